From an optimization exercise on the open Yosys and OpenROAD flow, aimed at small area, a short achievable clock period and few clock cycles per item; shortcuts taken in it are not production practice. Where RTL was checked, it was by simulation tests only, not by an equivalence proof against the original. The runs stand in the order in which they began. Some may have run side by side, so a run need not build on the results above it, and the first need not be the original design. The series may have gaps, and a smaller design here may also do less where the tests do not look. The RTL of runs 3, 5 to 9 and 13 was laid out without a check of its function.

==> flow/design.v <==
package exec_pkg;
	localparam int XLEN    = 32;
	localparam int MODE_W  = 5;
	localparam int SUB_W   = 2;
	localparam int DEST_W  = 4;
	localparam int FDEST_W = 2;
	localparam int EXC_W   = 8;
	localparam logic [MODE_W-1:0] MODE_UARITH = 5'd1;
	localparam logic [MODE_W-1:0] MODE_SARITH = 5'd2;
	localparam logic [MODE_W-1:0] MODE_SHIFT  = 5'd5;
	localparam logic [MODE_W-1:0] MODE_LOGIC  = 5'd6;
	localparam logic [MODE_W-1:0] MODE_MOVE   = 5'd9;
	localparam logic [MODE_W-1:0] MODE_CMP    = 5'd17;
	localparam logic [MODE_W-1:0] MODE_SEXT   = 5'd18;
	localparam logic [SUB_W-1:0] ARITH_ADD = 2'd0;
	localparam logic [SUB_W-1:0] ARITH_SUB = 2'd1;
	localparam logic [SUB_W-1:0] ARITH_MUL = 2'd2;
	localparam logic [SUB_W-1:0] ARITH_DIV = 2'd3;
	localparam logic [SUB_W-1:0] SH_LEFT   = 2'd0;
	localparam logic [SUB_W-1:0] SH_RIGHT  = 2'd1;
	localparam logic [SUB_W-1:0] ROT_LEFT  = 2'd2;
	localparam logic [SUB_W-1:0] ROT_RIGHT = 2'd3;
	localparam logic [SUB_W-1:0] LG_AND = 2'd0;
	localparam logic [SUB_W-1:0] LG_OR  = 2'd1;
	localparam logic [SUB_W-1:0] LG_NOT = 2'd2;
	localparam logic [SUB_W-1:0] LG_XOR = 2'd3;
	localparam logic [SUB_W-1:0] CMP_UNSIGNED = 2'd0;
	localparam logic [SUB_W-1:0] CMP_SIGNED   = 2'd1;
	localparam logic [SUB_W-1:0] SEXT_BYTE    = 2'd0;
	localparam logic [SUB_W-1:0] SEXT_HALF    = 2'd1;
	localparam int unsigned SHIFT_MAX = 32;  
	localparam int MUL_BITS_PER_STEP  = 4;   
	localparam logic [EXC_W-1:0] EXC_DIV_ZERO = 8'd5;
	localparam logic [EXC_W-1:0] EXC_SHIFT_L  = 8'd6;
	localparam logic [EXC_W-1:0] EXC_SHIFT_R  = 8'd7;
	typedef union packed {
		logic [2*XLEN-1:0] product;
		struct packed {
			logic [XLEN-1:0] remainder;  
			logic [XLEN-1:0] quotient;   
		} division;
	} wide_result_u;
endpackage
import exec_pkg::*;
module int_mul (
	input  logic              clk,
	input  logic              rst,
	input  logic              start,
	input  logic              signed_op,
	input  logic [XLEN-1:0]   x1,
	input  logic [XLEN-1:0]   x2,
	output logic              done,
	output logic [2*XLEN-1:0] product
);
	logic busy, wide, last_step;
	logic [3:0] step;
	logic [2*XLEN-1:0] ma, mb, acc, acc_next;
	assign last_step = busy && (step == (wide ? 4'(2*XLEN/MUL_BITS_PER_STEP - 1)
		: 4'(XLEN/MUL_BITS_PER_STEP - 1)));
	always_comb begin
		acc_next = acc;
		for (int j = 0; j < MUL_BITS_PER_STEP; j++) begin
			if (mb[j])
				acc_next = acc_next + (ma << j);
		end
	end
	always_ff @(posedge clk) begin
		if (rst) begin
			busy <= 1'b0;
			step <= '0;
		end else if (start) begin
			busy <= 1'b1;
			step <= '0;
		end else if (busy) begin
			step <= step + 4'd1;
			if (last_step)
				busy <= 1'b0;
		end
	end
	always_ff @(posedge clk) begin
		if (start) begin
			ma   <= signed_op ? {{XLEN{x1[XLEN-1]}}, x1} : {{XLEN{1'b0}}, x1};
			mb   <= signed_op ? {{XLEN{x2[XLEN-1]}}, x2} : {{XLEN{1'b0}}, x2};
			acc  <= '0;
			wide <= signed_op;
		end else if (busy) begin
			acc <= acc_next;
			ma  <= ma << MUL_BITS_PER_STEP;  
			mb  <= mb >> MUL_BITS_PER_STEP;
		end
	end
	assign done    = last_step;
	assign product = acc_next;
endmodule
import exec_pkg::*;
module int_div (
	input  logic            clk,
	input  logic            rst,
	input  logic            start,
	input  logic            signed_op,
	input  logic [XLEN-1:0] x1,
	input  logic [XLEN-1:0] x2,
	output logic            done,
	output logic [XLEN-1:0] quotient,
	output logic [XLEN-1:0] remainder
);
	logic busy, neg_q, neg_r, iterate;
	logic [5:0] step;
	logic [XLEN-1:0] mag1, mag2, quo, rem, dvs;
	logic [XLEN:0] shifted, trial;
	assign mag1 = (signed_op && x1[XLEN-1]) ? -x1 : x1;
	assign mag2 = (signed_op && x2[XLEN-1]) ? -x2 : x2;
	assign iterate = busy && (step != 6'(XLEN));
	assign shifted = {rem, quo[XLEN-1]};
	assign trial   = shifted - {1'b0, dvs};
	always_ff @(posedge clk) begin
		if (rst) begin
			busy <= 1'b0;
			step <= '0;
		end else if (start) begin
			busy <= 1'b1;
			step <= '0;
		end else if (busy) begin
			step <= step + 6'd1;
			if (step == 6'(XLEN))
				busy <= 1'b0;  
		end
	end
	always_ff @(posedge clk) begin
		if (start) begin
			quo   <= mag1;
			rem   <= '0;
			dvs   <= mag2;
			neg_q <= signed_op && (x1[XLEN-1] ^ x2[XLEN-1]);
			neg_r <= signed_op && x1[XLEN-1];
		end else if (iterate) begin
			if (!trial[XLEN]) begin
				rem <= trial[XLEN-1:0];
				quo <= {quo[XLEN-2:0], 1'b1};
			end else begin
				rem <= shifted[XLEN-1:0];  
				quo <= {quo[XLEN-2:0], 1'b0};
			end
		end
	end
	assign done      = busy && (step == 6'(XLEN));
	assign quotient  = neg_q ? -quo : quo;
	assign remainder = neg_r ? -rem : rem;  
endmodule
import exec_pkg::*;
module int_arith (
	input  logic             clk,
	input  logic             rst,
	input  logic             start,
	input  logic             signed_op,
	input  logic [SUB_W-1:0] sub_op,
	input  logic [XLEN-1:0]  x1,
	input  logic [XLEN-1:0]  x2,
	output logic             done,
	output exec_pkg::wide_result_u result
);
	logic [2*XLEN-1:0] a_ext, b_ext, sum_r, product;
	logic [XLEN-1:0] quotient, remainder;
	logic as_start, as_done, mul_start, mul_done, div_start, div_done;
	assign a_ext = signed_op ? {{XLEN{x1[XLEN-1]}}, x1} : {{XLEN{1'b0}}, x1};
	assign b_ext = signed_op ? {{XLEN{x2[XLEN-1]}}, x2} : {{XLEN{1'b0}}, x2};
	assign as_start  = start && ((sub_op == ARITH_ADD) || (sub_op == ARITH_SUB));
	assign mul_start = start && (sub_op == ARITH_MUL);
	assign div_start = start && (sub_op == ARITH_DIV);
	always_ff @(posedge clk) begin
		if (rst)
			as_done <= 1'b0;
		else
			as_done <= as_start;
	end
	always_ff @(posedge clk) begin
		if (as_start)
			sum_r <= (sub_op == ARITH_SUB) ? a_ext - b_ext : a_ext + b_ext;  
	end
	int_mul u_mul (
		.clk       (clk),
		.rst       (rst),
		.start     (mul_start),
		.signed_op (signed_op),
		.x1        (x1),
		.x2        (x2),
		.done      (mul_done),
		.product   (product)
	);
	int_div u_div (
		.clk       (clk),
		.rst       (rst),
		.start     (div_start),
		.signed_op (signed_op),
		.x1        (x1),
		.x2        (x2),
		.done      (div_done),
		.quotient  (quotient),
		.remainder (remainder)
	);
	assign done = as_done || mul_done || div_done;
	always_comb begin
		result = '0;
		case (sub_op)
			ARITH_MUL: result.product = product;
			ARITH_DIV: begin
				result.division.quotient  = quotient;
				result.division.remainder = remainder;
			end
			default:   result.product = sum_r;
		endcase
	end
endmodule
import exec_pkg::*;
module exec_simple (
	input  logic [MODE_W-1:0] mode,
	input  logic [SUB_W-1:0]  sub_op,
	input  logic [XLEN-1:0]   x1,
	input  logic [XLEN-1:0]   x2,
	output logic [XLEN-1:0]   y_lo,
	output logic [XLEN-1:0]   y_hi
);
	logic [5:0] amt, amt_inv;
	logic [2*XLEN-1:0] wide_left;
	logic [XLEN-1:0] right_part, spill;
	logic nz1, nz2, lt;
	assign amt        = x2[5:0];           
	assign amt_inv    = 6'd32 - amt;
	assign wide_left  = {{XLEN{1'b0}}, x1} << amt;
	assign right_part = x1 >> amt;
	assign spill      = x1 << amt_inv;     
	assign nz1        = (x1 != '0);
	assign nz2        = (x2 != '0);
	always_comb begin
		case (sub_op)
			CMP_UNSIGNED: lt = (x1 < x2);
			CMP_SIGNED:   lt = ($signed(x1) < $signed(x2));
			default:      lt = 1'b0;
		endcase
	end
	always_comb begin
		y_lo = '0;
		y_hi = '0;
		case (mode)
			MODE_SHIFT: begin
				case (sub_op)
					SH_LEFT: begin
						y_lo = wide_left[XLEN-1:0];
						y_hi = wide_left[2*XLEN-1:XLEN];
					end
					SH_RIGHT: begin
						y_lo = right_part;
						y_hi = spill;
					end
					ROT_LEFT: begin
						y_lo = wide_left[XLEN-1:0] | wide_left[2*XLEN-1:XLEN];
						y_hi = wide_left[2*XLEN-1:XLEN];  
					end
					ROT_RIGHT: begin
						y_lo = right_part | spill;
						y_hi = spill;
					end
				endcase
			end
			MODE_LOGIC: begin
				case (sub_op)
					LG_AND: begin
						y_lo    = x1 & x2;
						y_hi[0] = nz1 && nz2;
					end
					LG_OR: begin
						y_lo    = x1 | x2;
						y_hi[0] = nz1 || nz2;
					end
					LG_NOT: begin
						y_lo    = ~x2;
						y_hi[0] = !nz2;
					end
					LG_XOR: begin
						y_lo    = x1 ^ x2;
						y_hi[0] = nz1 ^ nz2;
					end
				endcase
			end
			MODE_CMP: begin
				y_hi[0] = (x1 == x2);
				y_hi[1] = lt;
			end
			MODE_MOVE: begin
				y_lo = x2;
			end
			MODE_SEXT: begin
				case (sub_op)
					SEXT_BYTE: y_lo = {{(XLEN-8){x2[7]}}, x2[7:0]};
					SEXT_HALF: y_lo = {{(XLEN-16){x2[15]}}, x2[15:0]};
					default:   y_lo = '0;
				endcase
			end
			default: begin
				y_lo = '0;  
				y_hi = '0;
			end
		endcase
	end
endmodule
import exec_pkg::*;
module exec_unit (
	input  logic               clk,
	input  logic               rst,
	input  logic               in_valid,
	output logic               in_ready,
	input  logic [MODE_W-1:0]  mode,
	input  logic [SUB_W-1:0]   sub_op,
	input  logic [XLEN-1:0]    x1,
	input  logic [XLEN-1:0]    x2,
	input  logic [DEST_W-1:0]  dest_sel,
	input  logic [FDEST_W-1:0] flag_sel,
	output logic               out_valid,
	input  logic               out_ready,
	output logic [XLEN-1:0]    y_lo,
	output logic [XLEN-1:0]    y_hi,
	output logic [DEST_W-1:0]  dest,
	output logic [FDEST_W-1:0] flag_dest,
	output logic               exc,
	output logic [EXC_W-1:0]   exc_code
);
	logic busy, fresh, accept, finish;
	logic [MODE_W-1:0] op_mode;
	logic [SUB_W-1:0] op_sub;
	logic [XLEN-1:0] op_x1, op_x2;
	logic [DEST_W-1:0] op_dest;
	logic [FDEST_W-1:0] op_flag;
	logic is_arith, known, div_zero, shift_range, raise;
	logic arith_start, arith_done, arith_signed;
	logic [EXC_W-1:0] code;
	logic [XLEN-1:0] simple_lo, simple_hi, res_lo, res_hi;
	exec_pkg::wide_result_u arith_res;
	assign in_ready = !busy && !out_valid;
	assign accept   = in_valid && in_ready;
	assign is_arith     = (op_mode == MODE_UARITH) || (op_mode == MODE_SARITH);
	assign arith_signed = (op_mode == MODE_SARITH);
	assign known = is_arith || (op_mode == MODE_SHIFT) || (op_mode == MODE_LOGIC) ||
		(op_mode == MODE_MOVE) || (op_mode == MODE_CMP) || (op_mode == MODE_SEXT);
	assign div_zero    = is_arith && (op_sub == ARITH_DIV) && (op_x2 == '0);
	assign shift_range = (op_mode == MODE_SHIFT) && (op_x2 > SHIFT_MAX);
	assign raise       = div_zero || shift_range;
	assign code = div_zero ? EXC_DIV_ZERO :
		((op_sub == SH_RIGHT) || (op_sub == ROT_RIGHT)) ? EXC_SHIFT_R : EXC_SHIFT_L;
	assign arith_start = fresh && is_arith && !raise;  
	assign finish = busy && (arith_done || (fresh && !(is_arith && !raise)));
	assign res_lo = raise ? '0 : is_arith ? arith_res.product[XLEN-1:0] : simple_lo;
	assign res_hi = raise ? '0 : is_arith ? arith_res.product[2*XLEN-1:XLEN] : simple_hi;
	exec_simple u_simple (
		.mode   (op_mode),
		.sub_op (op_sub),
		.x1     (op_x1),
		.x2     (op_x2),
		.y_lo   (simple_lo),
		.y_hi   (simple_hi)
	);
	int_arith u_arith (
		.clk       (clk),
		.rst       (rst),
		.start     (arith_start),
		.signed_op (arith_signed),
		.sub_op    (op_sub),
		.x1        (op_x1),
		.x2        (op_x2),
		.done      (arith_done),
		.result    (arith_res)
	);
	always_ff @(posedge clk) begin
		if (rst) begin
			busy      <= 1'b0;
			fresh     <= 1'b0;
			out_valid <= 1'b0;
			exc       <= 1'b0;
		end else begin
			fresh <= accept;
			if (accept)
				busy <= 1'b1;
			else if (finish)
				busy <= 1'b0;
			if (finish) begin
				out_valid <= 1'b1;
				exc       <= raise;
			end else if (out_valid && out_ready) begin
				out_valid <= 1'b0;  
			end
		end
	end
	always_ff @(posedge clk) begin
		if (accept) begin
			op_mode <= mode;
			op_sub  <= sub_op;
			op_x1   <= x1;
			op_x2   <= x2;
			op_dest <= dest_sel;
			op_flag <= flag_sel;
		end
	end
	always_ff @(posedge clk) begin
		if (finish) begin
			y_lo      <= res_lo;
			y_hi      <= res_hi;
			dest      <= (raise || !known) ? '0 : op_dest;  
			flag_dest <= (raise || !known) ? '0 : op_flag;
			exc_code  <= raise ? code : '0;
		end
	end
endmodule
==> flow/run.sh <==
#!/bin/bash
# synth_recipe.tcl (not shown) runs the flow's synth.tcl, then flattens the netlist and writes it again
# the make line also repeats each setting of config.mk as NAME=value (left out here)
make -C /OpenROAD-flow-scripts/flow DESIGN_CONFIG=/design/flow/config.mk WORK_HOME=/design/flow/orfs CLKGATE_MAP_FILE= SYNTH_SCRIPT=/design/flow/synth_recipe.tcl finish
==> flow/config.mk <==
export PLATFORM = sky130hd
export DESIGN_NAME = exec_unit
export DESIGN_NICKNAME = exec_unit
export VERILOG_FILES = /design/flow/design.v
export SDC_FILE = /design/flow/constraint.sdc
export NUM_CORES = 4
export LEC_CHECK = 0
export CAP_MARGIN = 20
export CORE_MARGIN = 2
export CORE_UTILIZATION = 40
export PLACE_DENSITY = 0.6
export SLEW_MARGIN = 20
==> flow/constraint.sdc <==
create_clock -name core_clock -period 11.0 [get_ports {clk}]
set_input_delay 2.2000 -clock core_clock [delete_from_list [all_inputs] [get_ports {clk}]]
set_output_delay 2.2000 -clock core_clock [all_outputs]
set_load 0.01 [all_outputs]
==> flow_summary.ini, run 1 <==
[logic_synthesis]
synth_top_area_cell = edfxtp_1
synthArstFlopShare_pct = 0
yosysWarningCount = 5
yosysSeqAreaShare_pct = 25.15
ys_top_cells_by_area = edfxtp_1, ha_1, o21ai_0
synth_area_per_cell_um2 = 7.892
postSynthCellCount = 6965
synth_edf_count = 385
synth_ff_type = edfxtp_1
synth_top_area_share_pct = 21.03
ys_types = 104
synthesis.area_mm2 = 0.05497
synth-seq-cells = 498
synth_common_cells = nand2_1, o21ai_0, a21oi_1, nor2_1, ha_1
synth.most_common_cell = nand2_1

[clock_network]
cts_tree = built
cts-root-buf = clkbuf_16
cts.path.max_buffers = 3
h-tree-depth = 2
cts_sinks = 498
numCtsBuffers = 61
cts_hold_buf = 0
clk_pin_slew_ns = 0.06
clk_latency_ns = 0.72

[run_status]
status = finished clean

[timing]
fin_crit_ns = 10.50
slew_viol_final = 0
post-route-period-util_pct = 95.47
rsz0062_at_grt = no
clock.fmax_mhz = 95.22
holdWs_ns = 0.4985
maxSlewHeadroom_pct = 20.56
worstMarginPinSlew_ns = 1.192
timing.final.ws_setup_ns = 0.4980
hold_viol_final = 0
fin_skew_ns = 0.03830
setup_viol = 0

[floorplan]
die_w_um = 374.7
fp-row-count = 136
die_area_mm2 = 0.1404
core_mm2 = 0.1370
chipHeight_um = 374.7
start_util_pct = 40.13
pin_count = 162

[final_layout]
post-route-util_pct = 45.12
ff_latch_area_mm2 = 0.01383
syn_to_final_growth_pct = 12.44
design_area_mm2 = 0.06180
fin_nets = 7560
fillerInstances = 13760
drive_above_1_share_pct = 9.664
multiInputGateArea_mm2 = 0.03883

[place]
hpwlAfterDp_um = 209400
place_congestion = 1.042
place_ws_ns = -0.1862
port_buffers = 156
placed_cell_area_mm2 = 0.05943

[setup_path]
crit_type = reg -> reg
arrival_ns = 10.91
slowest_delay_ns = 0.50
cp-start-kind = flip-flop
worstPathMaxFanout = 7
r2r_cells = 42
critPathRequiredTime_ns = 11.41
cpMaxStageDelayCell = edfxtp_1
cp_top_family = compound AO/OA/AOI/OAI gates
path_depth = 42
worst-r2r-setup-slack_ns = 0.50
cp_num_buf_inv = 3
end_kind = flip-flop

[routing]
ant_nets = 0
firstDrtPassIters = 6
routed_via_density = 6.392
drt-initial-drc-count = 5840
post_drt_wl_per_cell_um = 29.85
route.vias.total = 56740
drc = 0
drt_wl_total_um = 264900

[grt]
antenna_found_initial = 15
grt_usage_pct = 36.41
grt_overflow = 0
grt_start_max_net_pins = 164
grt_pass1_wl_um = 377100
grt_pass1_vias = 53730

[worst_hold_path]
hold_class = reg -> reg
whs_path_depth = 2

[flow_run]
max-cap-violations = 0
## per-stage QoR
step,instances,TNS [ns]
2_1_floorplan,6969,0
3_3_place_gp,8752,-0.2890
3_5_place_dp,8752,-0.1862
4_1_cts,8866,0
5_1_grt,8872,0
6_report,8876,0
## layer usage
layer / share of wire (%) / wire (um) / global-route usage [%]
met5: 0.0049 / 13 / 0
met4: 7.2 / 19140 / 22.01
met3: 7.9 / 20950 / 5.732
met2: 42 / 112500 / 55.45
met1: 42 / 112300 / 48.43
## worst reg2reg max path: cells and delay by family, from the launching register on
family          cells  cell delay (ns)
mux                 1             0.30
flops               1             0.50
xor+xnor            4             0.60
fa+ha+maj           4             1.61
compound gates     24             5.82
buf+inv             3             0.51
simple gates        6             0.84
## sequential cells by signal, indices dropped and copies added, names as in the netlist, 2 cells and up
register and flops:
u_arith.u_mul.ma 64, flag_dest 2, u_arith.u_mul.step 4, op_mode 5, op_dest 4, op_flag 2
op_x1 32, u_arith.u_mul.mb 40, u_arith.u_div.rem 32, u_arith.u_div.dvs 32, u_arith.u_div.step 6, u_arith.u_mul.acc 64
dest 4, exc_code 3, y_lo 32, op_x2 32, u_arith.u_div.quo 32, u_arith.sum_r 64
op_sub 2, y_hi 32
## repair_timing
item	CTS	global route
gates resized for setup	4	56
setup buffers	0	6
endpoints found under the setup margin	1	32
pin swaps	0	6
## layout by cell type, fill, tap and decap left out, types with 64 or more instances in the layout
cell and count:
nand3_1 134, o21bai_1 64, nor3_1 121, mux2_2 117
inv_1 233, o21ai_0 638, a31oi_1 100, mux2i_1 178
a21oi_1 609, nand4_1 109, dfxtp_1 112, a211oi_1 93
xnor2_1 312, nor2_1 505, ha_1 437, nand2_1 818
edfxtp_1 385, buf_4 295, xor2_1 128, a21o_1 248
clkdlybuf4s50_1 156
## final timing paths
| kind | from | to |
|---|---|---|
| max | u_arith.u_mul.ma[4] | y_hi[12] |
| min | u_arith.u_mul.acc[0] | u_arith.u_mul.acc[0] |
| max reg2reg | u_arith.u_mul.ma[4] | y_hi[12] |
| min reg2reg | u_arith.u_mul.acc[0] | u_arith.u_mul.acc[0] |
## kinds of logic after synthesis
logic type,share of synthesized area [%]
DFF,25.15
AOI/OAI and AO/OA,28.56
xor gates and xnor gates,7.163
muxes,6.558
buffers and inverters,4.915
and+or+nand+nor,17.28
adders and majority gates,10.37
other,0.006822
## layout make-up
| class | count | area share, % |
|---|---|---|
| diodes | 4 | 0.01620 |
| clock buffers | 82 | 2.759 |
| clock inverters | 32 | 0.6337 |
| inverters | 245 | 1.494 |
| multi-input cells | 5765 | 62.82 |
| flip-flops and latches | 498 | 22.37 |
| well taps | 1794 | 3.632 |
| repair buffers | 456 | 6.272 |
Testbench counts, summed over its fixed seeds: cycles 206,328, ops 32,000.
Power of run 1 is not shown: the default activity estimate is doubtful for this run.
==> inputs of run 2 (changes only) <==
==> flow/design.v (replaced) <==
package exec_pkg;
	localparam int XLEN    = 32;
	localparam int MODE_W  = 5;
	localparam int SUB_W   = 2;
	localparam int DEST_W  = 4;
	localparam int FDEST_W = 2;
	localparam int EXC_W   = 8;
	localparam logic [MODE_W-1:0] MODE_UARITH = 5'd1;
	localparam logic [MODE_W-1:0] MODE_SARITH = 5'd2;
	localparam logic [MODE_W-1:0] MODE_SHIFT  = 5'd5;
	localparam logic [MODE_W-1:0] MODE_LOGIC  = 5'd6;
	localparam logic [MODE_W-1:0] MODE_MOVE   = 5'd9;
	localparam logic [MODE_W-1:0] MODE_CMP    = 5'd17;
	localparam logic [MODE_W-1:0] MODE_SEXT   = 5'd18;
	localparam logic [SUB_W-1:0] ARITH_ADD = 2'd0;
	localparam logic [SUB_W-1:0] ARITH_SUB = 2'd1;
	localparam logic [SUB_W-1:0] ARITH_MUL = 2'd2;
	localparam logic [SUB_W-1:0] ARITH_DIV = 2'd3;
	localparam logic [SUB_W-1:0] SH_LEFT   = 2'd0;
	localparam logic [SUB_W-1:0] SH_RIGHT  = 2'd1;
	localparam logic [SUB_W-1:0] ROT_LEFT  = 2'd2;
	localparam logic [SUB_W-1:0] ROT_RIGHT = 2'd3;
	localparam logic [SUB_W-1:0] LG_AND = 2'd0;
	localparam logic [SUB_W-1:0] LG_OR  = 2'd1;
	localparam logic [SUB_W-1:0] LG_NOT = 2'd2;
	localparam logic [SUB_W-1:0] LG_XOR = 2'd3;
	localparam logic [SUB_W-1:0] CMP_UNSIGNED = 2'd0;
	localparam logic [SUB_W-1:0] CMP_SIGNED   = 2'd1;
	localparam logic [SUB_W-1:0] SEXT_BYTE    = 2'd0;
	localparam logic [SUB_W-1:0] SEXT_HALF    = 2'd1;
	localparam int unsigned SHIFT_MAX = 32;  
	localparam int MUL_BITS_PER_STEP  = 4;   
	localparam logic [EXC_W-1:0] EXC_DIV_ZERO = 8'd5;
	localparam logic [EXC_W-1:0] EXC_SHIFT_L  = 8'd6;
	localparam logic [EXC_W-1:0] EXC_SHIFT_R  = 8'd7;
	typedef union packed {
		logic [2*XLEN-1:0] product;
		struct packed {
			logic [XLEN-1:0] remainder;  
			logic [XLEN-1:0] quotient;   
		} division;
	} wide_result_u;
endpackage
import exec_pkg::*;
module int_mul (
	input  logic [XLEN:0]     acc,    
	input  logic [XLEN:0]     m,      
	input  logic [3:0]        d,      
	input  logic              neg3,   
	output logic [XLEN+4:0]   sum
);
	localparam int W = XLEN + 5;
	logic [W-1:0] me, t0, t1, t2, t3, s1, c1, s2, c2, s3, c3;
	assign me = {{4{m[XLEN]}}, m};
	assign t0 = d[0] ? me : '0;
	assign t1 = d[1] ? (me << 1) : '0;
	assign t2 = d[2] ? (me << 2) : '0;
	assign t3 = d[3] ? ((me << 3) ^ {W{neg3}}) : '0;
	assign s1 = {{4{acc[XLEN]}}, acc} ^ t0 ^ t1;
	assign c1 = (({{4{acc[XLEN]}}, acc} & t0) | ({{4{acc[XLEN]}}, acc} & t1) | (t0 & t1)) << 1;
	assign s2 = t2 ^ t3 ^ s1;
	assign c2 = ((t2 & t3) | (t2 & s1) | (t3 & s1)) << 1;
	assign s3 = s2 ^ c1 ^ c2;
	assign c3 = ((s2 & c1) | (s2 & c2) | (c1 & c2)) << 1;
	assign sum = s3 + c3 + {{(W-1){1'b0}}, neg3};
endmodule
import exec_pkg::*;
module int_div (
	input  logic [XLEN-1:0] rem,
	input  logic [XLEN-1:0] quo,
	input  logic [XLEN-1:0] dvs,
	output logic [XLEN-1:0] rem_next,
	output logic [XLEN-1:0] quo_next
);
	logic [XLEN:0] shifted, trial;
	assign shifted = {rem, quo[XLEN-1]};
	assign trial   = shifted - {1'b0, dvs};
	assign rem_next = trial[XLEN] ? shifted[XLEN-1:0] : trial[XLEN-1:0];
	assign quo_next = {quo[XLEN-2:0], !trial[XLEN]};
endmodule
module lzc32 (
	input  logic [31:0] v,
	output logic [5:0]  n
);
	always_comb begin
		n = 6'd32;
		for (int i = 0; i < 32; i++)
			if (v[i])
				n = 6'(31 - i);
	end
endmodule
import exec_pkg::*;
module int_arith (
	input  logic            neg,
	input  logic [XLEN-1:0] x,
	output logic [XLEN-1:0] y
);
	assign y = (x ^ {XLEN{neg}}) + {{(XLEN-1){1'b0}}, neg};
endmodule
import exec_pkg::*;
module exec_simple (
	input  logic [MODE_W-1:0] mode,
	input  logic [SUB_W-1:0]  sub_op,
	input  logic [XLEN-1:0]   x1,
	input  logic [XLEN-1:0]   x2,
	input  logic [2*XLEN-1:0] wide,     
	output logic [5:0]        sh_amt,   
	output logic [XLEN-1:0]   y_lo,
	output logic [XLEN-1:0]   y_hi
);
	logic is_arith, ext, sub, nz1, nz2, eq, lt;
	logic [XLEN:0] sum;
	logic [XLEN-1:0] wlo, whi;
	assign is_arith = (mode == MODE_UARITH) || (mode == MODE_SARITH);
	assign ext = (mode == MODE_SARITH) || ((mode == MODE_CMP) && (sub_op == CMP_SIGNED));
	assign sub = (mode == MODE_CMP) || (is_arith && (sub_op == ARITH_SUB));
	assign sum = {ext & x1[XLEN-1], x1} + ({ext & x2[XLEN-1], x2} ^ {(XLEN+1){sub}}) + {{XLEN{1'b0}}, sub};
	assign nz1 = (x1 != '0);
	assign nz2 = (x2 != '0);
	assign eq  = (x1 == x2);
	assign lt  = sum[XLEN] && !sub_op[1];
	assign sh_amt = sub_op[0] ? x2[5:0] : 6'd32 - x2[5:0];
	assign whi = wide[2*XLEN-1:XLEN];
	assign wlo = wide[XLEN-1:0];
	always_comb begin
		y_lo = '0;
		y_hi = '0;
		case (mode)
			MODE_UARITH, MODE_SARITH: begin
				case (sub_op)
					ARITH_ADD, ARITH_SUB: begin
						y_lo = sum[XLEN-1:0];
						y_hi = (mode == MODE_UARITH && sub_op == ARITH_ADD) ?
							{{(XLEN-1){1'b0}}, sum[XLEN]} : {XLEN{sum[XLEN]}};
					end
					default: y_lo = x1;  
				endcase
			end
			MODE_SHIFT: begin
				case (sub_op)
					SH_LEFT: begin
						y_lo = wlo;
						y_hi = whi;
					end
					SH_RIGHT: begin
						y_lo = whi;
						y_hi = wlo;
					end
					ROT_LEFT: begin
						y_lo = whi | wlo;
						y_hi = whi;
					end
					ROT_RIGHT: begin
						y_lo = whi | wlo;
						y_hi = wlo;
					end
				endcase
			end
			MODE_LOGIC: begin
				case (sub_op)
					LG_AND: begin
						y_lo    = x1 & x2;
						y_hi[0] = nz1 && nz2;
					end
					LG_OR: begin
						y_lo    = x1 | x2;
						y_hi[0] = nz1 || nz2;
					end
					LG_NOT: begin
						y_lo    = ~x2;
						y_hi[0] = !nz2;
					end
					LG_XOR: begin
						y_lo    = x1 ^ x2;
						y_hi[0] = nz1 ^ nz2;
					end
				endcase
			end
			MODE_CMP: begin
				y_hi[0] = eq;
				y_hi[1] = lt;
			end
			MODE_MOVE: y_lo = x2;
			MODE_SEXT: begin
				case (sub_op)
					SEXT_BYTE: y_lo = {{(XLEN-8){x2[7]}}, x2[7:0]};
					SEXT_HALF: y_lo = {{(XLEN-16){x2[15]}}, x2[15:0]};
					default:   y_lo = '0;
				endcase
			end
			default: ;
		endcase
	end
endmodule
import exec_pkg::*;
module exec_unit (
	input  logic               clk,
	input  logic               rst,
	input  logic               in_valid,
	output logic               in_ready,
	input  logic [MODE_W-1:0]  mode,
	input  logic [SUB_W-1:0]   sub_op,
	input  logic [XLEN-1:0]    x1,
	input  logic [XLEN-1:0]    x2,
	input  logic [DEST_W-1:0]  dest_sel,
	input  logic [FDEST_W-1:0] flag_sel,
	output logic               out_valid,
	input  logic               out_ready,
	output logic [XLEN-1:0]    y_lo,
	output logic [XLEN-1:0]    y_hi,
	output logic [DEST_W-1:0]  dest,
	output logic [FDEST_W-1:0] flag_dest,
	output logic               exc,
	output logic [EXC_W-1:0]   exc_code
);
	localparam logic [2:0] ST_MUL = 3'd0, ST_MAG = 3'd1, ST_NORM = 3'd2, ST_DIV = 3'd3, ST_FIX = 3'd4;
	logic busy, accept;
	logic [2:0] st;
	logic [4:0] cnt;
	logic [XLEN-1:0] b;       
	logic bs;                 
	logic hx;                 
	logic msg, neg_a, neg_b, neg_q, neg_r;
	logic [1:0] code_lo;
	logic is_arith, sgn, is_mul, is_div, div_zero, sh_bad, raise, long_op, known;
	assign is_arith = (mode == MODE_UARITH) || (mode == MODE_SARITH);
	assign sgn      = (mode == MODE_SARITH);
	assign is_mul   = is_arith && (sub_op == ARITH_MUL);
	assign is_div   = is_arith && (sub_op == ARITH_DIV);
	assign div_zero = is_div && (x2 == '0);
	assign sh_bad   = (mode == MODE_SHIFT) && ((x2[XLEN-1:6] != '0) || (x2[5] && (x2[4:0] != '0)));
	assign raise    = div_zero || sh_bad;
	assign long_op  = is_mul || (is_div && !div_zero);
	assign known    = is_arith || (mode == MODE_SHIFT) || (mode == MODE_LOGIC) ||
		(mode == MODE_MOVE) || (mode == MODE_CMP) || (mode == MODE_SEXT);
	assign in_ready = !busy && (!out_valid || out_ready);
	assign accept   = in_valid && in_ready;
	logic [5:0] sh_amt, norm_amt, lza, lzb;
	logic [XLEN-1:0] sh_src, simple_lo, simple_hi;
	logic [2*XLEN-1:0] wide;
	assign sh_src = busy ? y_lo : x1;
	assign wide   = {sh_src, {XLEN{1'b0}}} >> (busy ? norm_amt : sh_amt);
	exec_simple u_simple (
		.mode   (mode),
		.sub_op (sub_op),
		.x1     (x1),
		.x2     (x2),
		.wide   (wide),
		.sh_amt (sh_amt),
		.y_lo   (simple_lo),
		.y_hi   (simple_hi)
	);
	logic last;
	logic [XLEN+4:0] msum;
	assign last = (cnt == 5'd0);
	int_mul u_mul (
		.acc  ({hx, y_hi}),
		.m    ({bs, b}),
		.d    (y_lo[3:0]),
		.neg3 (msg && last && y_lo[3]),
		.sum  (msum)
	);
	logic [XLEN-1:0] rem_next, quo_next;
	int_div u_div (
		.rem      (y_hi),
		.quo      (y_lo),
		.dvs      (b),
		.rem_next (rem_next),
		.quo_next (quo_next)
	);
	lzc32 u_lza (.v(y_lo), .n(lza));
	lzc32 u_lzb (.v(b),    .n(lzb));
	assign norm_amt = 6'd1 + lzb - lza;
	logic [XLEN-1:0] neg_lo, neg_other;
	int_arith u_neg_lo (
		.neg (st == ST_MAG ? neg_a : neg_q),
		.x   (y_lo),
		.y   (neg_lo)
	);
	int_arith u_neg_other (
		.neg (st == ST_MAG ? neg_b : neg_r),
		.x   (st == ST_MAG ? b : y_hi),
		.y   (neg_other)
	);
	always_ff @(posedge clk) begin
		if (rst) begin
			busy      <= 1'b0;
			out_valid <= 1'b0;
		end else begin
			if (out_valid && out_ready)
				out_valid <= 1'b0;
			if (accept) begin
				busy      <= long_op;
				out_valid <= !long_op;
			end else if (busy) begin
				case (st)
					ST_MUL: if (last) begin
						busy      <= 1'b0;
						out_valid <= 1'b1;
					end
					ST_NORM: if (lza > lzb && !(neg_q || neg_r)) begin
						busy      <= 1'b0;
						out_valid <= 1'b1;
					end
					ST_DIV: if (last && !(neg_q || neg_r)) begin
						busy      <= 1'b0;
						out_valid <= 1'b1;
					end
					ST_FIX: begin
						busy      <= 1'b0;
						out_valid <= 1'b1;
					end
					default: ;
				endcase
			end
		end
	end
	always_ff @(posedge clk) begin
		if (accept) begin
			y_lo      <= raise ? '0 : simple_lo;
			y_hi      <= raise ? '0 : simple_hi;
			hx        <= 1'b0;
			b         <= x2;
			bs        <= sgn && x2[XLEN-1];
			msg       <= sgn;
			neg_a     <= sgn && x1[XLEN-1];
			neg_b     <= sgn && x2[XLEN-1];
			neg_q     <= sgn && (x1[XLEN-1] ^ x2[XLEN-1]);
			neg_r     <= sgn && x1[XLEN-1];
			cnt       <= 5'd7;
			st        <= is_mul ? ST_MUL : (sgn && (x1[XLEN-1] || x2[XLEN-1])) ? ST_MAG : ST_NORM;
			dest      <= (raise || !known) ? '0 : dest_sel;
			flag_dest <= (raise || !known) ? '0 : flag_sel;
			exc       <= raise;
			code_lo   <= div_zero ? 2'd1 : sub_op[0] ? 2'd3 : 2'd2;
		end else if (busy) begin
			case (st)
				ST_MUL: begin
					{hx, y_hi} <= msum[XLEN+4:4];
					y_lo       <= {msum[3:0], y_lo[XLEN-1:4]};
					cnt        <= cnt - 5'd1;
				end
				ST_MAG: begin
					y_lo <= neg_lo;
					b    <= neg_other;
					st   <= ST_NORM;
				end
				ST_NORM: begin
					if (lza > lzb) begin
						y_hi <= y_lo;
						y_lo <= '0;
						st   <= ST_FIX;
					end else begin
						{y_hi, y_lo} <= wide;
						cnt <= 5'(lzb - lza);
						st  <= ST_DIV;
					end
				end
				ST_DIV: begin
					y_hi <= rem_next;
					y_lo <= quo_next;
					cnt  <= cnt - 5'd1;
					if (last)
						st <= ST_FIX;
				end
				ST_FIX: begin
					y_lo <= neg_lo;
					y_hi <= neg_other;
				end
				default: ;
			endcase
		end
	end
	assign exc_code = exc ? {5'd0, 1'b1, code_lo} : '0;
endmodule
==> flow_summary.ini, run 2 <==
[run_status]
status = finished clean

[timing]
hold_viol_final = 0
fin_skew_ns = 0.01437
rsz0062_at_grt = no
clock.fmax_mhz = 119.8
setup_viol = 0
maxSlewHeadroom_pct = 20.64
worstMarginPinSlew_ns = 1.183
fin_crit_ns = 8.346
slew_viol_final = 0
tns_ns = 0
post-route-period-util_pct = 75.87

[logic_synthesis]
synthesis.area_mm2 = 0.02788
synth_top_area_cell = edfxtp_1
yosysSeqAreaShare_pct = 12.64
ys_types = 98
synth_area_per_cell_um2 = 7.404
synth_common_cells = nand2_1, a21oi_1, o21ai_0, nor2_1, inv_1
synth.most_common_cell = nand2_1
synth_ff_type = edfxtp_1
synthArstFlopShare_pct = 0
yosysWarningCount = 3
synth-seq-cells = 120
postSynthCellCount = 3766
ys_top_cells_by_area = edfxtp_1, ha_1, fa_1
synth_top_area_share_pct = 12.06
synth_edf_count = 112

[flow_run]
max-cap-violations = 0

[routing]
drc = 0
firstDrtPassIters = 9
route.vias.total = 30680
post_drt_wl_per_cell_um = 29.98
drt_wl_total_um = 140800
drt-initial-drc-count = 4137
ant_nets = 0
routed_via_density = 6.532

[setup_path]
arrival_ns = 8.57
worstPathMaxFanout = 14
cp-startpoint = mode[3]
cp-start-kind = primary input
r2r-start = b[0]
critPathRequiredTime_ns = 11.22
end_kind = flip-flop
timing.rr.end = y_hi[14]
worst-r2r-setup-slack_ns = 3.23
r2r_cells = 23
crit_type = in -> reg
timing.critical_path.to = y_hi[28]

[clock_network]
cts_hold_buf = 0
cts_sinks = 120
cts_resized = 0
postCtsSetupBuffers = 0
cts_tree = built
clk_latency_ns = 0.47
cts-root-buf = clkbuf_16
clk_pin_slew_ns = 0.07
h-tree-depth = 4
numCtsBuffers = 17
cts.path.max_buffers = 2

[final_layout]
drive_above_1_share_pct = 6.278
reg_top3 = b x32, y_hi x32, y_lo x32
final_cell_mix = nand2_1, a21oi_1, o21ai_0, nor2_1, inv_1
final_common_cell = nand2_1
fin_nets = 4124
syn_to_final_growth_pct = 10.55
fillerInstances = 7058

[grt]
grt_usage_pct = 38.52
antenna_found_initial = 11
grt_overflow = 0
grt_pass1_wl_um = 200500
grt_pass1_vias = 28140
grt_start_max_net_pins = 88

[place]
port_buffers = 156
place_congestion = 1.080
hpwlAfterDp_um = 108500

[floorplan]
core_mm2 = 0.06883
pin_count = 162
fp-row-count = 96
start_util_pct = 40.51
chipHeight_um = 268.0
die_area_mm2 = 0.07184
die_w_um = 268.0

[worst_hold_path]
hold_class = reg -> reg
[run 2: changes by cell type in the layout (fill, tap and decap cells not counted), moves of 152 or more]
cell,delta
a21o_1,-199
a21oi_1,-272
buf_4,-201
edfxtp_1,-273
ha_1,-246
nand2_1,-466
nor2_1,-190
o21ai_0,-317
xnor2_1,-152
[run 2: layout make-up]
type	instances	area, um^2	area share (%)
multi-input cells	3065	22180	71.94
flip-flops and latches	120	3525	11.43
repair buffers	251	2291	7.432
well taps	931	1165	3.779
inverters	291	1092	3.543
clock buffers	24	481.7	1.563
clock inverters	8	76.32	0.2476
diodes	7	17.52	0.05683
[run 2: kinds of logic after synthesis]
kind of cell               after synthesis  synth area share [%]
AOI/OAI and AO/OA                     1230                 28.08
and+or+nand+nor                       1097                 18.68
buffers and inverters                  585                 8.252
adders and majority gates              297                 16.18
muxes                                  222                 9.441
xor gates and xnor gates               214                 6.722
DFF                                    120                 12.64
other                                    1               0.01345
[run 2: per-layer routing]
metal / up-vias / GRT usage [%] / routed length, um
li1: 13570 / - / -
met3: 436 / 9.548 / 16430
met5: - / 1.149 / 147
met1: 14550 / 49.72 / 54500
met4: 8 / 25.34 / 11080
met2: 2114 / 56.87 / 58680
[run 2: worst min-delay path by stage]
stage	cells after the start	start	slack, ns	to
detailed placement	2	cnt[4]	0.48	cnt[4]
global route	2	cnt[4]	0.54	cnt[4]
finish	2	cnt[4]	0.51	cnt[4]
CTS	2	cnt[4]	0.49	cnt[4]
floorplan	2	cnt[4]	0.46	cnt[4]
global placement	2	cnt[4]	0.48	cnt[4]
[run 2: worst max-delay path, stage by stage]
cell             delay [ns]
clkdlybuf4s50_1        0.62
or3_1                  0.50
nor3_2                 0.45
nor2_4                 0.18
xnor2_1                0.25
inv_1                  0.08
fa_1                   0.40
nor2b_1                0.17
o21ai_0                0.14
a21oi_1                0.30
o2111ai_1              0.27
o31ai_2                0.50
a31oi_1                0.32
o211ai_1               0.32
xor2_1                 0.56
nand3b_1               0.71
o221ai_1               0.25
or2_2                  0.34
[run 2: stage by stage]
step                      utilization (%)  std cells  setup WS [ns]  hold WS [ns]  instance area, um^2
after floorplan                         -       3770          4.186        0.4559                27900
after global placement              43.90       4656          2.473        0.4761                30220
after global routing                44.77       4691          2.423        0.5387                30810
after detailed placement            43.90       4656          2.399        0.4780                30220
final                               44.79       4697          2.654        0.5061                30830
after CTS                           44.72       4688          2.863        0.4932                30780
Testbench counts for the RTL of run 2, summed over its fixed seeds: cycles 72,541, ops 32,000.
Power of run 2 is not shown: the default activity estimate is doubtful for this run.
==> inputs of run 3 (changes only) <==
==> flow/design.v (replaced) <==
package exec_pkg;
	localparam int XLEN    = 32;
	localparam int MODE_W  = 5;
	localparam int SUB_W   = 2;
	localparam int DEST_W  = 4;
	localparam int FDEST_W = 2;
	localparam int EXC_W   = 8;
	localparam logic [MODE_W-1:0] MODE_UARITH = 5'd1;
	localparam logic [MODE_W-1:0] MODE_SARITH = 5'd2;
	localparam logic [MODE_W-1:0] MODE_SHIFT  = 5'd5;
	localparam logic [MODE_W-1:0] MODE_LOGIC  = 5'd6;
	localparam logic [MODE_W-1:0] MODE_MOVE   = 5'd9;
	localparam logic [MODE_W-1:0] MODE_CMP    = 5'd17;
	localparam logic [MODE_W-1:0] MODE_SEXT   = 5'd18;
	localparam logic [SUB_W-1:0] ARITH_ADD = 2'd0;
	localparam logic [SUB_W-1:0] ARITH_SUB = 2'd1;
	localparam logic [SUB_W-1:0] ARITH_MUL = 2'd2;
	localparam logic [SUB_W-1:0] ARITH_DIV = 2'd3;
	localparam logic [SUB_W-1:0] SH_LEFT   = 2'd0;
	localparam logic [SUB_W-1:0] SH_RIGHT  = 2'd1;
	localparam logic [SUB_W-1:0] ROT_LEFT  = 2'd2;
	localparam logic [SUB_W-1:0] ROT_RIGHT = 2'd3;
	localparam logic [SUB_W-1:0] LG_AND = 2'd0;
	localparam logic [SUB_W-1:0] LG_OR  = 2'd1;
	localparam logic [SUB_W-1:0] LG_NOT = 2'd2;
	localparam logic [SUB_W-1:0] LG_XOR = 2'd3;
	localparam logic [SUB_W-1:0] CMP_UNSIGNED = 2'd0;
	localparam logic [SUB_W-1:0] CMP_SIGNED   = 2'd1;
	localparam logic [SUB_W-1:0] SEXT_BYTE    = 2'd0;
	localparam logic [SUB_W-1:0] SEXT_HALF    = 2'd1;
	localparam int unsigned SHIFT_MAX = 32;  
	localparam int MUL_BITS_PER_STEP  = 4;   
	localparam logic [EXC_W-1:0] EXC_DIV_ZERO = 8'd5;
	localparam logic [EXC_W-1:0] EXC_SHIFT_L  = 8'd6;
	localparam logic [EXC_W-1:0] EXC_SHIFT_R  = 8'd7;
	typedef union packed {
		logic [2*XLEN-1:0] product;
		struct packed {
			logic [XLEN-1:0] remainder;  
			logic [XLEN-1:0] quotient;   
		} division;
	} wide_result_u;
endpackage
import exec_pkg::*;
module int_mul (
	input  logic [XLEN+4:0] acc,
	input  logic [XLEN:0]   m,       
	input  logic [2:0]      g0,      
	input  logic [2:0]      g1,      
	input  logic            cin,
	output logic [XLEN+4:0] sum
);
	localparam int W = XLEN + 5;
	logic [W-1:0] me, r0, r1, s, c;
	logic one0, two0, neg0, one1, two1, neg1;
	assign me = {{4{m[XLEN]}}, m};
	assign one0 = g0[1] ^ g0[0];
	assign two0 = (g0[2] & !g0[1] & !g0[0]) | (!g0[2] & g0[1] & g0[0]);
	assign neg0 = g0[2] & !(g0[1] & g0[0]);
	assign one1 = g1[1] ^ g1[0];
	assign two1 = (g1[2] & !g1[1] & !g1[0]) | (!g1[2] & g1[1] & g1[0]);
	assign neg1 = g1[2] & !(g1[1] & g1[0]);
	assign r0 = ((one0 ? me : '0) | (two0 ? (me << 1) : '0)) ^ {W{neg0}};
	assign r1 = ((((one1 ? me : '0) | (two1 ? (me << 1) : '0)) ^ {W{neg1}}) << 2) | {{(W-2){1'b0}}, neg1, neg1};
	assign s = acc ^ r0 ^ r1;
	assign c = {((acc[W-2:0] & r0[W-2:0]) | (acc[W-2:0] & r1[W-2:0]) | (r0[W-2:0] & r1[W-2:0])), neg0};
	assign sum = s + c + {{(W-1){1'b0}}, cin | neg1};
endmodule
import exec_pkg::*;
module int_div (
	input  logic [XLEN-1:0] v,
	output logic [5:0]      n
);
	always_comb begin
		n = 6'd32;
		for (int i = 0; i < XLEN; i++)
			if (v[i])
				n = 6'(XLEN - 1 - i);
	end
endmodule
import exec_pkg::*;
module int_arith (
	input  logic            do_mul,
	input  logic            do_corr,    
	input  logic            do_div,
	input  logic            do_neg,
	input  logic            neg_hi,     
	input  logic            neg_dvs,    
	input  logic            pb,         
	input  logic            hx,
	input  logic [XLEN-1:0] y_hi,
	input  logic [XLEN-1:0] y_lo,
	output logic [XLEN+4:0] acc,
	output logic [2:0]      g0,
	output logic [2:0]      g1,
	output logic            cin
);
	always_comb begin
		acc = '0;
		g0  = 3'b000;
		g1  = 3'b000;
		cin = 1'b0;
		if (do_mul || do_corr)
			acc = {{4{hx}}, hx, y_hi};
		else if (do_div)
			acc = {4'd0, y_hi, y_lo[XLEN-1]};
		else if (do_neg)
			acc = ~{5'd0, neg_hi ? y_hi : y_lo};
		if (do_mul) begin
			g0 = {y_lo[1:0], pb};
			g1 = y_lo[3:1];
		end else if (do_corr)
			g0 = 3'b001;
		else if (do_div)
			g0 = neg_dvs ? 3'b001 : 3'b110;
		cin = do_neg;
	end
endmodule
import exec_pkg::*;
module exec_simple (
	input  logic [MODE_W-1:0] mode,
	input  logic [SUB_W-1:0]  sub_op,
	input  logic [XLEN-1:0]   x1,
	input  logic [XLEN-1:0]   x2,
	input  logic [XLEN-1:0]   rot,      
	input  logic [XLEN-1:0]   spill,    
	output logic [XLEN-1:0]   y_lo,
	output logic [XLEN-1:0]   y_hi
);
	logic ext, sub, nz1, nz2, eq, lt, flag0;
	logic is_arith, is_shift, is_logic, use_sum;
	logic [XLEN:0] sum;
	logic [3:0] tt;            
	logic [XLEN-1:0] fill;     
	logic fill_bit;
	assign is_arith = (mode == MODE_UARITH) || (mode == MODE_SARITH);
	assign is_shift = (mode == MODE_SHIFT);
	assign is_logic = (mode == MODE_LOGIC);
	assign use_sum  = is_arith && !sub_op[1];
	assign ext = mode[4] ? sub_op[0] : mode[1];
	assign sub = mode[4] | sub_op[0];
	assign sum = {ext & x1[XLEN-1], x1} + ({ext & x2[XLEN-1], x2} ^ {(XLEN+1){sub}}) + {{XLEN{1'b0}}, sub};
	assign nz1 = (x1 != '0);
	assign nz2 = (x2 != '0);
	assign eq  = (x1 == x2);
	assign lt  = sum[XLEN] && !sub_op[1];
	always_comb begin
		case (sub_op)
			LG_AND:  flag0 = nz1 && nz2;
			LG_OR:   flag0 = nz1 || nz2;
			LG_NOT:  flag0 = !nz2;
			default: flag0 = nz1 ^ nz2;
		endcase
	end
	always_comb begin
		tt = 4'b0000;
		case (mode)
			MODE_UARITH, MODE_SARITH: tt = 4'b1100;    
			MODE_LOGIC: begin
				case (sub_op)
					LG_AND:  tt = 4'b1000;
					LG_OR:   tt = 4'b1110;
					LG_NOT:  tt = 4'b0101;
					default: tt = 4'b0110;
				endcase
			end
			MODE_MOVE: tt = 4'b1010;
			MODE_SEXT: tt = sub_op[1] ? 4'b0000 : 4'b1010;
			default: ;
		endcase
	end
	assign fill_bit = sub_op[0] ? x2[15] : x2[7];
	assign fill = (mode == MODE_SEXT && !sub_op[1]) ?
		(sub_op[0] ? {{16{1'b1}}, 16'd0} : {{24{1'b1}}, 8'd0}) : '0;
	always_comb begin
		for (int i = 0; i < XLEN; i++)
			y_lo[i] = fill[i] ? fill_bit : tt[{x1[i], x2[i]}];
		y_hi = '0;
		if (use_sum) begin
			y_lo = sum[XLEN-1:0];
			y_hi = (!mode[1] && !sub_op[0]) ? {{(XLEN-1){1'b0}}, sum[XLEN]} : {XLEN{sum[XLEN]}};
		end else if (is_shift) begin
			y_lo = sub_op[1] ? rot : (rot & ~spill);
			y_hi = rot & spill;
		end else if (is_logic) begin
			y_hi[0] = flag0;
		end else if (mode == MODE_CMP) begin
			y_hi[0] = eq;
			y_hi[1] = lt;
		end
	end
endmodule
import exec_pkg::*;
module exec_unit (
	input  logic               clk,
	input  logic               rst,
	input  logic               in_valid,
	output logic               in_ready,
	input  logic [MODE_W-1:0]  mode,
	input  logic [SUB_W-1:0]   sub_op,
	input  logic [XLEN-1:0]    x1,
	input  logic [XLEN-1:0]    x2,
	input  logic [DEST_W-1:0]  dest_sel,
	input  logic [FDEST_W-1:0] flag_sel,
	output logic               out_valid,
	input  logic               out_ready,
	output logic [XLEN-1:0]    y_lo,
	output logic [XLEN-1:0]    y_hi,
	output logic [DEST_W-1:0]  dest,
	output logic [FDEST_W-1:0] flag_dest,
	output logic               exc,
	output logic [EXC_W-1:0]   exc_code
);
	localparam logic [2:0] ST_MUL = 3'd0, ST_MAG = 3'd1, ST_NORM = 3'd2, ST_DIV = 3'd3,
		ST_FIXQ = 3'd4, ST_FIXR = 3'd5, ST_CORR = 3'd6;
	logic busy, accept;
	logic [2:0] st;
	logic [4:0] cnt;
	logic [XLEN-1:0] b;       
	logic bs;                 
	logic hx;                 
	logic pb, corr, neg_q, neg_r;
	logic [1:0] code_lo;
	logic is_arith, sgn, is_mul, is_div, div_zero, sh_bad, raise, long_op, known;
	assign is_arith = (mode == MODE_UARITH) || (mode == MODE_SARITH);
	assign sgn      = (mode == MODE_SARITH);
	assign is_mul   = is_arith && (sub_op == ARITH_MUL);
	assign is_div   = is_arith && (sub_op == ARITH_DIV);
	assign div_zero = is_div && (x2 == '0);
	assign sh_bad   = (mode == MODE_SHIFT) && ((x2[XLEN-1:6] != '0) || (x2[5] && (x2[4:0] != '0)));
	assign raise    = div_zero || sh_bad;
	assign long_op  = is_mul || (is_div && !div_zero);
	assign known    = is_arith || (mode == MODE_SHIFT) || (mode == MODE_LOGIC) ||
		(mode == MODE_MOVE) || (mode == MODE_CMP) || (mode == MODE_SEXT);
	assign in_ready = !busy && (!out_valid || out_ready);
	assign accept   = in_valid && in_ready;
	logic [5:0] norm_amt, lza, lzb_raw, lzb, th_amt;
	logic [4:0] rot_amt;
	logic [XLEN-1:0] rot_src, rot, therm, spill, simple_lo, simple_hi;
	logic [2*XLEN-1:0] rot2;
	assign rot_src = busy ? y_lo : x1;
	assign rot_amt = busy ? norm_amt[4:0] : (sub_op[0] ? 5'd0 - x2[4:0] : x2[4:0]);
	assign rot2    = {rot_src, rot_src} << rot_amt;
	assign rot     = rot2[2*XLEN-1:XLEN];
	assign th_amt  = busy ? {1'b0, norm_amt[4:0]} : x2[5:0];
	always_comb begin
		for (int i = 0; i < XLEN; i++)
			therm[i] = (6'(i) < th_amt);
		for (int i = 0; i < XLEN; i++)
			spill[i] = (!busy && sub_op[0]) ? therm[XLEN-1-i] : therm[i];
	end
	exec_simple u_simple (
		.mode   (mode),
		.sub_op (sub_op),
		.x1     (x1),
		.x2     (x2),
		.rot    (rot),
		.spill  (spill),
		.y_lo   (simple_lo),
		.y_hi   (simple_hi)
	);
	logic last, do_mul, do_div, do_neg, do_corr;
	logic [XLEN+4:0] acc_in, sum;
	logic [2:0] g0, g1;
	logic cin;
	assign last    = (cnt == 5'd0);
	assign do_mul  = (st == ST_MUL);
	assign do_corr = (st == ST_CORR);
	assign do_div  = (st == ST_DIV);
	assign do_neg  = (st == ST_MAG) || (st == ST_FIXQ) || (st == ST_FIXR);
	int_arith u_sel (
		.do_mul  (do_mul),
		.do_corr (do_corr),
		.do_div  (do_div),
		.do_neg  (do_neg),
		.neg_hi  (st == ST_FIXR),
		.neg_dvs (bs),
		.pb      (pb),
		.hx      (hx),
		.y_hi    (y_hi),
		.y_lo    (y_lo),
		.acc     (acc_in),
		.g0      (g0),
		.g1      (g1),
		.cin     (cin)
	);
	int_mul u_add (
		.acc (acc_in),
		.m   ({bs, b}),
		.g0  (g0),
		.g1  (g1),
		.cin (cin),
		.sum (sum)
	);
	int_div u_lza (.v(y_lo), .n(lza));
	int_div u_lzb (.v(b ^ {XLEN{bs}}), .n(lzb_raw));
	assign lzb      = lzb_raw[5] ? 6'd31 : lzb_raw;
	assign norm_amt = 6'd31 + lza - lzb;  
	logic [2:0] st_fix;
	assign st_fix = neg_q ? ST_FIXQ : ST_FIXR;
	always_ff @(posedge clk) begin
		if (rst) begin
			busy      <= 1'b0;
			out_valid <= 1'b0;
		end else begin
			if (out_valid && out_ready)
				out_valid <= 1'b0;
			if (accept) begin
				busy      <= long_op;
				out_valid <= !long_op;
			end else if (busy) begin
				if ((do_mul && last && !corr) || do_corr ||
					(((st == ST_NORM && lza > lzb) || (do_div && last)) && !neg_q && !neg_r) ||
					(st == ST_FIXQ && !neg_r) || st == ST_FIXR) begin
					busy      <= 1'b0;
					out_valid <= 1'b1;
				end
			end
		end
	end
	always_ff @(posedge clk) begin
		if (accept) begin
			y_lo      <= raise ? '0 : simple_lo;
			y_hi      <= raise ? '0 : simple_hi;
			hx        <= 1'b0;
			b         <= x2;
			bs        <= sgn && x2[XLEN-1];
			pb        <= 1'b0;
			corr      <= !sgn && x1[XLEN-1];
			neg_q     <= sgn && (x1[XLEN-1] ^ x2[XLEN-1]);
			neg_r     <= sgn && x1[XLEN-1];
			cnt       <= 5'd7;
			st        <= is_mul ? ST_MUL : (sgn && x1[XLEN-1]) ? ST_MAG : ST_NORM;
			dest      <= (raise || !known) ? '0 : dest_sel;
			flag_dest <= (raise || !known) ? '0 : flag_sel;
			exc       <= raise;
			code_lo   <= div_zero ? 2'd1 : sub_op[0] ? 2'd3 : 2'd2;
		end else if (busy) begin
			case (st)
				ST_MUL: begin
					{hx, y_hi} <= sum[XLEN+4:4];
					y_lo       <= {sum[3:0], y_lo[XLEN-1:4]};
					pb         <= y_lo[3];
					cnt        <= cnt - 5'd1;
					if (last)
						st <= ST_CORR;
				end
				ST_MAG: begin
					y_lo <= sum[XLEN-1:0];
					st   <= ST_NORM;
				end
				ST_NORM: begin
					if (lza > lzb) begin
						y_hi <= y_lo;
						y_lo <= '0;
						st   <= st_fix;
					end else begin
						y_hi <= rot & spill;
						y_lo <= rot & ~spill;
						cnt <= 5'(lzb - lza);
						st  <= ST_DIV;
					end
				end
				ST_DIV: begin
					y_hi <= sum[XLEN+4] ? {y_hi[XLEN-2:0], y_lo[XLEN-1]} : sum[XLEN-1:0];
					y_lo <= {y_lo[XLEN-2:0], !sum[XLEN+4]};
					cnt  <= cnt - 5'd1;
					if (last)
						st <= st_fix;
				end
				ST_FIXQ: begin
					y_lo <= sum[XLEN-1:0];
					st   <= ST_FIXR;
				end
				ST_FIXR, ST_CORR: y_hi <= sum[XLEN-1:0];
				default: ;
			endcase
		end
	end
	assign exc_code = exc ? {5'd0, 1'b1, code_lo} : '0;
endmodule
--- a/flow/config.mk
+++ b/flow/config.mk
@@ -6,7 +6,9 @@
 export NUM_CORES = 4
 export LEC_CHECK = 0
+export ABC_AREA = 1
 export CAP_MARGIN = 20
 export CORE_MARGIN = 2
 export CORE_UTILIZATION = 40
 export PLACE_DENSITY = 0.6
+export SETUP_SLACK_MARGIN = 5
 export SLEW_MARGIN = 20
==> flow_summary.ini, run 3 <==
[run_status]
status = finished clean

[timing]
fin_crit_ns = 6.114
rsz0062_at_grt = yes
maxSlewHeadroom_pct = 28.56
clock.fmax_mhz = 163.5
setup_viol = 0
tns_ns = 0
slew_viol_final = 0
worstMarginPinSlew_ns = 1.070
fin_skew_ns = 0.01283
hold_viol_final = 0
post-route-period-util_pct = 55.59

[clock_network]
clk_pin_slew_ns = 0.07
cts.path.max_buffers = 2
numCtsBuffers = 17
h-tree-depth = 4
cts-root-buf = clkbuf_16
cts_sinks = 121
cts_tree = built
clk_latency_ns = 0.46

[final_layout]
final_cell_mix = nand2_1, inv_1, o21ai_0, a21oi_1, nor2_1
multiInputGateArea_mm2 = 0.01615
fin_nets = 3766
fillerInstances = 5530
ff_latch_area_mm2 = 0.003545
reg_top3 = b x32, y_hi x32, y_lo x32
drive_above_1_share_pct = 14.46
final_common_cell = nand2_1
syn_to_final_growth_pct = 23.09

[floorplan]
die_area_mm2 = 0.05506
die_w_um = 234.6
pin_count = 162
start_util_pct = 40.49
core_mm2 = 0.05255
chipHeight_um = 234.6
fp-row-count = 84

[logic_synthesis]
postSynthCellCount = 3436
synthArstFlopShare_pct = 0
synth_ff_type = edfxtp_1
yosysSeqAreaShare_pct = 16.65
synth_edf_count = 112
synth_top_area_cell = edfxtp_1
ys_top_cells_by_area = edfxtp_1, nand2_1, inv_1
ys_types = 69
synth_common_cells = nand2_1, inv_1, o21ai_0, nor2_1, a21oi_1
synth_top_area_share_pct = 15.81
synthesis.area_mm2 = 0.02128
synth-seq-cells = 121
yosysWarningCount = 4
synth_area_per_cell_um2 = 6.193
synth.most_common_cell = nand2_1

[worst_hold_path]
hold_class = reg -> reg

[place]
place_congestion = 1.045
port_buffers = 156
hpwlAfterDp_um = 82230

[grt]
grt_start_max_net_pins = 70
antenna_found_initial = 2
grt_usage_pct = 36.71
grt_pass1_vias = 22900
grt_pass1_wl_um = 152000
grt_overflow = 0

[routing]
drc = 0
drt_wl_total_um = 109100
post_drt_wl_per_cell_um = 25.59
firstDrtPassIters = 6
routed_via_density = 6.081
drt-initial-drc-count = 3836
route.vias.total = 25930
ant_nets = 0

[flow_run]
max-cap-violations = 0

[setup_path]
worstPathMaxFanout = 17
slowest_delay_ns = 0.53
cp-start-kind = flip-flop
arrival_ns = 6.32
crit_type = reg -> reg
end_kind = flip-flop
cp_common_cell = nand2_1
critPathRequiredTime_ns = 11.20
cpMaxStageDelayCell = a31oi_1
-- run 3: logic make-up (layout without fill, tap and decap cells) --
family / Yosys count / count (layout) / synth area share (%)
AND/OR/NAND/NOR: 1190 / 1190 / 22.82
AO/OA/AOI/OAI: 1090 / 1091 / 30.41
buffers and inverters: 718 / 852 / 13.49
XOR/XNOR: 188 / 188 / 7.738
adder cells (fa/ha/maj): 123 / 123 / 8.644
flip-flops: 121 / 121 / 16.65
multiplexers: 5 / 5 / 0.2352
other: 1 / 6 / 0.01762
-- run 3: timing repair --
action / 4_1_cts / 5_1_grt
setup endpoints to repair: 64 / 64
setup buffers: 8 / 56
gates resized for setup: 91 / 323
hold buffers: 0 / 0
pin swaps: 4 / 87
cloned: 3 / 12
-- run 3: worst max-delay path: cells and delay by family (launching register included) --
family / cells / cell delay, ns
compound gates: 9 / 1.94
xor+xnor: 1 / 0.21
fa+ha+maj: 2 / 0.80
buf+inv: 5 / 0.74
flops: 1 / 0.42
simple gates: 13 / 1.73
-- run 3: path summary, 6_finish.rpt --
path / startpoint / to / slack, ns / cells after the start
max: st[0] / y_lo[31] / 4.89 / 30
min: hx / hx / 0.51 / 2
max reg2reg: st[0] / y_lo[31] / 4.89 / 30
min reg2reg: hx / hx / 0.51 / 2
-- run 3: final cells by class --
type                            count  area share, %
Clock buffer                       17          1.624
Sequential cell                   121          13.53
Timing Repair Buffer              286          11.36
Multi-Input combinational cell   2602          61.67
Tap cell                          688          3.287
Antenna cell                        1       0.009554
Timing Repair inverter              1        0.03344
Inverter                          533          7.792
Clock inverter                     15         0.6927
-- run 3: routing by layer --
layer  wire [um]  track usage (%)
met1       43310            48.69
met3       11870            7.460
met4        7811            21.92
met2       46110            54.93
met5           0                0
-- run 3: per-stage QoR --
step                      hold WS (ns)  setup slack (ns)  cell area, um^2  cells  utilization (%)
after floorplan                 0.4534             5.408            21290   3440                -
after global placement          0.4786             3.538            23310   4151            44.36
after detailed placement        0.4888             3.539            23320   4151            44.37
after CTS                       0.5026             4.902            24340   4194            46.31
after global routing            0.5355             4.547            26190   4263            49.84
final                           0.5070             4.886            26190   4264            49.84
Power of run 3 is not shown: the default activity estimate is doubtful for this run.
==> inputs of run 4 (changes only) <==
--- a/flow/design.v
+++ b/flow/design.v
@@ -212,8 +212,6 @@
 	output logic [EXC_W-1:0]   exc_code
 );
-	localparam logic [2:0] ST_MUL = 3'd0, ST_MAG = 3'd1, ST_NORM = 3'd2, ST_DIV = 3'd3,
-		ST_FIXQ = 3'd4, ST_FIXR = 3'd5, ST_CORR = 3'd6;
+	logic s_mul, s_corr, s_mag, s_norm, s_div, s_fixq, s_fixr;
 	logic busy, accept;
-	logic [2:0] st;
 	logic [4:0] cnt;
 	logic [XLEN-1:0] b;       
@@ -238,9 +236,12 @@
 	logic [4:0] rot_amt;
 	logic [XLEN-1:0] rot_src, rot, therm, spill, simple_lo, simple_hi;
-	logic [2*XLEN-1:0] rot2;
+	logic [XLEN-1:0] r0, r1, r2, r3;
 	assign rot_src = busy ? y_lo : x1;
 	assign rot_amt = busy ? norm_amt[4:0] : (sub_op[0] ? 5'd0 - x2[4:0] : x2[4:0]);
-	assign rot2    = {rot_src, rot_src} << rot_amt;
-	assign rot     = rot2[2*XLEN-1:XLEN];
+	assign r0  = rot_amt[0] ? {rot_src[XLEN-2:0], rot_src[XLEN-1]} : rot_src;
+	assign r1  = rot_amt[1] ? {r0[XLEN-3:0], r0[XLEN-1:XLEN-2]} : r0;
+	assign r2  = rot_amt[2] ? {r1[XLEN-5:0], r1[XLEN-1:XLEN-4]} : r1;
+	assign r3  = rot_amt[3] ? {r2[XLEN-9:0], r2[XLEN-1:XLEN-8]} : r2;
+	assign rot = rot_amt[4] ? {r3[XLEN-17:0], r3[XLEN-1:XLEN-16]} : r3;
 	assign th_amt  = busy ? {1'b0, norm_amt[4:0]} : x2[5:0];
 	always_comb begin
@@ -265,8 +266,8 @@
 	logic cin;
 	assign last    = (cnt == 5'd0);
-	assign do_mul  = (st == ST_MUL);
-	assign do_corr = (st == ST_CORR);
-	assign do_div  = (st == ST_DIV);
-	assign do_neg  = (st == ST_MAG) || (st == ST_FIXQ) || (st == ST_FIXR);
+	assign do_mul  = s_mul;
+	assign do_corr = s_corr;
+	assign do_div  = s_div;
+	assign do_neg  = s_mag || s_fixq || s_fixr;
 	int_arith u_sel (
 		.do_mul  (do_mul),
@@ -274,5 +275,5 @@
 		.do_div  (do_div),
 		.do_neg  (do_neg),
-		.neg_hi  (st == ST_FIXR),
+		.neg_hi  (s_fixr),
 		.neg_dvs (bs),
 		.pb      (pb),
@@ -297,6 +298,7 @@
 	assign lzb      = lzb_raw[5] ? 6'd31 : lzb_raw;
 	assign norm_amt = 6'd31 + lza - lzb;  
-	logic [2:0] st_fix;
-	assign st_fix = neg_q ? ST_FIXQ : ST_FIXR;
+	logic qz, div_end;
+	assign qz      = (lza > lzb);    
+	assign div_end = (s_norm && qz) || (s_div && last);
 	always_ff @(posedge clk) begin
 		if (rst) begin
@@ -310,7 +312,6 @@
 				out_valid <= !long_op;
 			end else if (busy) begin
-				if ((do_mul && last && !corr) || do_corr ||
-					(((st == ST_NORM && lza > lzb) || (do_div && last)) && !neg_q && !neg_r) ||
-					(st == ST_FIXQ && !neg_r) || st == ST_FIXR) begin
+				if ((s_mul && last && !corr) || s_corr || (div_end && !neg_q && !neg_r) ||
+					(s_fixq && !neg_r) || s_fixr) begin
 					busy      <= 1'b0;
 					out_valid <= 1'b1;
@@ -321,4 +322,23 @@
 	always_ff @(posedge clk) begin
 		if (accept) begin
+			s_mul  <= is_mul;
+			s_mag  <= is_div && !div_zero && sgn && x1[XLEN-1];
+			s_norm <= is_div && !div_zero && !(sgn && x1[XLEN-1]);
+			s_corr <= 1'b0;
+			s_div  <= 1'b0;
+			s_fixq <= 1'b0;
+			s_fixr <= 1'b0;
+		end else if (busy) begin
+			s_mul  <= s_mul && !last;
+			s_corr <= s_mul && last && corr;
+			s_mag  <= 1'b0;
+			s_norm <= s_mag;
+			s_div  <= (s_norm && !qz) || (s_div && !last);
+			s_fixq <= div_end && neg_q;
+			s_fixr <= (div_end && !neg_q && neg_r) || (s_fixq && neg_r);
+		end
+	end
+	always_ff @(posedge clk) begin
+		if (accept) begin
 			y_lo      <= raise ? '0 : simple_lo;
 			y_hi      <= raise ? '0 : simple_hi;
@@ -331,5 +351,4 @@
 			neg_r     <= sgn && x1[XLEN-1];
 			cnt       <= 5'd7;
-			st        <= is_mul ? ST_MUL : (sgn && x1[XLEN-1]) ? ST_MAG : ST_NORM;
 			dest      <= (raise || !known) ? '0 : dest_sel;
 			flag_dest <= (raise || !known) ? '0 : flag_sel;
@@ -337,43 +356,29 @@
 			code_lo   <= div_zero ? 2'd1 : sub_op[0] ? 2'd3 : 2'd2;
 		end else if (busy) begin
-			case (st)
-				ST_MUL: begin
-					{hx, y_hi} <= sum[XLEN+4:4];
-					y_lo       <= {sum[3:0], y_lo[XLEN-1:4]};
-					pb         <= y_lo[3];
-					cnt        <= cnt - 5'd1;
-					if (last)
-						st <= ST_CORR;
-				end
-				ST_MAG: begin
-					y_lo <= sum[XLEN-1:0];
-					st   <= ST_NORM;
-				end
-				ST_NORM: begin
-					if (lza > lzb) begin
-						y_hi <= y_lo;
-						y_lo <= '0;
-						st   <= st_fix;
-					end else begin
-						y_hi <= rot & spill;
-						y_lo <= rot & ~spill;
-						cnt <= 5'(lzb - lza);
-						st  <= ST_DIV;
-					end
-				end
-				ST_DIV: begin
-					y_hi <= sum[XLEN+4] ? {y_hi[XLEN-2:0], y_lo[XLEN-1]} : sum[XLEN-1:0];
-					y_lo <= {y_lo[XLEN-2:0], !sum[XLEN+4]};
-					cnt  <= cnt - 5'd1;
-					if (last)
-						st <= st_fix;
-				end
-				ST_FIXQ: begin
-					y_lo <= sum[XLEN-1:0];
-					st   <= ST_FIXR;
+			if (s_mul) begin
+				{hx, y_hi} <= sum[XLEN+4:4];
+				y_lo       <= {sum[3:0], y_lo[XLEN-1:4]};
+				pb         <= y_lo[3];
+			end
+			if (s_mul || s_div)
+				cnt <= cnt - 5'd1;
+			if (s_mag || s_fixq)
+				y_lo <= sum[XLEN-1:0];
+			if (s_fixr || s_corr)
+				y_hi <= sum[XLEN-1:0];
+			if (s_norm) begin
+				if (qz) begin
+					y_hi <= y_lo;
+					y_lo <= '0;
+				end else begin
+					y_hi <= rot & spill;
+					y_lo <= rot & ~spill;
+					cnt  <= 5'(lzb - lza);
 				end
-				ST_FIXR, ST_CORR: y_hi <= sum[XLEN-1:0];
-				default: ;
-			endcase
+			end
+			if (s_div) begin
+				y_hi <= sum[XLEN+4] ? {y_hi[XLEN-2:0], y_lo[XLEN-1]} : sum[XLEN-1:0];
+				y_lo <= {y_lo[XLEN-2:0], !sum[XLEN+4]};
+			end
 		end
 	end
==> flow_summary.ini, run 4 <==
[logic_synthesis]
synth_edf_count = 112
synth_area_per_cell_um2 = 6.126
synthesis.area_mm2 = 0.02146
synth_common_cells = nand2_1, inv_1, o21ai_0, a21oi_1, nor2_1
yosysSeqAreaShare_pct = 16.88
ys_top_cells_by_area = edfxtp_1, nand2_1, o21ai_0
ys_types = 62
synth.most_common_cell = nand2_1
postSynthCellCount = 3503
yosysWarningCount = 4
synth_top_area_cell = edfxtp_1
synth_ff_type = edfxtp_1
synthArstFlopShare_pct = 0
synth-seq-cells = 125
synth_top_area_share_pct = 15.67

[final_layout]
syn_to_final_growth_pct = 20.24
fin_nets = 3818
fillerInstances = 5613
ff_latch_area_mm2 = 0.003631
reg_top3 = b x32, y_hi x32, y_lo x32
multiInputGateArea_mm2 = 0.01594
drive_above_1_share_pct = 10.01
design_area_mm2 = 0.02580
final_common_cell = nand2_1
final_cell_mix = nand2_1, inv_1, o21ai_0, a21oi_1, nor2_1

[place]
hpwlAfterDp_um = 85620
place_congestion = 1.040
port_buffers = 156
placed_cell_area_mm2 = 0.02350
place_ws_ns = 3.580

[timing]
setup_viol = 0
slew_viol_final = 0
holdWs_ns = 0.5089
worstMarginPinSlew_ns = 1.169
rsz0062_at_grt = yes
hold_viol_final = 0
fin_skew_ns = 0.01433
fin_crit_ns = 5.912
timing.final.ws_setup_ns = 5.088
post-route-period-util_pct = 53.75
tns_ns = 0
clock.fmax_mhz = 169.1
maxSlewHeadroom_pct = 21.27

[clock_network]
clk_pin_slew_ns = 0.06
clk_latency_ns = 0.46
h-tree-depth = 4
cts-root-buf = clkbuf_16
cts.path.max_buffers = 2
cts_sinks = 125
numCtsBuffers = 17
cts_tree = built

[routing]
drc = 0
post_drt_wl_per_cell_um = 26.13
ant_nets = 0
route.met3.wl_um = 12960
highest_layer = met4
drt-initial-drc-count = 4248
met2WireLength_um = 47790
drt_wl_total_um = 112800
firstDrtPassIters = 8
m1WireLength_um = 43450
routed_via_density = 6.160
route.vias.total = 26590

[setup_path]
crit_type = in -> reg
r2r_cells = 23
timing.rr.end = y_lo[19]
end_kind = flip-flop
worstPathMaxFanout = 6
crit_chain = clkdlybuf4s50_1 > inv_1 > nand4_1 > nor4_1 > nand2_1 > inv_2 > ha_1 > o21ai_0 > a21oi_1 > o21ai_0 > o211ai_1 > o41ai_1 > o31ai_1 > nand2_1
r2r-start = y_lo[1]
worst-r2r-setup-slack_ns = 5.14
cp-start-kind = primary input
arrival_ns = 6.10
cp_top_family = simple AND/OR/NAND/NOR gates
critPathRequiredTime_ns = 11.19
cp_num_buf_inv = 3
cpMaxStageDelayCell = nor4_1
slowest_delay_ns = 0.85

[worst_hold_path]
hp-start = pb
hold_class = reg -> reg
whs_path_depth = 2
holdPathEnd = pb

[floorplan]
die_w_um = 235.6
die_area_mm2 = 0.05552
pin_count = 162
start_util_pct = 40.68
core_mm2 = 0.05276
chipHeight_um = 235.6
fp-row-count = 84

[run_status]
status = finished clean

[grt]
grt_pass1_vias = 23590
grt_start_max_net_pins = 68
grt_overflow = 0
grt_pass1_wl_um = 157300
grt_usage_pct = 38.01
antenna_found_initial = 5

[flow_run]
max-cap-violations = 0
## run 4: kinds of logic after synthesis
| family | share of synthesized area [%] |
|---|---|
| compound gates | 30.73 |
| xor+xnor | 7.754 |
| fa+ha+maj | 8.570 |
| buf+inv | 12.44 |
| flops | 16.88 |
| mux | 0.1866 |
| other cells | 0.01747 |
| simple gates | 23.41 |
## run 4: cell type report
cell class	count	area share [%]
Inverter	490	7.239
Timing Repair inverter	2	0.04849
Clock buffer	20	1.896
Tap cell	688	3.336
Multi-Input combinational cell	2700	61.77
Timing Repair Buffer	278	11.20
Antenna cell	2	0.01940
Sequential cell	125	14.07
Clock inverter	12	0.4267
## run 4: worst max-delay path by stage
stage	from	endpoint	slack, ns	cells past startpoint
finish	x2[16]	y_hi[0]	5.09	14
global placement	sub_op[0]	y_hi[4]	3.70	25
global route	s_mul	y_lo[31]	4.88	30
CTS	s_mul	y_lo[31]	5.01	30
detailed placement	sub_op[0]	y_hi[18]	3.58	25
floorplan	mode[4]	y_hi[30]	5.41	24
## run 4: what timing repair did
action,in CTS,in global routing
hold buffers,0,0
gates resized for setup,73,182
setup buffers,8,51
setup endpoints to repair,64,64
cloned,2,15
endpoints found under the hold margin,0,0
pin swaps,6,26
## run 4: worst register-to-register path: cells and delay by family, from the launching register on
family	cells	cell delay, ns
simple gates	3	0.29
buf+inv	6	1.11
xor+xnor	2	0.71
compound gates	9	1.71
fa+ha+maj	3	1.32
flops	1	0.46
## run 4: through the flow
step           instances  util, %
2_1_floorplan       3507        -
3_3_place_gp        4207    44.54
3_5_place_dp        4207    44.54
4_1_cts             4249    46.29
5_1_grt             4315    48.90
6_report            4317    48.91
## run 4: layer usage
layer | vias to the layer above | GRT usage (%)
met5 | - | 0
li1 | 12120 | -
met4 | 0 | 24.82
met3 | 373 | 7.985
met1 | 12250 | 48.96
met2 | 1847 | 57.49
Testbench counts for the RTL of run 4, summed over its fixed seeds: cycles 73,067, ops 32,000.
Power of run 4 is not shown: the default activity estimate is doubtful for this run.
==> inputs of run 5 (changes only) <==
--- a/flow/design.v
+++ b/flow/design.v
@@ -72,9 +72,31 @@
 	output logic [5:0]      n
 );
+	logic [15:0] a1; logic       c1 [16];
+	logic [7:0]  a2; logic [1:0] c2 [8];
+	logic [3:0]  a3; logic [2:0] c3 [4];
+	logic [1:0]  a4; logic [3:0] c4 [2];
 	always_comb begin
-		n = 6'd32;
-		for (int i = 0; i < XLEN; i++)
-			if (v[i])
-				n = 6'(XLEN - 1 - i);
+		for (int i = 0; i < 16; i++) begin
+			a1[i] = v[2*i+1] | v[2*i];
+			c1[i] = !v[2*i+1];
+		end
+		for (int i = 0; i < 8; i++) begin
+			a2[i] = a1[2*i+1] | a1[2*i];
+			c2[i] = a1[2*i+1] ? {1'b0, c1[2*i+1]} : {1'b1, c1[2*i]};
+		end
+		for (int i = 0; i < 4; i++) begin
+			a3[i] = a2[2*i+1] | a2[2*i];
+			c3[i] = a2[2*i+1] ? {1'b0, c2[2*i+1]} : {1'b1, c2[2*i]};
+		end
+		for (int i = 0; i < 2; i++) begin
+			a4[i] = a3[2*i+1] | a3[2*i];
+			c4[i] = a3[2*i+1] ? {1'b0, c3[2*i+1]} : {1'b1, c3[2*i]};
+		end
+		if (a4[1])
+			n = {2'b00, c4[1]};
+		else if (a4[0])
+			n = {2'b01, c4[0]};
+		else
+			n = 6'd32;
 	end
 endmodule
==> flow/flow/run.sh (new file) <==
#!/bin/bash
# The standard layout, with plain buffers on the ports
set -euo pipefail
bash standard.sh "BUFFER_PORTS_ARGS=-buffer_cell sky130_fd_sc_hd__buf_2" finish > standard_flow.log 2>&1
==> flow/standard.sh (new file) <==
#!/bin/bash
# synth_recipe.tcl (not shown) runs the flow's synth.tcl, then flattens the netlist and writes it again
# the make line also repeats each setting of config.mk as NAME=value (left out here)
make -C /OpenROAD-flow-scripts/flow DESIGN_CONFIG=/design/flow/config.mk WORK_HOME=/design/flow/orfs CLKGATE_MAP_FILE= SYNTH_SCRIPT=/design/flow/synth_recipe.tcl "${@:-finish}"
--- a/flow/config.mk
+++ b/flow/config.mk
@@ -10,4 +10,5 @@
 export CORE_MARGIN = 2
 export CORE_UTILIZATION = 40
+export CTS_BUF_LIST = sky130_fd_sc_hd__clkbuf_4 sky130_fd_sc_hd__clkbuf_8
 export PLACE_DENSITY = 0.6
 export SETUP_SLACK_MARGIN = 5
removed: flow/run.sh
==> flow_summary.ini, run 5 <==
[logic_synthesis]
synth.most_common_cell = nand2_1
yosysSeqAreaShare_pct = 15.17
synth_common_cells = nand2_1, inv_1, nand3_1, o21ai_0, nor2_1
synth_top_area_share_pct = 20.75
yosysWarningCount = 8
synth_ff_type = edfxtp_1
synth_area_per_cell_um2 = 5.745
synth_edf_count = 112
synthesis.area_mm2 = 0.02388
ys_top_cells_by_area = nand2_1, edfxtp_1, nand3_1
synthArstFlopShare_pct = 0
ys_types = 60
synth_top_area_cell = nand2_1
synth-seq-cells = 125
postSynthCellCount = 4157

[grt]
grt_usage_pct = 41.72
antenna_found_initial = 15
grt_start_max_net_pins = 75
grt_pass1_vias = 27290
grt_overflow = 0
grt_pass1_wl_um = 185300

[floorplan]
core_mm2 = 0.05902
pin_count = 162
die_area_mm2 = 0.06168
die_w_um = 248.4
fp-row-count = 89
chipHeight_um = 248.4
start_util_pct = 40.47

[clock_network]
cts_tree = built
cts.path.max_buffers = 2
clk_latency_ns = 0.58
numCtsBuffers = 17
cts-root-buf = clkbuf_8
cts_sinks = 125
h-tree-depth = 4
clk_pin_slew_ns = 0.11

[routing]
drc = 0
drt_wl_total_um = 131600
drt-initial-drc-count = 4291
routed_via_density = 6.036
ant_nets = 0
firstDrtPassIters = 9
post_drt_wl_per_cell_um = 26.36
route.vias.total = 30130

[setup_path]
cp_common_cell = nand2_1
worst-r2r-setup-slack_ns = 5.12
arrival_ns = 6.30
cp_num_buf_inv = 3
end_kind = flip-flop
cp_top_family = simple AND/OR/NAND/NOR gates
worstPathMaxFanout = 32
crit_type = reg -> reg
slowest_delay_ns = 0.59
critPathRequiredTime_ns = 11.42
cp-start-kind = flip-flop
cpMaxStageDelayCell = edfxtp_1
crit_chain = inv_2 > nand2_1 > nor3_2 > nand2_1 > o311ai_0 > nand2_1 > inv_1 > ha_1 > inv_1 > fa_1 > nand2_1 > nand3_1 > nand2_4 > nand2_1 > nand2_1 > nand2_1 > nand3_1 > nand2_1 > nand2_1 > nand2_1 > nand3_1 > nand3_1 > nand3_1 > nand2_1

[place]
port_buffers = 156
hpwlAfterDp_um = 104900
place_congestion = 1.071

[final_layout]
fin_nets = 4403
reg_top3 = b x32, y_hi x32, y_lo x32
syn_to_final_growth_pct = 7.481
final_cell_mix = nand2_1, inv_1, nand3_1, nor2_1, o21ai_0
final_common_cell = nand2_1
drive_above_1_share_pct = 8.666

[timing]
setup_viol = 0
post-route-period-util_pct = 53.42
hold_viol_final = 0
slew_viol_final = 0
fin_skew_ns = 0.02644
clock.fmax_mhz = 170.2
fin_crit_ns = 5.876
tns_ns = 0
worstMarginPinSlew_ns = 1.052
maxSlewHeadroom_pct = 29.77
rsz0062_at_grt = yes

[worst_hold_path]
hold_class = reg -> reg

[flow_run]
max-cap-violations = 0

[run_status]
status = finished clean
## run 5: changes by cell type in the layout (fill, tap and decap cells not counted), moves of 74 or more
cell and delta:
buf_2 +156, clkdlybuf4s50_1 -153, inv_1 +76, nand2_1 +553
nand3_1 +379, o21ai_0 -74, o21ai_1 -87
## run 5: stage by stage
step	hold slack [ns]	cell area, um^2	cells	worst slack, ns	util [%]
floorplan	0.4639	23900	4161	5.981	-
global placement	0.4849	24950	4940	4.560	42.27
detailed placement	0.4838	24950	4940	4.509	42.27
CTS	0.5078	25420	4972	5.010	43.07
global route	0.5314	25650	4986	4.964	43.47
finish	0.5095	25670	4992	5.124	43.49
## run 5: cell type report
| class | count | area (um^2) |
|---|---|---|
| multi-input combinational | 3286 | 17330 |
| inverter | 567 | 2153 |
| fill | 6674 | 33350 |
| sequential | 125 | 3627 |
| tap | 773 | 967.2 |
| antenna | 7 | 17.52 |
| clock buffer | 17 | 234.0 |
| timing repair buffer | 202 | 1146 |
| clock inverter | 15 | 195.2 |
## run 5: repair_timing
item,in CTS,in global routing
gates cloned,0,3
pin swaps,0,5
setup endpoints to repair,52,65
hold buffers,0,0
setup buffers,0,9
gates resized for setup,9,33
## run 5: worst reg2reg max path, stage by stage, from the launching register on
cell and delay (ns):
edfxtp_1 0.59, inv_2 0.26, nand2_1 0.17, nor3_2 0.28
nand2_1 0.23, o311ai_0 0.38, nand2_1 0.19, inv_1 0.09
ha_1 0.17, inv_1 0.07, fa_1 0.50, nand2_1 0.25
nand3_1 0.27, nand2_4 0.24, nand2_1 0.22, nand2_1 0.10
nand2_1 0.09, nand3_1 0.08, nand2_1 0.10, nand2_1 0.05
nand2_1 0.23, nand3_1 0.36, nand3_1 0.17, nand3_1 0.40
nand2_1 0.25
## run 5: routing by layer
layer | up-vias | track usage, % | share of wire [%]
li1 | 13790 | - | -
met4 | 2 | 32.48 | 9.3
met3 | 484 | 8.371 | 11
met5 | - | 0 | 0.0084
met1 | 13800 | 52.83 | 38
met2 | 2056 | 61.93 | 41
## run 5: logic make-up after synthesis
logic type	Yosys count	share of synthesized area [%]
and+or+nand+nor	2245	40.16
AOI/OAI and AO/OA	756	18.23
buffers and inverters	753	13.08
xor gates and xnor gates	154	5.648
DFF	125	15.17
adders and majority gates	123	7.701
other	1	0.01570
## run 5: worst paths after layout
| kind | startpoint | to | cells past startpoint |
|---|---|---|---|
| max reg2reg | y_lo[11] | y_lo[30] | 24 |
| max | y_lo[11] | y_lo[30] | 24 |
| min reg2reg | neg_r | s_fixr | 2 |
| min | neg_r | s_fixr | 2 |
Power of run 5 is not shown: the default activity estimate is doubtful for this run.
==> inputs of run 6 (changes only) <==
--- a/flow/design.v
+++ b/flow/design.v
@@ -106,9 +106,11 @@
 	input  logic            do_corr,    
 	input  logic            do_div,
-	input  logic            do_neg,
+	input  logic            sel_mc,     
+	input  logic            neg_lo,     
 	input  logic            neg_hi,     
+	input  logic            mul_corr,   
 	input  logic            neg_dvs,    
 	input  logic            pb,         
-	input  logic            hx,
+	input  logic            hx,         
 	input  logic [XLEN-1:0] y_hi,
 	input  logic [XLEN-1:0] y_lo,
@@ -118,23 +120,19 @@
 	output logic            cin
 );
+	assign acc = ({(XLEN+5){sel_mc}} & {{4{hx}}, hx, y_hi}) |
+		({(XLEN+5){do_div}} & {{3{hx}}, hx, y_hi, y_lo[XLEN-1]}) |
+		({(XLEN+5){neg_lo}} & ~{5'd0, y_lo}) |
+		({(XLEN+5){neg_hi}} & ~{5'd0, y_hi});
+	assign cin = neg_lo | neg_hi;
 	always_comb begin
-		acc = '0;
-		g0  = 3'b000;
-		g1  = 3'b000;
-		cin = 1'b0;
-		if (do_mul || do_corr)
-			acc = {{4{hx}}, hx, y_hi};
-		else if (do_div)
-			acc = {4'd0, y_hi, y_lo[XLEN-1]};
-		else if (do_neg)
-			acc = ~{5'd0, neg_hi ? y_hi : y_lo};
+		g0 = 3'b000;
+		g1 = 3'b000;
 		if (do_mul) begin
 			g0 = {y_lo[1:0], pb};
 			g1 = y_lo[3:1];
 		end else if (do_corr)
-			g0 = 3'b001;
+			g0 = (mul_corr || !neg_dvs) ? 3'b001 : 3'b110;
 		else if (do_div)
-			g0 = neg_dvs ? 3'b001 : 3'b110;
-		cin = do_neg;
+			g0 = (!hx ^ neg_dvs) ? 3'b110 : 3'b001;
 	end
 endmodule
@@ -235,4 +233,5 @@
 );
 	logic s_mul, s_corr, s_mag, s_norm, s_div, s_fixq, s_fixr;
+	logic sel_mc, sel_nlo;    
 	logic busy, accept;
 	logic [4:0] cnt;
@@ -240,5 +239,5 @@
 	logic bs;                 
 	logic hx;                 
-	logic pb, corr, neg_q, neg_r;
+	logic pb, corr, mul_op, neg_q, neg_r;
 	logic [1:0] code_lo;
 	logic is_arith, sgn, is_mul, is_div, div_zero, sh_bad, raise, long_op, known;
@@ -260,5 +259,5 @@
 	logic [XLEN-1:0] r0, r1, r2, r3;
 	assign rot_src = busy ? y_lo : x1;
-	assign rot_amt = busy ? norm_amt[4:0] : (sub_op[0] ? 5'd0 - x2[4:0] : x2[4:0]);
+	assign rot_amt = busy ? (norm_amt[4:0] & {5{!norm_amt[5]}}) : (sub_op[0] ? 5'd0 - x2[4:0] : x2[4:0]);
 	assign r0  = rot_amt[0] ? {rot_src[XLEN-2:0], rot_src[XLEN-1]} : rot_src;
 	assign r1  = rot_amt[1] ? {r0[XLEN-3:0], r0[XLEN-1:XLEN-2]} : r0;
@@ -266,5 +265,5 @@
 	assign r3  = rot_amt[3] ? {r2[XLEN-9:0], r2[XLEN-1:XLEN-8]} : r2;
 	assign rot = rot_amt[4] ? {r3[XLEN-17:0], r3[XLEN-1:XLEN-16]} : r3;
-	assign th_amt  = busy ? {1'b0, norm_amt[4:0]} : x2[5:0];
+	assign th_amt  = busy ? {norm_amt[5], norm_amt[4:0] & {5{!norm_amt[5]}}} : x2[5:0];
 	always_comb begin
 		for (int i = 0; i < XLEN; i++)
@@ -296,6 +295,8 @@
 		.do_corr (do_corr),
 		.do_div  (do_div),
-		.do_neg  (do_neg),
+		.sel_mc  (sel_mc),
+		.neg_lo  (sel_nlo),
 		.neg_hi  (s_fixr),
+		.mul_corr(mul_op),
 		.neg_dvs (bs),
 		.pb      (pb),
@@ -319,8 +320,9 @@
 	int_div u_lzb (.v(b ^ {XLEN{bs}}), .n(lzb_raw));
 	assign lzb      = lzb_raw[5] ? 6'd31 : lzb_raw;
-	assign norm_amt = 6'd31 + lza - lzb;  
-	logic qz, div_end;
-	assign qz      = (lza > lzb);    
-	assign div_end = (s_norm && qz) || (s_div && last);
+	assign norm_amt = 6'd31 + lza - lzb;
+	logic qz, div_end, rem_neg;
+	assign qz      = norm_amt[5];
+	assign rem_neg = sum[XLEN+4];
+	assign div_end = (s_norm && qz) || (s_div && last && !rem_neg) || (s_corr && !mul_op);
 	always_ff @(posedge clk) begin
 		if (rst) begin
@@ -334,5 +336,5 @@
 				out_valid <= !long_op;
 			end else if (busy) begin
-				if ((s_mul && last && !corr) || s_corr || (div_end && !neg_q && !neg_r) ||
+				if ((s_mul && last && !corr) || (s_corr && mul_op) || (div_end && !neg_q && !neg_r) ||
 					(s_fixq && !neg_r) || s_fixr) begin
 					busy      <= 1'b0;
@@ -342,24 +344,44 @@
 		end
 	end
-	always_ff @(posedge clk) begin
+	logic n_mul, n_corr, n_mag, n_norm, n_div, n_fixq, n_fixr;
+	always_comb begin
 		if (accept) begin
-			s_mul  <= is_mul;
-			s_mag  <= is_div && !div_zero && sgn && x1[XLEN-1];
-			s_norm <= is_div && !div_zero && !(sgn && x1[XLEN-1]);
-			s_corr <= 1'b0;
-			s_div  <= 1'b0;
-			s_fixq <= 1'b0;
-			s_fixr <= 1'b0;
+			n_mul  = is_mul;
+			n_mag  = is_div && !div_zero && sgn && x1[XLEN-1];
+			n_norm = is_div && !div_zero && !(sgn && x1[XLEN-1]);
+			n_corr = 1'b0;
+			n_div  = 1'b0;
+			n_fixq = 1'b0;
+			n_fixr = 1'b0;
 		end else if (busy) begin
-			s_mul  <= s_mul && !last;
-			s_corr <= s_mul && last && corr;
-			s_mag  <= 1'b0;
-			s_norm <= s_mag;
-			s_div  <= (s_norm && !qz) || (s_div && !last);
-			s_fixq <= div_end && neg_q;
-			s_fixr <= (div_end && !neg_q && neg_r) || (s_fixq && neg_r);
+			n_mul  = s_mul && !last;
+			n_corr = (s_mul && last && corr) || (s_div && last && rem_neg);
+			n_mag  = 1'b0;
+			n_norm = s_mag;
+			n_div  = (s_norm && !qz) || (s_div && !last);
+			n_fixq = div_end && neg_q;
+			n_fixr = (div_end && !neg_q && neg_r) || (s_fixq && neg_r);
+		end else begin
+			n_mul  = s_mul;
+			n_corr = s_corr;
+			n_mag  = s_mag;
+			n_norm = s_norm;
+			n_div  = s_div;
+			n_fixq = s_fixq;
+			n_fixr = s_fixr;
 		end
 	end
 	always_ff @(posedge clk) begin
+		s_mul   <= n_mul;
+		s_corr  <= n_corr;
+		s_mag   <= n_mag;
+		s_norm  <= n_norm;
+		s_div   <= n_div;
+		s_fixq  <= n_fixq;
+		s_fixr  <= n_fixr;
+		sel_mc  <= n_mul || n_corr;
+		sel_nlo <= n_mag || n_fixq;
+	end
+	always_ff @(posedge clk) begin
 		if (accept) begin
 			y_lo      <= raise ? '0 : simple_lo;
@@ -370,4 +392,5 @@
 			pb        <= 1'b0;
 			corr      <= !sgn && x1[XLEN-1];
+			mul_op    <= is_mul;
 			neg_q     <= sgn && (x1[XLEN-1] ^ x2[XLEN-1]);
 			neg_r     <= sgn && x1[XLEN-1];
@@ -390,16 +413,11 @@
 				y_hi <= sum[XLEN-1:0];
 			if (s_norm) begin
-				if (qz) begin
-					y_hi <= y_lo;
-					y_lo <= '0;
-				end else begin
-					y_hi <= rot & spill;
-					y_lo <= rot & ~spill;
-					cnt  <= 5'(lzb - lza);
-				end
+				y_hi <= rot & spill;
+				y_lo <= rot & ~spill;
+				cnt  <= 5'(lzb - lza);
 			end
 			if (s_div) begin
-				y_hi <= sum[XLEN+4] ? {y_hi[XLEN-2:0], y_lo[XLEN-1]} : sum[XLEN-1:0];
-				y_lo <= {y_lo[XLEN-2:0], !sum[XLEN+4]};
+				{hx, y_hi} <= sum[XLEN:0];
+				y_lo       <= {y_lo[XLEN-2:0], !rem_neg};
 			end
 		end
==> flow_summary.ini, run 6 <==
[run_status]
status = complete, but fails checks
failed_checks = capacitance limit, slew limit

[timing]
setup_viol = 0
post-route-period-util_pct = 52.69
fin_skew_ns = 0.01673
slew_viol_final = 3
rsz0062_at_grt = yes
fin_crit_ns = 5.796
maxSlewHeadroom_pct = -13.60
hold_viol_final = 0
tns_ns = 0
worstMarginPinSlew_ns = 1.691
clock.fmax_mhz = 172.5

[place]
place_congestion = 1.048
hpwlAfterDp_um = 90860
port_buffers = 156

[setup_path]
worst-r2r-setup-slack_ns = 5.23
r2r_cells = 31
r2r-start = y_lo[2]
end_kind = flip-flop
cp-start-kind = primary input
timing.rr.end = y_lo[22]
worstPathMaxFanout = 32
crit_type = in -> reg
arrival_ns = 6.05
critPathRequiredTime_ns = 11.25
cp-startpoint = sub_op[0]

[final_layout]
fin_nets = 3940
final_common_cell = nand2_1
drive_above_1_share_pct = 10.47
reg_top3 = b x32, y_hi x32, y_lo x32
syn_to_final_growth_pct = 11.31
final_cell_mix = nand2_1, nand3_1, inv_1, a21oi_1, o21ai_0

[grt]
grt_pass1_vias = 25460
busiest_layer = met2
use_met2_pct = 58.57
grt_overflow = 0
grtUsageMet3_pct = 9.734
grt_usage_pct = 40.14
grt_start_max_net_pins = 82
grt_pass1_wl_um = 167900
grt_use_met1_pct = 51.71
antenna_found_initial = 9

[floorplan]
core_mm2 = 0.05413
die_area_mm2 = 0.05689
die_w_um = 238.5
pin_count = 162
start_util_pct = 40.64
fp-row-count = 85
chipHeight_um = 238.5

[routing]
ant_nets = 0
drc = 0
firstDrtPassIters = 7
drt_wl_total_um = 118300
route.vias.total = 27890
drt-initial-drc-count = 4438
post_drt_wl_per_cell_um = 26.63
routed_via_density = 6.275

[clock_network]
h-tree-depth = 4
cts_sinks = 128
clk_pin_slew_ns = 0.09
cts.path.max_buffers = 2
numCtsBuffers = 17
cts-root-buf = clkbuf_8
cts_hold_buf = 0
cts_tree = built
clk_latency_ns = 0.52

[logic_synthesis]
ys_types = 59
synthesis.area_mm2 = 0.02200
synthArstFlopShare_pct = 0
synth_top_area_cell = edfxtp_1
synth_ff_type = edfxtp_1
yosysWarningCount = 8
synth_top_area_share_pct = 15.15
yosysSeqAreaShare_pct = 16.70
synth_common_cells = nand2_1, nand3_1, inv_1, o21ai_0, a21oi_1
postSynthCellCount = 3663
ys_top_cells_by_area = edfxtp_1, nand2_1, nand3_1
synth_edf_count = 111
synth_area_per_cell_um2 = 6.006
synth.most_common_cell = nand2_1
synth-seq-cells = 128

[worst_hold_path]
hp-start = cnt[2]
hold_class = reg -> reg
holdPathEnd = cnt[2]
whs_path_depth = 2

[flow_run]
max-cap-violations = 1
==> run 6: cell types whose count changed after synthesis, sizes merged, moves of 35 or more <==
| cell | before | now |
|---|---|---|
| nand2 | 1347 | 895 |
| clkbuf | 73 | 118 |
| buf | 113 | 66 |
| o22ai | 70 | 105 |
| inv | 562 | 481 |
| a221oi | 3 | 43 |
==> run 6: how the worst max path moves through the flow <==
| stage | endpoint | slack [ns] |
|---|---|---|
| 2_1_floorplan | y_lo[20] | 5.56 |
| 3_3_place_gp | y_lo[14] | 4.24 |
| 3_5_place_dp | y_lo[22] | 4.05 |
| 4_1_cts | y_lo[21] | 5.00 |
| 5_1_grt | y_lo[30] | 4.95 |
| 6_report | y_hi[23] | 5.20 |
==> run 6: repair_timing <==
action                                  4_1_cts  5_1_grt
setup buffers                                 6       21
gates cloned                                  6        9
endpoints found under the setup margin       65       68
resized for setup                            23       95
pin swaps                                     2       15
==> run 6: cell type report <==
cell class | instances | area [um^2]
Clock inverter | 14 | 155.1
Clock buffer | 18 | 247.7
Timing Repair Buffer | 215 | 1365
Tap cell | 696 | 870.8
Antenna cell | 4 | 10.01
Inverter | 488 | 1889
Multi-Input combinational cell | 2876 | 16230
Fill cell | 6006 | 29640
Timing Repair inverter | 5 | 40.04
Sequential cell | 128 | 3676
==> run 6: kinds of logic (layout without fill, tap and decap cells) <==
family                     Yosys count  after routing  synth area share [%]
AOI/OAI and AO/OA                  808            809                 21.45
DFF                                128            128                 16.70
other                                1              9               0.01704
adders and majority gates          128            128                 8.678
buffers and inverters              672            740                 12.06
and+or+nand+nor                   1762           1770                 34.57
xor gates and xnor gates           164            164                 6.529
==> run 6: worst max-delay path, cell delays in order <==
cell      delay [ns]
buf_2           0.34
nor2_4          0.07
clkbuf_8        0.25
xor2_1          0.21
ha_1            0.35
inv_1           0.07
nor3_1          0.19
a21oi_1         0.12
o21ai_1         0.26
nand2_1         0.08
nand2_1         0.12
nand2_1         0.07
nand2_1         0.15
nand2_1         0.10
nand2_1         0.16
a21boi_1        0.10
or2_2           0.29
nand2_1         0.08
nand2_1         0.06
nand2_2         0.25
nor2_4          0.08
buf_12          0.23
nand2_1         0.07
nand2_1         0.10
==> run 6: per-stage QoR <==
step	hold slack (ns)	instances	cell area [um^2]	utilization, %	setup slack [ns]
after global routing	0.5584	4441	24480	45.22	4.950
after global placement	0.5130	4364	23120	42.72	4.243
after detailed placement	0.5109	4364	23120	42.72	4.048
final	0.5294	4444	24490	45.24	5.204
after CTS	0.5257	4408	23720	43.82	5.002
after floorplan	0.4696	3667	22020	-	5.564
==> run 6: per-layer routing <==
metal | vias to the layer above | part of all wire [%]
li1 | 12540 | -
met1 | 12830 | 38
met2 | 2003 | 41
met5 | - | 0.029
met4 | 6 | 8.9
met3 | 512 | 13
Power of run 6 is not shown: the default activity estimate is doubtful for this run.
==> inputs of run 7 (changes only) <==
==> flow/design.v: back to that of run 5 <==
--- a/flow/config.mk
+++ b/flow/config.mk
@@ -6,5 +6,5 @@
 export NUM_CORES = 4
 export LEC_CHECK = 0
-export ABC_AREA = 1
+export ABC_AREA = 0
 export CAP_MARGIN = 20
 export CORE_MARGIN = 2
==> flow_summary.ini, run 7 <==
[run_status]
status = finished clean

[timing]
maxSlewHeadroom_pct = 17.51
worstMarginPinSlew_ns = 1.233
setup_viol = 0
slew_viol_final = 0
hold_viol_final = 0
post-route-period-util_pct = 54.53
fin_skew_ns = 0.02067
clock.fmax_mhz = 166.7
tns_ns = 0
rsz0062_at_grt = yes
fin_crit_ns = 5.998

[setup_path]
arrival_ns = 6.27
cp-start-kind = flip-flop
timing.rr.end = y_hi[23]
cp-startpoint = b[11]
r2r_cells = 21
end_kind = flip-flop
worst-r2r-setup-slack_ns = 5.00
crit_type = reg -> reg
timing.critical_path.to = y_hi[23]
critPathRequiredTime_ns = 11.27
worstPathMaxFanout = 11
r2r-start = b[11]

[logic_synthesis]
synth_top_area_cell = edfxtp_1
yosysSeqAreaShare_pct = 16.64
synthesis.area_mm2 = 0.02177
ys_top_cells_by_area = edfxtp_1, mux2i_1, ha_1
synthArstFlopShare_pct = 0
synth_common_cells = mux2i_1, nand2_1, nor2_1, a21oi_1, o21ai_0
synth_area_per_cell_um2 = 7.910
synth-seq-cells = 125
synth_edf_count = 112
ys_types = 95
synth_ff_type = edfxtp_1
synth.most_common_cell = mux2i_1
yosysWarningCount = 8
postSynthCellCount = 2752
synth_top_area_share_pct = 15.45

[routing]
drt-initial-drc-count = 3654
route.vias.total = 24310
drt_wl_total_um = 107600
firstDrtPassIters = 6
routed_via_density = 6.929
drc = 0
post_drt_wl_per_cell_um = 30.66
ant_nets = 0

[final_layout]
drive_above_1_share_pct = 16.65
post-route-util_pct = 45.10
final_cell_mix = mux2i_1, nand2_1, nor2_1, a21oi_1, o21ai_0
final_common_cell = mux2i_1
syn_to_final_growth_pct = 11.49
fin_nets = 3001
reg_top3 = b x32, y_hi x32, y_lo x32

[floorplan]
pin_count = 162
start_util_pct = 40.45
fp-row-count = 85
chipHeight_um = 237.3
die_w_um = 237.3
core_mm2 = 0.05381
die_area_mm2 = 0.05631

[flow_run]
max-cap-violations = 0

[grt]
grt_usage_pct = 36.43
grt_pass1_wl_um = 152100
antenna_found_initial = 5
grt_start_max_net_pins = 80
grt_overflow = 0
grt_pass1_vias = 22450

[place]
port_buffers = 156
hpwlAfterDp_um = 80580
place_congestion = 1.028

[clock_network]
cts-root-buf = clkbuf_8
h-tree-depth = 4
cts_hold_buf = 0
numCtsBuffers = 17
cts.path.max_buffers = 2
cts_tree = built
clk_pin_slew_ns = 0.08
cts_sinks = 125
clk_latency_ns = 0.53

[worst_hold_path]
hold_class = reg -> reg
[run 7: changes by cell type after synthesis, sizes merged, moves of 43 or more]
cell / before / now
o21ai: 274 / 200
o22ai: 105 / 30
xor2: 127 / 81
a22oi: 1 / 73
and3: 0 / 49
nand3: 527 / 64
inv: 481 / 101
a21oi: 247 / 204
nand2: 895 / 214
xnor2: 37 / 113
mux2i: 0 / 232
[run 7: worst min-delay path by stage]
stage,startpoint,endpoint,cells past startpoint
finish,cnt[4],cnt[4],2
detailed placement,cnt[3],cnt[3],2
global route,cnt[1],cnt[1],2
CTS,cnt[3],cnt[3],2
floorplan,cnt[4],cnt[4],2
global placement,cnt[4],cnt[4],2
[run 7: timing repair]
action                     CTS  global route
gates resized for setup     47            75
pin swaps                    9            14
setup endpoints to repair   65            64
setup buffers               23            19
gates cloned                 5             4
[run 7: logic make-up after synthesis]
family,Yosys count,synth area share (%)
AO/OA/AOI/OAI,912,27.92
AND/OR/NAND/NOR,763,16.66
buffers and inverters,336,6.604
multiplexers,298,15.90
XOR/XNOR,194,7.805
flip-flops,125,16.64
adder cells (fa/ha/maj),123,8.449
other,1,0.01723
[run 7: metrics by stage]
stage / instance area (um^2) / cells / worst slack [ns] / hold slack, ns
after floorplan: 21800 / 2756 / 5.058 / 0.4486
after global placement: 22850 / 3423 / 3.236 / 0.4722
after detailed placement: 22850 / 3423 / 3.133 / 0.4893
after CTS: 23710 / 3483 / 4.781 / 0.5022
after global routing: 24270 / 3507 / 4.897 / 0.5545
final: 24270 / 3508 / 5.002 / 0.4951
[run 7: per-layer routing]
layer	GRT usage, %	part of all wire [%]	wire (um)
met1	50.08	41	43690
met2	54.13	42	45230
met3	6.004	11	11480
met4	20.56	6.7	7156
met5	0	0	0
[run 7: final cells by class]
type,instances,area [um^2]
flip-flops and latches,125,3633
repair buffers,251,1697
clock buffers,19,249.0
multi-input cells,2300,17310
fillers,5334,29540
diodes,2,5.005
well taps,696,870.8
clock inverters,13,118.9
inverters,102,386.6
[run 7: worst max-delay path, cell delays in order, from the launching register on]
cell and delay, ns:
edfxtp_1 0.51, or2_2 0.35, or4_1 0.40, o21ai_0 0.13, nand2_1 0.17, o21ai_1 0.24
a21oi_1 0.12, o21ai_1 0.27, ha_1 0.27, inv_1 0.08, fa_1 0.45, xor2_2 0.41
or2_1 0.29, o21ai_0 0.12, buf_4 0.24, nor2_4 0.22, nor2_1 0.10, o22ai_2 0.41
nand3b_1 0.18, a21oi_1 0.09, or4_1 0.44, a32o_1 0.27
Power of run 7 is not shown: the default activity estimate is doubtful for this run.
==> inputs of run 8 (changes only) <==
--- a/flow/design.v
+++ b/flow/design.v
@@ -46,6 +46,6 @@
 	input  logic [XLEN+4:0] acc,
 	input  logic [XLEN:0]   m,       
-	input  logic [2:0]      g0,      
-	input  logic [2:0]      g1,      
+	input  logic [2:0]      d0,      
+	input  logic [2:0]      d1,      
 	input  logic            cin,
 	output logic [XLEN+4:0] sum
@@ -55,10 +55,6 @@
 	logic one0, two0, neg0, one1, two1, neg1;
 	assign me = {{4{m[XLEN]}}, m};
-	assign one0 = g0[1] ^ g0[0];
-	assign two0 = (g0[2] & !g0[1] & !g0[0]) | (!g0[2] & g0[1] & g0[0]);
-	assign neg0 = g0[2] & !(g0[1] & g0[0]);
-	assign one1 = g1[1] ^ g1[0];
-	assign two1 = (g1[2] & !g1[1] & !g1[0]) | (!g1[2] & g1[1] & g1[0]);
-	assign neg1 = g1[2] & !(g1[1] & g1[0]);
+	assign {one0, two0, neg0} = d0;
+	assign {one1, two1, neg1} = d1;
 	assign r0 = ((one0 ? me : '0) | (two0 ? (me << 1) : '0)) ^ {W{neg0}};
 	assign r1 = ((((one1 ? me : '0) | (two1 ? (me << 1) : '0)) ^ {W{neg1}}) << 2) | {{(W-2){1'b0}}, neg1, neg1};
@@ -103,39 +99,25 @@
 import exec_pkg::*;
 module int_arith (
-	input  logic            do_mul,
-	input  logic            do_corr,    
 	input  logic            do_div,
-	input  logic            do_neg,
+	input  logic            sel_mc,     
+	input  logic            neg_lo,     
 	input  logic            neg_hi,     
-	input  logic            neg_dvs,    
-	input  logic            pb,         
-	input  logic            hx,
+	input  logic            hx,         
 	input  logic [XLEN-1:0] y_hi,
 	input  logic [XLEN-1:0] y_lo,
 	output logic [XLEN+4:0] acc,
-	output logic [2:0]      g0,
-	output logic [2:0]      g1,
 	output logic            cin
 );
-	always_comb begin
-		acc = '0;
-		g0  = 3'b000;
-		g1  = 3'b000;
-		cin = 1'b0;
-		if (do_mul || do_corr)
-			acc = {{4{hx}}, hx, y_hi};
-		else if (do_div)
-			acc = {4'd0, y_hi, y_lo[XLEN-1]};
-		else if (do_neg)
-			acc = ~{5'd0, neg_hi ? y_hi : y_lo};
-		if (do_mul) begin
-			g0 = {y_lo[1:0], pb};
-			g1 = y_lo[3:1];
-		end else if (do_corr)
-			g0 = 3'b001;
-		else if (do_div)
-			g0 = neg_dvs ? 3'b001 : 3'b110;
-		cin = do_neg;
-	end
+	assign acc = ({(XLEN+5){sel_mc}} & {{4{hx}}, hx, y_hi}) |
+		({(XLEN+5){do_div}} & {{3{hx}}, hx, y_hi, y_lo[XLEN-1]}) |
+		({(XLEN+5){neg_lo}} & ~{5'd0, y_lo}) |
+		({(XLEN+5){neg_hi}} & ~{5'd0, y_hi});
+	assign cin = neg_lo | neg_hi;
+endmodule
+module booth_dec (
+	input  logic [2:0] g,
+	output logic [2:0] d
+);
+	assign d = {g[1] ^ g[0], (g[2] & !g[1] & !g[0]) | (!g[2] & g[1] & g[0]), g[2] & !(g[1] & g[0])};
 endmodule
 import exec_pkg::*;
@@ -160,11 +142,17 @@
 	assign is_logic = (mode == MODE_LOGIC);
 	assign use_sum  = is_arith && !sub_op[1];
-	assign ext = mode[4] ? sub_op[0] : mode[1];
-	assign sub = mode[4] | sub_op[0];
+	assign ext = mode[1];
+	assign sub = sub_op[0];
 	assign sum = {ext & x1[XLEN-1], x1} + ({ext & x2[XLEN-1], x2} ^ {(XLEN+1){sub}}) + {{XLEN{1'b0}}, sub};
 	assign nz1 = (x1 != '0);
 	assign nz2 = (x2 != '0);
 	assign eq  = (x1 == x2);
-	assign lt  = sum[XLEN] && !sub_op[1];
+	always_comb begin
+		case (sub_op)
+			CMP_UNSIGNED: lt = (x1 < x2);
+			CMP_SIGNED:   lt = ($signed(x1) < $signed(x2));
+			default:      lt = 1'b0;
+		endcase
+	end
 	always_comb begin
 		case (sub_op)
@@ -235,4 +223,5 @@
 );
 	logic s_mul, s_corr, s_mag, s_norm, s_div, s_fixq, s_fixr;
+	logic sel_mc, sel_nlo;    
 	logic busy, accept;
 	logic [4:0] cnt;
@@ -240,5 +229,5 @@
 	logic bs;                 
 	logic hx;                 
-	logic pb, corr, neg_q, neg_r;
+	logic corr, mul_op, neg_q, neg_r;
 	logic [1:0] code_lo;
 	logic is_arith, sgn, is_mul, is_div, div_zero, sh_bad, raise, long_op, known;
@@ -260,5 +249,5 @@
 	logic [XLEN-1:0] r0, r1, r2, r3;
 	assign rot_src = busy ? y_lo : x1;
-	assign rot_amt = busy ? norm_amt[4:0] : (sub_op[0] ? 5'd0 - x2[4:0] : x2[4:0]);
+	assign rot_amt = busy ? (norm_amt[4:0] & {5{!norm_amt[5]}}) : (sub_op[0] ? 5'd0 - x2[4:0] : x2[4:0]);
 	assign r0  = rot_amt[0] ? {rot_src[XLEN-2:0], rot_src[XLEN-1]} : rot_src;
 	assign r1  = rot_amt[1] ? {r0[XLEN-3:0], r0[XLEN-1:XLEN-2]} : r0;
@@ -266,5 +255,5 @@
 	assign r3  = rot_amt[3] ? {r2[XLEN-9:0], r2[XLEN-1:XLEN-8]} : r2;
 	assign rot = rot_amt[4] ? {r3[XLEN-17:0], r3[XLEN-1:XLEN-16]} : r3;
-	assign th_amt  = busy ? {1'b0, norm_amt[4:0]} : x2[5:0];
+	assign th_amt  = busy ? {norm_amt[5], norm_amt[4:0] & {5{!norm_amt[5]}}} : x2[5:0];
 	always_comb begin
 		for (int i = 0; i < XLEN; i++)
@@ -285,5 +274,5 @@
 	logic last, do_mul, do_div, do_neg, do_corr;
 	logic [XLEN+4:0] acc_in, sum;
-	logic [2:0] g0, g1;
+	logic [2:0] d0, d1;        
 	logic cin;
 	assign last    = (cnt == 5'd0);
@@ -293,17 +282,12 @@
 	assign do_neg  = s_mag || s_fixq || s_fixr;
 	int_arith u_sel (
-		.do_mul  (do_mul),
-		.do_corr (do_corr),
 		.do_div  (do_div),
-		.do_neg  (do_neg),
+		.sel_mc  (sel_mc),
+		.neg_lo  (sel_nlo),
 		.neg_hi  (s_fixr),
-		.neg_dvs (bs),
-		.pb      (pb),
 		.hx      (hx),
 		.y_hi    (y_hi),
 		.y_lo    (y_lo),
 		.acc     (acc_in),
-		.g0      (g0),
-		.g1      (g1),
 		.cin     (cin)
 	);
@@ -311,6 +295,6 @@
 		.acc (acc_in),
 		.m   ({bs, b}),
-		.g0  (g0),
-		.g1  (g1),
+		.d0  (d0),
+		.d1  (d1),
 		.cin (cin),
 		.sum (sum)
@@ -319,8 +303,9 @@
 	int_div u_lzb (.v(b ^ {XLEN{bs}}), .n(lzb_raw));
 	assign lzb      = lzb_raw[5] ? 6'd31 : lzb_raw;
-	assign norm_amt = 6'd31 + lza - lzb;  
-	logic qz, div_end;
-	assign qz      = (lza > lzb);    
-	assign div_end = (s_norm && qz) || (s_div && last);
+	assign norm_amt = 6'd31 + lza - lzb;
+	logic qz, div_end, rem_neg;
+	assign qz      = norm_amt[5];
+	assign rem_neg = sum[XLEN+4];
+	assign div_end = (s_norm && qz) || (s_div && last && !rem_neg) || (s_corr && !mul_op);
 	always_ff @(posedge clk) begin
 		if (rst) begin
@@ -334,5 +319,5 @@
 				out_valid <= !long_op;
 			end else if (busy) begin
-				if ((s_mul && last && !corr) || s_corr || (div_end && !neg_q && !neg_r) ||
+				if ((s_mul && last && !corr) || (s_corr && mul_op) || (div_end && !neg_q && !neg_r) ||
 					(s_fixq && !neg_r) || s_fixr) begin
 					busy      <= 1'b0;
@@ -342,24 +327,76 @@
 		end
 	end
-	always_ff @(posedge clk) begin
+	logic n_mul, n_corr, n_mag, n_norm, n_div, n_fixq, n_fixr;
+	always_comb begin
 		if (accept) begin
-			s_mul  <= is_mul;
-			s_mag  <= is_div && !div_zero && sgn && x1[XLEN-1];
-			s_norm <= is_div && !div_zero && !(sgn && x1[XLEN-1]);
-			s_corr <= 1'b0;
-			s_div  <= 1'b0;
-			s_fixq <= 1'b0;
-			s_fixr <= 1'b0;
+			n_mul  = is_mul;
+			n_mag  = is_div && !div_zero && sgn && x1[XLEN-1];
+			n_norm = is_div && !div_zero && !(sgn && x1[XLEN-1]);
+			n_corr = 1'b0;
+			n_div  = 1'b0;
+			n_fixq = 1'b0;
+			n_fixr = 1'b0;
 		end else if (busy) begin
-			s_mul  <= s_mul && !last;
-			s_corr <= s_mul && last && corr;
-			s_mag  <= 1'b0;
-			s_norm <= s_mag;
-			s_div  <= (s_norm && !qz) || (s_div && !last);
-			s_fixq <= div_end && neg_q;
-			s_fixr <= (div_end && !neg_q && neg_r) || (s_fixq && neg_r);
+			n_mul  = s_mul && !last;
+			n_corr = (s_mul && last && corr) || (s_div && last && rem_neg);
+			n_mag  = 1'b0;
+			n_norm = s_mag;
+			n_div  = (s_norm && !qz) || (s_div && !last);
+			n_fixq = div_end && neg_q;
+			n_fixr = (div_end && !neg_q && neg_r) || (s_fixq && neg_r);
+		end else begin
+			n_mul  = s_mul;
+			n_corr = s_corr;
+			n_mag  = s_mag;
+			n_norm = s_norm;
+			n_div  = s_div;
+			n_fixq = s_fixq;
+			n_fixr = s_fixr;
+		end
+	end
+	localparam logic [2:0] G_ADD = 3'b001, G_SUB = 3'b110;
+	logic [2:0] g0n, g1n, d0n, d1n;
+	always_comb begin
+		g0n = 3'b000;
+		g1n = 3'b000;
+		if (accept) begin
+			if (is_mul) begin
+				g0n = {x1[1:0], 1'b0};
+				g1n = x1[3:1];
+			end
+		end else if (s_mul && !last) begin
+			g0n = y_lo[5:3];
+			g1n = y_lo[7:5];
+		end else if (s_mul && last) begin
+			if (corr)
+				g0n = G_ADD;
+		end else if (s_norm) begin
+			if (!qz)
+				g0n = bs ? G_ADD : G_SUB;
+		end else if (s_div && !last)
+			g0n = (rem_neg ^ bs) ? G_ADD : G_SUB;
+		else if (s_div && last && rem_neg)
+			g0n = bs ? G_SUB : G_ADD;
+	end
+	booth_dec u_d0 (.g(g0n), .d(d0n));
+	booth_dec u_d1 (.g(g1n), .d(d1n));
+	always_ff @(posedge clk) begin
+		if (accept || busy) begin
+			d0 <= d0n;
+			d1 <= d1n;
 		end
 	end
 	always_ff @(posedge clk) begin
+		s_mul   <= n_mul;
+		s_corr  <= n_corr;
+		s_mag   <= n_mag;
+		s_norm  <= n_norm;
+		s_div   <= n_div;
+		s_fixq  <= n_fixq;
+		s_fixr  <= n_fixr;
+		sel_mc  <= n_mul || n_corr;
+		sel_nlo <= n_mag || n_fixq;
+	end
+	always_ff @(posedge clk) begin
 		if (accept) begin
 			y_lo      <= raise ? '0 : simple_lo;
@@ -368,6 +405,6 @@
 			b         <= x2;
 			bs        <= sgn && x2[XLEN-1];
-			pb        <= 1'b0;
 			corr      <= !sgn && x1[XLEN-1];
+			mul_op    <= is_mul;
 			neg_q     <= sgn && (x1[XLEN-1] ^ x2[XLEN-1]);
 			neg_r     <= sgn && x1[XLEN-1];
@@ -381,5 +418,4 @@
 				{hx, y_hi} <= sum[XLEN+4:4];
 				y_lo       <= {sum[3:0], y_lo[XLEN-1:4]};
-				pb         <= y_lo[3];
 			end
 			if (s_mul || s_div)
@@ -390,16 +426,11 @@
 				y_hi <= sum[XLEN-1:0];
 			if (s_norm) begin
-				if (qz) begin
-					y_hi <= y_lo;
-					y_lo <= '0;
-				end else begin
-					y_hi <= rot & spill;
-					y_lo <= rot & ~spill;
-					cnt  <= 5'(lzb - lza);
-				end
+				y_hi <= rot & spill;
+				y_lo <= rot & ~spill;
+				cnt  <= 5'(lzb - lza);
 			end
 			if (s_div) begin
-				y_hi <= sum[XLEN+4] ? {y_hi[XLEN-2:0], y_lo[XLEN-1]} : sum[XLEN-1:0];
-				y_lo <= {y_lo[XLEN-2:0], !sum[XLEN+4]};
+				{hx, y_hi} <= sum[XLEN:0];
+				y_lo       <= {y_lo[XLEN-2:0], !rem_neg};
 			end
 		end
--- a/flow/config.mk
+++ b/flow/config.mk
@@ -6,6 +6,6 @@
 export NUM_CORES = 4
 export LEC_CHECK = 0
-export ABC_AREA = 0
-export CAP_MARGIN = 20
+export ABC_AREA = 1
+export CAP_MARGIN = 30
 export CORE_MARGIN = 2
 export CORE_UTILIZATION = 40
@@ -13,3 +13,3 @@
 export PLACE_DENSITY = 0.6
 export SETUP_SLACK_MARGIN = 5
-export SLEW_MARGIN = 20
+export SLEW_MARGIN = 30
==> flow_summary.ini, run 8 <==
[clock_network]
clk_pin_slew_ns = 0.11
cts_hold_buf = 0
cts-root-buf = clkbuf_8
numCtsBuffers = 17
cts_sinks = 133
h-tree-depth = 4
cts.path.max_buffers = 2
clk_latency_ns = 0.56
cts_tree = built

[setup_path]
cp_top_family = compound AO/OA/AOI/OAI gates
worstPathMaxFanout = 17
crit_type = in -> reg
end_kind = flip-flop
slowest_delay_ns = 0.75
crit_chain = buf_2 > nor2_1 > inv_1 > nand2_1 > a211oi_4 > buf_4 > inv_1 > a21oi_1 > o21ai_0 > a21oi_1 > nand2_1 > o211ai_1 > nand2_1
cp_common_cell = nand2_1
cp_num_buf_inv = 4
arrival_ns = 6.23
cpMaxStageDelayCell = a21oi_1
critPathRequiredTime_ns = 11.32
cp-start-kind = primary input

[logic_synthesis]
postSynthCellCount = 3659
yosysWarningCount = 7
synth_common_cells = nand2_1, nand3_1, inv_1, a21oi_1, o21ai_0
synthArstFlopShare_pct = 0
synth_ff_type = edfxtp_1
synth_edf_count = 117
synthesis.area_mm2 = 0.02232
ys_types = 55
synth.most_common_cell = nand2_1
synth-seq-cells = 133
yosysSeqAreaShare_pct = 17.18
synth_top_area_cell = edfxtp_1
ys_top_cells_by_area = edfxtp_1, nand2_1, nand3_1
synth_area_per_cell_um2 = 6.099
synth_top_area_share_pct = 15.74

[final_layout]
syn_to_final_growth_pct = 10.22
fin_cells = 4487
reg_top3 = b x32, y_hi x32, y_lo x32
drive_above_1_share_pct = 10.09
final_common_cell = nand2_1
fin_nets = 3964
final_cell_mix = nand2_1, nand3_1, inv_1, a21oi_1, o21ai_0

[place]
place_congestion = 1.181
port_buffers = 156
hpwlAfterDp_um = 91130
dp.cells = 4424

[floorplan]
pin_count = 162
fp-row-count = 86
start_util_pct = 40.51
die_area_mm2 = 0.05770
die_w_um = 240.2
chipHeight_um = 240.2
core_mm2 = 0.05509

[timing]
setup_viol = 0
fin_crit_ns = 5.910
worstMarginPinSlew_ns = 1.178
fin_skew_ns = 0.02360
post-route-period-util_pct = 53.73
rsz0062_at_grt = no
tns_ns = 0
holdWs_ns = 0.5275
slew_viol_final = 0
maxSlewHeadroom_pct = 21.28
hold_viol_final = 0
clock.fmax_mhz = 169.2

[grt]
grt_pass1_wl_um = 166700
antenna_found_initial = 4
grt_use_met1_pct = 52.02
use_met2_pct = 58.17
grt_overflow = 0
grt_pass1_vias = 25050
grtUsageMet3_pct = 8.645
busiest_layer = met2
grt_usage_pct = 39.75
grt_start_max_net_pins = 77

[routing]
firstDrtPassIters = 9
drt_wl_total_um = 117200
routed_via_density = 6.170
route.vias.total = 27680
drt-initial-drc-count = 4238
post_drt_wl_per_cell_um = 26.11
ant_nets = 0
drc = 0

[worst_hold_path]
hold_class = reg -> reg

[flow_run]
max-cap-violations = 0

[run_status]
status = finished clean
[run 8: cell count changes in the layout (fill, tap and decap cells not counted), moves of 71 or more]
cell	delta
a21oi_1	+100
xnor2_1	-85
nand2_1	+697
inv_1	+326
nand3_1	+429
mux2i_1	-218
o21ai_0	+93
a22oi_1	-71
[run 8: path summary, 6_finish.rpt]
check             cells past startpoint  slack (ns)       from  endpoint
setup / recovery                     13        5.09  sub_op[1]  y_lo[20]
hold / removal                        2        0.53     cnt[3]    cnt[3]
setup reg to reg                     33        5.21   y_lo[21]  y_lo[30]
hold reg to reg                       2        0.53     cnt[3]    cnt[3]
[run 8: area by class of cell]
type / instances / area, um^2
Antenna cell: 3 / 7.507
Clock buffer: 17 / 234.0
Clock inverter: 15 / 196.4
Fill cell: 6067 / 30500
Inverter: 447 / 1735
Multi-Input combinational cell: 2910 / 16350
Sequential cell: 133 / 3839
Tap cell: 748 / 935.9
Timing Repair Buffer: 214 / 1295
[run 8: cell families (layout without fill, tap and decap cells)]
logic type / count (synthesis) / count (layout) / synth area share (%)
other cells: 1 / 8 / 0.01680
xor+xnor: 157 / 157 / 6.162
mux: 1 / 1 / 0.04485
buf+inv: 627 / 693 / 11.00
simple gates: 1745 / 1752 / 33.77
flops: 133 / 133 / 17.18
compound gates: 835 / 835 / 21.48
fa+ha+maj: 160 / 160 / 10.35
[run 8: per-layer routing]
layer	wire [um]	up-vias
met5	26	-
met3	14570	414
met2	48020	1989
met1	45050	12740
met4	9511	4
li1	-	12540
[run 8: per-stage QoR]
step	utilization [%]	instance area, um^2	setup slack [ns]
floorplan	-	22330	5.451
global placement	42.81	23590	4.076
detailed placement	42.85	23610	4.118
CTS	43.76	24110	4.976
global route	44.64	24590	5.009
finish	44.65	24600	5.090
[run 8: timing repair]
item	4_1_cts	5_1_grt
setup endpoints to repair	64	64
setup buffers	0	20
resized for setup	16	56
pin swaps	1	7
gates cloned	1	7
[run 8: tightest hold or removal path, stage by stage (launching register included)]
cell and delay (ns):
dfxtp_1 0.32, inv_1 0.08, a221oi_1 0.08
Power of run 8 is not shown: the default activity estimate is doubtful for this run.
==> inputs of run 9 (changes only) <==
--- a/flow/design.v
+++ b/flow/design.v
@@ -130,8 +130,11 @@
 	input  logic [XLEN-1:0]   spill,    
 	output logic [XLEN-1:0]   y_lo,
-	output logic [XLEN-1:0]   y_hi
+	output logic [XLEN-1:0]   y_hi,      
+	output logic              use_sum,   
+	output logic              sum_c,
+	output logic              sum_s
 );
 	logic ext, sub, nz1, nz2, eq, lt, flag0;
-	logic is_arith, is_shift, is_logic, use_sum;
+	logic is_arith, is_shift, is_logic;
 	logic [XLEN:0] sum;
 	logic [3:0] tt;            
@@ -163,4 +166,6 @@
 		endcase
 	end
+	assign sum_c = sum[XLEN];
+	assign sum_s = sum[XLEN] && (mode[1] || sub_op[0]);
 	always_comb begin
 		tt = 4'b0000;
@@ -187,8 +192,7 @@
 			y_lo[i] = fill[i] ? fill_bit : tt[{x1[i], x2[i]}];
 		y_hi = '0;
-		if (use_sum) begin
+		if (use_sum)
 			y_lo = sum[XLEN-1:0];
-			y_hi = (!mode[1] && !sub_op[0]) ? {{(XLEN-1){1'b0}}, sum[XLEN]} : {XLEN{sum[XLEN]}};
-		end else if (is_shift) begin
+		else if (is_shift) begin
 			y_lo = sub_op[1] ? rot : (rot & ~spill);
 			y_hi = rot & spill;
@@ -231,4 +235,8 @@
 	logic corr, mul_op, neg_q, neg_r;
 	logic [1:0] code_lo;
+	logic use_sum, sum_c, sum_s;
+	logic hf, hc, hs;
+	logic [XLEN-1:0] hi_r;
+	assign y_hi = hf ? {{(XLEN-1){hs}}, hc} : hi_r;
 	logic is_arith, sgn, is_mul, is_div, div_zero, sh_bad, raise, long_op, known;
 	assign is_arith = (mode == MODE_UARITH) || (mode == MODE_SARITH);
@@ -269,6 +277,9 @@
 		.rot    (rot),
 		.spill  (spill),
-		.y_lo   (simple_lo),
-		.y_hi   (simple_hi)
+		.y_lo    (simple_lo),
+		.y_hi    (simple_hi),
+		.use_sum (use_sum),
+		.sum_c   (sum_c),
+		.sum_s   (sum_s)
 	);
 	logic last, do_mul, do_div, do_neg, do_corr;
@@ -287,5 +298,5 @@
 		.neg_hi  (s_fixr),
 		.hx      (hx),
-		.y_hi    (y_hi),
+		.y_hi    (hi_r),
 		.y_lo    (y_lo),
 		.acc     (acc_in),
@@ -401,6 +412,9 @@
 		if (accept) begin
 			y_lo      <= raise ? '0 : simple_lo;
-			y_hi      <= raise ? '0 : simple_hi;
+			hi_r      <= raise ? '0 : simple_hi;
 			hx        <= 1'b0;
+			hf        <= use_sum;
+			hc        <= sum_c;
+			hs        <= sum_s;
 			b         <= x2;
 			bs        <= sgn && x2[XLEN-1];
@@ -416,5 +430,5 @@
 		end else if (busy) begin
 			if (s_mul) begin
-				{hx, y_hi} <= sum[XLEN+4:4];
+				{hx, hi_r} <= sum[XLEN+4:4];
 				y_lo       <= {sum[3:0], y_lo[XLEN-1:4]};
 			end
@@ -424,12 +438,12 @@
 				y_lo <= sum[XLEN-1:0];
 			if (s_fixr || s_corr)
-				y_hi <= sum[XLEN-1:0];
+				hi_r <= sum[XLEN-1:0];
 			if (s_norm) begin
-				y_hi <= rot & spill;
+				hi_r <= rot & spill;
 				y_lo <= rot & ~spill;
 				cnt  <= 5'(lzb - lza);
 			end
 			if (s_div) begin
-				{hx, y_hi} <= sum[XLEN:0];
+				{hx, hi_r} <= sum[XLEN:0];
 				y_lo       <= {y_lo[XLEN-2:0], !rem_neg};
 			end
==> flow_summary.ini, run 9 <==
[clock_network]
cts_sinks = 136
h-tree-depth = 4
cts-root-buf = clkbuf_8
cts_tree = built
clk_pin_slew_ns = 0.10
cts_hold_buf = 0
clk_latency_ns = 0.54
cts.path.max_buffers = 2
numCtsBuffers = 17

[run_status]
status = finished clean

[setup_path]
cp_common_cell = nand2_1
worst-r2r-setup-slack_ns = 5.07
crit_type = reg -> reg
slowest_delay_ns = 0.66
cp-start-kind = flip-flop
timing.rr.end = y_lo[23]
r2r-start = y_lo[31]
r2r_cells = 30
worstPathMaxFanout = 32
end_kind = flip-flop
cpMaxStageDelayCell = edfxtp_1
arrival_ns = 6.20
critPathRequiredTime_ns = 11.28

[final_layout]
syn_to_final_growth_pct = 9.918
reg_top3 = b x32, hi_r x32, y_lo x32
fin_nets = 4037
final_cell_mix = nand2_1, inv_1, nand3_1, o21ai_0, a21oi_1
multiInputGateArea_mm2 = 0.01629
fillerInstances = 6132
drive_above_1_share_pct = 9.530
ff_latch_area_mm2 = 0.003926
fin_cells = 4567
final_common_cell = nand2_1

[logic_synthesis]
postSynthCellCount = 3728
ys_top_cells_by_area = nand2_1, edfxtp_1, nand3_1
synth_edf_count = 120
yosysSeqAreaShare_pct = 17.37
yosysWarningCount = 7
synth-seq-cells = 136
ys_types = 59
synth_area_per_cell_um2 = 6.058
synth.most_common_cell = nand2_1
synth_top_area_share_pct = 16.22
synthArstFlopShare_pct = 0
synth_common_cells = nand2_1, inv_1, nand3_1, o21ai_0, a21oi_1
synth_ff_type = edfxtp_1
synthesis.area_mm2 = 0.02258
synth_top_area_cell = nand2_1

[worst_hold_path]
whs_path_depth = 2
hp-start = hx
holdPathEnd = hx
hold_class = reg -> reg

[floorplan]
core_mm2 = 0.05606
fp-row-count = 87
chipHeight_um = 241.6
die_area_mm2 = 0.05837
die_w_um = 241.6
pin_count = 162
start_util_pct = 40.28

[flow_run]
max-cap-violations = 0

[grt]
grt_overflow = 0
grt_start_max_net_pins = 78
antenna_found_initial = 3
grt_pass1_vias = 25050
grt_pass1_wl_um = 164900
grt_usage_pct = 37.79

[routing]
post_drt_wl_per_cell_um = 25.27
route.vias.total = 27380
drt-initial-drc-count = 3700
drt_wl_total_um = 115400
ant_nets = 0
drc = 0
firstDrtPassIters = 6
routed_via_density = 5.995

[place]
place_congestion = 1.115
port_buffers = 156
hpwlAfterDp_um = 90540
dp.cells = 4504
place_ws_ns = 3.943

[timing]
tns_ns = 0
fin_skew_ns = 0.03177
clock.fmax_mhz = 168.8
timing.final.ws_setup_ns = 5.074
fin_crit_ns = 5.926
worstMarginPinSlew_ns = 1.124
rsz0062_at_grt = yes
post-route-period-util_pct = 53.87
setup_viol = 0
hold_viol_final = 0
maxSlewHeadroom_pct = 24.87
slew_viol_final = 0
-- run 9: cell families after synthesis --
group	count (synthesis)	share of synthesized area, %
and+or+nand+nor	1707	32.18
AOI/OAI and AO/OA	893	22.35
buffers and inverters	673	11.71
adders and majority gates	160	10.23
xor gates and xnor gates	157	6.089
DFF	136	17.37
other	1	0.01661
muxes	1	0.04986
-- run 9: what timing repair did --
item,CTS,global route
gates resized for setup,16,53
setup endpoints to repair,74,71
setup buffers,4,18
pin swaps,1,5
cloned,1,6
-- run 9: critical path: cells and delay by family, from the launching register on --
kind | cells | cell delay [ns]
adder cells (fa/ha/maj) | 3 | 0.76
buffers and inverters | 4 | 0.44
flip-flops | 1 | 0.66
AND/OR/NAND/NOR | 21 | 3.21
AO/OA/AOI/OAI | 2 | 0.57
-- run 9: cell type report --
class                      count  area share [%]
multi-input combinational   2928           65.62
sequential                   136           15.82
inverter                     496           7.652
timing repair buffer         216           5.308
tap                          756           3.811
clock buffer                  18          0.9980
clock inverter                14          0.7410
timing repair inverter         1         0.03024
antenna                        2         0.02016
-- run 9: worst max-delay path by stage --
stage,startpoint,endpoint,slack [ns],depth (start not counted)
CTS,bs,y_lo[5],5.00,37
global placement,sub_op[0],hs,3.94,15
detailed placement,sub_op[0],hs,3.94,15
global route,b[26],hi_r[30],4.90,36
finish,y_lo[31],y_lo[23],5.07,30
floorplan,sub_op[0],y_lo[22],5.53,19
-- run 9: stage by stage --
stage	instance area [um^2]	utilization, %	hold slack (ns)
after floorplan	22600	-	0.4567
after global placement	23860	42.56	0.4905
after detailed placement	23880	42.59	0.5018
after CTS	24390	43.51	0.5183
after global routing	24820	44.27	0.5499
final	24820	44.28	0.5222
-- run 9: per-layer routing --
metal / vias up / share of wire (%) / GRT usage, %
met5: - / 0 / 0
met4: 0 / 7.3 / 22.12
met3: 327 / 12 / 7.458
met2: 1717 / 42 / 56.46
met1: 12700 / 40 / 50.52
li1: 12640 / - / -
Power of run 9 is not shown: the default activity estimate is doubtful for this run.
==> inputs of run 10 (changes only) <==
==> flow/design.v: back to that of run 4 <==
--- a/flow/config.mk
+++ b/flow/config.mk
@@ -7,5 +7,5 @@
 export LEC_CHECK = 0
 export ABC_AREA = 1
-export CAP_MARGIN = 30
+export CAP_MARGIN = 20
 export CORE_MARGIN = 2
 export CORE_UTILIZATION = 40
@@ -13,3 +13,3 @@
 export PLACE_DENSITY = 0.6
 export SETUP_SLACK_MARGIN = 5
-export SLEW_MARGIN = 30
+export SLEW_MARGIN = 20
==> flow_summary.ini, run 10 <==
[run_status]
status = finished clean

[final_layout]
multiInputGateArea_mm2 = 0.01600
reg_top3 = b x32, y_hi x32, y_lo x32
fin_cells = 4289
final_common_cell = nand2_1
syn_to_final_growth_pct = 14.91
final_cell_mix = nand2_1, inv_1, o21ai_0, a21oi_1, nor2_1
fillerInstances = 5743
fin_nets = 3791
ff_latch_area_mm2 = 0.003630
drive_above_1_share_pct = 13.83
post-route-util_pct = 46.74

[logic_synthesis]
postSynthCellCount = 3503
synth_top_area_share_pct = 15.67
synth_edf_count = 112
synthesis.area_mm2 = 0.02146
ys_types = 62
yosysSeqAreaShare_pct = 16.88
synth_top_area_cell = edfxtp_1
synth-seq-cells = 125
yosysWarningCount = 4
synth_common_cells = nand2_1, inv_1, o21ai_0, a21oi_1, nor2_1
ys_top_cells_by_area = edfxtp_1, nand2_1, o21ai_0
synth.most_common_cell = nand2_1
synthArstFlopShare_pct = 0
synth_area_per_cell_um2 = 6.126
synth_ff_type = edfxtp_1

[floorplan]
die_w_um = 235.6
die_area_mm2 = 0.05552
start_util_pct = 40.68
fp-row-count = 84
core_mm2 = 0.05276
pin_count = 162
chipHeight_um = 235.6

[timing]
fin_skew_ns = 0.01749
fin_crit_ns = 5.838
setup_viol = 0
post-route-period-util_pct = 53.08
hold_viol_final = 0
tns_ns = 0
clock.fmax_mhz = 171.3
worstMarginPinSlew_ns = 1.101
slew_viol_final = 0
rsz0062_at_grt = yes
maxSlewHeadroom_pct = 26.52

[setup_path]
worstPathMaxFanout = 34
cpMaxStageDelayCell = xor2_1
worst-r2r-setup-slack_ns = 5.16
cp_num_buf_inv = 8
crit_type = reg -> reg
cp-start-kind = flip-flop
critPathRequiredTime_ns = 11.35
arrival_ns = 6.18
slowest_delay_ns = 0.55
end_kind = flip-flop
cp_top_family = compound AO/OA/AOI/OAI gates

[grt]
antenna_found_initial = 6
grt_overflow = 0
grt_pass1_wl_um = 158800
grt_usage_pct = 38.36
grt_start_max_net_pins = 82
grt_pass1_vias = 24110

[flow_run]
max-cap-violations = 0

[routing]
routed_via_density = 6.162
ant_nets = 0
m1WireLength_um = 43510
met2WireLength_um = 48040
highest_layer = met4
drc = 0
route.vias.total = 26430
post_drt_wl_per_cell_um = 26.36
firstDrtPassIters = 6
drt_wl_total_um = 113000
route.met3.wl_um = 12730
drt-initial-drc-count = 3788

[clock_network]
cts.path.max_buffers = 2
clk_latency_ns = 0.52
cts_tree = built
cts_sinks = 125
numCtsBuffers = 17
cts_hold_buf = 0
cts-root-buf = clkbuf_8
clk_pin_slew_ns = 0.09
h-tree-depth = 4

[worst_hold_path]
hold_class = reg -> reg

[place]
port_buffers = 156
place_congestion = 1.027
hpwlAfterDp_um = 85970
dp.cells = 4201
## run 10: cell count changes in the layout (fill, tap and decap cells not counted), sizes merged, moves of 27 or more
cell / change
nand3: -272
nand2: -220
o21ai: +155
o211ai: +63
ha: -36
xnor2: +30
buf: +27
## run 10: routing by layer
layer	global-route usage, %	vias to the layer above
met5	0	-
met4	25.55	0
met2	58.14	1720
met1	48.45	12290
li1	-	12060
met3	9.146	365
## run 10: cell type report
cell class              instances  share of cell area, %
clock buffers                  17                 0.9488
repair inverters                1                0.03044
multi-input cells            2700                  64.89
flip-flops and latches        125                  14.72
clock inverters                15                 0.7306
inverters                     490                  7.560
diodes                          1                0.01015
repair buffers                252                  7.626
well taps                     688                  3.491
## run 10: tightest hold or removal path: cells and delay by family, from the launching register on
family,cells,cell delay (ns)
compound gates,1,0.10
buf+inv,1,0.04
flops,1,0.35
## run 10: final timing paths
| kind | startpoint | endpoint | cells after the start |
|---|---|---|---|
| max | s_mul | y_lo[18] | 29 |
| min | pb | pb | 2 |
| max reg2reg | s_mul | y_lo[18] | 29 |
| min reg2reg | pb | pb | 2 |
## run 10: cell families (layout without fill, tap and decap cells)
kind of cell	Yosys count	count (layout)	synth area share, %
mux	4	4	0.1866
other cells	1	6	0.01747
flops	125	125	16.88
buf+inv	683	775	12.44
xor+xnor	190	190	7.754
fa+ha+maj	123	123	8.570
simple gates	1236	1237	23.41
compound gates	1141	1141	30.73
## run 10: stage by stage
stage / cell area (um^2) / setup WS (ns) / hold WS (ns)
detailed placement: 22690 / 3.882 / 0.4821
CTS: 23490 / 4.984 / 0.5043
global route: 24660 / 4.862 / 0.5520
global placement: 22670 / 3.810 / 0.4797
floorplan: 21480 / 5.407 / 0.4489
finish: 24660 / 5.162 / 0.5076
## run 10: repair_timing
| action | in CTS | in global routing |
|---|---|---|
| gates cloned | 1 | 13 |
| resized for setup | 70 | 193 |
| setup buffers | 19 | 22 |
| pin swaps | 6 | 25 |
| endpoints found under the setup margin | 65 | 64 |
Testbench counts for the RTL of run 10, summed over its fixed seeds: cycles 73,067, ops 32,000.
Power of run 10 is not shown: the default activity estimate is doubtful for this run.
==> inputs of run 11 (changes only) <==
--- a/flow/design.v
+++ b/flow/design.v
@@ -46,6 +46,6 @@
 	input  logic [XLEN+4:0] acc,
 	input  logic [XLEN:0]   m,       
-	input  logic [2:0]      g0,      
-	input  logic [2:0]      g1,      
+	input  logic [2:0]      d0,      
+	input  logic [2:0]      d1,      
 	input  logic            cin,
 	output logic [XLEN+4:0] sum
@@ -55,10 +55,6 @@
 	logic one0, two0, neg0, one1, two1, neg1;
 	assign me = {{4{m[XLEN]}}, m};
-	assign one0 = g0[1] ^ g0[0];
-	assign two0 = (g0[2] & !g0[1] & !g0[0]) | (!g0[2] & g0[1] & g0[0]);
-	assign neg0 = g0[2] & !(g0[1] & g0[0]);
-	assign one1 = g1[1] ^ g1[0];
-	assign two1 = (g1[2] & !g1[1] & !g1[0]) | (!g1[2] & g1[1] & g1[0]);
-	assign neg1 = g1[2] & !(g1[1] & g1[0]);
+	assign {one0, two0, neg0} = d0;
+	assign {one1, two1, neg1} = d1;
 	assign r0 = ((one0 ? me : '0) | (two0 ? (me << 1) : '0)) ^ {W{neg0}};
 	assign r1 = ((((one1 ? me : '0) | (two1 ? (me << 1) : '0)) ^ {W{neg1}}) << 2) | {{(W-2){1'b0}}, neg1, neg1};
@@ -72,48 +68,56 @@
 	output logic [5:0]      n
 );
+	logic [15:0] a1; logic       c1 [16];
+	logic [7:0]  a2; logic [1:0] c2 [8];
+	logic [3:0]  a3; logic [2:0] c3 [4];
+	logic [1:0]  a4; logic [3:0] c4 [2];
 	always_comb begin
-		n = 6'd32;
-		for (int i = 0; i < XLEN; i++)
-			if (v[i])
-				n = 6'(XLEN - 1 - i);
+		for (int i = 0; i < 16; i++) begin
+			a1[i] = v[2*i+1] | v[2*i];
+			c1[i] = !v[2*i+1];
+		end
+		for (int i = 0; i < 8; i++) begin
+			a2[i] = a1[2*i+1] | a1[2*i];
+			c2[i] = a1[2*i+1] ? {1'b0, c1[2*i+1]} : {1'b1, c1[2*i]};
+		end
+		for (int i = 0; i < 4; i++) begin
+			a3[i] = a2[2*i+1] | a2[2*i];
+			c3[i] = a2[2*i+1] ? {1'b0, c2[2*i+1]} : {1'b1, c2[2*i]};
+		end
+		for (int i = 0; i < 2; i++) begin
+			a4[i] = a3[2*i+1] | a3[2*i];
+			c4[i] = a3[2*i+1] ? {1'b0, c3[2*i+1]} : {1'b1, c3[2*i]};
+		end
+		if (a4[1])
+			n = {2'b00, c4[1]};
+		else if (a4[0])
+			n = {2'b01, c4[0]};
+		else
+			n = 6'd32;
 	end
 endmodule
 import exec_pkg::*;
 module int_arith (
-	input  logic            do_mul,
-	input  logic            do_corr,    
 	input  logic            do_div,
-	input  logic            do_neg,
+	input  logic            sel_mc,     
+	input  logic            neg_lo,     
 	input  logic            neg_hi,     
-	input  logic            neg_dvs,    
-	input  logic            pb,         
-	input  logic            hx,
+	input  logic            hx,         
 	input  logic [XLEN-1:0] y_hi,
 	input  logic [XLEN-1:0] y_lo,
 	output logic [XLEN+4:0] acc,
-	output logic [2:0]      g0,
-	output logic [2:0]      g1,
 	output logic            cin
 );
-	always_comb begin
-		acc = '0;
-		g0  = 3'b000;
-		g1  = 3'b000;
-		cin = 1'b0;
-		if (do_mul || do_corr)
-			acc = {{4{hx}}, hx, y_hi};
-		else if (do_div)
-			acc = {4'd0, y_hi, y_lo[XLEN-1]};
-		else if (do_neg)
-			acc = ~{5'd0, neg_hi ? y_hi : y_lo};
-		if (do_mul) begin
-			g0 = {y_lo[1:0], pb};
-			g1 = y_lo[3:1];
-		end else if (do_corr)
-			g0 = 3'b001;
-		else if (do_div)
-			g0 = neg_dvs ? 3'b001 : 3'b110;
-		cin = do_neg;
-	end
+	assign acc = ({(XLEN+5){sel_mc}} & {{4{hx}}, hx, y_hi}) |
+		({(XLEN+5){do_div}} & {{3{hx}}, hx, y_hi, y_lo[XLEN-1]}) |
+		({(XLEN+5){neg_lo}} & ~{5'd0, y_lo}) |
+		({(XLEN+5){neg_hi}} & ~{5'd0, y_hi});
+	assign cin = neg_lo | neg_hi;
+endmodule
+module booth_dec (
+	input  logic [2:0] g,
+	output logic [2:0] d
+);
+	assign d = {g[1] ^ g[0], (g[2] & !g[1] & !g[0]) | (!g[2] & g[1] & g[0]), g[2] & !(g[1] & g[0])};
 endmodule
 import exec_pkg::*;
@@ -126,8 +130,11 @@
 	input  logic [XLEN-1:0]   spill,    
 	output logic [XLEN-1:0]   y_lo,
-	output logic [XLEN-1:0]   y_hi
+	output logic [XLEN-1:0]   y_hi,      
+	output logic              use_sum,   
+	output logic              sum_c,
+	output logic              sum_s
 );
 	logic ext, sub, nz1, nz2, eq, lt, flag0;
-	logic is_arith, is_shift, is_logic, use_sum;
+	logic is_arith, is_shift, is_logic;
 	logic [XLEN:0] sum;
 	logic [3:0] tt;            
@@ -138,11 +145,17 @@
 	assign is_logic = (mode == MODE_LOGIC);
 	assign use_sum  = is_arith && !sub_op[1];
-	assign ext = mode[4] ? sub_op[0] : mode[1];
-	assign sub = mode[4] | sub_op[0];
+	assign ext = mode[1];
+	assign sub = sub_op[0];
 	assign sum = {ext & x1[XLEN-1], x1} + ({ext & x2[XLEN-1], x2} ^ {(XLEN+1){sub}}) + {{XLEN{1'b0}}, sub};
 	assign nz1 = (x1 != '0);
 	assign nz2 = (x2 != '0);
 	assign eq  = (x1 == x2);
-	assign lt  = sum[XLEN] && !sub_op[1];
+	always_comb begin
+		case (sub_op)
+			CMP_UNSIGNED: lt = (x1 < x2);
+			CMP_SIGNED:   lt = ($signed(x1) < $signed(x2));
+			default:      lt = 1'b0;
+		endcase
+	end
 	always_comb begin
 		case (sub_op)
@@ -153,4 +166,6 @@
 		endcase
 	end
+	assign sum_c = sum[XLEN];
+	assign sum_s = sum[XLEN] && (mode[1] || sub_op[0]);
 	always_comb begin
 		tt = 4'b0000;
@@ -177,8 +192,7 @@
 			y_lo[i] = fill[i] ? fill_bit : tt[{x1[i], x2[i]}];
 		y_hi = '0;
-		if (use_sum) begin
+		if (use_sum)
 			y_lo = sum[XLEN-1:0];
-			y_hi = (!mode[1] && !sub_op[0]) ? {{(XLEN-1){1'b0}}, sum[XLEN]} : {XLEN{sum[XLEN]}};
-		end else if (is_shift) begin
+		else if (is_shift) begin
 			y_lo = sub_op[1] ? rot : (rot & ~spill);
 			y_hi = rot & spill;
@@ -213,4 +227,5 @@
 );
 	logic s_mul, s_corr, s_mag, s_norm, s_div, s_fixq, s_fixr;
+	logic sel_mc, sel_nlo;    
 	logic busy, accept;
 	logic [4:0] cnt;
@@ -218,6 +233,10 @@
 	logic bs;                 
 	logic hx;                 
-	logic pb, corr, neg_q, neg_r;
+	logic corr, mul_op, neg_q, neg_r;
 	logic [1:0] code_lo;
+	logic use_sum, sum_c, sum_s;
+	logic hf, hc, hs;
+	logic [XLEN-1:0] hi_r;
+	assign y_hi = hf ? {{(XLEN-1){hs}}, hc} : hi_r;
 	logic is_arith, sgn, is_mul, is_div, div_zero, sh_bad, raise, long_op, known;
 	assign is_arith = (mode == MODE_UARITH) || (mode == MODE_SARITH);
@@ -233,10 +252,10 @@
 	assign in_ready = !busy && (!out_valid || out_ready);
 	assign accept   = in_valid && in_ready;
-	logic [5:0] norm_amt, lza, lzb_raw, lzb, th_amt;
+	logic [5:0] norm_amt, namt, lza_raw, lza, lzb_raw, lzb, th_amt;
 	logic [4:0] rot_amt;
 	logic [XLEN-1:0] rot_src, rot, therm, spill, simple_lo, simple_hi;
 	logic [XLEN-1:0] r0, r1, r2, r3;
 	assign rot_src = busy ? y_lo : x1;
-	assign rot_amt = busy ? norm_amt[4:0] : (sub_op[0] ? 5'd0 - x2[4:0] : x2[4:0]);
+	assign rot_amt = busy ? (namt[4:0] & {5{!namt[5]}}) : (sub_op[0] ? 5'd0 - x2[4:0] : x2[4:0]);
 	assign r0  = rot_amt[0] ? {rot_src[XLEN-2:0], rot_src[XLEN-1]} : rot_src;
 	assign r1  = rot_amt[1] ? {r0[XLEN-3:0], r0[XLEN-1:XLEN-2]} : r0;
@@ -244,5 +263,5 @@
 	assign r3  = rot_amt[3] ? {r2[XLEN-9:0], r2[XLEN-1:XLEN-8]} : r2;
 	assign rot = rot_amt[4] ? {r3[XLEN-17:0], r3[XLEN-1:XLEN-16]} : r3;
-	assign th_amt  = busy ? {1'b0, norm_amt[4:0]} : x2[5:0];
+	assign th_amt  = busy ? {namt[5], namt[4:0] & {5{!namt[5]}}} : x2[5:0];
 	always_comb begin
 		for (int i = 0; i < XLEN; i++)
@@ -258,10 +277,13 @@
 		.rot    (rot),
 		.spill  (spill),
-		.y_lo   (simple_lo),
-		.y_hi   (simple_hi)
+		.y_lo    (simple_lo),
+		.y_hi    (simple_hi),
+		.use_sum (use_sum),
+		.sum_c   (sum_c),
+		.sum_s   (sum_s)
 	);
 	logic last, do_mul, do_div, do_neg, do_corr;
 	logic [XLEN+4:0] acc_in, sum;
-	logic [2:0] g0, g1;
+	logic [2:0] d0, d1;        
 	logic cin;
 	assign last    = (cnt == 5'd0);
@@ -271,17 +293,12 @@
 	assign do_neg  = s_mag || s_fixq || s_fixr;
 	int_arith u_sel (
-		.do_mul  (do_mul),
-		.do_corr (do_corr),
 		.do_div  (do_div),
-		.do_neg  (do_neg),
+		.sel_mc  (sel_mc),
+		.neg_lo  (sel_nlo),
 		.neg_hi  (s_fixr),
-		.neg_dvs (bs),
-		.pb      (pb),
 		.hx      (hx),
-		.y_hi    (y_hi),
+		.y_hi    (hi_r),
 		.y_lo    (y_lo),
 		.acc     (acc_in),
-		.g0      (g0),
-		.g1      (g1),
 		.cin     (cin)
 	);
@@ -289,16 +306,18 @@
 		.acc (acc_in),
 		.m   ({bs, b}),
-		.g0  (g0),
-		.g1  (g1),
+		.d0  (d0),
+		.d1  (d1),
 		.cin (cin),
 		.sum (sum)
 	);
-	int_div u_lza (.v(y_lo), .n(lza));
-	int_div u_lzb (.v(b ^ {XLEN{bs}}), .n(lzb_raw));
-	assign lzb      = lzb_raw[5] ? 6'd31 : lzb_raw;
-	assign norm_amt = 6'd31 + lza - lzb;  
-	logic qz, div_end;
-	assign qz      = (lza > lzb);    
-	assign div_end = (s_norm && qz) || (s_div && last);
+	int_div u_lza (.v(x1 ^ {XLEN{x1[XLEN-1]}}), .n(lza_raw));
+	int_div u_lzb (.v(x2 ^ {XLEN{x2[XLEN-1]}}), .n(lzb_raw));
+	assign lza = !x1[XLEN-1] ? lza_raw : sgn ? lza_raw - 6'd1 : 6'd0;
+	assign lzb = !x2[XLEN-1] ? lzb_raw : sgn ? (lzb_raw[5] ? 6'd31 : lzb_raw) : 6'd0;
+	assign norm_amt = 6'd31 + lza - lzb;
+	logic qz, div_end, rem_neg;
+	assign qz      = namt[5];
+	assign rem_neg = sum[XLEN+4];
+	assign div_end = (s_norm && qz) || (s_div && last && !rem_neg) || (s_corr && !mul_op);
 	always_ff @(posedge clk) begin
 		if (rst) begin
@@ -312,5 +331,5 @@
 				out_valid <= !long_op;
 			end else if (busy) begin
-				if ((s_mul && last && !corr) || s_corr || (div_end && !neg_q && !neg_r) ||
+				if ((s_mul && last && !corr) || (s_corr && mul_op) || (div_end && !neg_q && !neg_r) ||
 					(s_fixq && !neg_r) || s_fixr) begin
 					busy      <= 1'b0;
@@ -320,35 +339,91 @@
 		end
 	end
-	always_ff @(posedge clk) begin
+	logic n_mul, n_corr, n_mag, n_norm, n_div, n_fixq, n_fixr;
+	always_comb begin
 		if (accept) begin
-			s_mul  <= is_mul;
-			s_mag  <= is_div && !div_zero && sgn && x1[XLEN-1];
-			s_norm <= is_div && !div_zero && !(sgn && x1[XLEN-1]);
-			s_corr <= 1'b0;
-			s_div  <= 1'b0;
-			s_fixq <= 1'b0;
-			s_fixr <= 1'b0;
+			n_mul  = is_mul;
+			n_mag  = is_div && !div_zero && sgn && x1[XLEN-1];
+			n_norm = is_div && !div_zero && !(sgn && x1[XLEN-1]);
+			n_corr = 1'b0;
+			n_div  = 1'b0;
+			n_fixq = 1'b0;
+			n_fixr = 1'b0;
 		end else if (busy) begin
-			s_mul  <= s_mul && !last;
-			s_corr <= s_mul && last && corr;
-			s_mag  <= 1'b0;
-			s_norm <= s_mag;
-			s_div  <= (s_norm && !qz) || (s_div && !last);
-			s_fixq <= div_end && neg_q;
-			s_fixr <= (div_end && !neg_q && neg_r) || (s_fixq && neg_r);
+			n_mul  = s_mul && !last;
+			n_corr = (s_mul && last && corr) || (s_div && last && rem_neg);
+			n_mag  = 1'b0;
+			n_norm = s_mag;
+			n_div  = (s_norm && !qz) || (s_div && !last);
+			n_fixq = div_end && neg_q;
+			n_fixr = (div_end && !neg_q && neg_r) || (s_fixq && neg_r);
+		end else begin
+			n_mul  = s_mul;
+			n_corr = s_corr;
+			n_mag  = s_mag;
+			n_norm = s_norm;
+			n_div  = s_div;
+			n_fixq = s_fixq;
+			n_fixr = s_fixr;
 		end
 	end
+	localparam logic [2:0] G_ADD = 3'b001, G_SUB = 3'b110;
+	logic [2:0] g0n, g1n, d0n, d1n;
+	always_comb begin
+		g0n = 3'b000;
+		g1n = 3'b000;
+		if (accept) begin
+			if (is_mul) begin
+				g0n = {x1[1:0], 1'b0};
+				g1n = x1[3:1];
+			end
+		end else if (s_mul && !last) begin
+			g0n = y_lo[5:3];
+			g1n = y_lo[7:5];
+		end else if (s_mul && last) begin
+			if (corr)
+				g0n = G_ADD;
+		end else if (s_norm) begin
+			if (!qz)
+				g0n = bs ? G_ADD : G_SUB;
+		end else if (s_div && !last)
+			g0n = (rem_neg ^ bs) ? G_ADD : G_SUB;
+		else if (s_div && last && rem_neg)
+			g0n = bs ? G_SUB : G_ADD;
+	end
+	booth_dec u_d0 (.g(g0n), .d(d0n));
+	booth_dec u_d1 (.g(g1n), .d(d1n));
+	always_ff @(posedge clk) begin
+		if (accept || busy) begin
+			d0 <= d0n;
+			d1 <= d1n;
+		end
+	end
+	always_ff @(posedge clk) begin
+		s_mul   <= n_mul;
+		s_corr  <= n_corr;
+		s_mag   <= n_mag;
+		s_norm  <= n_norm;
+		s_div   <= n_div;
+		s_fixq  <= n_fixq;
+		s_fixr  <= n_fixr;
+		sel_mc  <= n_mul || n_corr;
+		sel_nlo <= n_mag || n_fixq;
+	end
 	always_ff @(posedge clk) begin
 		if (accept) begin
 			y_lo      <= raise ? '0 : simple_lo;
-			y_hi      <= raise ? '0 : simple_hi;
+			hi_r      <= raise ? '0 : simple_hi;
 			hx        <= 1'b0;
+			hf        <= use_sum;
+			hc        <= sum_c;
+			hs        <= sum_s;
 			b         <= x2;
 			bs        <= sgn && x2[XLEN-1];
-			pb        <= 1'b0;
 			corr      <= !sgn && x1[XLEN-1];
+			mul_op    <= is_mul;
 			neg_q     <= sgn && (x1[XLEN-1] ^ x2[XLEN-1]);
 			neg_r     <= sgn && x1[XLEN-1];
-			cnt       <= 5'd7;
+			cnt       <= is_mul ? 5'd7 : 5'(lzb - lza);
+			namt      <= norm_amt;
 			dest      <= (raise || !known) ? '0 : dest_sel;
 			flag_dest <= (raise || !known) ? '0 : flag_sel;
@@ -357,7 +432,6 @@
 		end else if (busy) begin
 			if (s_mul) begin
-				{hx, y_hi} <= sum[XLEN+4:4];
+				{hx, hi_r} <= sum[XLEN+4:4];
 				y_lo       <= {sum[3:0], y_lo[XLEN-1:4]};
-				pb         <= y_lo[3];
 			end
 			if (s_mul || s_div)
@@ -366,18 +440,12 @@
 				y_lo <= sum[XLEN-1:0];
 			if (s_fixr || s_corr)
-				y_hi <= sum[XLEN-1:0];
+				hi_r <= sum[XLEN-1:0];
 			if (s_norm) begin
-				if (qz) begin
-					y_hi <= y_lo;
-					y_lo <= '0;
-				end else begin
-					y_hi <= rot & spill;
-					y_lo <= rot & ~spill;
-					cnt  <= 5'(lzb - lza);
-				end
+				hi_r <= rot & spill;
+				y_lo <= rot & ~spill;
 			end
 			if (s_div) begin
-				y_hi <= sum[XLEN+4] ? {y_hi[XLEN-2:0], y_lo[XLEN-1]} : sum[XLEN-1:0];
-				y_lo <= {y_lo[XLEN-2:0], !sum[XLEN+4]};
+				{hx, hi_r} <= sum[XLEN:0];
+				y_lo       <= {y_lo[XLEN-2:0], !rem_neg};
 			end
 		end
==> flow/flow/run.sh (replaced) <==
#!/bin/bash
# The standard layout, with plain buffers on the ports and the timing repair aiming further below the clock period
set -euo pipefail
bash standard.sh SETUP_SLACK_MARGIN=6 "BUFFER_PORTS_ARGS=-buffer_cell sky130_fd_sc_hd__buf_2" finish > standard_flow.log 2>&1
--- a/flow/config.mk
+++ b/flow/config.mk
@@ -7,5 +7,5 @@
 export LEC_CHECK = 0
 export ABC_AREA = 1
-export CAP_MARGIN = 20
+export CAP_MARGIN = 30
 export CORE_MARGIN = 2
 export CORE_UTILIZATION = 40
@@ -13,3 +13,3 @@
 export PLACE_DENSITY = 0.6
 export SETUP_SLACK_MARGIN = 5
-export SLEW_MARGIN = 20
+export SLEW_MARGIN = 30
==> flow_summary.ini, run 11 <==
[final_layout]
ff_latch_area_mm2 = 0.004158
syn_to_final_growth_pct = 10.87
final_cell_mix = nand2_1, inv_1, nand3_1, o21ai_0, a21oi_1
drive_above_1_share_pct = 10.44
fillerInstances = 6377
multiInputGateArea_mm2 = 0.01671
reg_top3 = b x32, hi_r x32, y_lo x32
final_common_cell = nand2_1
fin_nets = 4158

[timing]
post-route-period-util_pct = 46.58
tns_ns = 0
hold_viol_final = 0
holdWs_ns = 0.5500
setup_viol = 0
clock.fmax_mhz = 195.2
rsz0062_at_grt = yes
fin_skew_ns = 0.02170
maxSlewHeadroom_pct = 36.09
fin_crit_ns = 5.124
slew_viol_final = 0
worstMarginPinSlew_ns = 0.9587

[floorplan]
start_util_pct = 40.45
die_area_mm2 = 0.06029
die_w_um = 245.6
pin_count = 162
chipHeight_um = 245.6
fp-row-count = 88
core_mm2 = 0.05770

[flow_run]
max-cap-violations = 0

[routing]
post_drt_wl_per_cell_um = 24.41
drc = 0
ant_nets = 0
drt_wl_total_um = 114700
route.vias.total = 27810
firstDrtPassIters = 6
routed_via_density = 5.920
drt-initial-drc-count = 4046

[logic_synthesis]
synth-seq-cells = 142
synth_area_per_cell_um2 = 6.051
synth_common_cells = nand2_1, inv_1, o21ai_0, nand3_1, nor2_1
yosysSeqAreaShare_pct = 17.80
synth.most_common_cell = nand2_1
ys_types = 62
synthArstFlopShare_pct = 0
synth_top_area_cell = edfxtp_1
synthesis.area_mm2 = 0.02334
synth_top_area_share_pct = 16.86
synth_ff_type = edfxtp_1
postSynthCellCount = 3857
ys_top_cells_by_area = edfxtp_1, nand2_1, inv_1
yosysWarningCount = 7
synth_edf_count = 131

[setup_path]
timing.rr.end = y_lo[24]
r2r-start = sel_nlo
cp-start-kind = primary input
end_kind = flip-flop
arrival_ns = 5.39
r2r_cells = 21
critPathRequiredTime_ns = 11.27
worstPathMaxFanout = 7
crit_type = in -> reg
worst-r2r-setup-slack_ns = 6.23

[clock_network]
h-tree-depth = 4
cts-root-buf = clkbuf_8
clk_pin_slew_ns = 0.10
cts_tree = built
clk_latency_ns = 0.51
cts.path.max_buffers = 2
cts_sinks = 142
numCtsBuffers = 17

[grt]
grt_start_max_net_pins = 70
grt_overflow = 0
grt_pass1_wl_um = 164400
grt_pass1_vias = 24960
antenna_found_initial = 8
grt_usage_pct = 36.78

[place]
hpwlAfterDp_um = 89540
place_congestion = 1.024
port_buffers = 156

[worst_hold_path]
hold_class = reg -> reg
holdPathEnd = s_fixq
hp-start = neg_q
whs_path_depth = 2

[run_status]
status = finished clean
==> run 11: metrics by stage <==
step                      cell area, um^2  instances  worst slack (ns)  util (%)
after floorplan                     23460       3861             5.401         -
after global placement              24590       4631             4.561     42.62
after detailed placement            24610       4632             4.480     42.66
after CTS                           25300       4676             5.828     43.86
after global routing                25870       4694             5.771     44.84
final                               25880       4697             5.876     44.85
==> run 11: worst max-delay path by stage <==
stage | to | from | cells past startpoint
floorplan | namt[5] | x1[31] | 24
global placement | namt[5] | x1[31] | 23
detailed placement | namt[5] | x1[31] | 23
CTS | namt[5] | x2[30] | 23
global route | namt[5] | x2[28] | 23
finish | namt[5] | x1[12] | 19
==> run 11: routing by layer <==
layer | vias up | track usage [%] | wire [um]
met4 | 0 | 17.58 | 6461
met3 | 304 | 6.646 | 12760
li1 | 12970 | - | -
met1 | 12860 | 49.63 | 46390
met2 | 1669 | 56.56 | 49050
met5 | - | 0 | 0
==> run 11: kinds of logic after synthesis <==
group	share of synthesized area, %
AO/OA/AOI/OAI	23.01
XOR/XNOR	5.961
adder cells (fa/ha/maj)	10.00
buffers and inverters	12.69
flip-flops	17.80
multiplexers	0.04825
other	0.01607
AND/OR/NAND/NOR	30.47
==> run 11: final cells by class <==
| class | count | area share, % |
|---|---|---|
| antenna | 4 | 0.03868 |
| clock buffer | 18 | 0.9332 |
| clock inverter | 14 | 0.4787 |
| inverter | 563 | 8.409 |
| multi-input combinational | 2975 | 64.57 |
| sequential | 142 | 16.07 |
| tap | 765 | 3.699 |
| timing repair buffer | 215 | 5.788 |
| timing repair inverter | 1 | 0.01934 |
==> run 11: timing repair <==
| action | CTS | global route |
|---|---|---|
| gates cloned | 3 | 4 |
| gates resized for setup | 56 | 122 |
| hold buffers | 0 | 0 |
| setup buffers | 9 | 13 |
| setup endpoints to repair | 80 | 73 |
| pin swaps | 5 | 23 |
==> run 11: critical path: stages <==
cell and delay, ns:
buf_2 0.28, xor2_1 0.16, nor3_4 0.28, nand2_2 0.14, inv_2 0.07, nand2_1 0.08
o21ai_2 0.17, nand2_2 0.10, ha_4 0.24, o22ai_4 0.18, inv_2 0.06, ha_4 0.24
ha_2 0.19, fa_2 0.41, nand3_2 0.07, nand2_1 0.06, xor2_1 0.14, xor2_1 0.17
xor2_1 0.16
Testbench counts for the RTL of run 11, summed over its fixed seeds: cycles 73,845, ops 32,000.
Power of run 11 is not shown: the default activity estimate is doubtful for this run.
==> inputs of run 12 (changes only) <==
==> flow/flow/run.sh (replaced) <==
#!/bin/bash
# The standard layout, with plain buffers on the ports and the timing repair aiming further below the clock period
set -euo pipefail
bash standard.sh SETUP_SLACK_MARGIN=6.5 "BUFFER_PORTS_ARGS=-buffer_cell sky130_fd_sc_hd__buf_2" finish > standard_flow.log 2>&1
==> flow_summary.ini, run 12 <==
[run_status]
status = finished clean

[setup_path]
cp_top_family = simple AND/OR/NAND/NOR gates
crit_chain = buf_16 > inv_12 > buf_4 > nand2_1 > a21oi_2 > nand2_2 > inv_2 > nand2_2 > nor2_4 > o21ai_2 > nand3_2 > ha_4 > nand2_2 > inv_2 > nand2_2 > nor3b_2 > nor3_2 > ha_1 > ha_4 > a21oi_2 > nand2_2 > xor2_2 > xor2_1 > xor2_1
critPathRequiredTime_ns = 11.28
worstPathMaxFanout = 5
slowest_delay_ns = 0.35
cp-start-kind = primary input
arrival_ns = 5.25
cp_common_cell = nand2_2
end_kind = flip-flop
cp_num_buf_inv = 5
crit_type = in -> reg
cpMaxStageDelayCell = ha_1

[grt]
grt_pass1_vias = 25140
antenna_found_initial = 7
grt_pass1_wl_um = 164900
grt_overflow = 0
grt_usage_pct = 36.93
grt_start_max_net_pins = 74

[logic_synthesis]
synth-simple-area-share_pct = 30.47
ys_top_cells_by_area = edfxtp_1, nand2_1, inv_1
synth-seq-cells = 142
synth_compound_area_share_pct = 23.01
synth_ff_type = edfxtp_1
synth_area_per_cell_um2 = 6.051
synthArstFlopShare_pct = 0
synth_comb_area_leader = simple AND/OR/NAND/NOR gates
yosysSeqAreaShare_pct = 17.80
synth.most_common_cell = nand2_1
synth_top_area_cell = edfxtp_1
synth_xor_area_share_pct = 5.962
postSynthCellCount = 3857
yosysWarningCount = 7
synth_common_cells = nand2_1, inv_1, o21ai_0, nand3_1, nor2_1
synthAdderAreaFrac_pct = 10.00
synth_top_area_share_pct = 16.86
ys_types = 62
synth_edf_count = 131
synthesis.area_mm2 = 0.02334
synth_mux_area_share_pct = 0.04825

[timing]
tns_ns = 0
rsz0062_at_grt = yes
worstMarginPinSlew_ns = 0.9804
setup_viol = 0
fin_crit_ns = 4.969
hold_viol_final = 0
clock.fmax_mhz = 201.2
slew_viol_final = 0
timing.final.ws_setup_ns = 6.031
post-route-period-util_pct = 45.17
fin_skew_ns = 0.02709
maxSlewHeadroom_pct = 34.24

[flow_run]
max-cap-violations = 0

[clock_network]
clk_pin_slew_ns = 0.10
cts_hold_buf = 0
cts.path.max_buffers = 2
cts_tree = built
cts_sinks = 142
cts-root-buf = clkbuf_8
h-tree-depth = 4
clk_latency_ns = 0.53
numCtsBuffers = 17

[place]
hpwlAfterDp_um = 88610
port_buffers = 156
place_ws_ns = 4.497
place_congestion = 1.030

[final_layout]
drive_above_1_share_pct = 15.35
final_cell_mix = nand2_1, inv_1, nand3_1, o21ai_0, a21oi_1
syn_to_final_growth_pct = 18.41
fin_nets = 4231
final_common_cell = nand2_1
reg_top3 = b x32, hi_r x32, y_lo x32

[routing]
drt-initial-drc-count = 4159
post_drt_wl_per_cell_um = 24.80
routed_via_density = 6.016
ant_nets = 0
route.vias.total = 28720
firstDrtPassIters = 7
drt_wl_total_um = 118400
drc = 0

[floorplan]
start_util_pct = 40.45
die_w_um = 245.6
chipHeight_um = 245.6
core_mm2 = 0.05770
pin_count = 162
fp-row-count = 88
die_area_mm2 = 0.06029

[worst_hold_path]
hold_class = reg -> reg
[run 12: cell counts after synthesis]
Identical to the previous run, type by type.
[run 12: cells by family (layout without fill, tap and decap cells)]
logic type | Yosys count | in the layout
adders and majority gates | 162 | 162
buffers and inverters | 745 | 883
other | 1 | 12
and+or+nand+nor | 1708 | 1710
AOI/OAI and AO/OA | 940 | 940
muxes | 1 | 1
xor gates and xnor gates | 158 | 158
DFF | 142 | 142
[run 12: tightest hold or removal path, delay by kind of cell, from the launching register on]
family,cells,cell delay [ns]
AO/OA/AOI/OAI,1,0.08
flip-flops,1,0.35
AND/OR/NAND/NOR,1,0.07
[run 12: final cells by class]
class                   instances  area, um^2
clock buffers                  17       234.0
diodes                          7       17.52
clock inverters                15       151.4
well taps                     765       957.2
inverters                     563        2270
fillers                      6131       30060
repair inverters                2       12.51
multi-input cells            2976       17420
flip-flops and latches        142        4163
repair buffers                286        2409
[run 12: path summary, 6_finish.rpt]
| check | depth (start not counted) | to | startpoint | slack [ns] |
|---|---|---|---|---|
| setup / recovery | 24 | namt[5] | x1[31] | 6.03 |
| hold / removal | 2 | s_fixq | neg_q | 0.53 |
| setup reg to reg | 22 | d0[2] | s_fixr | 6.63 |
| hold reg to reg | 2 | s_fixq | neg_q | 0.53 |
[run 12: timing repair]
action / in CTS / in global routing
pin swaps: 61 / 55
gates resized for setup: 259 / 191
endpoints found under the setup margin: 91 / 113
cloned: 8 / 11
setup buffers: 52 / 37
[run 12: metrics by stage]
step	cell area, um^2	hold WS [ns]	utilization, %	cells
2_1_floorplan	23560	0.4653	-	3861
3_3_place_gp	24590	0.5285	42.62	4625
3_5_place_dp	24620	0.5111	42.67	4626
4_1_cts	26400	0.5354	45.76	4718
5_1_grt	27620	0.5864	47.87	4767
6_report	27640	0.5310	47.90	4773
[run 12: per-layer routing]
layer  global-route usage, %  wire (um)
met4                   18.70       7642
met5                       0          0
met1                   49.42      46200
met3                   6.897      14160
met2                   56.63      50380
Power of run 12 is not shown: the default activity estimate is doubtful for this run.
==> inputs of run 13 (changes only) <==
--- a/flow/design.v
+++ b/flow/design.v
@@ -252,10 +252,10 @@
 	assign in_ready = !busy && (!out_valid || out_ready);
 	assign accept   = in_valid && in_ready;
-	logic [5:0] norm_amt, namt, lza_raw, lza, lzb_raw, lzb, th_amt;
+	logic [5:0] norm_amt, lza, lzb_raw, lzb, th_amt;
 	logic [4:0] rot_amt;
 	logic [XLEN-1:0] rot_src, rot, therm, spill, simple_lo, simple_hi;
 	logic [XLEN-1:0] r0, r1, r2, r3;
 	assign rot_src = busy ? y_lo : x1;
-	assign rot_amt = busy ? (namt[4:0] & {5{!namt[5]}}) : (sub_op[0] ? 5'd0 - x2[4:0] : x2[4:0]);
+	assign rot_amt = busy ? (norm_amt[4:0] & {5{!norm_amt[5]}}) : (sub_op[0] ? 5'd0 - x2[4:0] : x2[4:0]);
 	assign r0  = rot_amt[0] ? {rot_src[XLEN-2:0], rot_src[XLEN-1]} : rot_src;
 	assign r1  = rot_amt[1] ? {r0[XLEN-3:0], r0[XLEN-1:XLEN-2]} : r0;
@@ -263,5 +263,5 @@
 	assign r3  = rot_amt[3] ? {r2[XLEN-9:0], r2[XLEN-1:XLEN-8]} : r2;
 	assign rot = rot_amt[4] ? {r3[XLEN-17:0], r3[XLEN-1:XLEN-16]} : r3;
-	assign th_amt  = busy ? {namt[5], namt[4:0] & {5{!namt[5]}}} : x2[5:0];
+	assign th_amt  = busy ? {norm_amt[5], norm_amt[4:0] & {5{!norm_amt[5]}}} : x2[5:0];
 	always_comb begin
 		for (int i = 0; i < XLEN; i++)
@@ -311,11 +311,10 @@
 		.sum (sum)
 	);
-	int_div u_lza (.v(x1 ^ {XLEN{x1[XLEN-1]}}), .n(lza_raw));
-	int_div u_lzb (.v(x2 ^ {XLEN{x2[XLEN-1]}}), .n(lzb_raw));
-	assign lza = !x1[XLEN-1] ? lza_raw : sgn ? lza_raw - 6'd1 : 6'd0;
-	assign lzb = !x2[XLEN-1] ? lzb_raw : sgn ? (lzb_raw[5] ? 6'd31 : lzb_raw) : 6'd0;
+	int_div u_lza (.v(y_lo), .n(lza));
+	int_div u_lzb (.v(b ^ {XLEN{bs}}), .n(lzb_raw));
+	assign lzb      = lzb_raw[5] ? 6'd31 : lzb_raw;
 	assign norm_amt = 6'd31 + lza - lzb;
 	logic qz, div_end, rem_neg;
-	assign qz      = namt[5];
+	assign qz      = norm_amt[5];
 	assign rem_neg = sum[XLEN+4];
 	assign div_end = (s_norm && qz) || (s_div && last && !rem_neg) || (s_corr && !mul_op);
@@ -424,6 +423,5 @@
 			neg_q     <= sgn && (x1[XLEN-1] ^ x2[XLEN-1]);
 			neg_r     <= sgn && x1[XLEN-1];
-			cnt       <= is_mul ? 5'd7 : 5'(lzb - lza);
-			namt      <= norm_amt;
+			cnt       <= 5'd7;
 			dest      <= (raise || !known) ? '0 : dest_sel;
 			flag_dest <= (raise || !known) ? '0 : flag_sel;
@@ -444,4 +442,5 @@
 				hi_r <= rot & spill;
 				y_lo <= rot & ~spill;
+				cnt  <= 5'(lzb - lza);
 			end
 			if (s_div) begin
==> flow/flow/run.sh (replaced) <==
#!/bin/bash
# The standard layout, with plain buffers on the ports and the timing repair aiming further below the clock period
set -euo pipefail
bash standard.sh SETUP_SLACK_MARGIN=6 "BUFFER_PORTS_ARGS=-buffer_cell sky130_fd_sc_hd__buf_2" finish > standard_flow.log 2>&1
==> flow_summary.ini, run 13 <==
[setup_path]
crit_type = reg -> reg
critPathRequiredTime_ns = 11.32
cp_common_cell = nand2_2
worstPathMaxFanout = 5
arrival_ns = 5.68
cpMaxStageDelayCell = edfxtp_1
end_kind = flip-flop
slowest_delay_ns = 0.58
cp-start-kind = flip-flop

[final_layout]
multiInputGateArea_mm2 = 0.01847
reg_top3 = b x32, hi_r x32, y_lo x32
design_area_mm2 = 0.02810
final_cell_mix = nand2_1, inv_1, o21ai_0, a21oi_1, nand3_1
post-route-util_pct = 50.13
drive_above_1_share_pct = 21.82
fin_nets = 4142
fin_cells = 4673
final_common_cell = nand2_1
fillerInstances = 5844
ff_latch_area_mm2 = 0.003930
syn_to_final_growth_pct = 24.44

[clock_network]
numCtsBuffers = 17
cts-root-buf = clkbuf_8
h-tree-depth = 4
clk_latency_ns = 0.56
cts.path.max_buffers = 2
cts_tree = built
cts_sinks = 136
clk_pin_slew_ns = 0.09
cts_hold_buf = 0

[place]
dp.cells = 4501
port_buffers = 156
place_congestion = 1.091
placed_cell_area_mm2 = 0.02384
hpwlAfterDp_um = 91070

[timing]
post-route-period-util_pct = 48.72
clock.fmax_mhz = 186.6
maxSlewHeadroom_pct = 30.22
rsz0062_at_grt = yes
fin_skew_ns = 0.01387
hold_viol_final = 0
slew_viol_final = 0
worstMarginPinSlew_ns = 1.045
tns_ns = 0
fin_crit_ns = 5.359
setup_viol = 0

[logic_synthesis]
synthesis.area_mm2 = 0.02258
ys_top_cells_by_area = nand2_1, edfxtp_1, nand3_1
synth_top_area_share_pct = 16.22
synth-seq-cells = 136
postSynthCellCount = 3728
synth.most_common_cell = nand2_1
synth_top_area_cell = nand2_1
ys_types = 59
synth_ff_type = edfxtp_1
synth_common_cells = nand2_1, inv_1, nand3_1, o21ai_0, a21oi_1
synth_edf_count = 120
yosysWarningCount = 7
synthArstFlopShare_pct = 0
yosysSeqAreaShare_pct = 17.37
synth_area_per_cell_um2 = 6.058

[grt]
grt_start_max_net_pins = 79
grt_overflow = 0
grt_usage_pct = 39.84
grt_pass1_vias = 26100
antenna_found_initial = 5
grt_pass1_wl_um = 173600

[run_status]
status = finished clean

[floorplan]
core_mm2 = 0.05606
die_w_um = 241.6
pin_count = 162
chipHeight_um = 241.6
fp-row-count = 87
die_area_mm2 = 0.05837
start_util_pct = 40.28

[routing]
drt-initial-drc-count = 3939
ant_nets = 0
drt_wl_total_um = 121900
drc = 0
route.vias.total = 28710
firstDrtPassIters = 8
post_drt_wl_per_cell_um = 26.08
routed_via_density = 6.144

[flow_run]
max-cap-violations = 0

[worst_hold_path]
hold_class = reg -> reg
==> run 13: path summary, 6_finish.rpt <==
check,from,endpoint,slack [ns],cells after the start
max reg2reg,b[23],y_lo[26],5.64,38
max,b[23],y_lo[26],5.64,38
min reg2reg,hx,hx,0.52,2
min,hx,hx,0.52,2
==> run 13: worst max-delay path, delay by kind of cell (launching register included) <==
family,cells,cell delay [ns]
buffers and inverters,7,0.56
DFF,1,0.58
adders and majority gates,3,0.75
and+or+nand+nor,26,2.88
AOI/OAI and AO/OA,2,0.28
==> run 13: layout make-up <==
cell class	instances	share of cell area, %
antenna	3	0.02671
clock buffer	17	0.8326
clock inverter	15	0.4986
inverter	496	6.919
multi-input combinational	2933	65.72
sequential	136	13.98
tap	756	3.366
timing repair buffer	311	8.419
timing repair inverter	6	0.2360
==> run 13: metal layers <==
| metal | global-route usage (%) | part of all wire, % |
|---|---|---|
| met2 | 60.27 | 42 |
| met5 | 0 | 0.011 |
| met3 | 8.846 | 11 |
| met1 | 51.38 | 39 |
| met4 | 24.99 | 8.1 |
==> run 13: metrics by stage <==
step / hold WS [ns] / setup slack (ns)
after CTS: 0.5150 / 5.897
final: 0.5165 / 5.641
after global placement: 0.4936 / 3.911
after floorplan: 0.4567 / 5.927
after detailed placement: 0.5015 / 3.934
after global routing: 0.5393 / 5.480
==> run 13: repair_timing <==
| action | 4_1_cts | 5_1_grt |
|---|---|---|
| setup endpoints to repair | 78 | 136 |
| resized for setup | 387 | 239 |
| setup buffers | 83 | 29 |
| pin swaps | 118 | 96 |
| cloned | 18 | 6 |
==> run 13: cell families (layout without fill, tap and decap cells) <==
family / count (synthesis) / count (layout) / share of synthesized area, %
compound gates: 893 / 893 / 22.35
xor+xnor: 157 / 157 / 6.089
fa+ha+maj: 160 / 160 / 10.23
buf+inv: 673 / 845 / 11.71
flops: 136 / 136 / 17.37
mux: 1 / 1 / 0.04986
other cells: 1 / 8 / 0.01661
simple gates: 1707 / 1717 / 32.18
Power of run 13 is not shown: the default activity estimate is doubtful for this run.
==> inputs of run 14 (changes only) <==
--- a/flow/design.v
+++ b/flow/design.v
@@ -252,10 +252,10 @@
 	assign in_ready = !busy && (!out_valid || out_ready);
 	assign accept   = in_valid && in_ready;
-	logic [5:0] norm_amt, lza, lzb_raw, lzb, th_amt;
+	logic [5:0] norm_amt, namt, lza_raw, lza, lzb_raw, lzb, th_amt;
 	logic [4:0] rot_amt;
 	logic [XLEN-1:0] rot_src, rot, therm, spill, simple_lo, simple_hi;
 	logic [XLEN-1:0] r0, r1, r2, r3;
 	assign rot_src = busy ? y_lo : x1;
-	assign rot_amt = busy ? (norm_amt[4:0] & {5{!norm_amt[5]}}) : (sub_op[0] ? 5'd0 - x2[4:0] : x2[4:0]);
+	assign rot_amt = busy ? (namt[4:0] & {5{!namt[5]}}) : (sub_op[0] ? 5'd0 - x2[4:0] : x2[4:0]);
 	assign r0  = rot_amt[0] ? {rot_src[XLEN-2:0], rot_src[XLEN-1]} : rot_src;
 	assign r1  = rot_amt[1] ? {r0[XLEN-3:0], r0[XLEN-1:XLEN-2]} : r0;
@@ -263,5 +263,5 @@
 	assign r3  = rot_amt[3] ? {r2[XLEN-9:0], r2[XLEN-1:XLEN-8]} : r2;
 	assign rot = rot_amt[4] ? {r3[XLEN-17:0], r3[XLEN-1:XLEN-16]} : r3;
-	assign th_amt  = busy ? {norm_amt[5], norm_amt[4:0] & {5{!norm_amt[5]}}} : x2[5:0];
+	assign th_amt  = busy ? {namt[5], namt[4:0] & {5{!namt[5]}}} : x2[5:0];
 	always_comb begin
 		for (int i = 0; i < XLEN; i++)
@@ -311,10 +311,11 @@
 		.sum (sum)
 	);
-	int_div u_lza (.v(y_lo), .n(lza));
-	int_div u_lzb (.v(b ^ {XLEN{bs}}), .n(lzb_raw));
-	assign lzb      = lzb_raw[5] ? 6'd31 : lzb_raw;
+	int_div u_lza (.v(x1 ^ {XLEN{x1[XLEN-1]}}), .n(lza_raw));
+	int_div u_lzb (.v(x2 ^ {XLEN{x2[XLEN-1]}}), .n(lzb_raw));
+	assign lza = !x1[XLEN-1] ? lza_raw : sgn ? lza_raw - 6'd1 : 6'd0;
+	assign lzb = !x2[XLEN-1] ? lzb_raw : sgn ? (lzb_raw[5] ? 6'd31 : lzb_raw) : 6'd0;
 	assign norm_amt = 6'd31 + lza - lzb;
 	logic qz, div_end, rem_neg;
-	assign qz      = norm_amt[5];
+	assign qz      = namt[5];
 	assign rem_neg = sum[XLEN+4];
 	assign div_end = (s_norm && qz) || (s_div && last && !rem_neg) || (s_corr && !mul_op);
@@ -423,5 +424,6 @@
 			neg_q     <= sgn && (x1[XLEN-1] ^ x2[XLEN-1]);
 			neg_r     <= sgn && x1[XLEN-1];
-			cnt       <= 5'd7;
+			cnt       <= is_mul ? 5'd7 : 5'(lzb - lza);
+			namt      <= norm_amt;
 			dest      <= (raise || !known) ? '0 : dest_sel;
 			flag_dest <= (raise || !known) ? '0 : flag_sel;
@@ -442,5 +444,4 @@
 				hi_r <= rot & spill;
 				y_lo <= rot & ~spill;
-				cnt  <= 5'(lzb - lza);
 			end
 			if (s_div) begin
--- a/flow/config.mk
+++ b/flow/config.mk
@@ -7,5 +7,5 @@
 export LEC_CHECK = 0
 export ABC_AREA = 1
-export CAP_MARGIN = 30
+export CAP_MARGIN = 20
 export CORE_MARGIN = 2
 export CORE_UTILIZATION = 40
@@ -13,3 +13,3 @@
 export PLACE_DENSITY = 0.6
 export SETUP_SLACK_MARGIN = 5
-export SLEW_MARGIN = 30
+export SLEW_MARGIN = 20
==> flow_summary.ini, run 14 <==
[timing]
fin_crit_ns = 5.081
tns_ns = 0
fin_skew_ns = 0.02321
worstMarginPinSlew_ns = 1.215
slew_viol_final = 0
clock.fmax_mhz = 196.8
rsz0062_at_grt = yes
maxSlewHeadroom_pct = 18.25
holdWs_ns = 0.5437
hold_viol_final = 0
post-route-period-util_pct = 46.19
setup_viol = 0

[grt]
antenna_found_initial = 7
grt_pass1_wl_um = 163500
grt_start_max_net_pins = 70
grt_overflow = 0
grt_usage_pct = 36.57
grt_pass1_vias = 24630

[logic_synthesis]
synthArstFlopShare_pct = 0
yosysWarningCount = 7
synth_top_area_cell = edfxtp_1
synthesis.area_mm2 = 0.02334
synth_top_area_share_pct = 16.86
postSynthCellCount = 3857
synth_ff_type = edfxtp_1
synth_area_per_cell_um2 = 6.051
synth_edf_count = 131
synth.most_common_cell = nand2_1
synth_common_cells = nand2_1, inv_1, o21ai_0, nand3_1, nor2_1
synth-seq-cells = 142
ys_types = 62
ys_top_cells_by_area = edfxtp_1, nand2_1, inv_1
yosysSeqAreaShare_pct = 17.80

[setup_path]
end_kind = flip-flop
critPathRequiredTime_ns = 11.26
crit_type = in -> reg
worstPathMaxFanout = 5
arrival_ns = 5.34
cp-start-kind = primary input

[place]
place_congestion = 1.024
hpwlAfterDp_um = 89370
port_buffers = 156

[clock_network]
clk_latency_ns = 0.50
clk_pin_slew_ns = 0.10
cts-root-buf = clkbuf_8
cts.path.max_buffers = 2
numCtsBuffers = 17
cts_hold_buf = 0
cts_tree = built
cts_sinks = 142
h-tree-depth = 4

[final_layout]
fin_nets = 4172
post-route-util_pct = 45.27
drive_above_1_share_pct = 11.06
final_cell_mix = nand2_1, inv_1, nand3_1, o21ai_0, a21oi_1
syn_to_final_growth_pct = 11.90
fillerInstances = 6308
reg_top3 = b x32, hi_r x32, y_lo x32
final_common_cell = nand2_1

[routing]
ant_nets = 0
firstDrtPassIters = 6
route.vias.total = 27920
drc = 0
routed_via_density = 5.927
post_drt_wl_per_cell_um = 24.41
drt-initial-drc-count = 3980
drt_wl_total_um = 115000

[floorplan]
pin_count = 162
die_w_um = 245.6
core_mm2 = 0.05770
start_util_pct = 40.45
die_area_mm2 = 0.06029
fp-row-count = 88
chipHeight_um = 245.6

[run_status]
status = finished clean

[flow_run]
max-cap-violations = 0

[worst_hold_path]
hold_class = reg -> reg
==> run 14: changes by cell type in the layout (fill, tap and decap cells not counted), moves of 18 or more <==
cell | previous run | this run
o21ai_1 | 19 | 89
a21oi_1 | 273 | 242
inv_1 | 452 | 511
nor2_1 | 215 | 236
buf_2 | 157 | 118
nand2_2 | 137 | 18
nand3_4 | 41 | 1
nand2_4 | 37 | 4
nand3_2 | 117 | 3
o211ai_1 | 27 | 52
nand2_1 | 814 | 1001
nand3_1 | 228 | 328
clkbuf_4 | 0 | 18
buf_4 | 112 | 70
==> run 14: final cells by class <==
type | instances | area [um^2] | area share [%]
Timing Repair inverter | 3 | 22.52 | 0.08624
Clock inverter | 14 | 122.6 | 0.4695
Antenna cell | 3 | 7.507 | 0.02875
Timing Repair Buffer | 227 | 1629 | 6.238
Tap cell | 765 | 957.2 | 3.665
Sequential cell | 142 | 4158 | 15.92
Clock buffer | 18 | 241.5 | 0.9246
Multi-Input combinational cell | 2975 | 16790 | 64.27
Inverter | 563 | 2192 | 8.394
==> run 14: final timing paths <==
path | startpoint | end | slack, ns | cells after the start
min reg2reg | neg_q | s_fixq | 0.54 | 2
max reg2reg | d0[2] | d0[2] | 6.13 | 19
max | x2[10] | namt[5] | 5.92 | 20
min | neg_q | s_fixq | 0.54 | 2
==> run 14: metal layers <==
metal  track usage [%]  part of all wire, %  vias up
li1                  -                    -    13000
met1             50.24                   41    12850
met2             55.65                   43     1769
met3             5.653                   11      294
met4             17.97                  5.5        2
met5                 0                0.015        -
==> run 14: metrics by stage <==
stage | setup WS [ns] | instance area, um^2 | std cells
2_1_floorplan | 5.401 | 23460 | 3861
3_3_place_gp | 4.561 | 24590 | 4631
3_5_place_dp | 4.463 | 24590 | 4631
4_1_cts | 5.877 | 25330 | 4678
5_1_grt | 5.797 | 26110 | 4708
6_report | 5.919 | 26120 | 4710
==> run 14: what timing repair did <==
item / in CTS / in global routing
setup endpoints to repair: 80 / 68
pin swaps: 5 / 41
setup buffers: 12 / 23
cloned: 3 / 6
hold endpoints to repair: 0 / 0
gates resized for setup: 65 / 159
==> run 14: critical path, stage by stage <==
cell      delay, ns
buf_2          0.38
xnor2_1        0.23
nand2_1        0.08
nor2_1         0.11
inv_1          0.07
nor3_2         0.25
nand3_1        0.12
o311ai_1       0.10
o211ai_1       0.15
nand2_1        0.10
nand2_2        0.08
inv_1          0.10
ha_4           0.21
ha_4           0.16
fa_2           0.40
nand3_2        0.07
nand2_1        0.05
xor2_1         0.16
xor2_1         0.17
xor2_1         0.14
==> run 14: logic make-up (layout without fill, tap and decap cells) <==
kind of cell	count (synthesis)	in the layout	share of synthesized area [%]
adder cells (fa/ha/maj)	162	162	10.00
other	1	8	0.01607
XOR/XNOR	158	158	5.961
AO/OA/AOI/OAI	940	940	23.01
AND/OR/NAND/NOR	1708	1709	30.47
multiplexers	1	1	0.04825
buffers and inverters	745	825	12.69
flip-flops	142	142	17.80
Testbench counts for the RTL of run 14, summed over its fixed seeds: cycles 73,845, ops 32,000.
Power of run 14 is not shown: the default activity estimate is doubtful for this run.

-- port drivers added, routing unchanged --
In the flow no input, the clock included, has a driving cell. The finished layouts below were timed again as built, in two steps. Step 1 (the two cells are an assumption about what drives the block):
set clk [get_ports {clk}]
set_driving_cell -lib_cell sky130_fd_sc_hd__clkbuf_16 $clk
set_driving_cell -lib_cell sky130_fd_sc_hd__buf_2 [delete_from_list [all_inputs] $clk]
Step 2, shift: input delay + t, output delay - t, t = (earliest + latest rising clock arrival at the registers) / 2. This alone moves slack from input paths to output paths. Slacks: ideal / step 1 / step 2; pairs: ideal / step 1.
run	t (ns)	setup WS [ns]	worst setup path after step 2	latest minus earliest clock arrival (ns)
run 1	0.785	0.498 / 0.498 / 0.498	register to register	0.038 / 0.038
run 2	0.528	2.654 / 2.649 / 2.121	input to register	0.015 / 0.014
run 3	0.516	4.886 / 4.886 / 4.418	input to register	0.013 / 0.013
run 4	0.506	5.088 / 5.122 / 4.615	input to register	0.014 / 0.015
run 5	0.620	5.124 / 5.124 / 4.660	input to register	0.027 / 0.028
run 6	0.573	5.204 / 5.235 / 4.670	input to register	0.017 / 0.017
run 7	0.569	5.002 / 5.002 / 4.744	input to register	0.021 / 0.021
run 8	0.611	5.090 / 5.128 / 4.517	input to register	0.024 / 0.023
run 9	0.585	5.074 / 5.074 / 4.621	input to register	0.032 / 0.032
run 10	0.562	5.162 / 5.162 / 4.652	input to register	0.017 / 0.017
run 11	0.558	5.876 / 5.785 / 5.227	input to register	0.022 / 0.022
run 12	0.576	6.031 / 5.822 / 5.247	input to register	0.027 / 0.027
run 13	0.613	5.641 / 5.641 / 5.186	input to register	0.014 / 0.014
run 14	0.552	5.919 / 5.817 / 5.265	input to register	0.023 / 0.023
The setup slack of run 12, which loses most, moves by -0.209 ns with the drivers and by -0.784 ns with both steps.
